Source: an optimization exercise on an open RTL-to-GDS flow (aim: small area, a short achievable clock period and few clock cycles per item). Production flows keep margins and buffers that such runs may drop. RTL that was checked went through simulation tests only; none was proved equivalent to the original. Runs are listed by start time; runs that overlapped did not see each other's results, and the first one shown may already differ from the original design. Not every run is shown, and edits may drop behaviour that the tests do not exercise. Only the layout flow was run in runs 11 and 12; the RTL was not checked for function there.

===== config.mk =====
export PLATFORM = sky130hd
export DESIGN_NAME = sha256_stream_hasher
export DESIGN_NICKNAME = sha256_stream_hasher
export VERILOG_FILES = /design/flow/design.v
export SDC_FILE = /design/flow/constraint.sdc
export NUM_CORES = 4
export LEC_CHECK = 0
export CAP_MARGIN = 20
export CORE_MARGIN = 2
export CORE_UTILIZATION = 40
export PLACE_DENSITY = 0.6
export SLEW_MARGIN = 20

===== constraint.sdc =====
create_clock -name core_clock -period 11.0 [get_ports {clk}]
set_input_delay 2.2000 -clock core_clock [delete_from_list [all_inputs] [get_ports {clk}]]
set_output_delay 2.2000 -clock core_clock [all_outputs]
set_load 0.01 [all_outputs]

===== design.v =====
`default_nettype none
package sha256_pkg;
  localparam logic [1:0] MODE_ABSORB  = 2'd0;
  localparam logic [1:0] MODE_FINISH  = 2'd1;
  localparam logic [1:0] MODE_RESTART = 2'd2;
  localparam logic [1:0] STAT_DIGEST       = 2'd0;
  localparam logic [1:0] STAT_AFTER_FINISH = 2'd1;
  localparam logic [1:0] STAT_TOO_LONG     = 2'd2;
  localparam logic [7:0] PAD_BYTE = 8'h80;
  localparam logic [5:0] LEN_POS   = 6'd56;
  localparam logic [5:0] CNT_LAST  = 6'd63;
  localparam logic [5:0] RND_LAST  = 6'd63;
  localparam logic [2:0] WORD_LAST = 3'd7;
  localparam logic [2047:0] K_ROUND_FLAT = {
    32'h428a2f98, 32'h71374491, 32'hb5c0fbcf, 32'he9b5dba5,
    32'h3956c25b, 32'h59f111f1, 32'h923f82a4, 32'hab1c5ed5,
    32'hd807aa98, 32'h12835b01, 32'h243185be, 32'h550c7dc3,
    32'h72be5d74, 32'h80deb1fe, 32'h9bdc06a7, 32'hc19bf174,
    32'he49b69c1, 32'hefbe4786, 32'h0fc19dc6, 32'h240ca1cc,
    32'h2de92c6f, 32'h4a7484aa, 32'h5cb0a9dc, 32'h76f988da,
    32'h983e5152, 32'ha831c66d, 32'hb00327c8, 32'hbf597fc7,
    32'hc6e00bf3, 32'hd5a79147, 32'h06ca6351, 32'h14292967,
    32'h27b70a85, 32'h2e1b2138, 32'h4d2c6dfc, 32'h53380d13,
    32'h650a7354, 32'h766a0abb, 32'h81c2c92e, 32'h92722c85,
    32'ha2bfe8a1, 32'ha81a664b, 32'hc24b8b70, 32'hc76c51a3,
    32'hd192e819, 32'hd6990624, 32'hf40e3585, 32'h106aa070,
    32'h19a4c116, 32'h1e376c08, 32'h2748774c, 32'h34b0bcb5,
    32'h391c0cb3, 32'h4ed8aa4a, 32'h5b9cca4f, 32'h682e6ff3,
    32'h748f82ee, 32'h78a5636f, 32'h84c87814, 32'h8cc70208,
    32'h90befffa, 32'ha4506ceb, 32'hbef9a3f7, 32'hc67178f2
  };
  localparam logic [255:0] H_INIT_FLAT = {
    32'h6a09e667, 32'hbb67ae85, 32'h3c6ef372, 32'ha54ff53a,
    32'h510e527f, 32'h9b05688c, 32'h1f83d9ab, 32'h5be0cd19
  };
  typedef enum logic [2:0] {
    ST_IDLE,
    ST_LOAD,
    ST_ROUND,
    ST_UPDATE,
    ST_PAD,
    ST_LEN,
    ST_EMIT,
    ST_ERR
  } state_t;
  typedef enum logic [1:0] {
    RET_IDLE,
    RET_PAD,
    RET_DONE
  } ret_t;
  typedef enum logic [1:0] {
    SH_DATA,
    SH_PAD,
    SH_ZERO,
    SH_LEN
  } shsel_t;
  typedef struct packed {
    logic       shift_en;
    shsel_t     shift_sel;
    logic [2:0] len_idx;
    logic       tot_inc;
    logic       restart;
    logic       load_wv;
    logic       round_en;
    logic [5:0] round_idx;
    logic       chain_upd;
    logic       out_load;
    logic       out_err;
    logic [1:0] out_status;
    logic [2:0] out_idx;
  } dp_cmd_t;
  typedef struct packed {
    logic at_limit;
  } dp_sts_t;
endpackage
`default_nettype wire
`default_nettype none
module sha256_ctrl (
  input  wire                     clk,
  input  wire                     rst_n,
  input  wire                     in_tvalid,
  output logic                    in_tready,
  input  wire [1:0]               in_mode,
  output logic                    out_tvalid,
  input  wire                     out_tready,
  output sha256_pkg::dp_cmd_t     cmd,
  input  wire sha256_pkg::dp_sts_t sts
);
  sha256_pkg::state_t state_r, state_nxt;
  sha256_pkg::ret_t   ret_r, ret_nxt;
  logic [5:0] count_r, count_nxt;
  logic [2:0] len_r, len_nxt;
  logic [5:0] rnd_r, rnd_nxt;
  logic [2:0] widx_r, widx_nxt;
  logic       done_r, done_nxt;
  logic [1:0] err_r, err_nxt;
  logic       out_valid_r, out_valid_nxt;
  logic       out_free;
  logic       absorb_ok;
  assign in_tready  = (state_r == sha256_pkg::ST_IDLE);
  assign out_tvalid = out_valid_r;
  assign out_free   = !out_valid_r || out_tready;
  assign absorb_ok  = !done_r && !sts.at_limit;
  always_comb begin
    state_nxt = state_r;
    ret_nxt   = ret_r;
    case (state_r)
      sha256_pkg::ST_IDLE: begin
        if (in_tvalid) begin
          case (in_mode)
            sha256_pkg::MODE_ABSORB: begin
              if (!absorb_ok) begin
                state_nxt = sha256_pkg::ST_ERR;
              end else if (count_r == sha256_pkg::CNT_LAST) begin
                state_nxt = sha256_pkg::ST_LOAD;
                ret_nxt   = sha256_pkg::RET_IDLE;
              end
            end
            sha256_pkg::MODE_FINISH: begin
              if (done_r) begin
                state_nxt = sha256_pkg::ST_EMIT;
              end else if (count_r == sha256_pkg::CNT_LAST) begin
                state_nxt = sha256_pkg::ST_LOAD;
                ret_nxt   = sha256_pkg::RET_PAD;
              end else begin
                state_nxt = sha256_pkg::ST_PAD;
              end
            end
            default: state_nxt = sha256_pkg::ST_IDLE;
          endcase
        end
      end
      sha256_pkg::ST_LOAD: state_nxt = sha256_pkg::ST_ROUND;
      sha256_pkg::ST_ROUND: begin
        if (rnd_r == sha256_pkg::RND_LAST) begin
          state_nxt = sha256_pkg::ST_UPDATE;
        end
      end
      sha256_pkg::ST_UPDATE: begin
        case (ret_r)
          sha256_pkg::RET_PAD:  state_nxt = sha256_pkg::ST_PAD;
          sha256_pkg::RET_DONE: state_nxt = sha256_pkg::ST_EMIT;
          default:              state_nxt = sha256_pkg::ST_IDLE;
        endcase
      end
      sha256_pkg::ST_PAD: begin
        if (count_r == sha256_pkg::LEN_POS) begin
          state_nxt = sha256_pkg::ST_LEN;
        end else if (count_r == sha256_pkg::CNT_LAST) begin
          state_nxt = sha256_pkg::ST_LOAD;
          ret_nxt   = sha256_pkg::RET_PAD;
        end
      end
      sha256_pkg::ST_LEN: begin
        if (len_r == sha256_pkg::WORD_LAST) begin
          state_nxt = sha256_pkg::ST_LOAD;
          ret_nxt   = sha256_pkg::RET_DONE;
        end
      end
      sha256_pkg::ST_EMIT: begin
        if (out_free && widx_r == sha256_pkg::WORD_LAST) begin
          state_nxt = sha256_pkg::ST_IDLE;
        end
      end
      sha256_pkg::ST_ERR: begin
        if (out_free) begin
          state_nxt = sha256_pkg::ST_IDLE;
        end
      end
      default: state_nxt = sha256_pkg::ST_IDLE;
    endcase
  end
  always_comb begin
    cmd            = '0;
    cmd.shift_sel  = sha256_pkg::SH_DATA;
    cmd.len_idx    = len_r;
    cmd.round_idx  = rnd_r;
    cmd.out_idx    = widx_r;
    cmd.out_status = err_r;
    case (state_r)
      sha256_pkg::ST_IDLE: begin
        if (in_tvalid) begin
          case (in_mode)
            sha256_pkg::MODE_ABSORB: begin
              cmd.shift_en = absorb_ok;
              cmd.tot_inc  = absorb_ok;
            end
            sha256_pkg::MODE_FINISH: begin
              cmd.shift_en  = !done_r;
              cmd.shift_sel = sha256_pkg::SH_PAD;
            end
            sha256_pkg::MODE_RESTART: cmd.restart = 1'b1;
            default: cmd.restart = 1'b0;
          endcase
        end
      end
      sha256_pkg::ST_LOAD:   cmd.load_wv = 1'b1;
      sha256_pkg::ST_ROUND:  cmd.round_en = 1'b1;
      sha256_pkg::ST_UPDATE: cmd.chain_upd = 1'b1;
      sha256_pkg::ST_PAD: begin
        cmd.shift_en  = (count_r != sha256_pkg::LEN_POS);
        cmd.shift_sel = sha256_pkg::SH_ZERO;
      end
      sha256_pkg::ST_LEN: begin
        cmd.shift_en  = 1'b1;
        cmd.shift_sel = sha256_pkg::SH_LEN;
      end
      sha256_pkg::ST_EMIT: cmd.out_load = out_free;
      sha256_pkg::ST_ERR: begin
        cmd.out_load = out_free;
        cmd.out_err  = 1'b1;
      end
      default: cmd.out_load = 1'b0;
    endcase
  end
  always_comb begin
    count_nxt     = count_r;
    len_nxt       = len_r;
    rnd_nxt       = rnd_r;
    widx_nxt      = widx_r;
    done_nxt      = done_r;
    err_nxt       = err_r;
    out_valid_nxt = out_valid_r;
    if (cmd.restart) begin
      count_nxt = '0;
      done_nxt  = 1'b0;
    end else if (cmd.shift_en) begin
      count_nxt = count_r + 6'd1;
    end
    if (state_r == sha256_pkg::ST_LEN) begin
      len_nxt = len_r + 3'd1;
    end
    if (cmd.round_en) begin
      rnd_nxt = rnd_r + 6'd1;
    end
    if (state_r == sha256_pkg::ST_EMIT && out_free) begin
      widx_nxt = widx_r + 3'd1;
    end
    if (state_r == sha256_pkg::ST_UPDATE && ret_r == sha256_pkg::RET_DONE) begin
      done_nxt = 1'b1;
    end
    if (state_r == sha256_pkg::ST_IDLE) begin
      err_nxt = done_r ? sha256_pkg::STAT_AFTER_FINISH : sha256_pkg::STAT_TOO_LONG;
    end
    if (cmd.out_load) begin
      out_valid_nxt = 1'b1;
    end else if (out_tready) begin
      out_valid_nxt = 1'b0;
    end
  end
  always_ff @(posedge clk) begin
    if (!rst_n) begin
      state_r     <= sha256_pkg::ST_IDLE;
      ret_r       <= sha256_pkg::RET_IDLE;
      count_r     <= '0;
      len_r       <= '0;
      rnd_r       <= '0;
      widx_r      <= '0;
      done_r      <= 1'b0;
      err_r       <= sha256_pkg::STAT_AFTER_FINISH;
      out_valid_r <= 1'b0;
    end else begin
      state_r     <= state_nxt;
      ret_r       <= ret_nxt;
      count_r     <= count_nxt;
      len_r       <= len_nxt;
      rnd_r       <= rnd_nxt;
      widx_r      <= widx_nxt;
      done_r      <= done_nxt;
      err_r       <= err_nxt;
      out_valid_r <= out_valid_nxt;
    end
  end
endmodule
`default_nettype wire
`default_nettype none
module sha256_dp (
  input  wire                     clk,
  input  wire                     rst_n,
  input  wire sha256_pkg::dp_cmd_t cmd,
  output sha256_pkg::dp_sts_t     sts,
  input  wire [7:0]               data_byte,
  output logic [31:0]             out_word,
  output logic [2:0]              out_idx,
  output logic [1:0]              out_status,
  output logic                    out_last
);
  function automatic logic [31:0] bsig0(input logic [31:0] x);
    bsig0 = {x[1:0], x[31:2]} ^ {x[12:0], x[31:13]} ^ {x[21:0], x[31:22]};
  endfunction
  function automatic logic [31:0] bsig1(input logic [31:0] x);
    bsig1 = {x[5:0], x[31:6]} ^ {x[10:0], x[31:11]} ^ {x[24:0], x[31:25]};
  endfunction
  function automatic logic [31:0] ssig0(input logic [31:0] x);
    ssig0 = {x[6:0], x[31:7]} ^ {x[17:0], x[31:18]} ^ {3'b000, x[31:3]};
  endfunction
  function automatic logic [31:0] ssig1(input logic [31:0] x);
    ssig1 = {x[16:0], x[31:17]} ^ {x[18:0], x[31:19]} ^ {10'd0, x[31:10]};
  endfunction
  logic [511:0] blk_r, blk_nxt;
  logic [31:0]  wv_r [0:7];
  logic [31:0]  wv_nxt [0:7];
  logic [31:0]  ch_r [0:7];
  logic [31:0]  ch_nxt [0:7];
  logic [15:0]  total_r, total_nxt;
  logic [31:0] w0, w1, w9, w14, wnew;
  logic [31:0] t1, t2;
  logic [63:0] len_bits;
  logic [7:0]  sh_byte;
  assign w0  = blk_r[511:480];
  assign w1  = blk_r[479:448];
  assign w9  = blk_r[223:192];
  assign w14 = blk_r[63:32];
  assign wnew = ssig1(w14) + w9 + ssig0(w1) + w0;
  assign t1 = wv_r[7] + bsig1(wv_r[4]) + ((wv_r[4] & wv_r[5]) ^ (~wv_r[4] & wv_r[6]))
            + sha256_pkg::K_ROUND_FLAT[{~cmd.round_idx, 5'b00000} +: 32] + w0;
  assign t2 = bsig0(wv_r[0])
            + ((wv_r[0] & wv_r[1]) ^ (wv_r[0] & wv_r[2]) ^ (wv_r[1] & wv_r[2]));
  assign len_bits = {45'd0, total_r, 3'b000};
  assign sts.at_limit = &total_r;
  always_comb begin
    case (cmd.shift_sel)
      sha256_pkg::SH_DATA: sh_byte = data_byte;
      sha256_pkg::SH_PAD:  sh_byte = sha256_pkg::PAD_BYTE;
      sha256_pkg::SH_LEN:  sh_byte = len_bits[{~cmd.len_idx, 3'b000} +: 8];
      default:             sh_byte = 8'h00;
    endcase
  end
  always_comb begin
    blk_nxt = blk_r;
    if (cmd.shift_en) begin
      blk_nxt = {blk_r[503:0], sh_byte};
    end else if (cmd.round_en) begin
      blk_nxt = {blk_r[479:0], wnew};
    end
  end
  always_comb begin
    for (int i = 0; i < 8; i++) begin
      wv_nxt[i] = wv_r[i];
      ch_nxt[i] = ch_r[i];
    end
    if (cmd.load_wv) begin
      for (int i = 0; i < 8; i++) begin
        wv_nxt[i] = ch_r[i];
      end
    end else if (cmd.round_en) begin
      wv_nxt[7] = wv_r[6];
      wv_nxt[6] = wv_r[5];
      wv_nxt[5] = wv_r[4];
      wv_nxt[4] = wv_r[3] + t1;
      wv_nxt[3] = wv_r[2];
      wv_nxt[2] = wv_r[1];
      wv_nxt[1] = wv_r[0];
      wv_nxt[0] = t1 + t2;
    end
    if (cmd.restart) begin
      for (int i = 0; i < 8; i++) begin
        ch_nxt[i] = sha256_pkg::H_INIT_FLAT[32*(7-i) +: 32];
      end
    end else if (cmd.chain_upd) begin
      for (int i = 0; i < 8; i++) begin
        ch_nxt[i] = ch_r[i] + wv_r[i];
      end
    end
  end
  always_comb begin
    total_nxt = total_r;
    if (cmd.restart) begin
      total_nxt = '0;
    end else if (cmd.tot_inc) begin
      total_nxt = total_r + 16'd1;
    end
  end
  always_ff @(posedge clk) begin
    blk_r <= blk_nxt;
    for (int i = 0; i < 8; i++) begin
      wv_r[i] <= wv_nxt[i];
    end
  end
  always_ff @(posedge clk) begin
    if (!rst_n) begin
      total_r <= '0;
      for (int i = 0; i < 8; i++) begin
        ch_r[i] <= sha256_pkg::H_INIT_FLAT[32*(7-i) +: 32];
      end
    end else begin
      total_r <= total_nxt;
      for (int i = 0; i < 8; i++) begin
        ch_r[i] <= ch_nxt[i];
      end
    end
  end
  always_ff @(posedge clk) begin
    if (cmd.out_load) begin
      if (cmd.out_err) begin
        out_word   <= '0;
        out_idx    <= '0;
        out_status <= cmd.out_status;
        out_last   <= 1'b1;
      end else begin
        out_word   <= ch_r[cmd.out_idx];
        out_idx    <= cmd.out_idx;
        out_status <= sha256_pkg::STAT_DIGEST;
        out_last   <= (cmd.out_idx == sha256_pkg::WORD_LAST);
      end
    end
  end
endmodule
`default_nettype wire
`default_nettype none
module sha256_stream_hasher (
  input  wire         clk,
  input  wire         rst_n,
  input  wire         in_tvalid,
  output logic        in_tready,
  input  wire  [7:0]  in_tdata,    
  input  wire  [1:0]  in_tuser,    
  output logic        out_tvalid,
  input  wire         out_tready,
  output logic [31:0] out_tdata,   
  output logic [4:0]  out_tuser,   
  output logic        out_tlast
);
  sha256_pkg::dp_cmd_t cmd;
  sha256_pkg::dp_sts_t sts;
  logic [2:0] word_index;
  logic [1:0] status;
  sha256_ctrl u_ctrl (
    .clk        (clk),
    .rst_n      (rst_n),
    .in_tvalid  (in_tvalid),
    .in_tready  (in_tready),
    .in_mode    (in_tuser),
    .out_tvalid (out_tvalid),
    .out_tready (out_tready),
    .cmd        (cmd),
    .sts        (sts)
  );
  sha256_dp u_dp (
    .clk        (clk),
    .rst_n      (rst_n),
    .cmd        (cmd),
    .sts        (sts),
    .data_byte  (in_tdata),
    .out_word   (out_tdata),
    .out_idx    (word_index),
    .out_status (status),
    .out_last   (out_tlast)
  );
  assign out_tuser = {status, word_index};
endmodule
`default_nettype wire

===== run.sh =====
#!/bin/bash
# synth_recipe.tcl (not shown) runs the flow's synth.tcl, then flattens the netlist and writes it again
# the make line also repeats each setting of config.mk as NAME=value (left out here)
make -C /OpenROAD-flow-scripts/flow DESIGN_CONFIG=/design/flow/config.mk WORK_HOME=/design/flow/orfs CLKGATE_MAP_FILE= SYNTH_SCRIPT=/design/flow/synth_recipe.tcl finish

==> run notes, run 1 <==
#FFs+latches synth 1105; endpoint class of the critical path flop; ratio of cells with drive above 1 in the final layout 5.51%; hpwl dp 186 mm; Initial DRC Count 6805; clock latency on the worst-skew pair 0.84 ns; Worst-Margin Slew 1.11 ns; DRC violations left 0; final setup skew 0.0524 ns; Final Routed Wirelength 253 mm; commonest non-fill, non-tap cells in the layout nand2_1 (2582), edfxtp_1 (806), a21oi_1 (507); area share of the largest cell type after synthesis 32.8%; CTS max path bufs 3; clk root buf clkbuf_16; clk sink count 1105; Initial Utilization 40.3%; worst path required time 11.57 ns; slowest cell on the critical path ha_1; vias in the first global route 57600; crit-path max cell delay 0.70 ns; number of flops mapped to enable cells by yosys 806; nets@finish 8750; max_cap viols 0; worst path arrival time 10.28 ns; vias per inst 5.71; Fin. Hold Viols 0; Unique masters post-synth 97; initial antenna violation count 6; Period Utilization, post-route 88.3%; Max Fanout on Critical Path 23; GRT Overall Usage 26.4%; syn avg cell area 8.84 µm²; WP buf/inv 5; Slew headroom 25.1%; largest net degree at the start of global routing 210; die outline height 433 µm; die width 433 µm; total gr overflow 0; DR WL/cell 23.6 µm; Slew Limit Fails 0; Setup crit start kind flop; Net Count, Synth 8952; met2 routed WL 111 mm; clock slew at reported path FFs 0.06 ns; DR pass1 iterations 6; area leader, netlist edfxtp_1; Hold Buf Count CTS 0; critical path's top delay family adder cells; # rows 157; Post-Synthesis Cells 8340; Post-CTS Resized 0; first-pass GRT wire length 376 mm; status timing/DRC/antenna clean; Post-Syn Area 73700 µm²; CTS buffer count 134; most frequent CP cell fa_1; input/output buffers 53; Vias 61100; Top FF cell, synth edfxtp_1; final-report setup violation count 0; total setup buffers inserted after CTS 0; CTS tree built; register area share after synthesis 40.9%; Core ar. 183000 µm²; top post-synthesis cells by area edfxtp_1 (33%), nand2_1 (13%), dfxtp_1 (8.1%); wl on met1 114 mm; most common cell after layout, fill and taps aside nand2_1; RePlAce Congestion 0.962; Syn. warnings 6; setup tns final 0 ns; Final Critical Period 9.71 ns; H-tree levels 4; DIE AREA 188000 µm²; critical path type reg2reg; top sig layer met5; hold crit path type reg2reg; DRT antenna net count 0; ys async rst share 0%; synthesis-to-finish area growth 9.82%; fmax 103 MHz; num ports 54; met3 routed wirelength 17.9 mm; RSZ-0062 raised after global routing false
[routing by layer]
metal | vias to the layer above | GRT usage [%]
met4 | 6 | 10.1
met2 | 2328 | 40.1
met1 | 30000 | 37.9
li1 | 28400 | -
met5 | - | 0
met3 | 443 | 3.87
[per-stage QoR]
step | setup slack, ns | area (µm²) | instances | hold slack [ns] | util, %
2_1_floorplan | 0.741 | 73700 | 8340 | 0.448 | -
3_3_place_gp | 1.55 | 76500 | 10500 | 0.460 | 41.8
3_5_place_dp | 1.50 | 76500 | 10500 | 0.486 | 41.8
4_1_cts | 1.43 | 81000 | 10700 | 0.494 | 44.2
5_1_grt | 0.843 | 81000 | 10700 | 0.500 | 44.2
6_report | 1.29 | 81000 | 10700 | 0.491 | 44.2
[cells by family after synthesis]
| family | Yosys count | synth area share [%] |
|---|---|---|
| simple gates | 3484 | 19.3 |
| compound gates | 1666 | 14.5 |
| flops | 1105 | 40.9 |
| buf+inv | 767 | 3.91 |
| fa+ha+maj | 623 | 12.5 |
| xor+xnor | 568 | 6.79 |
| mux | 127 | 2.04 |
[cells in the mapped netlist (11+ instances only)]
cell type / n
edfxtp_1: 806
nand3b_1: 19
mux2_2: 87
o31ai_1: 29
and3_1: 37
nand2_1: 2585
o211ai_1: 83
a41oi_1: 40
a21boi_0: 12
a222oi_1: 33
nand3_1: 92
nand4_1: 28
o311ai_0: 19
xnor2_1: 394
and2_1: 20
o21ai_0: 367
o21a_1: 64
nor2b_1: 62
inv_1: 276
or3_1: 44
xor2_1: 171
nand2b_1: 78
o22ai_1: 14
nor2_1: 378
o31a_1: 12
a31oi_1: 46
clkbuf_1: 447
a21oi_1: 508
ha_1: 402
o21bai_1: 40
dfxtp_1: 299
or2_2: 11
a311oi_1: 18
a21o_1: 158
a211oi_1: 65
maj3_1: 25
a221o_1: 14
fa_1: 196
mux2i_1: 30
buf_1: 38
nor3_1: 79
nor4_1: 17
o21ai_1: 23
[final timing paths]
| check | from | end | slack, ns | depth (start not counted) |
|---|---|---|---|---|
| min | u_ctrl.count_r[1]$_SDFFE_PP0N_ | u_ctrl.count_r[1]$_SDFFE_PP0N_ | 0.49 | 2 |
| min reg2reg | u_ctrl.count_r[1]$_SDFFE_PP0N_ | u_ctrl.count_r[1]$_SDFFE_PP0N_ | 0.49 | 2 |
| max reg2reg | u_ctrl.rnd_r[0]$_SDFFE_PN0P_ | u_dp.wv_r[0][31]$_DFFE_PP_ | 1.29 | 35 |
| max | u_ctrl.rnd_r[0]$_SDFFE_PN0P_ | u_dp.wv_r[0][31]$_DFFE_PP_ | 1.29 | 35 |
[flip-flops by register name, indices dropped and copies added (netlist names), 2 cells and up]
register,cells
u_dp.total_r,16
u_ctrl.count_r,6
u_dp.out_status,2
u_ctrl.err_r,2
u_ctrl.ret_r,2
u_ctrl.rnd_r,6
u_dp.out_word,32
u_ctrl.len_r,3
u_ctrl.state_r,3
u_dp.wv_r,256
u_dp.ch_r,256
u_ctrl.widx_r,3
u_dp.blk_r,512
u_dp.out_idx,3
[area by class of cell]
cell class,instances,area [µm²]
antenna,3,7.51
multi-input combinational,6468,40800
inverter,281,1050
clock inverter,67,822
sequential,1105,30200
clock buffer,177,3650
timing repair buffer,148,1380
tap,2464,3080
fill,18000,102000
[worst reg2reg max path, delay by kind of cell (launching register included)]
| family | cells | cell delay, ns |
|---|---|---|
| AO/OA/AOI/OAI | 11 | 2.00 |
| XOR/XNOR | 2 | 0.80 |
| adder cells (fa/ha/maj) | 8 | 3.60 |
| buffers and inverters | 5 | 0.72 |
| flip-flops | 1 | 0.33 |
| multiplexers | 2 | 0.83 |
| AND/OR/NAND/NOR | 7 | 1.16 |
Testbench counts, summed over its fixed seeds: cycles 144,928, bytes 62,512.
Power of run 1 is not shown: default switching activity piles up to over one toggle a cycle in this logic, so the estimate is an artifact.
==> run 2, diff against run 1 <==
==> design.v (replaced) <==
`default_nettype none
package sha256_pkg;
  localparam logic [1:0] MODE_ABSORB  = 2'd0;
  localparam logic [1:0] MODE_FINISH  = 2'd1;
  localparam logic [1:0] MODE_RESTART = 2'd2;
  localparam logic [1:0] STAT_DIGEST       = 2'd0;
  localparam logic [1:0] STAT_AFTER_FINISH = 2'd1;
  localparam logic [1:0] STAT_TOO_LONG     = 2'd2;
  localparam logic [2047:0] K_ROUND_FLAT = {
    32'h428a2f98, 32'h71374491, 32'hb5c0fbcf, 32'he9b5dba5,
    32'h3956c25b, 32'h59f111f1, 32'h923f82a4, 32'hab1c5ed5,
    32'hd807aa98, 32'h12835b01, 32'h243185be, 32'h550c7dc3,
    32'h72be5d74, 32'h80deb1fe, 32'h9bdc06a7, 32'hc19bf174,
    32'he49b69c1, 32'hefbe4786, 32'h0fc19dc6, 32'h240ca1cc,
    32'h2de92c6f, 32'h4a7484aa, 32'h5cb0a9dc, 32'h76f988da,
    32'h983e5152, 32'ha831c66d, 32'hb00327c8, 32'hbf597fc7,
    32'hc6e00bf3, 32'hd5a79147, 32'h06ca6351, 32'h14292967,
    32'h27b70a85, 32'h2e1b2138, 32'h4d2c6dfc, 32'h53380d13,
    32'h650a7354, 32'h766a0abb, 32'h81c2c92e, 32'h92722c85,
    32'ha2bfe8a1, 32'ha81a664b, 32'hc24b8b70, 32'hc76c51a3,
    32'hd192e819, 32'hd6990624, 32'hf40e3585, 32'h106aa070,
    32'h19a4c116, 32'h1e376c08, 32'h2748774c, 32'h34b0bcb5,
    32'h391c0cb3, 32'h4ed8aa4a, 32'h5b9cca4f, 32'h682e6ff3,
    32'h748f82ee, 32'h78a5636f, 32'h84c87814, 32'h8cc70208,
    32'h90befffa, 32'ha4506ceb, 32'hbef9a3f7, 32'hc67178f2
  };
  localparam logic [255:0] H_INIT_FLAT = {
    32'h6a09e667, 32'hbb67ae85, 32'h3c6ef372, 32'ha54ff53a,
    32'h510e527f, 32'h9b05688c, 32'h1f83d9ab, 32'h5be0cd19
  };
endpackage
`default_nettype wire
`default_nettype none
module sha256_stream_hasher (
  input  wire         clk,
  input  wire         rst_n,
  input  wire         in_tvalid,
  output logic        in_tready,
  input  wire  [7:0]  in_tdata,
  input  wire  [1:0]  in_tuser,
  output logic        out_tvalid,
  input  wire         out_tready,
  output logic [31:0] out_tdata,
  output logic [4:0]  out_tuser,
  output logic        out_tlast
);
  function automatic logic [31:0] bsig0(input logic [31:0] x);
    bsig0 = {x[1:0], x[31:2]} ^ {x[12:0], x[31:13]} ^ {x[21:0], x[31:22]};
  endfunction
  function automatic logic [31:0] bsig1(input logic [31:0] x);
    bsig1 = {x[5:0], x[31:6]} ^ {x[10:0], x[31:11]} ^ {x[24:0], x[31:25]};
  endfunction
  function automatic logic [31:0] ssig0(input logic [31:0] x);
    ssig0 = {x[6:0], x[31:7]} ^ {x[17:0], x[31:18]} ^ {3'b000, x[31:3]};
  endfunction
  function automatic logic [31:0] ssig1(input logic [31:0] x);
    ssig1 = {x[16:0], x[31:17]} ^ {x[18:0], x[31:19]} ^ {10'd0, x[31:10]};
  endfunction
  logic        s_valid;
  logic [1:0]  s_mode;
  logic [7:0]  s_data;
  logic [15:0] len_r;
  logic        done_r;
  logic        msg_first;
  logic [5:0]  fill_r;
  logic        pad_active;
  logic        pad_wrap;
  logic [511:0] ib_r;
  logic        ib_full;
  logic        ib_first;
  logic        ib_last;
  logic [31:0] w_r [0:15];
  logic [31:0] v_r [0:7];
  logic [31:0] h_r [0:7];
  logic [31:0] p_r;
  logic        run_r;
  logic        ff_r;
  logic [5:0]  rnd_r;
  logic        eng_first;
  logic        eng_last;
  logic [1:0]  pend_r;
  logic        h_hold;
  logic [2:0]  idx_r;
  logic        err_pend;
  logic [1:0]  err_stat;
  logic start;
  assign start = ib_full && !h_hold && !run_r && !(ff_r && eng_last);
  logic ib_space;
  logic out_idle;
  logic at_limit;
  assign ib_space = !ib_full || start;
  assign out_idle = (pend_r == 2'd0) && !err_pend;
  assign at_limit = &len_r;
  logic s_take;        
  logic shift_en;      
  logic [7:0] sh_byte;
  logic do_absorb, do_err, do_fin, do_rep, do_restart;
  always_comb begin
    do_absorb  = 1'b0;
    do_err     = 1'b0;
    do_fin     = 1'b0;
    do_rep     = 1'b0;
    do_restart = 1'b0;
    s_take     = 1'b0;
    if (s_valid && !pad_active) begin
      case (s_mode)
        sha256_pkg::MODE_ABSORB: begin
          if (done_r || at_limit) begin
            do_err = out_idle;
            s_take = out_idle;
          end else begin
            do_absorb = ib_space;
            s_take    = ib_space;
          end
        end
        sha256_pkg::MODE_FINISH: begin
          if (done_r) begin
            do_rep = out_idle;
            s_take = out_idle;
          end else begin
            do_fin = ib_space && (pend_r != 2'd3);
            s_take = do_fin;
          end
        end
        sha256_pkg::MODE_RESTART: begin
          do_restart = 1'b1;
          s_take     = 1'b1;
        end
        default: s_take = 1'b1;
      endcase
    end
  end
  logic [7:0] len_byte;
  always_comb begin
    case (fill_r[2:0])
      3'd5:    len_byte = {5'd0, len_r[15:13]};
      3'd6:    len_byte = len_r[12:5];
      3'd7:    len_byte = {len_r[4:0], 3'b000};
      default: len_byte = 8'h00;
    endcase
  end
  logic pad_shift;
  assign pad_shift = pad_active && ib_space;
  assign shift_en  = do_absorb || do_fin || pad_shift;
  always_comb begin
    if (pad_active) begin
      sh_byte = (!pad_wrap && fill_r[5:3] == 3'd7) ? len_byte : 8'h00;
    end else if (s_mode == sha256_pkg::MODE_FINISH) begin
      sh_byte = 8'h80;
    end else begin
      sh_byte = s_data;
    end
  end
  logic blk_done;
  assign blk_done = shift_en && (fill_r == 6'd63);
  assign in_tready = !s_valid || s_take;
  always_ff @(posedge clk) begin
    if (!rst_n) begin
      s_valid <= 1'b0;
    end else if (in_tready) begin
      s_valid <= in_tvalid;
    end
  end
  always_ff @(posedge clk) begin
    if (in_tready) begin
      s_mode <= in_tuser;
      s_data <= in_tdata;
    end
  end
  always_ff @(posedge clk) begin
    if (shift_en) begin
      ib_r <= {ib_r[503:0], sh_byte};
    end
  end
  always_ff @(posedge clk) begin
    if (!rst_n) begin
      len_r      <= '0;
      done_r     <= 1'b0;
      msg_first  <= 1'b1;
      fill_r     <= '0;
      pad_active <= 1'b0;
      pad_wrap   <= 1'b0;
      ib_full    <= 1'b0;
      ib_first   <= 1'b0;
      ib_last    <= 1'b0;
    end else begin
      if (do_restart) begin
        len_r     <= '0;
        done_r    <= 1'b0;
        msg_first <= 1'b1;
        fill_r    <= '0;
      end else begin
        if (do_absorb) len_r <= len_r + 16'd1;
        if (do_fin) done_r <= 1'b1;
        if (shift_en) fill_r <= fill_r + 6'd1;
        if (blk_done) msg_first <= 1'b0;
      end
      if (do_fin) begin
        pad_active <= 1'b1;
        pad_wrap   <= (fill_r >= 6'd56) && (fill_r != 6'd63);
      end else if (pad_shift && blk_done) begin
        if (pad_wrap) begin
          pad_wrap <= 1'b0;
        end else begin
          pad_active <= 1'b0;
        end
      end
      if (blk_done) begin
        ib_full  <= 1'b1;
        ib_first <= msg_first;
        ib_last  <= pad_shift && !pad_wrap;
      end else if (start) begin
        ib_full <= 1'b0;
      end
    end
  end
  logic [31:0] k_next;
  assign k_next = sha256_pkg::K_ROUND_FLAT[{~(rnd_r + 6'd1), 5'b00000} +: 32];
  logic [31:0] sum [0:7];
  always_comb begin
    for (int i = 0; i < 8; i++) begin
      sum[i] = ((ff_r && eng_first) ? sha256_pkg::H_INIT_FLAT[32*(7-i) +: 32] : h_r[i])
             + (ff_r ? v_r[i] : 32'd0);
    end
  end
  logic [31:0] a_new, e_new, s1, ch, s0, mj;
  assign s1 = bsig1(v_r[4]);
  assign ch = (v_r[4] & v_r[5]) ^ (~v_r[4] & v_r[6]);
  assign s0 = bsig0(v_r[0]);
  assign mj = (v_r[0] & v_r[1]) ^ (v_r[0] & v_r[2]) ^ (v_r[1] & v_r[2]);
  assign a_new = p_r + s1 + ch + s0 + mj;
  assign e_new = v_r[3] + p_r + s1 + ch;
  logic [31:0] w_new;
  assign w_new = ssig1(w_r[14]) + w_r[9] + ssig0(w_r[1]) + w_r[0];
  logic [31:0] pa, pb, pw;
  always_comb begin
    if (start) begin
      pa = ib_first ? sha256_pkg::H_INIT_FLAT[31:0] : ((ff_r && eng_first) ? sha256_pkg::H_INIT_FLAT[31:0] : h_r[7]);
      pb = (ib_first || !ff_r) ? 32'd0 : v_r[7];
      pw = ib_r[511:480];
    end else begin
      pa = v_r[6];
      pb = 32'd0;
      pw = w_r[1];
    end
  end
  always_ff @(posedge clk) begin
    p_r <= pa + pb + k_next + pw;
    for (int i = 0; i < 8; i++) begin
      h_r[i] <= sum[i];
    end
    if (start) begin
      for (int i = 0; i < 16; i++) begin
        w_r[i] <= ib_r[511-32*i -: 32];
      end
      for (int i = 0; i < 8; i++) begin
        v_r[i] <= ib_first ? sha256_pkg::H_INIT_FLAT[32*(7-i) +: 32] : sum[i];
      end
    end else begin
      for (int i = 0; i < 15; i++) begin
        w_r[i] <= w_r[i+1];
      end
      w_r[15] <= w_new;
      v_r[0] <= a_new;
      v_r[1] <= v_r[0];
      v_r[2] <= v_r[1];
      v_r[3] <= v_r[2];
      v_r[4] <= e_new;
      v_r[5] <= v_r[4];
      v_r[6] <= v_r[5];
      v_r[7] <= v_r[6];
    end
  end
  always_ff @(posedge clk) begin
    if (!rst_n) begin
      run_r     <= 1'b0;
      ff_r      <= 1'b0;
      rnd_r     <= 6'd63;
      eng_first <= 1'b0;
      eng_last  <= 1'b0;
    end else begin
      ff_r <= run_r && (rnd_r == 6'd63);
      if (start) begin
        run_r     <= 1'b1;
        rnd_r     <= 6'd0;
        eng_first <= ib_first;
        eng_last  <= ib_last;
      end else if (run_r) begin
        if (rnd_r == 6'd63) begin
          run_r <= 1'b0;
        end else begin
          rnd_r <= rnd_r + 6'd1;
        end
      end
    end
  end
  logic take;
  assign out_tvalid = err_pend || h_hold;
  assign take       = out_tvalid && out_tready;
  assign out_tdata  = err_pend ? 32'd0 : h_r[idx_r];
  assign out_tuser  = err_pend ? {err_stat, 3'd0} : {sha256_pkg::STAT_DIGEST, idx_r};
  assign out_tlast  = err_pend || (idx_r == 3'd7);
  always_ff @(posedge clk) begin
    if (!rst_n) begin
      pend_r   <= '0;
      h_hold   <= 1'b0;
      idx_r    <= '0;
      err_pend <= 1'b0;
      err_stat <= sha256_pkg::STAT_AFTER_FINISH;
    end else begin
      if (do_err) begin
        err_pend <= 1'b1;
        err_stat <= done_r ? sha256_pkg::STAT_AFTER_FINISH : sha256_pkg::STAT_TOO_LONG;
      end else if (take && err_pend) begin
        err_pend <= 1'b0;
      end
      if (take && !err_pend) begin
        idx_r <= idx_r + 3'd1;
      end
      if (do_rep || (ff_r && eng_last)) begin
        h_hold <= 1'b1;
      end else if (take && !err_pend && idx_r == 3'd7) begin
        h_hold <= 1'b0;
      end
      pend_r <= pend_r + {1'b0, do_fin || do_rep}
                       - {1'b0, take && !err_pend && idx_r == 3'd7};
    end
  end
endmodule
`default_nettype wire
==> run notes, run 2 <==
synthesis-to-finish area growth 11.1%; Post-Syn Area 83800 µm²; Hold Buf Count CTS 0; initial antenna violation count 9; vias in the first global route 60900; Vias 63400; first-pass GRT wire length 398 mm; H-tree levels 4; Period Utilization, post-route 74.8%; most frequent cell after synthesis nand2_1; RePlAce Congestion 0.967; clk root buf clkbuf_16; Initial DRC Count 6522; Top FF cell, synth dfxtp_1; Unique masters post-synth 92; Synth top cells by count nand2_1 (1745), dfxtp_1 (1105), edfxtp_1 (522); #FFs+latches synth 1627; number of flops mapped to enable cells by yosys 522; Final Critical Period 8.22 ns; area of the multi-input gates 42500 µm²; top post-synthesis cells by area dfxtp_1 (26%), edfxtp_1 (19%), nand2_1 (7.8%); Final Routed Wirelength 269 mm; area share of the largest cell type after synthesis 26.4%; largest net degree at the start of global routing 210; total gr overflow 0; DR pass1 iterations 6; setup tns final 0 ns; status timing/DRC/antenna clean; Net Count, Synth 9444; register area share after synthesis 45.1%; DIE AREA 213000 µm²; CTS max path bufs 3; worst path arrival time 9.01 ns; endpoint class of the critical path flop; final setup skew 0.0646 ns; syn avg cell area 9.55 µm²; final-report setup violation count 0; fillers 19900; Fin. Hold Viols 0; register area 37800 µm²; clock slew at reported path FFs 0.06 ns; Slew headroom 20.5%; total setup buffers inserted after CTS 0; Slew Limit Fails 0; Syn. warnings 5; clk sink count 1627; input/output buffers 53; critical path type reg2reg; Core ar. 208000 µm²; Max Fanout on Critical Path 77; # rows 167; DRC violations left 0; ratio of cells with drive above 1 in the final layout 5.70%; Post-CTS Resized 0; GRT Overall Usage 24.8%; Setup crit start kind flop; top flop regs ib_r (512), w_r (512); clock latency on the worst-skew pair 0.87 ns; hold crit path type reg2reg; die width 462 µm; Final Util 44.8%; Post-Synthesis Cells 8771; fmax 122 MHz; die outline height 462 µm; area leader, netlist dfxtp_1; DRT antenna net count 0; hpwl dp 198 mm; vias per inst 5.48; DR WL/cell 23.2 µm; nets@finish 9310; commonest non-fill, non-tap cells in the layout nand2_1 (1742), dfxtp_1 (1102), edfxtp_1 (522); num ports 54; worst path required time 11.79 ns; Worst-Margin Slew 1.19 ns; RSZ-0062 raised after global routing false; CTS buffer count 176; ys async rst share 0%; Initial Utilization 40.3%; max_cap viols 0; most common cell after layout, fill and taps aside nand2_1; CTS tree built
[run 2: cell types whose count changed after synthesis, moves of 39 or more]
cell,before,now
nand2_1,2585,1745
a22o_1,5,97
o22a_1,1,110
a21oi_1,508,409
and2_1,20,377
a21o_1,158,198
dfxtp_1,299,1105
xnor2_1,394,444
fa_1,196,255
edfxtp_1,806,522
nand2b_1,78,186
clkbuf_1,447,408
inv_1,276,500
[run 2: stage by stage]
stage	instance area, µm²	setup slack, ns	std cells	hold slack [ns]
floorplan	83800	0.958	8771	0.399
detailed placement	87000	2.99	11200	0.404
global placement	87000	2.79	11200	0.403
global route	93100	2.28	11600	0.388
finish	93100	2.78	11600	0.369
CTS	93100	2.92	11600	0.368
[run 2: layout make-up]
cell class                      count  share of cell area, %
Antenna cell                        5                 0.0134
Clock buffer                      232                   5.20
Clock inverter                     99                   1.38
Inverter                          503                   2.03
Multi-Input combinational cell   6191                   45.6
Sequential cell                  1627                   40.6
Tap cell                         2788                   3.75
Timing Repair Buffer              138                   1.38
[run 2: worst paths after layout]
check / startpoint / endpoint / slack (ns) / cells past startpoint
min reg2reg: w_r[15][20]$_DFF_P_ / w_r[14][20]$_DFF_P_ / 0.37 / 2
max: rnd_r[0]$_SDFFE_PN1P_ / p_r[30]$_DFF_P_ / 2.78 / 27
max reg2reg: rnd_r[0]$_SDFFE_PN1P_ / p_r[30]$_DFF_P_ / 2.78 / 27
min: w_r[15][20]$_DFF_P_ / w_r[14][20]$_DFF_P_ / 0.37 / 2
[run 2: critical path, cell delays in order (launching register included)]
cell and delay [ns]:
dfxtp_1 0.30, buf_4 0.44, ha_1 0.72, inv_1 0.31, ha_4 0.36, buf_4 0.60, nand2_1 0.26, o21ai_0 0.24
o21ai_0 0.12, o21ai_0 0.09, o21ai_0 0.12, o31ai_1 0.88, fa_1 0.31, inv_1 0.06, fa_1 0.49, inv_1 0.04
ha_1 0.36, a21o_1 0.19, a21o_1 0.17, a21oi_1 0.19, o21ai_0 0.16, a2111oi_0 0.43, o21ai_0 0.21, a311o_1 0.45
nand4_1 0.12, nand4b_1 0.10, a21oi_1 0.19, xnor2_1 0.14
[run 2: cell families after synthesis]
group           after synthesis  share of synthesized area (%)
simple gates               3039                           16.3
compound gates             1725                           13.8
flops                      1627                           45.1
buf+inv                     953                           4.28
fa+ha+maj                   690                           12.5
xor+xnor                    601                           6.28
mux                         136                           1.79
[run 2: layer usage]
layer / global-route usage (%) / part of all wire [%] / vias to the layer above
met4: 8.30 / 3.3 / 4
met1: 37.1 / 47 / 31100
met5: 0 / 0.010 / -
li1: - / - / 29500
met2: 36.4 / 42 / 2339
met3: 3.70 / 7.1 / 414
Testbench counts for the RTL of run 2, summed over its fixed seeds: cycles 73,756, bytes 62,512.
Power of run 2 is left out for the same reason.
==> run 3, diff against run 2 <==
--- a/design.v
+++ b/design.v
@@ -71,7 +71,6 @@
   logic        ib_last;
   logic [31:0] w_r [0:15];
   logic [31:0] v_r [0:7];
-  logic [31:0] h_r [0:7];
   logic [31:0] p_r;
   logic        run_r;
   logic        ff_r;
@@ -84,7 +83,7 @@
   logic        err_pend;
   logic [1:0]  err_stat;
   logic start;
-  assign start = ib_full && !h_hold && !run_r && !(ff_r && eng_last);
+  assign start = ib_full && !h_hold && ((!run_r && !ff_r && ib_first) || (ff_r && !eng_last));
   logic ib_space;
   logic out_idle;
   logic at_limit;
@@ -214,13 +213,39 @@
       end
     end
   end
-  logic [31:0] k_next;
-  assign k_next = sha256_pkg::K_ROUND_FLAT[{~(rnd_r + 6'd1), 5'b00000} +: 32];
-  logic [31:0] sum [0:7];
-  always_comb begin
-    for (int i = 0; i < 8; i++) begin
-      sum[i] = ((ff_r && eng_first) ? sha256_pkg::H_INIT_FLAT[32*(7-i) +: 32] : h_r[i])
-             + (ff_r ? v_r[i] : 32'd0);
+  logic [31:0] ha [0:3];
+  logic [31:0] he [0:3];
+  logic        zmode;       
+  logic        ring_en;
+  logic [1:0]  ring_k;      
+  logic [31:0] iv_a, iv_e, add_a, add_e;
+  logic [31:0] k_r;
+  assign ring_en = (run_r && rnd_r[5:2] == 4'hf && rnd_r[1:0] != 2'd0) || ff_r;
+  assign ring_k  = ff_r ? 2'd0 : (2'd0 - rnd_r[1:0]);
+  always_comb begin
+    iv_a = sha256_pkg::H_INIT_FLAT[32*(7-ring_k) +: 32];
+    iv_e = sha256_pkg::H_INIT_FLAT[32*(3-ring_k) +: 32];
+  end
+  assign add_a = ((eng_first && !zmode) ? iv_a : ha[3]) + (zmode ? 32'd0 : v_r[0]);
+  assign add_e = ((eng_first && !zmode) ? iv_e : he[3]) + (zmode ? 32'd0 : v_r[4]);
+  always_ff @(posedge clk) begin
+    if (ring_en) begin
+      ha[0] <= add_a;
+      he[0] <= add_e;
+      for (int i = 1; i < 4; i++) begin
+        ha[i] <= ha[i-1];
+        he[i] <= he[i-1];
+      end
+    end
+  end
+  logic [31:0] k_nxt;
+  always_comb begin
+    if (start) begin
+      k_nxt = sha256_pkg::K_ROUND_FLAT[32*62 +: 32];
+    end else if (run_r && rnd_r != 6'd63) begin
+      k_nxt = sha256_pkg::K_ROUND_FLAT[{~(rnd_r + 6'd2), 5'b00000} +: 32];
+    end else begin
+      k_nxt = sha256_pkg::K_ROUND_FLAT[32*63 +: 32];
     end
   end
   logic [31:0] a_new, e_new, s1, ch, s0, mj;
@@ -232,29 +257,34 @@
   assign e_new = v_r[3] + p_r + s1 + ch;
   logic [31:0] w_new;
   assign w_new = ssig1(w_r[14]) + w_r[9] + ssig0(w_r[1]) + w_r[0];
-  logic [31:0] pa, pb, pw;
+  logic [31:0] pa, pw;
   always_comb begin
     if (start) begin
-      pa = ib_first ? sha256_pkg::H_INIT_FLAT[31:0] : ((ff_r && eng_first) ? sha256_pkg::H_INIT_FLAT[31:0] : h_r[7]);
-      pb = (ib_first || !ff_r) ? 32'd0 : v_r[7];
+      pa = ib_first ? sha256_pkg::H_INIT_FLAT[31:0] : he[2];
       pw = ib_r[511:480];
     end else begin
       pa = v_r[6];
-      pb = 32'd0;
       pw = w_r[1];
     end
   end
   always_ff @(posedge clk) begin
-    p_r <= pa + pb + k_next + pw;
-    for (int i = 0; i < 8; i++) begin
-      h_r[i] <= sum[i];
-    end
+    p_r <= pa + k_r + pw;
+    k_r <= k_nxt;
     if (start) begin
       for (int i = 0; i < 16; i++) begin
         w_r[i] <= ib_r[511-32*i -: 32];
       end
-      for (int i = 0; i < 8; i++) begin
-        v_r[i] <= ib_first ? sha256_pkg::H_INIT_FLAT[32*(7-i) +: 32] : sum[i];
+      if (ib_first) begin
+        for (int i = 0; i < 8; i++) begin
+          v_r[i] <= sha256_pkg::H_INIT_FLAT[32*(7-i) +: 32];
+        end
+      end else begin
+        v_r[0] <= add_a;
+        v_r[4] <= add_e;
+        for (int i = 1; i < 4; i++) begin
+          v_r[i]   <= ha[i-1];
+          v_r[i+4] <= he[i-1];
+        end
       end
     end else begin
       for (int i = 0; i < 15; i++) begin
@@ -271,10 +301,14 @@
       v_r[7] <= v_r[6];
     end
   end
+  logic idle_go, prep_go;
+  assign idle_go = ib_full && !h_hold && !run_r && !ff_r;
+  assign prep_go = idle_go && !ib_first;
   always_ff @(posedge clk) begin
     if (!rst_n) begin
       run_r     <= 1'b0;
       ff_r      <= 1'b0;
+      zmode     <= 1'b0;
       rnd_r     <= 6'd63;
       eng_first <= 1'b0;
       eng_last  <= 1'b0;
@@ -283,8 +317,15 @@
       if (start) begin
         run_r     <= 1'b1;
         rnd_r     <= 6'd0;
+        zmode     <= 1'b0;
         eng_first <= ib_first;
         eng_last  <= ib_last;
+      end else if (prep_go) begin
+        run_r     <= 1'b1;
+        rnd_r     <= 6'd61;
+        zmode     <= 1'b1;
+        eng_first <= 1'b0;
+        eng_last  <= 1'b0;
       end else if (run_r) begin
         if (rnd_r == 6'd63) begin
           run_r <= 1'b0;
@@ -297,7 +338,7 @@
   logic take;
   assign out_tvalid = err_pend || h_hold;
   assign take       = out_tvalid && out_tready;
-  assign out_tdata  = err_pend ? 32'd0 : h_r[idx_r];
+  assign out_tdata  = err_pend ? 32'd0 : (idx_r[2] ? he[idx_r[1:0]] : ha[idx_r[1:0]]);
   assign out_tuser  = err_pend ? {err_stat, 3'd0} : {sha256_pkg::STAT_DIGEST, idx_r};
   assign out_tlast  = err_pend || (idx_r == 3'd7);
   always_ff @(posedge clk) begin
==> run notes, run 3 <==
final setup skew 0.0508 ns; hpwl dp 156 mm; ratio of cells with drive above 1 in the final layout 6.20%; max_cap viols 0; Max Fanout on Critical Path 155; reg-to-reg critical path endpoint p_r[29]$_DFF_P_; Syn. warnings 5; total setup buffers inserted after CTS 0; DRT antenna net count 0; area share of the largest cell type after synthesis 31.2%; final-report setup violation count 0; top post-synthesis cells by area edfxtp_1 (31%), dfxtp_1 (23%), nand2_1 (9.3%); Unique masters post-synth 84; input/output buffers 53; area leader, netlist edfxtp_1; #FFs+latches synth 1628; synthesis-to-finish area growth 11.6%; hold crit path type reg2reg; ys async rst share 0%; CTS tree built; top flop regs ib_r (512), w_r (512), v_r (224); source of the critical timing path ib_first$_SDFFE_PN0P_; DRC violations left 0; DR pass1 iterations 6; Top FF cell, synth dfxtp_1; Post-CTS Resized 0; Worst Hold End w_r[12][21]$_DFF_P_; critical path type reg2out; most frequent cell after synthesis nand2_1; most common cell after layout, fill and taps aside nand2_1; commonest non-fill, non-tap cells in the layout nand2_1 (1860), dfxtp_1 (846), edfxtp_1 (778); clk sink count 1628; Worst-Margin Slew 1.15 ns; Initial Utilization 40.3%; number of flops mapped to enable cells by yosys 778; status timing/DRC/antenna clean; vias in the first global route 50000; clock latency on the worst-skew pair 0.84 ns; Post-Syn Area 74900 µm²; num ports 54; syn avg cell area 10.3 µm²; Slew Limit Fails 0; setup tns final 0 ns; RePlAce Congestion 0.966; die width 437 µm; Final Routed Wirelength 220 mm; register area share after synthesis 53.9%; RSZ-0062 raised after global routing false; hold path depth 2; met3 routed wirelength 16.3 mm; Initial DRC Count 5809; Hold Buf Count CTS 0; Core ar. 186000 µm²; Post-Synthesis Cells 7308; Final Critical Period 6.83 ns; Period Utilization, post-route 62.1%; clock slew at reported path FFs 0.06 ns; worst r2r src ib_first$_SDFFE_PN0P_; Fin. Hold Viols 0; endpoint class of the critical path output pin; H-tree levels 4; HP Start w_r[13][21]$_DFF_P_; die outline height 437 µm; CTS max path bufs 3; initial antenna violation count 7; clk root buf clkbuf_16; DR WL/cell 22.4 µm; R2R Setup Slk 4.60 ns; top sig layer met5; worst path arrival time 4.63 ns; R2R depth 21; CTS buffer count 166; total gr overflow 0; DIE AREA 191000 µm²; # rows 158; Slew headroom 22.8%; GRT Overall Usage 22.7%; vias per inst 5.33; first-pass GRT wire length 327 mm; fmax 146 MHz; Vias 52500; wl on met1 100 mm; nets@finish 7686; met2 routed WL 95.9 mm; Net Count, Synth 7780; largest net degree at the start of global routing 196; worst path required time 8.80 ns; Synth top cells by count nand2_1 (1862), dfxtp_1 (850), edfxtp_1 (778); Setup crit start kind flop
run 3: worst max-delay path, stage by stage, from the launching register on:
cell             delay (ns)
dfxtp_4                0.46
nor3b_1                0.20
a21oi_1                0.28
or2_4                  0.61
buf_12                 0.52
nand2_1                0.36
a211oi_1               0.32
a21oi_1                0.06
nor2_1                 0.09
o211ai_1               0.09
buf_4                  0.20
clkdlybuf4s50_1        0.49
run 3: cell families after synthesis:
| logic type | Yosys count | share of synthesized area (%) |
|---|---|---|
| muxes | 104 | 2.01 |
| adders and majority gates | 489 | 10.3 |
| AOI/OAI and AO/OA | 1140 | 9.88 |
| and+or+nand+nor | 2615 | 14.3 |
| xor gates and xnor gates | 438 | 5.14 |
| DFF | 1628 | 53.9 |
| buffers and inverters | 894 | 4.48 |
run 3: per-stage QoR:
| stage | util (%) | instance area (µm²) | instances | hold slack, ns | setup slack, ns |
|---|---|---|---|---|---|
| global route | 45.0 | 83700 | 9840 | 0.412 | 3.80 |
| floorplan | - | 74900 | 7308 | 0.399 | 2.01 |
| global placement | 41.9 | 77800 | 9526 | 0.403 | 4.79 |
| detailed placement | 41.9 | 77900 | 9526 | 0.404 | 4.77 |
| finish | 45.0 | 83700 | 9842 | 0.400 | 4.17 |
| CTS | 45.0 | 83700 | 9840 | 0.386 | 4.08 |
run 3: worst max-delay path by stage:
| stage | to | slack [ns] | depth (start not counted) |
|---|---|---|---|
| after floorplan | ha[0][0]$_DFFE_PP_ | 2.01 | 6 |
| after global placement | p_r[30]$_DFF_P_ | 4.79 | 19 |
| after detailed placement | p_r[29]$_DFF_P_ | 4.77 | 21 |
| after CTS | in_tready | 4.08 | 11 |
| after global routing | in_tready | 3.80 | 11 |
| final | in_tready | 4.17 | 11 |
run 3: area by class of cell:
type | count | area [µm²]
Antenna cell | 2 | 5.00
Multi-Input combinational cell | 4786 | 31300
Timing Repair Buffer | 124 | 1140
Fill cell | 17400 | 102000
Clock buffer | 241 | 4800
Clock inverter | 73 | 995
Tap cell | 2480 | 3100
Sequential cell | 1628 | 40400
Inverter | 508 | 1920
run 3: layer usage:
metal / track usage, % / vias to the layer above
met5: 0 / -
met4: 7.54 / 6
met3: 3.79 / 357
met2: 33.9 / 1963
met1: 33.2 / 25800
li1: - / 24400
Testbench counts for the RTL of run 3, summed over its fixed seeds: cycles 73,756, bytes 62,512.
Power of run 3 is left out for the same reason.
==> run 4, diff against run 3 <==
--- a/design.v
+++ b/design.v
@@ -221,7 +221,9 @@
   logic [31:0] iv_a, iv_e, add_a, add_e;
   logic [31:0] k_r;
   assign ring_en = (run_r && rnd_r[5:2] == 4'hf && rnd_r[1:0] != 2'd0) || ff_r;
-  assign ring_k  = ff_r ? 2'd0 : (2'd0 - rnd_r[1:0]);
+  always_ff @(posedge clk) begin
+    ring_k <= (rnd_r == 6'd60) ? 2'd3 : ring_k - 2'd1;
+  end
   always_comb begin
     iv_a = sha256_pkg::H_INIT_FLAT[32*(7-ring_k) +: 32];
     iv_e = sha256_pkg::H_INIT_FLAT[32*(3-ring_k) +: 32];
@@ -253,8 +255,17 @@
   assign ch = (v_r[4] & v_r[5]) ^ (~v_r[4] & v_r[6]);
   assign s0 = bsig0(v_r[0]);
   assign mj = (v_r[0] & v_r[1]) ^ (v_r[0] & v_r[2]) ^ (v_r[1] & v_r[2]);
-  assign a_new = p_r + s1 + ch + s0 + mj;
-  assign e_new = v_r[3] + p_r + s1 + ch;
+  logic [31:0] t1s, t1c, xs, xc, ys, yc, es, ec;
+  assign t1s = p_r ^ s1 ^ ch;
+  assign t1c = {((p_r[30:0] & s1[30:0]) | (p_r[30:0] & ch[30:0]) | (s1[30:0] & ch[30:0])), 1'b0};
+  assign xs  = t1s ^ t1c ^ s0;
+  assign xc  = {((t1s[30:0] & t1c[30:0]) | (t1s[30:0] & s0[30:0]) | (t1c[30:0] & s0[30:0])), 1'b0};
+  assign ys  = xs ^ xc ^ mj;
+  assign yc  = {((xs[30:0] & xc[30:0]) | (xs[30:0] & mj[30:0]) | (xc[30:0] & mj[30:0])), 1'b0};
+  assign es  = t1s ^ t1c ^ v_r[3];
+  assign ec  = {((t1s[30:0] & t1c[30:0]) | (t1s[30:0] & v_r[3][30:0]) | (t1c[30:0] & v_r[3][30:0])), 1'b0};
+  assign a_new = ys + yc;
+  assign e_new = es + ec;
   logic [31:0] w_new;
   assign w_new = ssig1(w_r[14]) + w_r[9] + ssig0(w_r[1]) + w_r[0];
   logic [31:0] pa, pw;
--- a/config.mk
+++ b/config.mk
@@ -5,6 +5,7 @@
 export SDC_FILE = /design/flow/constraint.sdc
 export NUM_CORES = 4
 export LEC_CHECK = 0
+export ABC_AREA = 1
 export CAP_MARGIN = 20
 export CORE_MARGIN = 2
 export CORE_UTILIZATION = 40
==> run notes, run 4 <==
Initial DRC Count 7690; syn avg cell area 8.80 µm²; most common cell after layout, fill and taps aside nand2_1; Post-Synthesis Cells 8911; CTS buffer count 174; critical path type reg2out; fillers 19200; Net Count, Synth 9382; Non-Filler Instances 11700; Period Utilization, post-route 59.7%; critical path's top delay family buffers and inverters; #FFs+latches synth 1630; synthesis-to-finish area growth 11.4%; Post-CTS Resized 0; vias in the first global route 59200; Initial Utilization 40.2%; most frequent CP cell a21oi_1; endpoint class of the critical path output pin; hold crit path type reg2reg; area share of the largest cell type after synthesis 29.8%; vias per inst 5.30; largest net degree at the start of global routing 197; DRT antenna net count 0; CP Cell Sequence inv_1, ha_2, buf_4, a21oi_1, nand3_1, a21oi_1, nor3_1, clkdlybuf4s50_1; crit-path max cell delay 0.71 ns; Post-Syn Area 78500 µm²; DR WL/cell 24.5 µm; final-report setup violation count 0; ys async rst share 0%; total gr overflow 0; H-tree levels 4; ratio of cells with drive above 1 in the final layout 4.55%; setup tns final 0 ns; RePlAce Congestion 1.01; area of the multi-input gates 32400 µm²; GRT Overall Usage 28.2%; first-pass GRT wire length 411 mm; Slew Limit Fails 0; DR pass1 iterations 6; Synth top cells by count nand2_1 (2569), inv_1 (1164), dfxtp_1 (852); Final Critical Period 6.57 ns; DIE AREA 200000 µm²; Setup crit start kind flop; placed insts 11300; fmax 152 MHz; worst path required time 8.80 ns; final setup skew 0.0585 ns; die outline height 447 µm; register area 40400 µm²; # rows 162; RSZ-0062 raised after global routing false; WP buf/inv 3; most frequent cell after synthesis nand2_1; hold slack final 0.409 ns; Max Fanout on Critical Path 37; clk sink count 1630; initial antenna violation count 10; register area share after synthesis 51.5%; Hold Buf Count CTS 0; clk root buf clkbuf_16; number of flops mapped to enable cells by yosys 778; worst path arrival time 4.37 ns; top post-synthesis cells by area edfxtp_1 (30%), dfxtp_1 (22%), nand2_1 (12%); clock latency on the worst-skew pair 0.87 ns; Vias 61800; num ports 54; slowest cell on the critical path nor3_1; Syn. warnings 5; DRC violations left 0; Top FF cell, synth dfxtp_1; Core ar. 195000 µm²; Final Routed Wirelength 286 mm; commonest non-fill, non-tap cells in the layout nand2_1 (2566), inv_1 (1162), dfxtp_1 (849); top flop regs ib_r (512), w_r (512), v_r (224); CTS max path bufs 3; CTS tree built; hpwl dp 217 mm; die width 447 µm; area leader, netlist edfxtp_1; max_cap viols 0; total setup buffers inserted after CTS 0; input/output buffers 53; Slew headroom 23.1%; Worst-Margin Slew 1.14 ns; Fin. Hold Viols 0; clock slew at reported path FFs 0.06 ns; nets@finish 9354; Unique masters post-synth 49; status timing/DRC/antenna clean
==> run 4: cell count changes in the layout (fill, tap and decap cells not counted), sizes merged, moves of 150 or more <==
cell / previous run / this run
inv: 520 / 1182
nor2: 359 / 509
nand2: 1862 / 2572
o21ai: 305 / 472
xnor2: 323 / 137
nand3: 91 / 434
a21oi: 301 / 539
==> run 4: cells by family (layout without fill, tap and decap cells) <==
family	Yosys count	count (layout)	share of synthesized area, %
AND/OR/NAND/NOR	3762	3762	19.4
adder cells (fa/ha/maj)	457	457	9.44
buffers and inverters	1488	1611	7.31
XOR/XNOR	333	333	3.74
other	0	2	0
flip-flops	1630	1630	51.5
AO/OA/AOI/OAI	1241	1241	8.59
==> run 4: worst reg2reg max path, stage by stage (launching register included) <==
cell	delay, ns
dfxtp_1	0.31
inv_1	0.09
nand2_1	0.09
nor2_1	0.19
nand2_4	0.23
inv_8	0.52
nand2_4	0.64
inv_4	0.69
buf_4	0.61
a22oi_1	0.24
fa_1	0.53
inv_1	0.05
ha_1	0.36
nand2_1	0.12
nor3_1	0.23
a21oi_1	0.21
o21ai_0	0.47
nand2_1	0.09
nand2_1	0.11
inv_1	0.04
nand2_1	0.05
nand2_1	0.05
==> run 4: final timing paths <==
path	slack (ns)	from	endpoint	depth (start not counted)
worst min-delay path	0.41	w_r[13][18]$_DFF_P_	w_r[12][18]$_DFF_P_	2
worst min register to register	0.41	w_r[13][18]$_DFF_P_	w_r[12][18]$_DFF_P_	2
worst max register to register	5.02	h_hold$_SDFFE_PN0P_	p_r[31]$_DFF_P_	21
worst max-delay path	4.43	idx_r[0]$_SDFFE_PN0P_	out_tdata[0]	8
==> run 4: per-stage QoR <==
stage	setup slack (ns)	cell area (µm²)	util, %
floorplan	2.37	78500	-
global placement	4.95	81500	41.8
detailed placement	4.93	81500	41.8
CTS	4.47	87400	44.8
global route	4.37	87400	44.8
finish	4.43	87400	44.8
==> run 4: cell type report <==
cell class / count / area share, %
clock inverter: 80 / 1.11
inverter: 1175 / 5.06
sequential: 1630 / 46.2
clock buffer: 247 / 5.61
antenna: 2 / 0.00573
tap: 2624 / 3.76
timing repair buffer: 109 / 1.16
multi-input combinational: 5793 / 37.1
==> run 4: layer usage <==
layer / up-vias / global-route usage, % / share of wire (%)
li1: 28600 / - / -
met3: 398 / 6.42 / 9.5
met4: 10 / 9.18 / 3.5
met1: 30100 / 40.8 / 45
met5: - / 0 / 0.020
met2: 2701 / 41.7 / 42
Testbench counts for the RTL of run 4, summed over its fixed seeds: cycles 73,756, bytes 62,512.
Power of run 4 is left out for the same reason.
==> run 5, diff against run 4 <==
--- a/design.v
+++ b/design.v
@@ -83,7 +83,7 @@
   logic        err_pend;
   logic [1:0]  err_stat;
   logic start;
-  assign start = ib_full && !h_hold && ((!run_r && !ff_r && ib_first) || (ff_r && !eng_last));
+  logic ring_en;
   logic ib_space;
   logic out_idle;
   logic at_limit;
@@ -216,11 +216,9 @@
   logic [31:0] ha [0:3];
   logic [31:0] he [0:3];
   logic        zmode;       
-  logic        ring_en;
   logic [1:0]  ring_k;      
   logic [31:0] iv_a, iv_e, add_a, add_e;
   logic [31:0] k_r;
-  assign ring_en = (run_r && rnd_r[5:2] == 4'hf && rnd_r[1:0] != 2'd0) || ff_r;
   always_ff @(posedge clk) begin
     ring_k <= (rnd_r == 6'd60) ? 2'd3 : ring_k - 2'd1;
   end
@@ -347,6 +345,48 @@
     end
   end
   logic take;
+  logic ib_full_n, ib_first_n, h_hold_n, run_n, ff_n, eng_last_n;
+  logic [5:0] rnd_n;
+  always_comb begin
+    ib_full_n  = blk_done ? 1'b1 : (start ? 1'b0 : ib_full);
+    ib_first_n = blk_done ? msg_first : ib_first;
+    if (do_rep || (ff_r && eng_last)) begin
+      h_hold_n = 1'b1;
+    end else if (take && !err_pend && idx_r == 3'd7) begin
+      h_hold_n = 1'b0;
+    end else begin
+      h_hold_n = h_hold;
+    end
+    ff_n       = run_r && (rnd_r == 6'd63);
+    run_n      = run_r;
+    rnd_n      = rnd_r;
+    eng_last_n = eng_last;
+    if (start) begin
+      run_n      = 1'b1;
+      rnd_n      = 6'd0;
+      eng_last_n = ib_last;
+    end else if (prep_go) begin
+      run_n      = 1'b1;
+      rnd_n      = 6'd61;
+      eng_last_n = 1'b0;
+    end else if (run_r) begin
+      if (rnd_r == 6'd63) begin
+        run_n = 1'b0;
+      end else begin
+        rnd_n = rnd_r + 6'd1;
+      end
+    end
+  end
+  always_ff @(posedge clk) begin
+    if (!rst_n) begin
+      start   <= 1'b0;
+      ring_en <= 1'b0;
+    end else begin
+      start   <= ib_full_n && !h_hold_n
+                 && ((!run_n && !ff_n && ib_first_n) || (ff_n && !eng_last_n));
+      ring_en <= (run_n && rnd_n[5:2] == 4'hf && rnd_n[1:0] != 2'd0) || ff_n;
+    end
+  end
   assign out_tvalid = err_pend || h_hold;
   assign take       = out_tvalid && out_tready;
   assign out_tdata  = err_pend ? 32'd0 : (idx_r[2] ? he[idx_r[1:0]] : ha[idx_r[1:0]]);
==> run notes, run 5 <==
WP buf/inv 4; top flop regs ib_r (512), w_r (512), v_r (224); worst path arrival time 3.98 ns; critical path type reg2out; die outline height 449 µm; Unique masters post-synth 60; setup tns final 0 ns; Synth top cells by count nand2_1 (2763), inv_1 (1163), dfxtp_1 (854); hold crit path type reg2reg; vias per inst 5.26; Fin. Hold Viols 0; Final Routed Wirelength 290 mm; critical path's top delay family buffers and inverters; commonest non-fill, non-tap cells in the layout nand2_1 (2762), inv_1 (1162), dfxtp_1 (849); Top FF cell, synth dfxtp_1; H-tree levels 4; number of flops mapped to enable cells by yosys 778; fillers 19500; CP Cell Sequence buf_4, inv_2, buf_4, o21ai_0, a21oi_1, nor3_1, clkdlybuf4s50_1; Net Count, Synth 9525; crit-path max cell delay 0.67 ns; most frequent CP cell buf_4; Post-Synthesis Cells 9054; most frequent cell after synthesis nand2_1; Final Critical Period 6.18 ns; ratio of cells with drive above 1 in the final layout 5.00%; Post-Syn Area 79100 µm²; initial antenna violation count 9; final setup skew 0.107 ns; max_cap viols 0; first-pass GRT wire length 418 mm; num ports 54; DRC violations left 0; DIE AREA 201000 µm²; largest net degree at the start of global routing 199; CTS buffer count 177; vias in the first global route 59600; CTS max path bufs 3; Initial Utilization 40.2%; status timing/DRC/antenna clean; slowest cell on the critical path clkdlybuf4s50_1; final-report setup violation count 0; Max Fanout on Critical Path 76; fmax 162 MHz; total setup buffers inserted after CTS 0; endpoint class of the critical path output pin; # rows 163; Hold Buf Count CTS 0; RSZ-0062 raised after global routing false; synthesis-to-finish area growth 11.8%; DRT antenna net count 0; die width 449 µm; CTS tree built; Period Utilization, post-route 56.1%; Slew Limit Fails 0; most common cell after layout, fill and taps aside nand2_1; nets@finish 9496; ys async rst share 0%; register area share after synthesis 51.1%; area share of the largest cell type after synthesis 29.5%; clock latency on the worst-skew pair 0.86 ns; GRT Overall Usage 28.2%; #FFs+latches synth 1632; Setup crit start kind flop; area leader, netlist edfxtp_1; Worst-Margin Slew 1.14 ns; syn avg cell area 8.74 µm²; Post-CTS Resized 0; DR WL/cell 24.6 µm; Initial DRC Count 7240; Core ar. 197000 µm²; DR pass1 iterations 6; clk sink count 1632; input/output buffers 53; clk root buf clkbuf_16; total gr overflow 0; RePlAce Congestion 0.971; Slew headroom 23.0%; top post-synthesis cells by area edfxtp_1 (30%), dfxtp_1 (22%), nand2_1 (13%); hpwl dp 224 mm; worst path required time 8.80 ns; Vias 62100; clock slew at reported path FFs 0.06 ns; Syn. warnings 5
run 5: cell count changes after synthesis, sizes merged, moves of 6 or more:
cell,before,now
buf,136,128
nor2,509,487
or2,59,65
nand3b,11,31
o21ai,472,420
o22ai,44,51
a31oi,19,11
a21oi,539,553
xor2,196,189
nand2,2572,2769
and2,23,29
nand3,434,428
clkbuf,177,190
a21boi,12,6
run 5: through the flow:
| stage | util, % | area (µm²) | setup WS [ns] | hold WS [ns] | std cells |
|---|---|---|---|---|---|
| 3_5_place_dp | 41.7 | 82200 | 4.89 | 0.401 | 11500 |
| 5_1_grt | 44.9 | 88500 | 4.74 | 0.364 | 11800 |
| 3_3_place_gp | 41.7 | 82200 | 4.84 | 0.401 | 11500 |
| 2_1_floorplan | - | 79100 | 4.47 | 0.396 | 9054 |
| 4_1_cts | 44.9 | 88500 | 4.78 | 0.369 | 11800 |
| 6_report | 44.9 | 88500 | 4.82 | 0.378 | 11800 |
run 5: logic make-up (layout without fill, tap and decap cells):
kind of cell | count (synthesis) | count (layout) | synth area share (%)
other cells | 0 | 4 | 0
fa+ha+maj | 457 | 457 | 9.36
buf+inv | 1494 | 1618 | 7.29
simple gates | 3961 | 3961 | 20.4
flops | 1632 | 1632 | 51.1
xor+xnor | 326 | 326 | 3.64
compound gates | 1184 | 1184 | 8.15
run 5: worst min-delay path, stage by stage (launching register included):
cell and delay [ns]:
dfxtp_1 0.31, nand2_1 0.05, nand2_1 0.05
run 5: final timing paths:
check                   startpoint                  to  slack (ns)  depth (start not counted)
max          idx_r[2]$_SDFFE_PN0P_        out_tdata[4]        4.82                          7
min reg2reg     w_r[5][21]$_DFF_P_  w_r[4][21]$_DFF_P_        0.38                          2
min             w_r[5][21]$_DFF_P_  w_r[4][21]$_DFF_P_        0.38                          2
max reg2reg       start$_SDFF_PN0_     p_r[31]$_DFF_P_        5.13                         15
run 5: area by class of cell:
class                      count  area (µm²)  share of cell area [%]
sequential                  1632       40500                    45.7
multi-input combinational   5928       32900                    37.2
clock buffer                 244        5120                    5.79
inverter                    1176        4420                    5.00
tap                         2640        3300                    3.73
clock inverter                88        1180                    1.34
timing repair buffer         110        1040                    1.18
antenna                        4        10.0                  0.0113
run 5: routing by layer:
| metal | vias up | wire length, µm | track usage (%) |
|---|---|---|---|
| li1 | 29000 | - | - |
| met1 | 30300 | 132000 | 41.2 |
| met2 | 2400 | 125000 | 42.2 |
| met3 | 428 | 21400 | 4.50 |
| met4 | 4 | 11700 | 10.1 |
| met5 | - | 25 | 0 |
Testbench counts for the RTL of run 5, summed over its fixed seeds: cycles 73,756, bytes 62,512.
Power of run 5 is left out for the same reason.
==> run 6, diff against run 5 <==
--- a/design.v
+++ b/design.v
@@ -152,18 +152,49 @@
   end
   logic blk_done;
   assign blk_done = shift_en && (fill_r == 6'd63);
-  assign in_tready = !s_valid || s_take;
+  logic       q1_valid;
+  logic [1:0] q1_mode;
+  logic [7:0] q1_data;
+  logic       rdy_r;
+  logic       push;
+  logic       s_valid_n, q1_valid_n;
+  assign in_tready = rdy_r;
+  assign push      = in_tvalid && rdy_r;
+  always_comb begin
+    s_valid_n  = s_valid;
+    q1_valid_n = q1_valid;
+    if (s_take) begin
+      s_valid_n  = q1_valid || push;
+      q1_valid_n = q1_valid && push;
+    end else if (push) begin
+      s_valid_n  = 1'b1;
+      q1_valid_n = s_valid;
+    end
+  end
   always_ff @(posedge clk) begin
     if (!rst_n) begin
-      s_valid <= 1'b0;
-    end else if (in_tready) begin
-      s_valid <= in_tvalid;
+      s_valid  <= 1'b0;
+      q1_valid <= 1'b0;
+      rdy_r    <= 1'b1;
+    end else begin
+      s_valid  <= s_valid_n;
+      q1_valid <= q1_valid_n;
+      rdy_r    <= !q1_valid_n;
     end
   end
   always_ff @(posedge clk) begin
-    if (in_tready) begin
-      s_mode <= in_tuser;
-      s_data <= in_tdata;
+    if (s_take || !s_valid) begin
+      if (q1_valid) begin
+        s_mode <= q1_mode;
+        s_data <= q1_data;
+      end else begin
+        s_mode <= in_tuser;
+        s_data <= in_tdata;
+      end
+    end
+    if (push) begin
+      q1_mode <= in_tuser;
+      q1_data <= in_tdata;
     end
   end
   always_ff @(posedge clk) begin
@@ -387,11 +418,31 @@
       ring_en <= (run_n && rnd_n[5:2] == 4'hf && rnd_n[1:0] != 2'd0) || ff_n;
     end
   end
-  assign out_tvalid = err_pend || h_hold;
-  assign take       = out_tvalid && out_tready;
-  assign out_tdata  = err_pend ? 32'd0 : (idx_r[2] ? he[idx_r[1:0]] : ha[idx_r[1:0]]);
-  assign out_tuser  = err_pend ? {err_stat, 3'd0} : {sha256_pkg::STAT_DIGEST, idx_r};
-  assign out_tlast  = err_pend || (idx_r == 3'd7);
+  logic        o_valid;
+  logic [31:0] o_data;
+  logic [4:0]  o_user;
+  logic        o_last;
+  logic        out_free;
+  assign out_free   = !o_valid || out_tready;
+  assign take       = out_free && (err_pend || h_hold);
+  assign out_tvalid = o_valid;
+  assign out_tdata  = o_data;
+  assign out_tuser  = o_user;
+  assign out_tlast  = o_last;
+  always_ff @(posedge clk) begin
+    if (!rst_n) begin
+      o_valid <= 1'b0;
+    end else if (out_free) begin
+      o_valid <= err_pend || h_hold;
+    end
+  end
+  always_ff @(posedge clk) begin
+    if (take) begin
+      o_data <= err_pend ? 32'd0 : (idx_r[2] ? he[idx_r[1:0]] : ha[idx_r[1:0]]);
+      o_user <= err_pend ? {err_stat, 3'd0} : {sha256_pkg::STAT_DIGEST, idx_r};
+      o_last <= err_pend || (idx_r == 3'd7);
+    end
+  end
   always_ff @(posedge clk) begin
     if (!rst_n) begin
       pend_r   <= '0;
==> run notes, run 6 <==
die width 455 µm; H-tree levels 4; top sig layer met5; Post-CTS Resized 0; Vias 63100; CTS max path bufs 3; largest net degree at the start of global routing 228; Period Utilization, post-route 50.1%; initial antenna violation count 5; max_cap viols 0; Initial Utilization 40.2%; RSZ-0062 raised after global routing false; CTS tree built; top flop regs ib_r (512), w_r (512), v_r (224); total setup buffers inserted after CTS 0; Fin. Hold Viols 0; ratio of cells with drive above 1 in the final layout 4.82%; Slew headroom 17.5%; DIE AREA 207000 µm²; commonest non-fill, non-tap cells in the layout nand2_1 (2993), inv_1 (1262), dfxtp_1 (853); met2 routed WL 129 mm; number of flops mapped to enable cells by yosys 826; register area 42000 µm²; nets@finish 9766; area of the multi-input gates 33200 µm²; clock slew at reported path FFs 0.06 ns; clock latency on the worst-skew pair 0.86 ns; Post-Syn Area 81300 µm²; fmax 182 MHz; vias in the first global route 61500; Net Count, Synth 9801; DRT antenna net count 0; top post-synthesis cells by area edfxtp_1 (31%), dfxtp_1 (21%), nand2_1 (14%); final setup skew 0.0746 ns; hpwl dp 221 mm; die outline height 455 µm; worst path required time 11.71 ns; Synth top cells by count nand2_1 (2994), inv_1 (1263), dfxtp_1 (857); endpoint class of the critical path flop; GRT Overall Usage 27.7%; Final Critical Period 5.51 ns; clk sink count 1683; clk root buf clkbuf_16; CP Cell Sequence buf_4, buf_4, nor2_1, a21oi_1, fa_1, ha_1, inv_1, fa_1, nand3b_1, nand2_1, a21boi_0, o21ai_0, nand3_1, nand3_1, nand2_1; crit-path max cell delay 0.77 ns; slowest cell on the critical path dfxtp_4; most common cell after layout, fill and taps aside nand2_1; status timing/DRC/antenna clean; setup ws final 5.49 ns; first-pass GRT wire length 419 mm; syn avg cell area 8.71 µm²; DR pass1 iterations 8; setup tns final 0 ns; critical path type reg2reg; Top FF cell, synth dfxtp_1; vias per inst 5.21; Non-Filler Instances 12100; met3 routed wirelength 21.8 mm; Slew Limit Fails 0; # rows 165; Syn. warnings 5; critical path's top delay family buffers and inverters; wl on met1 123 mm; Worst-Margin Slew 1.22 ns; ys async rst share 0%; total gr overflow 0; num ports 54; DRC violations left 0; hold crit path type reg2reg; Hold Buf Count CTS 0; Unique masters post-synth 60; register area share after synthesis 51.6%; area leader, netlist edfxtp_1; worst path arrival time 6.22 ns; Max Fanout on Critical Path 57; input/output buffers 53; CTS buffer count 178; Setup crit start kind flop; RePlAce Congestion 1.03; area share of the largest cell type after synthesis 30.5%; Final Routed Wirelength 289 mm; #FFs+latches synth 1683; fillers 19800; Initial DRC Count 6719; WP buf/inv 3; hold slack final 0.402 ns; most frequent cell after synthesis nand2_1; dpl ws 5.54 ns; Core ar. 202000 µm²; final-report setup violation count 0; placed insts 11800; DR WL/cell 23.8 µm; Post-Synthesis Cells 9331; synthesis-to-finish area growth 11.4%
==> run 6: changes by cell type in the layout (fill, tap and decap cells not counted), sizes merged, moves of 15 or more <==
cell	before	now
inv	1188	1288
nand3	428	387
nand2	2769	3007
nor3	75	40
edfxtp	778	826
a21oi	553	503
a31oi	11	40
o22ai	51	34
nand3b	31	16
o211ai	26	70
==> run 6: cell families after synthesis <==
logic type	after synthesis	share of synthesized area [%]
buffers and inverters	1600	7.59
xor gates and xnor gates	321	3.51
AOI/OAI and AO/OA	1152	7.73
DFF	1683	51.6
adders and majority gates	456	9.10
and+or+nand+nor	4119	20.4
==> run 6: per-stage QoR <==
step / cell area [µm²] / util, %
CTS: 90500 / 44.8
finish: 90600 / 44.8
floorplan: 81300 / -
global placement: 84300 / 41.7
detailed placement: 84300 / 41.7
global route: 90600 / 44.8
==> run 6: final cells by class <==
type	count	area share, %
clock inverters	91	1.33
diodes	3	0.00829
well taps	2672	3.69
multi-input cells	6048	36.7
clock buffers	246	5.53
repair buffers	106	1.12
inverters	1279	5.32
flip-flops and latches	1683	46.3
==> run 6: layer usage <==
layer	vias to the layer above	GRT usage (%)
li1	29600	-
met1	30500	37.3
met2	2437	43.0
met3	532	5.40
met4	4	12.6
met5	-	0
==> run 6: worst paths after layout <==
kind | cells past startpoint | start | end | slack [ns]
setup / recovery | 15 | start$_SDFF_PN0_ | p_r[31]$_DFF_P_ | 5.49
hold reg to reg | 2 | w_r[5][6]$_DFF_P_ | w_r[4][6]$_DFF_P_ | 0.40
hold / removal | 2 | w_r[5][6]$_DFF_P_ | w_r[4][6]$_DFF_P_ | 0.40
setup reg to reg | 15 | start$_SDFF_PN0_ | p_r[31]$_DFF_P_ | 5.49
==> run 6: worst register-to-register path, stage by stage (launching register included) <==
cell and delay (ns):
dfxtp_4 0.77, buf_4 0.72, buf_4 0.61, nor2_1 0.25, a21oi_1 0.55, fa_1 0.38
ha_1 0.21, inv_1 0.07, fa_1 0.46, nand3b_1 0.18, nand2_1 0.19, a21boi_0 0.24
o21ai_0 0.43, nand3_1 0.17, nand3_1 0.12, nand2_1 0.07
Testbench counts for the RTL of run 6, summed over its fixed seeds: cycles 73,764, bytes 62,512.
Power of run 6 is left out for the same reason.
==> run 7, diff against run 6 <==
--- a/design.v
+++ b/design.v
@@ -299,7 +299,7 @@
   assign w_new = ssig1(w_r[14]) + w_r[9] + ssig0(w_r[1]) + w_r[0];
   logic [31:0] pa, pw;
   always_comb begin
-    if (start) begin
+    if (!run_r) begin
       pa = ib_first ? sha256_pkg::H_INIT_FLAT[31:0] : he[2];
       pw = ib_r[511:480];
     end else begin
==> flow/run.sh (new file) <==
#!/bin/bash
set -euo pipefail
bash standard.sh SETUP_SLACK_MARGIN=6.5 finish > standard_flow.log 2>&1
==> standard.sh (new file) <==
#!/bin/bash
# synth_recipe.tcl (not shown) runs the flow's synth.tcl, then flattens the netlist and writes it again
# the make line also repeats each setting of config.mk as NAME=value (left out here)
make -C /OpenROAD-flow-scripts/flow DESIGN_CONFIG=/design/flow/config.mk WORK_HOME=/design/flow/orfs CLKGATE_MAP_FILE= SYNTH_SCRIPT=/design/flow/synth_recipe.tcl "${@:-finish}"
removed: run.sh
==> run notes, run 7 <==
area share of the largest cell type after synthesis 30.5%; RSZ-0062 raised after global routing true; syn avg cell area 8.68 µm²; Slew Limit Fails 0; Core ar. 202000 µm²; critical path type reg2reg; status timing/DRC/antenna clean; num ports 54; hold crit path type reg2reg; fmax 222 MHz; DRC violations left 0; Post-DP Area 84400 µm²; most frequent cell after synthesis nand2_1; total gr overflow 0; Hold Buf Count CTS 0; top flop regs ib_r (512), w_r (512), v_r (224); worst path arrival time 5.22 ns; endpoint class of the critical path flop; initial antenna violation count 9; top post-synthesis cells by area edfxtp_1 (30%), dfxtp_1 (21%), nand2_1 (14%); simple-gate area share of the yosys netlist 20.4%; clock slew at reported path FFs 0.07 ns; clk root buf clkbuf_16; complex-gate fraction of the synthesized area 7.91%; Syn. warnings 5; CP Cell Sequence buf_4, inv_1, o21ai_1, fa_1, ha_1, inv_1, fa_1, inv_1, nand3_1, nand2_1, inv_1, o21ai_1, nand2_1, nand3_1, nand3_1, nand3_1, nand2_1; GRT Overall Usage 27.4%; nets@finish 9820; input/output buffers 53; register area share after synthesis 51.5%; Slew headroom 14.4%; ratio of cells with drive above 1 in the final layout 5.08%; Period Utilization, post-route 40.9%; RePlAce Congestion 1.01; Max Fanout on Critical Path 22; vias per inst 5.26; CTS buffer count 180; DRT antenna net count 0; area leader, netlist edfxtp_1; # rows 165; first-pass GRT wire length 418 mm; H-tree levels 4; Initial Utilization 40.2%; vias in the first global route 61500; setup tns final 0 ns; Initial DRC Count 7400; hpwl dp 217 mm; placed insts 11800; number of flops mapped to enable cells by yosys 826; Fin. Hold Viols 0; Final Critical Period 4.49 ns; mux share of post-synthesis cell area 0%; Unique masters post-synth 58; Final Routed Wirelength 288 mm; CTS max path bufs 3; Worst-Margin Slew 1.28 ns; most common cell after layout, fill and taps aside nand2_1; largest net degree at the start of global routing 207; clk sink count 1683; final setup skew 0.0743 ns; worst path required time 11.73 ns; ys async rst share 0%; Non-Filler Instances 12200; xor/xnor cell area share of the yosys netlist 3.46%; CTS tree built; DIE AREA 207000 µm²; commonest non-fill, non-tap cells in the layout nand2_1 (3042), inv_1 (1255), dfxtp_1 (834); crit-path max cell delay 0.70 ns; die outline height 455 µm; Post-Synthesis Cells 9379; final-report setup violation count 0; Design Area, Final 91000 µm²; DR WL/cell 23.6 µm; slowest cell on the critical path o21ai_1; DR pass1 iterations 6; Vias 64000; synthesis-to-finish area growth 11.8%; die width 455 µm; max_cap viols 0; post-synthesis adder-cell area fraction 9.08%; Top FF cell, synth dfxtp_1; total setup buffers inserted after CTS 0; Net Count, Synth 9849; clock latency on the worst-skew pair 0.87 ns; Synth top cells by count nand2_1 (3044), inv_1 (1257), dfxtp_1 (857); Post-Syn Area 81400 µm²; #FFs+latches synth 1683; largest family of logic cells by synthesized area simple AND/OR/NAND/NOR gates; Setup crit start kind flop
run 7: metal layers:
| metal | track usage, % | vias to the layer above | share of wire (%) |
|---|---|---|---|
| li1 | - | 29900 | - |
| met1 | 38.6 | 31200 | 44 |
| met2 | 42.3 | 2549 | 44 |
| met3 | 4.30 | 460 | 7.5 |
| met4 | 10.9 | 6 | 4.4 |
| met5 | 0 | - | 0.015 |
run 7: critical path, delay by kind of cell, from the launching register on:
family	cells	cell delay, ns
AO/OA/AOI/OAI	2	1.02
adder cells (fa/ha/maj)	3	1.03
buffers and inverters	5	0.99
flip-flops	1	0.44
AND/OR/NAND/NOR	7	0.88
run 7: cells by family (layout without fill, tap and decap cells):
family / Yosys count / in the layout
buffers and inverters: 1597 / 1728
and+or+nand+nor: 4139 / 4139
DFF: 1683 / 1683
other: 0 / 2
adders and majority gates: 456 / 456
AOI/OAI and AO/OA: 1185 / 1185
xor gates and xnor gates: 319 / 319
run 7: area by class of cell:
type                            instances  area, µm²
Antenna cell                            2       5.00
Fill cell                           19900     111000
Inverter                             1270       4790
Timing Repair Buffer                  116       1140
Sequential cell                      1683      42000
Clock buffer                          255       5180
Clock inverter                         87       1070
Tap cell                             2672       3340
Multi-Input combinational cell       6099      33500
run 7: metrics by stage:
stage	util, %	setup WS (ns)	hold WS (ns)
final	45.0	6.51	0.405
after global routing	45.0	6.46	0.431
after CTS	44.9	6.50	0.416
after detailed placement	41.7	5.97	0.403
after global placement	41.7	6.02	0.401
after floorplan	-	7.12	0.396
run 7: final timing paths:
| check | start | endpoint | slack [ns] | depth (start not counted) |
|---|---|---|---|---|
| hold / removal | w_r[15][14]$_DFF_P_ | w_r[14][14]$_DFF_P_ | 0.41 | 2 |
| hold reg to reg | w_r[15][14]$_DFF_P_ | w_r[14][14]$_DFF_P_ | 0.41 | 2 |
| setup / recovery | run_r$_SDFF_PN0_ | p_r[31]$_DFF_P_ | 6.51 | 17 |
| setup reg to reg | run_r$_SDFF_PN0_ | p_r[31]$_DFF_P_ | 6.51 | 17 |
run 7: what timing repair did:
action	4_1_cts	5_1_grt
setup endpoints to repair	210	85
cloned	1	0
pin swaps	1	2
resized for setup	25	74
Testbench counts for the RTL of run 7, summed over its fixed seeds: cycles 73,764, bytes 62,512.
Power of run 7 is left out for the same reason.
==> run 8, diff against run 7 <==
==> flow/run.sh (replaced) <==
#!/bin/bash
set -euo pipefail
bash standard.sh ADDER_MAP_FILE= finish > standard_flow.log 2>&1
==> run notes, run 8 <==
status timing/DRC/antenna clean; clock latency on the worst-skew pair 0.86 ns; most common cell after layout, fill and taps aside nand2_1; Initial DRC Count 8480; input/output buffers 53; hpwl dp 249 mm; post-synthesis adder-cell area fraction 0.0121%; GRT Overall Usage 30.3%; hold slack final 0.408 ns; CTS buffer count 181; setup tns final 0 ns; clk root buf clkbuf_16; worst path required time 11.73 ns; DRT antenna net count 0; syn avg cell area 7.75 µm²; ys async rst share 0%; clock slew at reported path FFs 0.06 ns; vias in the first global route 67100; ratio of cells with drive above 1 in the final layout 6.06%; register area share after synthesis 50.9%; DR WL/cell 24.2 µm; Fin. Hold Viols 0; xor/xnor cell area share of the yosys netlist 3.83%; die outline height 458 µm; largest family of logic cells by synthesized area simple AND/OR/NAND/NOR gates; nets@finish 10700; complex-gate fraction of the synthesized area 9.51%; Core ar. 205000 µm²; area leader, netlist edfxtp_1; clk sink count 1683; num ports 54; #FFs+latches synth 1683; Non-Filler Instances 13500; RSZ-0062 raised after global routing false; HP Start w_r[10][11]$_DFF_P_; CTS max path bufs 3; Final Critical Period 4.91 ns; Syn. warnings 5; Synth top cells by count nand2_1 (4046), inv_1 (1112), dfxtp_1 (857); H-tree levels 4; max_cap viols 0; CTS tree built; top flop regs ib_r (512), w_r (512), v_r (224); DIE AREA 210000 µm²; fillers 20400; Post-CTS Resized 0; initial antenna violation count 19; total setup buffers inserted after CTS 0; WP buf/inv 2; total gr overflow 0; fmax 203 MHz; Post-Syn Area 82400 µm²; synthesis-to-finish area growth 11.6%; Initial Utilization 40.3%; largest net degree at the start of global routing 246; critical path type reg2reg; Post-Synthesis Cells 10600; RePlAce Congestion 1.00; # rows 166; Setup crit start kind flop; final-report setup violation count 0; Final Routed Wirelength 326 mm; commonest non-fill, non-tap cells in the layout nand2_1 (4043), inv_1 (1111), dfxtp_1 (853); Max Fanout on Critical Path 19; Hold Buf Count CTS 0; DR pass1 iterations 9; critical path's top delay family simple AND/OR/NAND/NOR gates; hold crit path type reg2reg; DRC violations left 0; Slew headroom 18.5%; vias per inst 5.36; number of flops mapped to enable cells by yosys 826; worst path arrival time 5.64 ns; Vias 72400; Unique masters post-synth 70; crit-path max cell delay 0.66 ns; mux share of post-synthesis cell area 0%; Period Utilization, post-route 44.7%; slowest cell on the critical path nor2_4; worst r2r src ib_first$_SDFF_PN0_; simple-gate area share of the yosys netlist 28.7%; Worst-Margin Slew 1.21 ns; source of the critical timing path ib_first$_SDFF_PN0_; Slew Limit Fails 0; most frequent cell after synthesis nand2_1; CP Cell Sequence buf_4, nor2_4, a22oi_1, or2_2, nand2_1, xor2_1, nor2_1, inv_1, nand2_1, nor2_1, nand2_1, nand2_1, nand2_1, nand2_2, nand3_1, nand2_1, nand4_1, nand3b_1, nand2_1; top post-synthesis cells by area edfxtp_1 (30%), dfxtp_1 (21%), nand2_1 (18%); die width 458 µm; placed insts 13100; area share of the largest cell type after synthesis 30.1%; Top FF cell, synth dfxtp_1; most frequent CP cell nand2_1; Net Count, Synth 10700; final setup skew 0.0451 ns; endpoint class of the critical path flop; first-pass GRT wire length 464 mm
run 8: cell families after synthesis:
family          after synthesis
fa+ha+maj                     1
compound gates             1361
flops                      1683
simple gates               5736
xor+xnor                    360
buf+inv                    1495
run 8: per-stage QoR:
step	worst slack [ns]	util, %	area [µm²]
after floorplan	2.01	-	82400
after global placement	6.18	41.9	85600
after detailed placement	6.17	41.9	85600
after CTS	6.19	44.9	91900
after global routing	5.87	44.9	92000
final	6.09	45.0	92000
run 8: layout make-up:
cell class | count | area [µm²] | area share (%)
well taps | 2688 | 3360 | 3.66
diodes | 9 | 22.5 | 0.0245
clock buffers | 240 | 5030 | 5.47
flip-flops and latches | 1683 | 42000 | 45.6
clock inverters | 103 | 1270 | 1.38
multi-input cells | 7458 | 34700 | 37.7
repair buffers | 124 | 1130 | 1.22
inverters | 1188 | 4470 | 4.86
run 8: worst paths after layout:
check                        to  slack, ns  cells after the start
min          w_r[9][11]$_DFF_P_       0.41                      2
min reg2reg  w_r[9][11]$_DFF_P_       0.41                      2
max reg2reg     p_r[27]$_DFF_P_       6.09                     19
max             p_r[27]$_DFF_P_       6.09                     19
run 8: worst reg2reg max path, cell delays in order, from the launching register on:
cell and delay [ns]:
dfxtp_1 0.30, buf_4 0.28, nor2_4 0.67, a22oi_1 0.47, or2_2 0.42, nand2_1 0.08
xor2_1 0.40, nor2_1 0.22, inv_1 0.09, nand2_1 0.25, nor2_1 0.61, nand2_1 0.11
nand2_1 0.17, nand2_1 0.09, nand2_2 0.12, nand3_1 0.08, nand2_1 0.15, nand4_1 0.14
nand3b_1 0.12, nand2_1 0.05
run 8: routing by layer:
layer	GRT usage (%)	share of wire, %	vias to the layer above
li1	-	-	34400
met1	42.1	44	34500
met2	45.8	43	2913
met3	4.98	7.6	581
met4	14.5	5.3	8
met5	0	0.018	-
Power of run 8 is left out for the same reason.
==> run 9, diff against run 8 <==
==> flow/run.sh (replaced) <==
#!/bin/bash
set -euo pipefail
bash standard.sh ADDER_MAP_FILE= "BUFFER_PORTS_ARGS=-buffer_cell sky130_fd_sc_hd__buf_2" \
  SETUP_SLACK_MARGIN=7.5 finish > standard_flow.log 2>&1
==> run notes, run 9 <==
status timing/DRC/antenna clean; reg-to-reg critical path endpoint o_data[22]$_SDFFCE_PP0P_; placed insts 13100; area leader, netlist edfxtp_1; Net Count, Synth 10700; RSZ-0062 raised after global routing true; fillers 20000; most frequent cell after synthesis nand2_1; Fin. Hold Viols 0; H-tree levels 4; CTS max path bufs 3; Vias 73900; area share of the largest cell type after synthesis 30.1%; CTS tree built; commonest non-fill, non-tap cells in the layout nand2_1 (3871), inv_1 (1095), edfxtp_1 (826); final setup skew 0.0744 ns; simple-gate area share of the yosys netlist 28.7%; Max Fanout on Critical Path 1; syn avg cell area 7.75 µm²; hpwl dp 251 mm; die outline height 458 µm; Initial DRC Count 7998; number of flops mapped to enable cells by yosys 826; Post-Synthesis Cells 10600; critical path type reg2out; RePlAce Congestion 1.03; source of the critical timing path o_data[6]$_SDFFCE_PP0P_; vias per inst 5.42; CTS buffer count 179; most common cell after layout, fill and taps aside nand2_1; die width 458 µm; complex-gate fraction of the synthesized area 9.51%; R2R depth 9; Final Critical Period 3.67 ns; DR WL/cell 24.9 µm; max_cap viols 0; Post-Syn Area 82400 µm²; final-report setup violation count 0; num ports 54; worst r2r src idx_r[1]$_SDFFE_PN0P_; largest family of logic cells by synthesized area simple AND/OR/NAND/NOR gates; Non-Filler Instances 13600; fmax 273 MHz; Final Routed Wirelength 339 mm; mux share of post-synthesis cell area 0%; CP Cell Sequence buf_2; R2R Setup Slk 7.48 ns; Worst-Margin Slew 1.09 ns; GRT Overall Usage 31.2%; endpoint class of the critical path output pin; Critical Path Stages 1; Slew Limit Fails 0; capture point of the critical path out_tdata[6]; first-pass GRT wire length 475 mm; top flop regs ib_r (512), w_r (512), v_r (224); Core ar. 205000 µm²; clk sink count 1683; DIE AREA 210000 µm²; WP buf/inv 1; worst path required time 8.80 ns; DRT antenna net count 0; Slew headroom 27.1%; Initial Utilization 40.3%; synthesis-to-finish area growth 17.1%; nets@finish 10800; initial antenna violation count 14; Synth top cells by count nand2_1 (4046), inv_1 (1112), dfxtp_1 (857); worst path arrival time 1.47 ns; #FFs+latches synth 1683; largest net degree at the start of global routing 202; input/output buffers 53; Final Util 47.2%; # rows 166; clock latency on the worst-skew pair 0.89 ns; top post-synthesis cells by area edfxtp_1 (30%), dfxtp_1 (21%), nand2_1 (18%); slowest cell on the critical path edfxtp_1; Setup crit start kind flop; xor/xnor cell area share of the yosys netlist 3.83%; DR pass1 iterations 7; Top FF cell, synth dfxtp_1; DRC violations left 0; clock slew at reported path FFs 0.07 ns; ys async rst share 0%; total gr overflow 0; critical path's top delay family flip-flops; setup tns final 0 ns; ratio of cells with drive above 1 in the final layout 13.2%; post-synthesis adder-cell area fraction 0.0121%; Unique masters post-synth 70; hold crit path type reg2reg; Period Utilization, post-route 33.3%; register area share after synthesis 50.9%; vias in the first global route 67900; clk root buf clkbuf_16; crit-path max cell delay 0.41 ns; Syn. warnings 5
## run 9: cell counts after synthesis
No cell type changed its count.
## run 9: timing repair
| action | in CTS | in global routing |
|---|---|---|
| hold buffers | 0 | 0 |
| cloned | 10 | 3 |
| pin swaps | 13 | 61 |
| gates resized for setup | 351 | 610 |
| setup buffers | 36 | 76 |
| endpoints found under the setup margin | 332 | 350 |
## run 9: metal layers
layer  wire (µm)  up-vias  GRT usage (%)
met5          47        -              0
met4       22700        8           17.3
met3       28200      735           6.08
met2      146000     3211           47.2
met1      142000    35300           41.8
li1            -    34600              -
## run 9: area by class of cell
class	instances	area [µm²]	share of cell area, %
diodes	12	30.0	0.0311
clock buffers	237	4950	5.13
clock inverters	103	1250	1.29
inverters	1188	4630	4.80
multi-input cells	7459	37600	39.0
flip-flops and latches	1683	42200	43.8
well taps	2688	3360	3.49
repair buffers	250	2400	2.48
repair inverters	1	8.76	0.00908
## run 9: how the worst min path moves through the flow
stage	startpoint	endpoint	slack, ns	cells after the start
after global routing	w_r[15][0]$_DFF_P_	w_r[14][0]$_DFF_P_	0.43	2
after CTS	w_r[11][4]$_DFF_P_	w_r[10][4]$_DFF_P_	0.41	2
after global placement	w_r[2][6]$_DFF_P_	w_r[1][6]$_DFF_P_	0.40	2
after floorplan	w_r[11][0]$_DFF_P_	w_r[10][0]$_DFF_P_	0.40	2
final	w_r[6][31]$_DFF_P_	w_r[5][31]$_DFF_P_	0.41	2
after detailed placement	w_r[5][27]$_DFF_P_	w_r[4][27]$_DFF_P_	0.40	2
## run 9: kinds of logic after synthesis
kind of cell             count (synthesis)
adder cells (fa/ha/maj)                  1
buffers and inverters                 1495
flip-flops                            1683
AO/OA/AOI/OAI                         1361
XOR/XNOR                               360
AND/OR/NAND/NOR                       5736
## run 9: through the flow
step / area, µm² / hold WS (ns) / setup WS [ns]
after floorplan: 82500 / 0.396 / 6.70
after global placement: 85500 / 0.403 / 5.35
after detailed placement: 85500 / 0.401 / 5.39
after CTS: 93400 / 0.413 / 7.30
after global routing: 96500 / 0.431 / 7.32
final: 96500 / 0.410 / 7.33
Power of run 9 is left out for the same reason.
==> run 10, diff against run 9 <==
--- a/config.mk
+++ b/config.mk
@@ -8,6 +8,8 @@
 export ABC_AREA = 1
 export CAP_MARGIN = 20
 export CORE_MARGIN = 2
-export CORE_UTILIZATION = 40
-export PLACE_DENSITY = 0.6
+export CORE_UTILIZATION = 50
+export CTS_CLUSTER_DIAMETER = 60
+export CTS_CLUSTER_SIZE = 24
+export PLACE_DENSITY = 0.7
 export SLEW_MARGIN = 20
==> run notes, run 10 <==
Max Fanout on Critical Path 1; setup tns final 0 ns; source of the critical timing path o_data[7]$_SDFFCE_PP0P_; die width 410 µm; status timing/DRC/antenna clean; Unique masters post-synth 70; Final Routed Wirelength 328 mm; CTS max path bufs 3; Slew Limit Fails 0; Initial DRC Count 8919; Post-Syn Area 82400 µm²; clock slew at reported path FFs 0.09 ns; clk root buf clkbuf_16; CTS tree built; Core ar. 163000 µm²; hold crit path type reg2reg; Worst-Margin Slew 1.13 ns; GRT Overall Usage 37.7%; critical path's top delay family flip-flops; top post-synthesis cells by area edfxtp_1 (30%), dfxtp_1 (21%), nand2_1 (18%); final setup skew 0.0460 ns; # rows 148; hpwl dp 247 mm; worst path arrival time 1.59 ns; commonest non-fill, non-tap cells in the layout nand2_1 (3884), inv_1 (1091), edfxtp_1 (826); Syn. warnings 5; first-pass GRT wire length 461 mm; wl on met1 132 mm; Fin. Hold Viols 0; Period Utilization, post-route 34.5%; RePlAce Congestion 1.05; Top FF cell, synth dfxtp_1; clock latency on the worst-skew pair 0.84 ns; total gr overflow 0; die outline height 410 µm; reg-to-reg critical path endpoint v_r[4][26]$_DFF_P_; synthesis-to-finish area growth 14.3%; CTS buffer count 134; worst r2r src zmode$_SDFFE_PP0P_; critical path type reg2out; DR WL/cell 25.2 µm; Vias 74200; fillers 14900; num ports 54; DRC violations left 0; input/output buffers 53; Initial Utilization 50.5%; ratio of cells with drive above 1 in the final layout 12.8%; DIE AREA 168000 µm²; Slew headroom 23.6%; WP buf/inv 1; most common cell after layout, fill and taps aside nand2_1; Final Critical Period 3.79 ns; register area share after synthesis 50.9%; top sig layer met5; final-report setup violation count 0; capture point of the critical path out_tdata[7]; Synth top cells by count nand2_1 (4046), inv_1 (1112), dfxtp_1 (857); slowest cell on the critical path edfxtp_1; area share of the largest cell type after synthesis 30.1%; initial antenna violation count 18; vias in the first global route 67500; Post-Synthesis Cells 10600; Non-Filler Instances 13000; #FFs+latches synth 1683; vias per inst 5.70; nets@finish 10700; most frequent cell after synthesis nand2_1; largest net degree at the start of global routing 176; CP Cell Sequence buf_2; H-tree levels 4; met2 routed WL 138 mm; worst path required time 8.80 ns; area leader, netlist edfxtp_1; number of flops mapped to enable cells by yosys 826; crit-path max cell delay 0.54 ns; Setup crit start kind flop; met3 routed wirelength 37.3 mm; ys async rst share 0%; R2R depth 18; fmax 264 MHz; RSZ-0062 raised after global routing true; endpoint class of the critical path output pin; DR pass1 iterations 8; Critical Path Stages 1; syn avg cell area 7.75 µm²; top flop regs ib_r (512), w_r (512), v_r (224); max_cap viols 0; placed insts 12600; clk sink count 1683; R2R Setup Slk 7.52 ns; Net Count, Synth 10700; Hold Buf Count CTS 0; DRT antenna net count 0
run 10: changes by cell type in the layout (fill, tap and decap cells not counted), moves of 11 or more:
cell	previous run	this run
buf_2	51	32
buf_6	17	29
clkbuf_1	36	16
clkbuf_16	185	140
clkinv_1	28	9
clkinv_2	31	10
dfxtp_1	755	741
dfxtp_2	49	68
nand2_1	3871	3884
nand2_2	200	181
nand3_2	112	123
run 10: worst min path at each step:
stage	startpoint	end	slack, ns	cells after the start
final	w_r[3][16]$_DFF_P_	w_r[2][16]$_DFF_P_	0.42	2
after CTS	ha[1][16]$_DFFE_PP_	ha[2][16]$_DFFE_PP_	0.42	0
after global placement	w_r[15][27]$_DFF_P_	w_r[14][27]$_DFF_P_	0.40	2
after detailed placement	w_r[13][14]$_DFF_P_	w_r[12][14]$_DFF_P_	0.40	2
after global routing	w_r[8][7]$_DFF_P_	w_r[7][7]$_DFF_P_	0.42	2
after floorplan	w_r[11][0]$_DFF_P_	w_r[10][0]$_DFF_P_	0.40	2
run 10: per-layer routing:
layer | track usage [%] | vias to the layer above
li1 | - | 34500
met1 | 50.7 | 35200
met2 | 55.4 | 3675
met3 | 10.8 | 770
met4 | 19.2 | 18
met5 | 0 | -
run 10: per-stage QoR:
stage / hold slack (ns) / utilization [%] / worst slack, ns / area (µm²)
2_1_floorplan: 0.396 / - / 6.70 / 82500
3_3_place_gp: 0.397 / 52.0 / 6.48 / 84800
3_5_place_dp: 0.403 / 52.0 / 6.43 / 84800
4_1_cts: 0.422 / 55.7 / 7.16 / 90900
5_1_grt: 0.424 / 57.7 / 7.17 / 94200
6_report: 0.419 / 57.7 / 7.21 / 94200
run 10: final cells by class:
| type | count | area [µm²] | area share (%) |
|---|---|---|---|
| tap | 2175 | 2720 | 2.89 |
| antenna | 8 | 20.0 | 0.0213 |
| clock inverter | 86 | 1180 | 1.26 |
| multi-input combinational | 7461 | 37500 | 39.8 |
| timing repair buffer | 243 | 2260 | 2.40 |
| sequential | 1683 | 42200 | 44.8 |
| inverter | 1188 | 4610 | 4.90 |
| clock buffer | 164 | 3650 | 3.88 |
run 10: cells by family (layout without fill, tap and decap cells):
| family | after synthesis | after routing | synth area share [%] |
|---|---|---|---|
| adder cells (fa/ha/maj) | 1 | 1 | 0.0121 |
| AO/OA/AOI/OAI | 1361 | 1361 | 9.51 |
| other | 0 | 8 | 0 |
| XOR/XNOR | 360 | 360 | 3.83 |
| flip-flops | 1683 | 1683 | 50.9 |
| buffers and inverters | 1495 | 1681 | 7.01 |
| AND/OR/NAND/NOR | 5736 | 5739 | 28.7 |
run 10: repair_timing:
action                                  4_1_cts  5_1_grt
endpoints found under the setup margin      455      311
pin swaps                                     7       55
setup buffers                                24       99
gates resized for setup                     299      636
cloned                                        6        2
Power of run 10 is left out for the same reason.
==> run 11, diff against run 10 <==
--- a/design.v
+++ b/design.v
@@ -376,6 +376,7 @@
     end
   end
   logic take;
+  logic last_taken;
   logic ib_full_n, ib_first_n, h_hold_n, run_n, ff_n, eng_last_n;
   logic [5:0] rnd_n;
   always_comb begin
@@ -383,7 +384,7 @@
     ib_first_n = blk_done ? msg_first : ib_first;
     if (do_rep || (ff_r && eng_last)) begin
       h_hold_n = 1'b1;
-    end else if (take && !err_pend && idx_r == 3'd7) begin
+    end else if (last_taken) begin
       h_hold_n = 1'b0;
     end else begin
       h_hold_n = h_hold;
@@ -423,34 +424,49 @@
   logic [4:0]  o_user;
   logic        o_last;
   logic        out_free;
+  logic        dig_load;    
+  logic        ox_err, ox_err_n;
+  logic [1:0]  ox_stat, ox_stat_n;
+  logic [2:0]  ox_idx, ox_idx_n;
   assign out_free   = !o_valid || out_tready;
-  assign take       = out_free && (err_pend || h_hold);
+  assign take       = out_free && (err_pend || dig_load);
+  assign last_taken = o_valid && out_tready && !ox_err && (ox_idx == 3'd7) && !dig_load;
   assign out_tvalid = o_valid;
   assign out_tdata  = o_data;
   assign out_tuser  = o_user;
   assign out_tlast  = o_last;
-  always_ff @(posedge clk) begin
-    if (!rst_n) begin
-      o_valid <= 1'b0;
-    end else if (out_free) begin
-      o_valid <= err_pend || h_hold;
+  always_comb begin
+    if (take) begin
+      ox_err_n  = err_pend;
+      ox_stat_n = err_stat;
+      ox_idx_n  = idx_r;
+    end else begin
+      ox_err_n  = ox_err;
+      ox_stat_n = ox_stat;
+      ox_idx_n  = ox_idx;
     end
   end
   always_ff @(posedge clk) begin
-    if (take) begin
-      o_data <= err_pend ? 32'd0 : (idx_r[2] ? he[idx_r[1:0]] : ha[idx_r[1:0]]);
-      o_user <= err_pend ? {err_stat, 3'd0} : {sha256_pkg::STAT_DIGEST, idx_r};
-      o_last <= err_pend || (idx_r == 3'd7);
-    end
+    ox_err  <= ox_err_n;
+    ox_stat <= ox_stat_n;
+    ox_idx  <= ox_idx_n;
+    o_data  <= ox_err_n ? 32'd0 : (ox_idx_n[2] ? he[ox_idx_n[1:0]] : ha[ox_idx_n[1:0]]);
+    o_user  <= ox_err_n ? {ox_stat_n, 3'd0} : {sha256_pkg::STAT_DIGEST, ox_idx_n};
+    o_last  <= ox_err_n || (ox_idx_n == 3'd7);
   end
   always_ff @(posedge clk) begin
     if (!rst_n) begin
+      o_valid  <= 1'b0;
       pend_r   <= '0;
       h_hold   <= 1'b0;
+      dig_load <= 1'b0;
       idx_r    <= '0;
       err_pend <= 1'b0;
       err_stat <= sha256_pkg::STAT_AFTER_FINISH;
     end else begin
+      if (out_free) begin
+        o_valid <= err_pend || dig_load;
+      end
       if (do_err) begin
         err_pend <= 1'b1;
         err_stat <= done_r ? sha256_pkg::STAT_AFTER_FINISH : sha256_pkg::STAT_TOO_LONG;
@@ -461,10 +477,11 @@
         idx_r <= idx_r + 3'd1;
       end
       if (do_rep || (ff_r && eng_last)) begin
-        h_hold <= 1'b1;
+        dig_load <= 1'b1;
       end else if (take && !err_pend && idx_r == 3'd7) begin
-        h_hold <= 1'b0;
+        dig_load <= 1'b0;
       end
+      h_hold <= h_hold_n;
       pend_r <= pend_r + {1'b0, do_fin || do_rep}
                        - {1'b0, take && !err_pend && idx_r == 3'd7};
     end
==> flow/run.sh (replaced) <==
#!/bin/bash
set -euo pipefail
bash standard.sh ADDER_MAP_FILE= "BUFFER_PORTS_ARGS=-buffer_cell sky130_fd_sc_hd__buf_2" \
  SETUP_SLACK_MARGIN=7.6 finish > standard_flow.log 2>&1
--- a/config.mk
+++ b/config.mk
@@ -8,8 +8,8 @@
 export ABC_AREA = 1
 export CAP_MARGIN = 20
 export CORE_MARGIN = 2
-export CORE_UTILIZATION = 50
-export CTS_CLUSTER_DIAMETER = 60
-export CTS_CLUSTER_SIZE = 24
-export PLACE_DENSITY = 0.7
+export CORE_UTILIZATION = 40
+export CTS_CLUSTER_DIAMETER = 75
+export CTS_CLUSTER_SIZE = 30
+export PLACE_DENSITY = 0.6
 export SLEW_MARGIN = 20
==> run notes, run 11 <==
worst r2r src run_r$_SDFF_PN0_; CTS tree built; hpwl dp 269 mm; Slew Limit Fails 0; Non-Filler Instances 13700; R2R depth 22; Post-Synthesis Cells 10600; source of the critical timing path o_data[28]$_SDFF_PP0_; Core ar. 206000 µm²; Initial DRC Count 6841; vias in the first global route 68800; top flop regs ib_r (512), w_r (512), v_r (224); Unique masters post-synth 81; Top FF cell, synth dfxtp_1; register area share after synthesis 50.4%; Critical Path Stages 1; die width 459 µm; Initial Utilization 40.1%; total gr overflow 0; Fin. Hold Viols 0; hold path depth 2; placed insts 13200; critical path's top delay family flip-flops; DR WL/cell 26.5 µm; hold crit path type reg2reg; syn avg cell area 7.79 µm²; nets@finish 10900; most common cell after layout, fill and taps aside nand2_1; hold slack final 0.355 ns; H-tree levels 3; most frequent cell after synthesis nand2_1; ys async rst share 0%; clk root buf clkbuf_16; Syn. warnings 5; final-report setup violation count 0; DRT antenna net count 0; ratio of cells with drive above 1 in the final layout 19.6%; Post-Syn Area 82800 µm²; worst path arrival time 1.41 ns; critical path type reg2out; clock latency on the worst-skew pair 0.85 ns; crit-path max cell delay 0.44 ns; Final Routed Wirelength 362 mm; HP Start w_r[13][9]$_DFF_P_; endpoint class of the critical path output pin; DIE AREA 211000 µm²; num ports 54; setup tns final 0 ns; status timing/DRC/antenna clean; top post-synthesis cells by area edfxtp_1 (29%), dfxtp_1 (22%), nand2_1 (18%); number of flops mapped to enable cells by yosys 788; worst path required time 8.80 ns; #FFs+latches synth 1690; RSZ-0062 raised after global routing true; Max Fanout on Critical Path 1; slowest cell on the critical path dfxtp_4; Worst-Margin Slew 1.40 ns; CTS max path bufs 3; Hold Buf Count CTS 0; vias per inst 5.40; Post-DP Area 85800 µm²; DR pass1 iterations 6; Slew headroom 5.41%; clock slew at reported path FFs 0.11 ns; DRC violations left 0; Period Utilization, post-route 32.8%; first-pass GRT wire length 495 mm; initial antenna violation count 11; Setup crit start kind flop; area leader, netlist edfxtp_1; CTS buffer count 106; WP buf/inv 1; Net Count, Synth 10600; RePlAce Congestion 1.04; area share of the largest cell type after synthesis 28.6%; Synth top cells by count nand2_1 (3904), inv_1 (1091), dfxtp_1 (902); largest net degree at the start of global routing 166; GRT Overall Usage 32.8%; fmax 277 MHz; die outline height 459 µm; clk sink count 1690; Final Critical Period 3.61 ns; final setup skew 0.102 ns; CP Cell Sequence buf_6; synthesis-to-finish area growth 20.8%; input/output buffers 53; Vias 73900; max_cap viols 0; Design Area, Final 100000 µm²; # rows 167; commonest non-fill, non-tap cells in the layout nand2_1 (3583), inv_1 (1057), edfxtp_1 (788)
-- run 11: final timing paths --
path                                           end  slack [ns]
worst min-delay path            w_r[12][9]$_DFF_P_        0.35
worst max register to register     p_r[22]$_DFF_P_        7.58
worst min register to register  w_r[12][9]$_DFF_P_        0.35
worst max-delay path                 out_tdata[28]        7.39
-- run 11: cell families after synthesis --
family,count (synthesis),share of synthesized area [%]
flops,1690,50.4
compound gates,1422,9.99
simple gates,5645,28.5
buf+inv,1502,7.12
fa+ha+maj,1,0.0121
xor+xnor,371,3.98
-- run 11: routing by layer --
metal / wire, µm / global-route usage, % / up-vias
li1: - / - / 34700
met1: 134000 / 37.6 / 35300
met2: 170000 / 54.8 / 2920
met3: 20500 / 4.18 / 950
met4: 36800 / 27.0 / 12
met5: 79 / 0 / -
-- run 11: final cells by class --
type | count | area (µm²)
flip-flops and latches | 1690 | 42100
clock buffers | 123 | 2740
well taps | 2704 | 3380
clock inverters | 78 | 1280
repair inverters | 5 | 42.5
inverters | 1196 | 4710
multi-input cells | 7441 | 41000
repair buffers | 431 | 4790
diodes | 5 | 12.5
fillers | 20000 | 106000
-- run 11: timing repair --
item,in CTS,in global routing
hold endpoints to repair,0,0
resized for setup,795,1028
setup buffers,140,140
setup endpoints to repair,774,556
pin swaps,64,253
cloned,22,11
-- run 11: metrics by stage --
| step | util (%) | setup slack (ns) |
|---|---|---|
| floorplan | - | 6.87 |
| global placement | 41.6 | 4.91 |
| detailed placement | 41.6 | 4.87 |
| CTS | 45.9 | 7.34 |
| global route | 48.4 | 7.36 |
| finish | 48.5 | 7.39 |
Power of run 11 is left out for the same reason.
==> run 12, diff against run 11 <==
--- a/config.mk
+++ b/config.mk
@@ -5,7 +5,7 @@
 export SDC_FILE = /design/flow/constraint.sdc
 export NUM_CORES = 4
 export LEC_CHECK = 0
-export ABC_AREA = 1
+export ABC_AREA = 0
 export CAP_MARGIN = 20
 export CORE_MARGIN = 2
 export CORE_UTILIZATION = 40
==> run notes, run 12 <==
status timing/DRC/antenna clean; worst r2r src v_r[4][27]$_DFF_P_; Worst-Margin Slew 1.27 ns; worst path required time 11.69 ns; Initial Utilization 40.2%; DR WL/cell 26.3 µm; top flop regs ib_r (512), w_r (512), v_r (224); max_cap viols 0; H-tree levels 3; Top FF cell, synth dfxtp_1; CTS max path bufs 3; Slew Limit Fails 0; RSZ-0062 raised after global routing true; clock latency on the worst-skew pair 0.83 ns; Setup crit start kind flop; syn avg cell area 11.2 µm²; DRT antenna net count 0; # rows 165; initial antenna violation count 10; capture point of the critical path v_r[0][25]$_DFF_P_; simple-gate area share of the yosys netlist 8.66%; GRT Overall Usage 25.4%; total gr overflow 0; vias in the first global route 56800; fillers 17500; worst path arrival time 5.28 ns; ratio of cells with drive above 1 in the final layout 32.4%; Vias 61000; first-pass GRT wire length 389 mm; source of the critical timing path v_r[4][27]$_DFF_P_; clk root buf clkbuf_16; nets@finish 7755; commonest non-fill, non-tap cells in the layout edfxtp_1 (788), dfxtp_1 (770), nand2_1 (603); Slew headroom 14.8%; #FFs+latches synth 1690; Design Area, Final 101000 µm²; final setup skew 0.107 ns; endpoint class of the critical path flop; DR pass1 iterations 8; Post-Syn Area 81400 µm²; most common cell after layout, fill and taps aside edfxtp_1; area share of the largest cell type after synthesis 29.1%; num ports 54; number of flops mapped to enable cells by yosys 788; slowest cell on the critical path xnor3_2; Critical Path Stages 17; Synth top cells by count dfxtp_1 (902), edfxtp_1 (788), nand2_1 (655); Final Critical Period 4.59 ns; Fin. Hold Viols 0; CP Cell Sequence buf_8, buf_6, xnor3_2, xnor3_2, maj3_2, maj3_2, nand2b_4, inv_2, maj3_2, maj3_2, maj3_2, maj3_2, o21a_1, a21oi_4, maj3_2, xnor2_2, o21ai_1; R2R Setup Slk 6.41 ns; Final Routed Wirelength 277 mm; critical path type reg2reg; CTS buffer count 102; setup tns final 0 ns; xor/xnor cell area share of the yosys netlist 13.1%; Unique masters post-synth 108; hpwl dp 174 mm; critical path's top delay family adder cells; post-synthesis adder-cell area fraction 3.59%; crit-path max cell delay 0.49 ns; most frequent cell after synthesis dfxtp_1; register area 42100 µm²; largest net degree at the start of global routing 191; synthesis-to-finish area growth 23.8%; met1 GRT Util 35.0%; most frequent CP cell maj3_2; Post-DP Area 84500 µm²; RePlAce Congestion 0.956; vias per inst 5.80; met3 Use GR 5.57%; fmax 218 MHz; met2 Usage GRT 38.1%; WP buf/inv 3; Period Utilization, post-route 41.7%; Syn. warnings 5; area leader, netlist edfxtp_1; Net Count, Synth 7252; die outline height 455 µm; mux share of post-synthesis cell area 8.05%; top post-synthesis cells by area edfxtp_1 (29%), dfxtp_1 (22%), mux2_2 (7.2%); Core ar. 202000 µm²; die width 455 µm; input/output buffers 53; Post-Synthesis Cells 7238; complex-gate fraction of the synthesized area 12.5%; Initial DRC Count 7460; DIE AREA 207000 µm²; global route hottest layer met2; DRC violations left 0; largest family of logic cells by synthesized area XOR/XNOR gates; hold crit path type reg2reg; clk sink count 1690; area of the multi-input gates 42600 µm²; reg-to-reg critical path endpoint v_r[0][25]$_DFF_P_; R2R depth 17; clock slew at reported path FFs 0.10 ns; register area share after synthesis 51.2%; ys async rst share 0%; CTS tree built; final-report setup violation count 0; Max Fanout on Critical Path 4
-- run 12: changes by cell type after synthesis, moves of 104 or more --
cell,before,now
xnor2_1,125,518
maj3_1,1,265
xnor3_1,0,111
a22o_1,2,106
nand2_1,3904,655
o21ai_0,545,432
nand2_2,131,0
mux2_2,0,523
inv_1,1091,178
nand3_1,646,101
-- run 12: how the worst min path moves through the flow --
stage	startpoint	end	slack [ns]	cells past startpoint
floorplan	ib_r[92]$_DFFE_PP_	ib_r[100]$_DFFE_PP_	0.42	0
global placement	ring_k[0]$_SDFF_PN1_	ring_k[0]$_SDFF_PN1_	0.37	1
detailed placement	ring_k[0]$_SDFF_PN1_	ring_k[0]$_SDFF_PN1_	0.37	1
CTS	ib_r[412]$_DFFE_PP_	ib_r[420]$_DFFE_PP_	0.41	0
global route	ib_r[412]$_DFFE_PP_	ib_r[420]$_DFFE_PP_	0.43	0
finish	ib_r[412]$_DFFE_PP_	ib_r[420]$_DFFE_PP_	0.41	0
-- run 12: logic make-up after synthesis --
logic type	after synthesis
adder cells (fa/ha/maj)	289
flip-flops	1690
AO/OA/AOI/OAI	1561
multiplexers	587
XOR/XNOR	913
AND/OR/NAND/NOR	1618
buffers and inverters	580
-- run 12: final cells by class --
class                      instances  share of cell area (%)
inverter                         182                   0.737
multi-input combinational       4969                    42.3
timing repair buffer             793                    8.10
sequential                      1690                    41.7
tap                             2672                    3.32
antenna                            5                  0.0124
clock inverter                    74                    1.15
timing repair inverter             3                  0.0410
clock buffer                     118                    2.59
-- run 12: worst register-to-register path, cell delays in order, from the launching register on --
cell	delay (ns)
dfxtp_2	0.33
buf_8	0.14
buf_6	0.13
xnor3_2	0.39
xnor3_2	0.50
maj3_2	0.39
maj3_2	0.36
nand2b_4	0.09
inv_2	0.03
maj3_2	0.32
maj3_2	0.32
maj3_2	0.34
maj3_2	0.31
o21a_1	0.20
a21oi_4	0.17
maj3_2	0.25
xnor2_2	0.12
o21ai_1	0.07
-- run 12: metrics by stage --
stage                     cells  util [%]  hold WS, ns  setup slack [ns]
after floorplan            7238         -        0.420            -17.96
after global placement     9665      41.8        0.366              4.85
after detailed placement   9665      41.8        0.371              4.73
after CTS                 10300      48.0        0.405              6.45
after global routing      10500      49.8        0.425              6.34
final                     10500      49.8        0.411              6.41
-- run 12: routing by layer --
metal | vias to the layer above | wire, µm
met1 | 30000 | 114000
li1 | 27100 | -
met4 | 6 | 15500
met2 | 3235 | 120000
met5 | - | 42
met3 | 693 | 27400
-- run 12: timing repair --
item                                    in CTS  in global routing
setup buffers                              400                204
endpoints found under the setup margin     548                218
cloned                                      32                  8
hold buffers                                 0                  0
gates resized for setup                   1129                418
pin swaps                                  365                335
Power of run 12 is left out for the same reason.
==> run 13, diff against run 12 <==
==> design.v: back to that of run 7 <==
==> flow/run.sh (replaced) <==
#!/bin/bash
set -euo pipefail
bash standard.sh ADDER_MAP_FILE= "BUFFER_PORTS_ARGS=-buffer_cell sky130_fd_sc_hd__buf_2" \
  SETUP_SLACK_MARGIN=7.45 finish > standard_flow.log 2>&1
--- a/config.mk
+++ b/config.mk
@@ -5,7 +5,7 @@
 export SDC_FILE = /design/flow/constraint.sdc
 export NUM_CORES = 4
 export LEC_CHECK = 0
-export ABC_AREA = 0
+export ABC_AREA = 1
 export CAP_MARGIN = 20
 export CORE_MARGIN = 2
 export CORE_UTILIZATION = 40
==> run notes, run 13 <==
status timing/DRC/antenna clean; register area share after synthesis 50.9%; number of flops mapped to enable cells by yosys 826; endpoint class of the critical path output pin; Worst-Margin Slew 1.22 ns; Slew Limit Fails 0; Core ar. 205000 µm²; Syn. warnings 5; ys async rst share 0%; Slew headroom 18.1%; area share of the largest cell type after synthesis 30.1%; die width 458 µm; critical path type reg2out; # rows 166; nets@finish 10700; most common cell after layout, fill and taps aside nand2_1; area leader, netlist edfxtp_1; Fin. Hold Viols 0; critical path's top delay family flip-flops; CTS tree built; fillers 20100; RSZ-0062 raised after global routing true; RePlAce Congestion 1.03; Top FF cell, synth dfxtp_1; clock slew at reported path FFs 0.11 ns; Post-Synthesis Cells 10600; Final Critical Period 3.60 ns; WP buf/inv 1; commonest non-fill, non-tap cells in the layout nand2_1 (3892), inv_1 (1096), edfxtp_1 (826); fmax 278 MHz; top flop regs ib_r (512), w_r (512), v_r (224); Post-Syn Area 82400 µm²; CP Cell Sequence buf_2; Initial DRC Count 7822; Post-DP Area 85500 µm²; Synth top cells by count nand2_1 (4046), inv_1 (1112), dfxtp_1 (857); most frequent cell after synthesis nand2_1; crit-path max cell delay 0.42 ns; clk root buf clkbuf_16; syn avg cell area 7.75 µm²; clk sink count 1683; final setup skew 0.0862 ns; clock latency on the worst-skew pair 0.82 ns; vias in the first global route 66900; CTS max path bufs 3; DIE AREA 210000 µm²; num ports 54; synthesis-to-finish area growth 14.6%; DR WL/cell 24.9 µm; CTS buffer count 109; GRT Overall Usage 30.8%; #FFs+latches synth 1683; Net Count, Synth 10700; Final Util 46.2%; worst path required time 8.80 ns; initial antenna violation count 18; worst path arrival time 1.40 ns; Initial Utilization 40.3%; Final Routed Wirelength 336 mm; slowest cell on the critical path edfxtp_1; max_cap viols 0; Unique masters post-synth 70; H-tree levels 3; vias per inst 5.43; setup tns final 0 ns; final-report setup violation count 0; DR pass1 iterations 6; Design Area, Final 94400 µm²; hpwl dp 251 mm; hold crit path type reg2reg; input/output buffers 53; DRC violations left 0; ratio of cells with drive above 1 in the final layout 12.2%; largest net degree at the start of global routing 202; Hold Buf Count CTS 0; die outline height 458 µm; total gr overflow 0; first-pass GRT wire length 470 mm; Vias 73300; Setup crit start kind flop; Max Fanout on Critical Path 1; Period Utilization, post-route 32.7%; top post-synthesis cells by area edfxtp_1 (30%), dfxtp_1 (21%), nand2_1 (18%); DRT antenna net count 0
-- run 13: changes by cell type after synthesis, moves of 68 or more --
cell | before | now
mux2_2 | 523 | 0
inv_1 | 178 | 1112
a22o_1 | 106 | 2
o21ai_1 | 19 | 107
xor3_1 | 68 | 0
xnor3_1 | 111 | 0
o22a_1 | 94 | 0
xnor2_1 | 518 | 114
nand2_2 | 0 | 68
nand3_1 | 101 | 670
nor2_1 | 530 | 605
maj3_1 | 265 | 1
nand2_1 | 655 | 4046
-- run 13: layer usage --
metal	up-vias	share of wire, %	GRT usage (%)
met5	-	0.0065	0
met4	4	6.1	15.5
met3	669	8.3	5.51
met2	3079	44	47.3
met1	35100	42	41.8
li1	34400	-	-
-- run 13: kinds of logic after synthesis --
family,share of synthesized area [%]
simple gates,28.7
flops,50.9
buf+inv,7.01
compound gates,9.51
xor+xnor,3.83
fa+ha+maj,0.0121
-- run 13: worst paths after layout --
path                                              start                 end  slack (ns)  cells after the start
worst min register to register       w_r[4][23]$_DFF_P_  w_r[3][23]$_DFF_P_        0.39                      2
worst max-delay path            o_data[6]$_SDFFCE_PP0P_        out_tdata[6]        7.40                      1
worst max register to register      rnd_r[2]$_SDFF_PN1_   k_r[0]$_SDFF_PP1_        7.41                     13
worst min-delay path                 w_r[4][23]$_DFF_P_  w_r[3][23]$_DFF_P_        0.39                      2
-- run 13: final cells by class --
cell class	count	area [µm²]	share of cell area (%)
multi-input combinational	7459	37500	39.7
timing repair buffer	250	2430	2.57
tap	2688	3360	3.56
clock buffer	127	2920	3.09
timing repair inverter	2	17.5	0.0185
clock inverter	78	1340	1.42
antenna	14	35.0	0.0371
sequential	1683	42200	44.7
inverter	1188	4620	4.90
-- run 13: metrics by stage --
| stage | hold WS, ns | cells | setup slack [ns] |
|---|---|---|---|
| floorplan | 0.396 | 10600 | 6.70 |
| finish | 0.386 | 13500 | 7.40 |
| global route | 0.403 | 13500 | 7.30 |
| CTS | 0.393 | 13400 | 7.33 |
| detailed placement | 0.401 | 13100 | 5.39 |
| global placement | 0.403 | 13100 | 5.35 |
-- run 13: worst min-delay path, delay by kind of cell, from the launching register on --
kind / cells / cell delay [ns]
flip-flops: 1 / 0.32
AND/OR/NAND/NOR: 2 / 0.10
-- run 13: repair_timing --
| item | CTS | global route |
|---|---|---|
| setup buffers | 36 | 76 |
| cloned | 10 | 4 |
| endpoints found under the setup margin | 351 | 351 |
| pin swaps | 12 | 72 |
| gates resized for setup | 310 | 599 |
Testbench counts for the RTL of run 13, summed over its fixed seeds: cycles 73,764, bytes 62,512.
Power of run 13 is left out for the same reason.
==> run 14, diff against run 13 <==
==> flow/run.sh (replaced) <==
#!/bin/bash
set -euo pipefail
bash standard.sh ADDER_MAP_FILE= "BUFFER_PORTS_ARGS=-buffer_cell sky130_fd_sc_hd__buf_2" \
  SETUP_SLACK_MARGIN=7.5 finish > standard_flow.log 2>&1
--- a/config.mk
+++ b/config.mk
@@ -9,7 +9,7 @@
 export CAP_MARGIN = 20
 export CORE_MARGIN = 2
 export CORE_UTILIZATION = 40
-export CTS_CLUSTER_DIAMETER = 75
-export CTS_CLUSTER_SIZE = 30
+export CTS_CLUSTER_DIAMETER = 60
+export CTS_CLUSTER_SIZE = 24
 export PLACE_DENSITY = 0.6
 export SLEW_MARGIN = 20
==> run notes, run 14 <==
status timing/DRC/antenna clean; commonest non-fill, non-tap cells in the layout nand2_1 (3834), inv_1 (1093), edfxtp_1 (826); clk root buf clkbuf_16; clk sink count 1683; Worst-Margin Slew 1.18 ns; CTS tree built; endpoint class of the critical path output pin; Fin. Hold Viols 0; Unique masters post-synth 70; Initial Utilization 40.3%; RePlAce Congestion 1.03; synthesis-to-finish area growth 16.8%; GRT Overall Usage 31.0%; fillers 20000; WP buf/inv 1; Max Fanout on Critical Path 1; Final Routed Wirelength 337 mm; Slew headroom 20.7%; DR WL/cell 24.9 µm; max_cap viols 0; slowest cell on the critical path edfxtp_1; DRC violations left 0; Vias 73700; worst path required time 8.80 ns; CP Cell Sequence buf_2; Final Critical Period 3.62 ns; clock slew at reported path FFs 0.09 ns; critical path type reg2out; hpwl dp 251 mm; most common cell after layout, fill and taps aside nand2_1; area share of the largest cell type after synthesis 30.1%; nets@finish 10800; most frequent cell after synthesis nand2_1; die width 458 µm; fmax 276 MHz; number of flops mapped to enable cells by yosys 826; Top FF cell, synth dfxtp_1; Synth top cells by count nand2_1 (4046), inv_1 (1112), dfxtp_1 (857); worst path arrival time 1.42 ns; clock latency on the worst-skew pair 0.86 ns; Period Utilization, post-route 32.9%; Post-Syn Area 82400 µm²; final-report setup violation count 0; ratio of cells with drive above 1 in the final layout 14.0%; critical path's top delay family flip-flops; DIE AREA 210000 µm²; top post-synthesis cells by area edfxtp_1 (30%), dfxtp_1 (21%), nand2_1 (18%); final setup skew 0.0521 ns; setup tns final 0 ns; vias in the first global route 67600; register area share after synthesis 50.9%; first-pass GRT wire length 472 mm; Slew Limit Fails 0; die outline height 458 µm; area leader, netlist edfxtp_1; largest net degree at the start of global routing 202; hold crit path type reg2reg; initial antenna violation count 21; Initial DRC Count 8257; DRT antenna net count 0; num ports 54; CTS max path bufs 3; syn avg cell area 7.75 µm²; DR pass1 iterations 9; #FFs+latches synth 1683; CTS buffer count 145; H-tree levels 4; Setup crit start kind flop; total gr overflow 0; RSZ-0062 raised after global routing true; top flop regs ib_r (512), w_r (512), v_r (224); # rows 166; Core ar. 205000 µm²; Net Count, Synth 10700; input/output buffers 53; Syn. warnings 5; ys async rst share 0%; crit-path max cell delay 0.42 ns; vias per inst 5.43; Post-Synthesis Cells 10600
-- run 14: cell count changes in the layout (fill, tap and decap cells not counted), sizes merged --
cell / change
buf: +17
bufinv: +5
clkbuf: +32
clkinv: +8
clkinvlp: +4
diode: -4
inv: +15
-- run 14: repair_timing --
item                                    in CTS  in global routing
pin swaps                                   18                 93
hold buffers                                 0                  0
gates cloned                                10                  4
resized for setup                          378                726
setup buffers                               40                 88
endpoints found under the setup margin     319                351
-- run 14: final timing paths --
check                                        startpoint            endpoint  slack [ns]  depth (start not counted)
worst min register to register       w_r[15][9]$_DFF_P_  w_r[14][9]$_DFF_P_        0.40                          2
worst max-delay path            o_data[6]$_SDFFCE_PP0P_        out_tdata[6]        7.38                          1
worst min-delay path                 w_r[15][9]$_DFF_P_  w_r[14][9]$_DFF_P_        0.40                          2
worst max register to register        v_r[4][5]$_DFF_P_  v_r[0][30]$_DFF_P_        7.50                         26
-- run 14: area by class of cell --
class	instances	area [µm²]	share of cell area, %
flip-flops and latches	1683	42200	43.9
multi-input cells	7459	38100	39.6
inverters	1188	4640	4.83
clock buffers	160	3800	3.95
well taps	2688	3360	3.49
repair buffers	266	2570	2.67
clock inverters	110	1450	1.50
diodes	10	25.0	0.0260
repair inverters	2	20.0	0.0208
-- run 14: kinds of logic (layout without fill, tap and decap cells) --
group / after synthesis / in the layout / synth area share [%]
buffers and inverters: 1495 / 1726 / 7.01
other: 0 / 10 / 0
XOR/XNOR: 360 / 360 / 3.83
AO/OA/AOI/OAI: 1361 / 1361 / 9.51
AND/OR/NAND/NOR: 5736 / 5737 / 28.7
flip-flops: 1683 / 1683 / 50.9
adder cells (fa/ha/maj): 1 / 1 / 0.0121
-- run 14: per-layer routing --
layer	vias to the layer above	share of wire, %	GRT usage, %	wire [µm]
met5	-	0.025	0	86
met4	14	6.4	17.2	21500
met3	723	8.4	5.64	28300
met2	3205	43	47.1	147000
met1	35200	42	41.7	141000
li1	34600	-	-	-
-- run 14: per-stage QoR --
| step | worst slack, ns | hold slack (ns) | utilization [%] | area [µm²] | cells |
|---|---|---|---|---|---|
| 6_report | 7.38 | 0.404 | 47.0 | 96200 | 13600 |
| 5_1_grt | 7.34 | 0.428 | 47.0 | 96200 | 13600 |
| 4_1_cts | 7.33 | 0.406 | 45.3 | 92700 | 13500 |
| 3_5_place_dp | 5.39 | 0.401 | 41.8 | 85500 | 13100 |
| 3_3_place_gp | 5.35 | 0.403 | 41.8 | 85500 | 13100 |
| 2_1_floorplan | 6.70 | 0.396 | - | 82500 | 10600 |
Power of run 14 is left out for the same reason.
==> run 15, diff against run 14 <==
--- a/design.v
+++ b/design.v
@@ -270,13 +270,13 @@
     end
   end
   logic [31:0] k_nxt;
+  logic [5:0]  kidx_a, kidx_b;
   always_comb begin
     if (start) begin
       k_nxt = sha256_pkg::K_ROUND_FLAT[32*62 +: 32];
-    end else if (run_r && rnd_r != 6'd63) begin
-      k_nxt = sha256_pkg::K_ROUND_FLAT[{~(rnd_r + 6'd2), 5'b00000} +: 32];
     end else begin
-      k_nxt = sha256_pkg::K_ROUND_FLAT[32*63 +: 32];
+      k_nxt = {sha256_pkg::K_ROUND_FLAT[{kidx_b, 5'b10000} +: 16],
+               sha256_pkg::K_ROUND_FLAT[{~kidx_a, 5'b00000} +: 16]};
     end
   end
   logic [31:0] a_new, e_new, s1, ch, s0, mj;
@@ -409,6 +409,10 @@
     end
   end
   always_ff @(posedge clk) begin
+    kidx_a <= (run_n && rnd_n != 6'd63) ? rnd_n + 6'd2 : 6'd0;
+    kidx_b <= ~((run_n && rnd_n != 6'd63) ? rnd_n + 6'd2 : 6'd0);
+  end
+  always_ff @(posedge clk) begin
     if (!rst_n) begin
       start   <= 1'b0;
       ring_en <= 1'b0;
==> run notes, run 15 <==
status timing/DRC/antenna clean; fillers 20600; slowest cell on the critical path o21ai_0; Initial DRC Count 7891; clock latency on the worst-skew pair 0.83 ns; final setup skew 0.0409 ns; Post-Synthesis Cells 10800; register area share after synthesis 50.3%; max_cap viols 0; Post-Syn Area 83900 µm²; die width 462 µm; RePlAce Congestion 1.00; top flop regs ib_r (512), w_r (512), v_r (224); Syn. warnings 5; setup tns final 0 ns; DR pass1 iterations 9; Initial Utilization 40.1%; area share of the largest cell type after synthesis 29.6%; clock slew at reported path FFs 0.08 ns; #FFs+latches synth 1695; dpl ws 6.25 ns; DRC violations left 0; ratio of cells with drive above 1 in the final layout 12.4%; Slew headroom 8.35%; CTS buffer count 136; die outline height 462 µm; RSZ-0062 raised after global routing true; CP Cell Sequence nor2_2, buf_4, clkinv_1, buf_6, o21ai_0, a21oi_1; Core ar. 209000 µm²; DRT antenna net count 0; CTS tree built; Top FF cell, synth dfxtp_1; total gr overflow 0; area of the multi-input gates 37900 µm²; clk sink count 1695; final-report setup violation count 0; worst path arrival time 4.07 ns; clk root buf clkbuf_16; DR WL/cell 23.2 µm; syn avg cell area 7.79 µm²; number of flops mapped to enable cells by yosys 826; Setup crit start kind flop; Max Fanout on Critical Path 45; worst path required time 11.49 ns; area leader, netlist edfxtp_1; Final Routed Wirelength 318 mm; hold crit path type reg2reg; Net Count, Synth 10800; GRT Overall Usage 28.9%; most common cell after layout, fill and taps aside nand2_1; Period Utilization, post-route 32.5%; crit-path max cell delay 0.91 ns; hpwl dp 235 mm; Final Critical Period 3.58 ns; nets@finish 10800; # rows 168; Vias 73100; endpoint class of the critical path flop; input/output buffers 53; Worst-Margin Slew 1.37 ns; Slew Limit Fails 0; critical path type reg2reg; first-pass GRT wire length 453 mm; Hold Buf Count CTS 0; H-tree levels 4; fmax 279 MHz; Unique masters post-synth 82; most frequent cell after synthesis nand2_1; Synth top cells by count nand2_1 (3982), inv_1 (1134), dfxtp_1 (869); top post-synthesis cells by area edfxtp_1 (30%), dfxtp_1 (21%), nand2_1 (18%); commonest non-fill, non-tap cells in the layout nand2_1 (3848), inv_1 (1119), edfxtp_1 (826); register area 42400 µm²; vias in the first global route 68200; largest net degree at the start of global routing 203; num ports 54; CTS max path bufs 3; initial antenna violation count 17; R2R Setup Slk 7.42 ns; ys async rst share 0%; vias per inst 5.33; synthesis-to-finish area growth 13.5%; DIE AREA 213000 µm²; Fin. Hold Viols 0; setup ws final 7.42 ns
[run 15: cell types whose count changed after synthesis, moves of 20 or more]
cell	previous run	this run
or2_2	30	10
nand2_1	4046	3982
o21ai_2	7	33
inv_1	1112	1134
a21oi_1	386	407
nand2_2	68	98
nor2_1	605	630
[run 15: timing repair]
item / in CTS / in global routing
resized for setup: 250 / 477
pin swaps: 8 / 31
setup endpoints to repair: 724 / 167
setup buffers: 36 / 42
gates cloned: 6 / 5
[run 15: layer usage]
layer  up-vias  global-route usage, %  wire length, µm
li1      34800                      -                -
met1     34600                   37.4           132000
met2      2884                   46.5           144000
met3       763                   4.35            22100
met4        14                   15.6            20900
met5         -                      0               90
[run 15: worst paths after layout]
check | startpoint | to | cells after the start
max | idx_r[1]$_SDFFE_PN0P_ | o_data[8]$_SDFFCE_PP0P_ | 6
min | w_r[5][31]$_DFF_P_ | w_r[4][31]$_DFF_P_ | 2
max reg2reg | idx_r[1]$_SDFFE_PN0P_ | o_data[8]$_SDFFCE_PP0P_ | 6
min reg2reg | w_r[5][31]$_DFF_P_ | w_r[4][31]$_DFF_P_ | 2
[run 15: cell type report]
cell class / count / share of cell area [%]
Clock inverter: 97 / 1.27
Sequential cell: 1695 / 44.6
Timing Repair Buffer: 191 / 1.94
Antenna cell: 4 / 0.0105
Clock buffer: 157 / 3.77
Tap cell: 2805 / 3.68
Multi-Input combinational cell: 7549 / 39.8
Inverter: 1222 / 4.96
[run 15: cells by family (layout without fill, tap and decap cells)]
logic type,Yosys count,count (layout),share of synthesized area (%)
compound gates,1420,1420,9.98
xor+xnor,357,357,3.78
fa+ha+maj,2,2,0.0239
buf+inv,1532,1667,7.18
flops,1695,1695,50.3
other cells,0,4,0
simple gates,5765,5770,28.7
[run 15: critical path, delay by kind of cell, from the launching register on]
family | cells | cell delay (ns)
buffers and inverters | 3 | 1.15
AOI/OAI and AO/OA | 2 | 1.23
DFF | 1 | 0.56
and+or+nand+nor | 1 | 0.18
[run 15: per-stage QoR]
step / hold slack (ns) / std cells / util, % / instance area [µm²]
global route: 0.437 / 13700 / 45.5 / 95200
floorplan: 0.378 / 10800 / - / 84000
detailed placement: 0.401 / 13400 / 41.5 / 86900
global placement: 0.400 / 13400 / 41.5 / 86900
CTS: 0.409 / 13700 / 44.5 / 93000
finish: 0.416 / 13700 / 45.5 / 95200
Testbench counts for the RTL of run 15, summed over its fixed seeds: cycles 73,764, bytes 62,512.
Power of run 15 is left out for the same reason.
==> run 16, diff against run 15 <==
--- a/config.mk
+++ b/config.mk
@@ -10,6 +10,6 @@
 export CORE_MARGIN = 2
 export CORE_UTILIZATION = 40
 export CTS_CLUSTER_DIAMETER = 60
-export CTS_CLUSTER_SIZE = 24
+export CTS_CLUSTER_SIZE = 30
 export PLACE_DENSITY = 0.6
 export SLEW_MARGIN = 20
==> run notes, run 16 <==
status timing/DRC/antenna clean; final setup skew 0.0671 ns; Net Count, Synth 10800; Period Utilization, post-route 33.4%; ratio of cells with drive above 1 in the final layout 12.7%; fmax 272 MHz; clk sink count 1695; Unique masters post-synth 82; largest net degree at the start of global routing 203; initial antenna violation count 14; synthesis-to-finish area growth 13.8%; Initial DRC Count 7769; top flop regs ib_r (512), w_r (512), v_r (224); CTS buffer count 133; Post-Syn Area 83900 µm²; Syn. warnings 5; RePlAce Congestion 1.00; nets@finish 10800; final-report setup violation count 0; commonest non-fill, non-tap cells in the layout nand2_1 (3834), inv_1 (1119), edfxtp_1 (826); num ports 54; DIE AREA 213000 µm²; total gr overflow 0; Top FF cell, synth dfxtp_1; CTS tree built; first-pass GRT wire length 453 mm; Fin. Hold Viols 0; #FFs+latches synth 1695; HP Start w_r[15][5]$_DFF_P_; top post-synthesis cells by area edfxtp_1 (30%), dfxtp_1 (21%), nand2_1 (18%); max_cap viols 0; vias per inst 5.33; Setup crit start kind flop; Synth top cells by count nand2_1 (3982), inv_1 (1134), dfxtp_1 (869); Initial Utilization 40.1%; number of flops mapped to enable cells by yosys 826; hpwl dp 235 mm; setup tns final 0 ns; GRT Overall Usage 28.9%; RSZ-0062 raised after global routing true; Slew headroom 5.58%; input/output buffers 53; hold crit path type reg2reg; Worst-Margin Slew 1.42 ns; clock slew at reported path FFs 0.11 ns; Post-Synthesis Cells 10800; clock latency on the worst-skew pair 0.84 ns; fillers 20600; source of the critical timing path idx_r[1]$_SDFFE_PN0P_; die width 462 µm; CTS max path bufs 3; syn avg cell area 7.79 µm²; Final Critical Period 3.67 ns; Vias 73100; most frequent cell after synthesis nand2_1; register area share after synthesis 50.3%; # rows 168; DRT antenna net count 0; area leader, netlist edfxtp_1; Slew Limit Fails 0; Post-DP Area 86900 µm²; Final Util 45.6%; clk root buf clkbuf_16; Design Area, Final 95400 µm²; most common cell after layout, fill and taps aside nand2_1; die outline height 462 µm; DRC violations left 0; Core ar. 209000 µm²; Final Routed Wirelength 318 mm; H-tree levels 4; worst path required time 11.56 ns; area share of the largest cell type after synthesis 29.6%; DR pass1 iterations 6; DR WL/cell 23.2 µm; worst path arrival time 4.23 ns; endpoint class of the critical path flop; worst r2r src idx_r[1]$_SDFFE_PN0P_; vias in the first global route 68400; critical path type reg2reg; ys async rst share 0%; Max Fanout on Critical Path 45
-- run 16: cell count changes in the layout (fill, tap and decap cells not counted), moves of 8 or more --
cell,previous run,this run
clkbuf_1,16,6
nand2_1,3848,3834
nand2_2,204,213
dfxtp_1,766,757
inv_12,6,14
clkinv_4,14,6
-- run 16: area by class of cell --
| cell class | count | area [µm²] | share of cell area, % |
|---|---|---|---|
| Antenna cell | 4 | 10.0 | 0.0105 |
| Clock buffer | 145 | 3490 | 3.66 |
| Clock inverter | 103 | 1410 | 1.47 |
| Inverter | 1222 | 4720 | 4.94 |
| Multi-Input combinational cell | 7549 | 38000 | 39.8 |
| Sequential cell | 1695 | 42500 | 44.5 |
| Tap cell | 2805 | 3510 | 3.68 |
| Timing Repair Buffer | 187 | 1840 | 1.92 |
-- run 16: critical path, stage by stage (launching register included) --
cell,delay [ns]
dfxtp_1,0.56
nor2_2,0.18
buf_4,0.55
clkinv_1,0.28
buf_4,0.40
o21ai_0,0.67
a21oi_1,0.14
nor2_1,0.51
-- run 16: repair_timing --
| item | CTS | global route |
|---|---|---|
| hold endpoints to repair | 0 | 0 |
| pin swaps | 7 | 40 |
| hold buffers | 0 | 0 |
| cloned | 6 | 6 |
| endpoints found under the setup margin | 723 | 227 |
| gates resized for setup | 259 | 511 |
| setup buffers | 30 | 44 |
-- run 16: final timing paths --
check | to | slack [ns] | depth (start not counted)
hold reg to reg | w_r[14][5]$_DFF_P_ | 0.41 | 2
setup reg to reg | o_data[7]$_SDFFCE_PP0P_ | 7.33 | 7
setup / recovery | o_data[7]$_SDFFCE_PP0P_ | 7.33 | 7
hold / removal | w_r[14][5]$_DFF_P_ | 0.41 | 2
-- run 16: logic make-up after synthesis --
family	synth area share (%)
compound gates	9.98
xor+xnor	3.78
fa+ha+maj	0.0239
buf+inv	7.18
flops	50.3
simple gates	28.7
-- run 16: metal layers --
| layer | track usage, % | vias up | part of all wire, % |
|---|---|---|---|
| met1 | 37.1 | 34600 | 41 |
| met4 | 15.8 | 12 | 6.3 |
| met3 | 4.54 | 736 | 7.2 |
| met5 | 0 | - | 0.022 |
| met2 | 46.5 | 2938 | 45 |
| li1 | - | 34900 | - |
-- run 16: metrics by stage --
stage	cells	hold slack, ns	setup WS (ns)
after floorplan	10800	0.378	6.68
after global placement	13400	0.400	6.35
after detailed placement	13400	0.401	6.25
after CTS	13700	0.411	7.38
after global routing	13700	0.427	7.37
final	13700	0.411	7.33
Power of run 16 is left out for the same reason.
==> run 17, diff against run 16 <==
--- a/design.v
+++ b/design.v
@@ -80,6 +80,7 @@
   logic [1:0]  pend_r;
   logic        h_hold;
   logic [2:0]  idx_r;
+  logic [7:0]  idx_oh;      
   logic        err_pend;
   logic [1:0]  err_stat;
   logic start;
@@ -440,9 +441,16 @@
       o_valid <= err_pend || h_hold;
     end
   end
+  logic [31:0] dig_word;
+  always_comb begin
+    dig_word = 32'd0;
+    for (int i = 0; i < 4; i++) begin
+      dig_word = dig_word | ({32{idx_oh[i]}} & ha[i]) | ({32{idx_oh[i+4]}} & he[i]);
+    end
+  end
   always_ff @(posedge clk) begin
     if (take) begin
-      o_data <= err_pend ? 32'd0 : (idx_r[2] ? he[idx_r[1:0]] : ha[idx_r[1:0]]);
+      o_data <= err_pend ? 32'd0 : dig_word;
       o_user <= err_pend ? {err_stat, 3'd0} : {sha256_pkg::STAT_DIGEST, idx_r};
       o_last <= err_pend || (idx_r == 3'd7);
     end
@@ -452,6 +460,7 @@
       pend_r   <= '0;
       h_hold   <= 1'b0;
       idx_r    <= '0;
+      idx_oh   <= 8'd1;
       err_pend <= 1'b0;
       err_stat <= sha256_pkg::STAT_AFTER_FINISH;
     end else begin
@@ -462,7 +471,8 @@
         err_pend <= 1'b0;
       end
       if (take && !err_pend) begin
-        idx_r <= idx_r + 3'd1;
+        idx_r  <= idx_r + 3'd1;
+        idx_oh <= {idx_oh[6:0], idx_oh[7]};
       end
       if (do_rep || (ff_r && eng_last)) begin
         h_hold <= 1'b1;
--- a/config.mk
+++ b/config.mk
@@ -10,6 +10,6 @@
 export CORE_MARGIN = 2
 export CORE_UTILIZATION = 40
 export CTS_CLUSTER_DIAMETER = 60
-export CTS_CLUSTER_SIZE = 30
+export CTS_CLUSTER_SIZE = 24
 export PLACE_DENSITY = 0.6
 export SLEW_MARGIN = 20
==> run notes, run 17 <==
status timing/DRC/antenna clean; Initial DRC Count 7607; DRT antenna net count 0; R2R depth 25; top flop regs ib_r (512), w_r (512), v_r (224); total gr overflow 0; Period Utilization, post-route 32.4%; register area share after synthesis 51.2%; die outline height 459 µm; Post-Synthesis Cells 10500; GRT Overall Usage 29.7%; slowest cell on the critical path edfxtp_1; Final Routed Wirelength 326 mm; crit-path max cell delay 0.39 ns; HP Start w_r[15][14]$_DFF_P_; R2R Setup Slk 7.48 ns; RePlAce Congestion 1.08; most frequent cell after synthesis nand2_1; num ports 54; number of flops mapped to enable cells by yosys 826; vias in the first global route 67500; clk root buf clkbuf_16; input/output buffers 53; vias per inst 5.37; setup tns final 0 ns; Initial Utilization 40.3%; H-tree levels 4; Worst-Margin Slew 1.22 ns; RSZ-0062 raised after global routing true; fmax 280 MHz; CTS max path bufs 3; worst path required time 8.80 ns; hold crit path type reg2reg; worst path arrival time 1.37 ns; WP buf/inv 1; ys async rst share 0%; Hold Buf Count CTS 0; clock latency on the worst-skew pair 0.85 ns; Critical Path Stages 1; hold path depth 2; Max Fanout on Critical Path 1; CTS buffer count 144; Setup crit start kind flop; #FFs+latches synth 1703; largest net degree at the start of global routing 169; DR pass1 iterations 6; Net Count, Synth 10600; final-report setup violation count 0; Slew Limit Fails 0; syn avg cell area 7.84 µm²; die width 459 µm; Worst Hold End w_r[14][14]$_DFF_P_; source of the critical timing path o_user[3]$_SDFFCE_PN0P_; final setup skew 0.0500 ns; initial antenna violation count 6; top post-synthesis cells by area edfxtp_1 (30%), dfxtp_1 (21%), nand2_1 (18%); CP Cell Sequence buf_2; Slew headroom 18.5%; clk sink count 1703; area share of the largest cell type after synthesis 30.0%; Post-Syn Area 82700 µm²; nets@finish 10700; Top FF cell, synth dfxtp_1; clock slew at reported path FFs 0.08 ns; most common cell after layout, fill and taps aside nand2_1; Syn. warnings 5; Fin. Hold Viols 0; synthesis-to-finish area growth 16.8%; Vias 72300; Synth top cells by count nand2_1 (3882), inv_1 (1160), dfxtp_1 (877); worst r2r src v_r[4][11]$_DFF_P_; hpwl dp 245 mm; commonest non-fill, non-tap cells in the layout nand2_1 (3622), inv_1 (1138), edfxtp_1 (826); DIE AREA 210000 µm²; DRC violations left 0; ratio of cells with drive above 1 in the final layout 14.7%; reg-to-reg critical path endpoint v_r[4][16]$_DFF_P_; area leader, netlist edfxtp_1; CTS tree built; critical path type reg2out; critical path's top delay family flip-flops; max_cap viols 0; Unique masters post-synth 77; first-pass GRT wire length 456 mm; Final Critical Period 3.57 ns; # rows 166; endpoint class of the critical path output pin; DR WL/cell 24.2 µm; Core ar. 205000 µm²
run 17: cell types whose count changed in the layout (fill, tap and decap cells not counted), sizes merged, moves of 14 or more:
cell,previous run,this run
a21oi,420,396
a221oi,11,49
a22o,0,16
buf,180,259
clkbuf,149,174
nand2,4090,3974
nand3,730,682
nor2,685,644
o2111ai,27,4
o21ai,628,597
xor2,232,246
run 17: repair_timing:
action / CTS / global route
gates cloned: 8 / 6
setup endpoints to repair: 777 / 590
gates resized for setup: 466 / 669
setup buffers: 51 / 95
pin swaps: 24 / 121
run 17: cells by family after synthesis:
| group | synth area share, % |
|---|---|
| fa+ha+maj | 0.0121 |
| flops | 51.2 |
| compound gates | 9.89 |
| simple gates | 27.9 |
| xor+xnor | 3.94 |
| buf+inv | 7.04 |
run 17: stage by stage:
stage | instance area, µm² | setup WS, ns | std cells | util, % | hold slack (ns)
2_1_floorplan | 82800 | 6.90 | 10500 | - | 0.396
3_3_place_gp | 85700 | 6.31 | 13000 | 41.8 | 0.402
3_5_place_dp | 85700 | 6.26 | 13000 | 41.8 | 0.402
4_1_cts | 93200 | 7.28 | 13400 | 45.5 | 0.379
5_1_grt | 96600 | 7.38 | 13500 | 47.1 | 0.412
6_report | 96600 | 7.43 | 13500 | 47.1 | 0.394
run 17: cell type report:
type	count	area, µm²
multi-input combinational	7327	38300
tap	2688	3360
fill	20000	108000
clock inverter	99	1230
clock buffer	171	3870
timing repair inverter	1	11.3
inverter	1217	4710
timing repair buffer	268	2570
sequential	1703	42600
antenna	4	10.0
run 17: per-layer routing:
| layer | track usage, % | share of wire, % | vias up |
|---|---|---|---|
| met5 | 0 | 0.012 | - |
| met4 | 19.9 | 8.3 | 6 |
| met3 | 4.91 | 6.7 | 880 |
| met2 | 48.6 | 46 | 2968 |
| met1 | 36.1 | 39 | 34200 |
| li1 | - | - | 34300 |
run 17: how the worst max path moves through the flow:
stage,end,slack [ns]
floorplan,start$_SDFF_PN0_,6.90
global placement,p_r[19]$_DFF_P_,6.31
detailed placement,w_r[1][4]$_DFF_P_,6.26
CTS,ib_r[343]$_DFFE_PP_,7.28
global route,out_tdata[13],7.38
finish,out_tuser[3],7.43
Testbench counts for the RTL of run 17, summed over its fixed seeds: cycles 73,764, bytes 62,512.
Power of run 17 is left out for the same reason.
==> run 18, diff against run 17 <==
==> flow/run.sh (replaced) <==
#!/bin/bash
set -euo pipefail
bash standard.sh ADDER_MAP_FILE= "BUFFER_PORTS_ARGS=-buffer_cell sky130_fd_sc_hd__buf_2" \
  SETUP_SLACK_MARGIN=7.45 finish > standard_flow.log 2>&1
==> run notes, run 18 <==
#FFs+latches synth 1703; hpwl dp 245 mm; worst path required time 8.80 ns; commonest non-fill, non-tap cells in the layout nand2_1 (3707), inv_1 (1143), edfxtp_1 (826); number of flops mapped to enable cells by yosys 826; hold path depth 2; DIE AREA 210000 µm²; ratio of cells with drive above 1 in the final layout 12.8%; largest net degree at the start of global routing 169; most common cell after layout, fill and taps aside nand2_1; input/output buffers 53; vias per inst 5.36; total gr overflow 0; Post-Syn Area 82700 µm²; Period Utilization, post-route 32.5%; clk root buf clkbuf_16; Worst-Margin Slew 1.27 ns; clock slew at reported path FFs 0.08 ns; area leader, netlist edfxtp_1; area share of the largest cell type after synthesis 30.0%; fillers 20100; hold crit path type reg2reg; Slew headroom 15.5%; die width 459 µm; crit-path max cell delay 0.38 ns; fmax 280 MHz; Net Count, Synth 10600; endpoint class of the critical path output pin; CTS max path bufs 3; top post-synthesis cells by area edfxtp_1 (30%), dfxtp_1 (21%), nand2_1 (18%); synthesis-to-finish area growth 15.3%; clock latency on the worst-skew pair 0.85 ns; Synth top cells by count nand2_1 (3882), inv_1 (1160), dfxtp_1 (877); Core ar. 205000 µm²; setup tns final 0 ns; DR WL/cell 24.1 µm; nets@finish 10600; GRT Overall Usage 29.6%; Fin. Hold Viols 0; critical path's top delay family flip-flops; first-pass GRT wire length 455 mm; DR pass1 iterations 6; H-tree levels 4; vias in the first global route 67300; slowest cell on the critical path edfxtp_1; Final Routed Wirelength 323 mm; Top FF cell, synth dfxtp_1; Setup crit start kind flop; status timing/DRC/antenna clean; top flop regs ib_r (512), w_r (512), v_r (224); # rows 166; syn avg cell area 7.84 µm²; die outline height 459 µm; max_cap viols 0; initial antenna violation count 7; Syn. warnings 5; RePlAce Congestion 1.08; ys async rst share 0%; Hold Buf Count CTS 0; Vias 71900; final setup skew 0.0463 ns; Post-Synthesis Cells 10500; DRT antenna net count 0; register area share after synthesis 51.2%; final-report setup violation count 0; Max Fanout on Critical Path 1; Initial DRC Count 7403; CP Cell Sequence buf_2; CTS tree built; most frequent cell after synthesis nand2_1; Slew Limit Fails 0; critical path type reg2out; Final Critical Period 3.57 ns; CTS buffer count 144; Unique masters post-synth 77; worst path arrival time 1.37 ns; num ports 54; DRC violations left 0; R2R depth 21; Initial Utilization 40.3%; clk sink count 1703; RSZ-0062 raised after global routing true; WP buf/inv 1; Critical Path Stages 1
-- run 18: cell families (layout without fill, tap and decap cells) --
kind of cell / count (synthesis) / after routing / share of synthesized area (%)
AOI/OAI and AO/OA: 1398 / 1398 / 9.89
DFF: 1703 / 1703 / 51.2
and+or+nand+nor: 5555 / 5558 / 27.9
xor gates and xnor gates: 369 / 369 / 3.94
other: 0 / 6 / 0
adders and majority gates: 1 / 1 / 0.0121
buffers and inverters: 1517 / 1711 / 7.04
-- run 18: repair_timing --
action | 4_1_cts | 5_1_grt
setup buffers | 34 | 69
endpoints found under the setup margin | 719 | 519
cloned | 6 | 5
resized for setup | 408 | 483
pin swaps | 21 | 65
-- run 18: final timing paths --
| check | startpoint | to | slack [ns] |
|---|---|---|---|
| hold / removal | w_r[15][14]$_DFF_P_ | w_r[14][14]$_DFF_P_ | 0.39 |
| setup / recovery | o_user[3]$_SDFFCE_PN0P_ | out_tuser[3] | 7.43 |
| hold reg to reg | w_r[15][14]$_DFF_P_ | w_r[14][14]$_DFF_P_ | 0.39 |
| setup reg to reg | v_r[4][2]$_DFF_P_ | v_r[4][26]$_DFF_P_ | 7.45 |
-- run 18: layout make-up --
class	count	area (µm²)	area share (%)
Timing Repair Buffer	224	2160	2.26
Clock inverter	99	1230	1.29
Clock buffer	171	3870	4.06
Tap cell	2688	3360	3.53
Inverter	1217	4680	4.90
Antenna cell	6	15.0	0.0157
Sequential cell	1703	42600	44.7
Multi-Input combinational cell	7326	37500	39.3
-- run 18: per-stage QoR --
| step | cells | hold WS, ns | util [%] | area [µm²] | setup slack, ns |
|---|---|---|---|---|---|
| final | 13400 | 0.390 | 46.5 | 95300 | 7.43 |
| after detailed placement | 13000 | 0.402 | 41.8 | 85700 | 6.26 |
| after CTS | 13400 | 0.379 | 45.2 | 92800 | 7.28 |
| after floorplan | 10500 | 0.396 | - | 82800 | 6.90 |
| after global routing | 13400 | 0.412 | 46.5 | 95300 | 7.34 |
| after global placement | 13000 | 0.402 | 41.8 | 85700 | 6.31 |
-- run 18: layer usage --
metal,up-vias,global-route usage [%],part of all wire (%)
li1,34200,-,-
met4,10,19.9,8.0
met1,33900,36.0,39
met5,-,0,0.019
met3,839,4.75,6.8
met2,2985,48.3,46
Power of run 18 is left out for the same reason.
==> run 19, diff against run 18 <==
--- a/design.v
+++ b/design.v
@@ -80,7 +80,6 @@
   logic [1:0]  pend_r;
   logic        h_hold;
   logic [2:0]  idx_r;
-  logic [7:0]  idx_oh;      
   logic        err_pend;
   logic [1:0]  err_stat;
   logic start;
@@ -441,16 +440,9 @@
       o_valid <= err_pend || h_hold;
     end
   end
-  logic [31:0] dig_word;
-  always_comb begin
-    dig_word = 32'd0;
-    for (int i = 0; i < 4; i++) begin
-      dig_word = dig_word | ({32{idx_oh[i]}} & ha[i]) | ({32{idx_oh[i+4]}} & he[i]);
-    end
-  end
   always_ff @(posedge clk) begin
     if (take) begin
-      o_data <= err_pend ? 32'd0 : dig_word;
+      o_data <= err_pend ? 32'd0 : (idx_r[2] ? he[idx_r[1:0]] : ha[idx_r[1:0]]);
       o_user <= err_pend ? {err_stat, 3'd0} : {sha256_pkg::STAT_DIGEST, idx_r};
       o_last <= err_pend || (idx_r == 3'd7);
     end
@@ -460,7 +452,6 @@
       pend_r   <= '0;
       h_hold   <= 1'b0;
       idx_r    <= '0;
-      idx_oh   <= 8'd1;
       err_pend <= 1'b0;
       err_stat <= sha256_pkg::STAT_AFTER_FINISH;
     end else begin
@@ -471,8 +462,7 @@
         err_pend <= 1'b0;
       end
       if (take && !err_pend) begin
-        idx_r  <= idx_r + 3'd1;
-        idx_oh <= {idx_oh[6:0], idx_oh[7]};
+        idx_r <= idx_r + 3'd1;
       end
       if (do_rep || (ff_r && eng_last)) begin
         h_hold <= 1'b1;
==> run notes, run 19 <==
syn avg cell area 7.79 µm²; ys async rst share 0%; CP Cell Sequence buf_6; CTS buffer count 136; CTS tree built; critical path's top delay family flip-flops; Top FF cell, synth dfxtp_1; nets@finish 10800; capture point of the critical path out_tdata[31]; # rows 168; RePlAce Congestion 1.00; Post-Syn Area 83900 µm²; RSZ-0062 raised after global routing true; die width 462 µm; clock slew at reported path FFs 0.08 ns; area share of the largest cell type after synthesis 29.6%; worst path arrival time 1.36 ns; Non-Filler Instances 13700; DIE AREA 213000 µm²; global route hottest layer met2; total gr overflow 0; hold crit path type reg2reg; Fin. Hold Viols 0; top flop regs ib_r (512), w_r (512), v_r (224); Max Fanout on Critical Path 1; top post-synthesis cells by area edfxtp_1 (30%), dfxtp_1 (21%), nand2_1 (18%); endpoint class of the critical path output pin; hpwl dp 235 mm; number of flops mapped to enable cells by yosys 826; Synth top cells by count nand2_1 (3982), inv_1 (1134), dfxtp_1 (869); largest net degree at the start of global routing 203; Slew Limit Fails 0; clk root buf clkbuf_16; R2R Setup Slk 7.48 ns; Slew headroom 11.5%; fillers 20600; met2 Usage GRT 46.6%; initial antenna violation count 15; R2R depth 6; Critical Path Stages 1; GRT Overall Usage 28.9%; met1 GRT Util 37.4%; final-report setup violation count 0; Vias 73100; met3 Use GR 4.27%; DRT antenna net count 0; Unique masters post-synth 82; Post-Synthesis Cells 10800; synthesis-to-finish area growth 12.8%; Worst-Margin Slew 1.33 ns; worst r2r src idx_r[1]$_SDFFE_PN0P_; clk sink count 1695; fmax 281 MHz; CTS max path bufs 3; register area share after synthesis 50.3%; Syn. warnings 5; num ports 54; most common cell after layout, fill and taps aside nand2_1; area leader, netlist edfxtp_1; Initial DRC Count 7795; H-tree levels 4; placed insts 13400; Final Critical Period 3.56 ns; DR WL/cell 23.2 µm; Hold Buf Count CTS 0; Initial Utilization 40.1%; DRC violations left 0; commonest non-fill, non-tap cells in the layout nand2_1 (3864), inv_1 (1121), edfxtp_1 (826); Final Routed Wirelength 317 mm; Core ar. 209000 µm²; max_cap viols 0; status timing/DRC/antenna clean; Setup crit start kind flop; input/output buffers 53; die outline height 462 µm; vias in the first global route 68100; source of the critical timing path o_data[31]$_SDFFCE_PP0P_; clock latency on the worst-skew pair 0.83 ns; #FFs+latches synth 1695; final setup skew 0.0432 ns; ratio of cells with drive above 1 in the final layout 11.8%; WP buf/inv 1; first-pass GRT wire length 452 mm; crit-path max cell delay 0.38 ns; Net Count, Synth 10800; vias per inst 5.34; reg-to-reg critical path endpoint o_data[11]$_SDFFCE_PP0P_; DR pass1 iterations 8; setup tns final 0 ns; slowest cell on the critical path edfxtp_1; most frequent cell after synthesis nand2_1; critical path type reg2out; worst path required time 8.80 ns; Period Utilization, post-route 32.4%
==> run 19: changes by cell type after synthesis, sizes merged, moves of 15 or more <==
| cell | previous run | this run |
|---|---|---|
| a21oi | 396 | 420 |
| a221oi | 49 | 11 |
| a22o | 16 | 0 |
| buf | 70 | 85 |
| nand2 | 3971 | 4086 |
| nand3 | 682 | 730 |
| nor2 | 643 | 684 |
| o2111ai | 4 | 27 |
| o21ai | 597 | 628 |
==> run 19: timing repair <==
item / in CTS / in global routing
setup buffers: 25 / 37
hold endpoints to repair: 0 / 0
pin swaps: 6 / 24
setup endpoints to repair: 711 / 157
cloned: 6 / 4
gates resized for setup: 209 / 416
==> run 19: through the flow <==
stage | util (%) | hold slack [ns] | worst slack [ns] | instance area, µm²
2_1_floorplan | - | 0.378 | 6.68 | 84000
5_1_grt | 45.3 | 0.437 | 7.35 | 94600
3_3_place_gp | 41.5 | 0.400 | 6.35 | 86900
6_report | 45.3 | 0.413 | 7.44 | 94700
4_1_cts | 44.4 | 0.409 | 7.38 | 92800
3_5_place_dp | 41.5 | 0.401 | 6.25 | 86900
==> run 19: worst min path at each step <==
stage,startpoint,to,cells after the start
after floorplan,ring_k[0]$_SDFF_PN1_,ring_k[0]$_SDFF_PN1_,1
after global placement,w_r[11][29]$_DFF_P_,w_r[10][29]$_DFF_P_,2
after detailed placement,w_r[15][29]$_DFF_P_,w_r[14][29]$_DFF_P_,2
after CTS,w_r[15][22]$_DFF_P_,w_r[14][22]$_DFF_P_,2
after global routing,w_r[15][4]$_DFF_P_,w_r[14][4]$_DFF_P_,2
final,w_r[5][31]$_DFF_P_,w_r[4][31]$_DFF_P_,2
==> run 19: layout make-up <==
type                            instances  area [µm²]  area share [%]
Clock buffer                          157        3590            3.79
Sequential cell                      1695       42400            44.8
Inverter                             1222        4680            4.95
Multi-Input combinational cell       7548       37500            39.6
Clock inverter                         97        1210            1.28
Antenna cell                            5        12.5          0.0132
Tap cell                             2805        3510            3.71
Timing Repair Buffer                  174        1700            1.79
==> run 19: logic make-up (layout without fill, tap and decap cells) <==
| logic type | count (synthesis) | count (layout) | synth area share (%) |
|---|---|---|---|
| AO/OA/AOI/OAI | 1420 | 1420 | 9.98 |
| XOR/XNOR | 357 | 357 | 3.78 |
| flip-flops | 1695 | 1695 | 50.3 |
| adder cells (fa/ha/maj) | 2 | 2 | 0.0239 |
| AND/OR/NAND/NOR | 5765 | 5769 | 28.7 |
| buffers and inverters | 1532 | 1650 | 7.18 |
| other | 0 | 5 | 0 |
==> run 19: worst register-to-register path, cell delays in order (launching register included) <==
cell and delay (ns):
dfxtp_1 0.55, nor2_2 0.17, buf_4 0.54, clkinv_1 0.31, buf_6 0.31, o21ai_0 1.04
a21oi_1 0.28
==> run 19: routing by layer <==
layer	wire, µm	share of wire, %
met1	130000	41
met2	144000	45
met3	22500	7.1
met4	20400	6.4
met5	77	0.024
Testbench counts for the RTL of run 19, summed over its fixed seeds: cycles 73,764, bytes 62,512.
Power of run 19 is left out for the same reason.
==> run 20, diff against run 19 <==
==> flow/run.sh (replaced) <==
#!/bin/bash
set -euo pipefail
bash standard.sh ADDER_MAP_FILE= "BUFFER_PORTS_ARGS=-buffer_cell sky130_fd_sc_hd__buf_2" \
  SETUP_SLACK_MARGIN=7.4 finish > standard_flow.log 2>&1
==> run notes, run 20 <==
status timing/DRC/antenna clean; # rows 168; ratio of cells with drive above 1 in the final layout 11.1%; RePlAce Congestion 1.04; Net Count, Synth 10800; area leader, netlist edfxtp_1; Worst Hold End w_r[3][14]$_DFF_P_; total gr overflow 0; most common cell after layout, fill and taps aside nand2_1; CTS tree built; crit-path max cell delay 0.48 ns; die width 462 µm; top post-synthesis cells by area edfxtp_1 (30%), dfxtp_1 (21%), nand2_1 (18%); Worst-Margin Slew 1.37 ns; RSZ-0062 raised after global routing true; CP Cell Sequence buf_2; worst path required time 8.80 ns; Post-Synthesis Cells 10800; WP buf/inv 1; CTS max path bufs 3; DR pass1 iterations 9; final setup skew 0.0520 ns; clock slew at reported path FFs 0.09 ns; Period Utilization, post-route 33.4%; DRC violations left 0; syn avg cell area 7.79 µm²; H-tree levels 4; clk sink count 1695; vias in the first global route 67900; Hold Buf Count CTS 0; synthesis-to-finish area growth 12.2%; source of the critical timing path o_user[1]$_SDFFCE_PP0P_; critical path's top delay family flip-flops; initial antenna violation count 10; clk root buf clkbuf_16; nets@finish 10800; commonest non-fill, non-tap cells in the layout nand2_1 (3903), inv_1 (1122), edfxtp_1 (826); first-pass GRT wire length 446 mm; Syn. warnings 5; final-report setup violation count 0; endpoint class of the critical path output pin; Slew Limit Fails 0; Synth top cells by count nand2_1 (3982), inv_1 (1134), dfxtp_1 (869); DRT antenna net count 0; Setup crit start kind flop; Unique masters post-synth 82; num ports 54; clock latency on the worst-skew pair 0.83 ns; slowest cell on the critical path edfxtp_1; worst r2r src idx_r[0]$_SDFFE_PN0P_; hold path depth 2; area share of the largest cell type after synthesis 29.6%; top flop regs ib_r (512), w_r (512), v_r (224); most frequent cell after synthesis nand2_1; DR WL/cell 22.8 µm; GRT Overall Usage 28.4%; HP Start w_r[4][14]$_DFF_P_; Final Routed Wirelength 312 mm; worst path arrival time 1.47 ns; Top FF cell, synth dfxtp_1; #FFs+latches synth 1695; R2R depth 8; Final Critical Period 3.67 ns; vias per inst 5.30; Max Fanout on Critical Path 1; fmax 272 MHz; CTS buffer count 138; number of flops mapped to enable cells by yosys 826; Vias 72600; Fin. Hold Viols 0; Slew headroom 7.49%; Initial DRC Count 7244; ys async rst share 0%; hpwl dp 232 mm; setup tns final 0 ns; R2R Setup Slk 7.37 ns; critical path type reg2out; DIE AREA 213000 µm²; die outline height 462 µm; input/output buffers 53; max_cap viols 0; largest net degree at the start of global routing 107; Post-Syn Area 83900 µm²; register area share after synthesis 50.3%; reg-to-reg critical path endpoint o_data[3]$_SDFFCE_PP0P_; Core ar. 209000 µm²; Initial Utilization 40.1%; hold crit path type reg2reg
run 20: cell counts after synthesis:
No cell type changed its count.
run 20: worst max-delay path by stage:
stage / endpoint / cells past startpoint
2_1_floorplan: start$_SDFF_PN0_ / 14
3_3_place_gp: w_r[15][8]$_DFF_P_ / 6
3_5_place_dp: w_r[15][8]$_DFF_P_ / 6
4_1_cts: out_tuser[1] / 1
5_1_grt: out_tuser[1] / 1
6_report: out_tuser[1] / 1
run 20: worst min-delay path, stage by stage, from the launching register on:
cell     delay (ns)
dfxtp_1        0.31
nand2_1        0.04
nand2_1        0.04
run 20: metal layers:
metal / wire, µm / GRT usage, % / up-vias
met2: 143000 / 46.5 / 2747
met4: 20900 / 16.1 / 10
met1: 126000 / 35.7 / 34300
li1: - / - / 34800
met3: 22000 / 4.38 / 707
met5: 64 / 0 / -
run 20: what timing repair did:
action	in CTS	in global routing
endpoints found under the setup margin	739	499
setup buffers	23	31
pin swaps	7	21
gates cloned	3	4
gates resized for setup	170	346
run 20: per-stage QoR:
| stage | worst slack (ns) | hold WS [ns] | std cells | util (%) | instance area, µm² |
|---|---|---|---|---|---|
| final | 7.33 | 0.413 | 13700 | 45.0 | 94200 |
| after global routing | 7.28 | 0.428 | 13700 | 45.0 | 94200 |
| after CTS | 7.23 | 0.416 | 13700 | 44.3 | 92600 |
| after detailed placement | 5.53 | 0.397 | 13400 | 41.5 | 86900 |
| after global placement | 5.57 | 0.394 | 13400 | 41.5 | 86900 |
| after floorplan | 6.68 | 0.378 | 10800 | - | 84000 |
run 20: logic make-up (layout without fill, tap and decap cells):
family                     after synthesis  after routing  synth area share [%]
DFF                                   1695           1695                  50.3
buffers and inverters                 1532           1647                  7.18
AOI/OAI and AO/OA                     1420           1420                  9.98
other                                    0              7                     0
and+or+nand+nor                       5765           5769                  28.7
xor gates and xnor gates               357            357                  3.78
adders and majority gates                2              2                0.0239
run 20: area by class of cell:
class / instances / area (µm²)
inverters: 1222 / 4680
repair buffers: 172 / 1560
well taps: 2805 / 3510
multi-input cells: 7548 / 37300
fillers: 20800 / 115000
clock inverters: 93 / 1170
diodes: 7 / 17.5
clock buffers: 160 / 3620
flip-flops and latches: 1695 / 42400
Power of run 20 is left out for the same reason.

-- port drivers added, routing unchanged --
The flow's constraints put no driver on any port. The routed layouts listed below were extracted and timed again, unchanged, in two steps.
Step 1: set_driving_cell puts a clkbuf_16 on clk and a buf_2 on each other input, an assumption about the parent block.
Step 2 also shifts input and output timing later by t, the mid clock arrival at the registers, as if the neighbouring blocks saw the same clock.
Three values: ideal, step 1, step 2; two values: the first two.
| run | t, ns | slack for setup (ns) | clock arrival spread, ns | pins driven straight from the clock port |
|---|---|---|---|---|
| run 1 | 0.904 | 1.291 / 1.291 / 1.291 | 0.054 / 0.054 | 1 |
| run 2 | 0.920 | 2.775 / 2.775 / 2.775 | 0.068 / 0.069 | 1 |
| run 3 | 0.903 | 4.165 / 4.075 / 4.605 | 0.057 / 0.057 | 1 |
| run 4 | 0.923 | 4.428 / 4.346 / 5.023 | 0.060 / 0.059 | 1 |
| run 5 | 0.903 | 4.824 / 4.731 / 5.134 | 0.108 / 0.109 | 1 |
| run 6 | 0.917 | 5.494 / 5.494 / 5.494 | 0.076 / 0.076 | 1 |
| run 7 | 0.913 | 6.505 / 6.505 / 6.300 | 0.076 / 0.076 | 1 |
| run 8 | 0.934 | 6.086 / 6.086 / 6.086 | 0.046 / 0.046 | 1 |
| run 9 | 0.949 | 7.332 / 7.239 / 6.939 | 0.076 / 0.076 | 1 |
| run 10 | 0.903 | 7.210 / 7.124 / 6.816 | 0.053 / 0.053 | 1 |
| run 11 | 0.889 | 7.387 / 7.301 / 6.572 | 0.104 / 0.104 | 1 |
| run 12 | 0.856 | 6.411 / 6.411 / 6.411 | 0.109 / 0.110 | 1 |
| run 13 | 0.877 | 7.404 / 7.312 / 6.838 | 0.098 / 0.097 | 1 |
| run 14 | 0.920 | 7.376 / 7.285 / 6.990 | 0.053 / 0.053 | 1 |
| run 15 | 0.901 | 7.420 / 7.358 / 7.090 | 0.049 / 0.049 | 1 |
| run 16 | 0.899 | 7.329 / 7.329 / 7.073 | 0.090 / 0.090 | 1 |
| run 17 | 0.912 | 7.431 / 7.341 / 6.879 | 0.059 / 0.059 | 1 |
| run 18 | 0.918 | 7.430 / 7.339 / 6.780 | 0.053 / 0.053 | 1 |
| run 19 | 0.897 | 7.440 / 7.356 / 7.081 | 0.049 / 0.049 | 1 |
| run 20 | 0.903 | 7.326 / 7.228 / 7.260 | 0.063 / 0.063 | 1 |
After both steps setup and hold are still met in every run listed. For run 11, which loses most, drivers alone change the setup slack by -0.086 ns; drivers and shift together by -0.815 ns.
